Source: an optimization exercise on an open RTL-to-GDS flow (aim: small area, a short achievable clock period and few clock cycles). Production flows keep margins and buffers that such runs may drop. In this exercise RTL edits were held to simulation tests only and were not proved equivalent to the original. Order is by start time. A run may have started before the one above it ended, and the first run may already hold edits. Not every run is shown, and edits may drop behaviour that the tests do not exercise. No activity file was given, so power comes from the tool's default toggle rates.

## design.v

```verilog
package hlsm_pkg;
   localparam int MaxLines   = 64;
   localparam int CountWidth = $clog2(MaxLines + 1);
   localparam int DistWidth  = 16;
   localparam int AngleWidth = 15;
   localparam logic [AngleWidth-1:0] TolReset      = 15'd1638;
   localparam logic [AngleWidth-1:0] SkipLowReset  = 15'd12288;
   localparam logic [AngleWidth-1:0] SkipHighReset = 15'd13517;
   localparam int CsrIndexWidth = 2;
   localparam logic [CsrIndexWidth-1:0] CsrMergeTol  = 2'd0;
   localparam logic [CsrIndexWidth-1:0] CsrSkipLow   = 2'd1;
   localparam logic [CsrIndexWidth-1:0] CsrSkipHigh  = 2'd2;
   typedef struct packed {
      logic signed [DistWidth-1:0] distance;
      logic [AngleWidth-1:0]       angle;
   } line_type;
   typedef struct packed {
      logic insert;   
      logic shift;    
   } cell_ctl_type;
   typedef struct packed {
      logic [AngleWidth-1:0] merge_tol;
      logic [AngleWidth-1:0] skip_low;
      logic [AngleWidth-1:0] skip_high;
   } csr_type;
endpackage
module hlsm_cell (
   input  logic                  clock,
   input  hlsm_pkg::cell_ctl_type ctl,
   input  hlsm_pkg::line_type    new_line,
   input  hlsm_pkg::line_type    prev_line,
   input  logic                  prev_keep,
   input  hlsm_pkg::line_type    next_line,
   input  logic                  occupied,
   output hlsm_pkg::line_type    line_out,
   output logic                  keep_out
);
   hlsm_pkg::line_type line_ff;
   hlsm_pkg::line_type line_in;
   assign keep_out = occupied && ($signed(line_ff.distance) >= $signed(new_line.distance));
   always_comb begin
      line_in = line_ff;
      if (ctl.insert) begin
         if (!keep_out) begin
            line_in = prev_keep ? new_line : prev_line;
         end
      end else if (ctl.shift) begin
         line_in = next_line;
      end
   end
   always_ff @(posedge clock) begin
      line_ff <= line_in;
   end
   assign line_out = line_ff;
endmodule
module hlsm_walk (
   input  logic                 clock,
   input  logic                 reset,
   input  logic                 active,
   input  hlsm_pkg::line_type   head_line,
   input  logic [hlsm_pkg::AngleWidth-1:0] next_angle,
   input  logic                 last_line,
   input  hlsm_pkg::csr_type    csr,
   output logic                 step,
   output logic                 out_valid,
   input  logic                 out_ready,
   output hlsm_pkg::line_type   out_line,
   output logic                 out_keep,
   output logic                 out_last
);
   localparam int AW = hlsm_pkg::AngleWidth;
   localparam int DW = hlsm_pkg::DistWidth;
   logic signed [DW-1:0] run_distance_ff, run_distance_in;
   logic [AW-1:0]        run_angle_ff, run_angle_in;
   logic                 run_open_ff, run_open_in;
   logic                 out_valid_ff, out_valid_in;
   hlsm_pkg::line_type   out_line_ff, out_line_in;
   logic                 out_keep_ff, out_keep_in;
   logic                 out_last_ff, out_last_in;
   logic [AW-1:0]        angle_diff;
   logic                 close;
   logic                 run_open;
   logic [AW:0]          angle_sum;
   logic signed [DW:0]   dist_sum;
   logic signed [DW:0]   dist_adj;
   hlsm_pkg::line_type   avg_line;
   hlsm_pkg::line_type   emit_line;
   logic                 emit;
   assign step = active && (!out_valid_ff || out_ready);
   assign angle_diff = (head_line.angle > next_angle) ? (head_line.angle - next_angle)
                                                      : (next_angle - head_line.angle);
   assign close      = !last_line && (angle_diff < csr.merge_tol);
   assign run_open   = run_open_ff;
   assign angle_sum = {1'b0, run_angle_ff} + {1'b0, head_line.angle};
   assign dist_sum  = {run_distance_ff[DW-1], run_distance_ff}
                    + {head_line.distance[DW-1], head_line.distance};
   assign dist_adj  = dist_sum + {{DW{1'b0}}, dist_sum[DW]};
   assign avg_line.distance = dist_adj[DW:1];
   assign avg_line.angle    = angle_sum[AW:1];
   always_comb begin
      run_distance_in = run_distance_ff;
      run_angle_in    = run_angle_ff;
      run_open_in     = run_open_ff;
      emit            = 1'b0;
      emit_line       = head_line;
      if (step) begin
         if (last_line || !close) begin
            emit            = 1'b1;
            emit_line       = run_open ? avg_line : head_line;
            run_distance_in = '0;
            run_angle_in    = '0;
            run_open_in     = 1'b0;
         end else begin
            run_distance_in = run_open ? avg_line.distance : head_line.distance;
            run_angle_in    = run_open ? avg_line.angle : head_line.angle;
            run_open_in     = 1'b1;
         end
      end
   end
   always_comb begin
      out_valid_in = out_valid_ff && !out_ready;
      out_line_in  = out_line_ff;
      out_keep_in  = out_keep_ff;
      out_last_in  = out_last_ff;
      if (emit) begin
         out_valid_in = 1'b1;
         out_line_in  = emit_line;
         out_keep_in  = !((emit_line.angle > csr.skip_low) && (emit_line.angle < csr.skip_high));
         out_last_in  = last_line;
      end
   end
   always_ff @(posedge clock) begin
      if (reset) begin
         run_distance_ff <= '0;
         run_angle_ff    <= '0;
         run_open_ff     <= 1'b0;
         out_valid_ff    <= 1'b0;
      end else begin
         run_distance_ff <= run_distance_in;
         run_angle_ff    <= run_angle_in;
         run_open_ff     <= run_open_in;
         out_valid_ff    <= out_valid_in;
      end
   end
   always_ff @(posedge clock) begin
      out_line_ff <= out_line_in;
      out_keep_ff <= out_keep_in;
      out_last_ff <= out_last_in;
   end
   assign out_valid = out_valid_ff;
   assign out_line  = out_line_ff;
   assign out_keep  = out_keep_ff;
   assign out_last  = out_last_ff;
endmodule
module hough_line_sort_merge (
   input  logic        clock,
   input  logic        reset,
   input  logic [31:0] req_tdata,
   input  logic        req_tlast,
   input  logic        req_tvalid,
   output logic        req_tready,
   output logic [31:0] rsp_tdata,
   output logic        rsp_tuser,    
   output logic        rsp_tlast,
   output logic        rsp_tvalid,
   input  logic        rsp_tready,
   input  logic        csr_valid,
   output logic        csr_ready,
   input  logic [hlsm_pkg::CsrIndexWidth-1:0] csr_index,
   input  logic [hlsm_pkg::AngleWidth-1:0]    csr_data
);
   localparam int N  = hlsm_pkg::MaxLines;
   localparam int CW = hlsm_pkg::CountWidth;
   localparam int DW = hlsm_pkg::DistWidth;
   localparam int AW = hlsm_pkg::AngleWidth;
   localparam logic StLoad = 1'b0;
   localparam logic StWalk = 1'b1;
   logic                state_ff, state_in;
   logic [CW-1:0]       count_ff, count_in;
   hlsm_pkg::csr_type   csr_ff, csr_in;
   logic                req_accept;
   logic                do_insert;
   logic                walk_step;
   logic                last_line;
   hlsm_pkg::line_type  new_line;
   hlsm_pkg::cell_ctl_type ctl;
   logic [N-1:0][DW+AW-1:0] cell_line;   
   logic [N-1:0]        cell_keep;
   hlsm_pkg::line_type  out_line;
   assign csr_ready  = 1'b1;
   assign req_tready = (state_ff == StLoad);
   assign req_accept = req_tvalid && req_tready;
   assign do_insert  = req_accept && (count_ff < CW'(N));
   assign new_line.distance = req_tdata[DW-1:0];
   assign new_line.angle    = req_tdata[DW+AW-1:DW];
   assign ctl.insert = do_insert;
   assign ctl.shift  = walk_step;
   always_comb begin
      csr_in = csr_ff;
      if (csr_valid) begin
         unique case (csr_index)
            hlsm_pkg::CsrMergeTol: csr_in.merge_tol = csr_data;
            hlsm_pkg::CsrSkipLow:  csr_in.skip_low  = csr_data;
            hlsm_pkg::CsrSkipHigh: csr_in.skip_high = csr_data;
            default:               csr_in = csr_ff;
         endcase
      end
   end
   always_comb begin
      state_in = state_ff;
      count_in = count_ff;
      unique case (state_ff)
         StLoad: begin
            if (do_insert) begin
               count_in = count_ff + CW'(1);
            end
            if (req_accept && req_tlast) begin
               state_in = StWalk;
            end
         end
         StWalk: begin
            if (walk_step) begin
               count_in = count_ff - CW'(1);
               if (last_line) begin
                  state_in = StLoad;
               end
            end
         end
         default: state_in = StLoad;
      endcase
   end
   always_ff @(posedge clock) begin
      if (reset) begin
         state_ff         <= StLoad;
         count_ff         <= '0;
         csr_ff.merge_tol <= hlsm_pkg::TolReset;
         csr_ff.skip_low  <= hlsm_pkg::SkipLowReset;
         csr_ff.skip_high <= hlsm_pkg::SkipHighReset;
      end else begin
         state_ff <= state_in;
         count_ff <= count_in;
         csr_ff   <= csr_in;
      end
   end
   for (genvar i = 0; i < N; i++) begin : g_cell
      hlsm_pkg::line_type prev_line;
      hlsm_pkg::line_type next_line;
      logic               prev_keep;
      logic               occupied;
      assign occupied = (CW'(i) < count_ff);
      if (i == 0) begin : g_head
         assign prev_line = new_line;
         assign prev_keep = 1'b1;
      end else begin : g_body
         assign prev_line = cell_line[i-1];
         assign prev_keep = cell_keep[i-1];
      end
      if (i == N - 1) begin : g_tail
         assign next_line = '0;
      end else begin : g_mid
         assign next_line = cell_line[i+1];
      end
      hlsm_cell u_cell (
         .clock     (clock),
         .ctl       (ctl),
         .new_line  (new_line),
         .prev_line (prev_line),
         .prev_keep (prev_keep),
         .next_line (next_line),
         .occupied  (occupied),
         .line_out  (cell_line[i]),
         .keep_out  (cell_keep[i])
      );
   end
   assign last_line = (count_ff == CW'(1));
   hlsm_walk u_walk (
      .clock      (clock),
      .reset      (reset),
      .active     (state_ff == StWalk),
      .head_line  (cell_line[0]),
      .next_angle (cell_line[1][AW-1:0]),
      .last_line  (last_line),
      .csr        (csr_ff),
      .step       (walk_step),
      .out_valid  (rsp_tvalid),
      .out_ready  (rsp_tready),
      .out_line   (out_line),
      .out_keep   (rsp_tuser),
      .out_last   (rsp_tlast)
   );
   assign rsp_tdata = {1'b0, out_line.angle, out_line.distance};
endmodule
```

## run.sh

```bash
#!/bin/bash
# synth_recipe.tcl (not shown) runs the flow's synth.tcl, then flattens the netlist and writes it again
# the make line also repeats each setting of config.mk as NAME=value (left out here)
make -C /OpenROAD-flow-scripts/flow DESIGN_CONFIG=/design/flow/config.mk WORK_HOME=/design/flow/orfs CLKGATE_MAP_FILE= SYNTH_SCRIPT=/design/flow/synth_recipe.tcl finish
```

## config.mk

```make
export PLATFORM = sky130hd
export DESIGN_NAME = hough_line_sort_merge
export DESIGN_NICKNAME = hough_line_sort_merge
export VERILOG_FILES = /design/flow/design.v
export SDC_FILE = /design/flow/constraint.sdc
export NUM_CORES = 4
export LEC_CHECK = 0
export CAP_MARGIN = 20
export CORE_MARGIN = 2
export CORE_UTILIZATION = 40
export SLEW_MARGIN = 20
```

## constraint.sdc

```tcl
create_clock -name core_clock -period 8.0 [get_ports {clock}]
set_input_delay 1.6000 -clock core_clock [delete_from_list [all_inputs] [get_ports {clock}]]
set_output_delay 1.6000 -clock core_clock [all_outputs]
set_load 0.01 [all_outputs]
```

==> results of run 1 <==
-- state kept, by name, summed over array words and instances (netlist names) --
| name | flops |
|---|---|
| g_cell.u_cell.line_ff | 1984 |
| csr_ff | 45 |
| u_walk.out_line_ff | 31 |
| u_walk.run_distance_ff | 16 |
| u_walk.run_angle_ff | 15 |
| count_ff | 7 |
| state_ff | 1 |
| u_walk.out_keep_ff | 1 |
| u_walk.out_last_ff | 1 |
| u_walk.out_valid_ff | 1 |
| u_walk.run_open_ff | 1 |
-- cell type report --
type,count,share of cell area
tap,4346,0.03765
antenna,7,0.0001213
multi-input combinational,9430,0.4501
clock inverter,110,0.006350
inverter,240,0.006498
sequential,2103,0.4313
clock buffer,325,0.04489
timing repair buffer,385,0.02312
-- per-stage QoR --
stage | instance area [um^2] | utilization | hold WS (ns) | setup WS, ns
finish | 144400 | 0.4415 | 0.4548 | 0.6486
global route | 144400 | 0.4414 | 0.4747 | 0.1923
CTS | 144400 | 0.4414 | 0.4556 | 0.3676
detailed placement | 137000 | 0.4188 | 0.4479 | 0.4622
global placement | 137000 | 0.4188 | 0.4420 | 0.3942
floorplan | 131400 | - | 0.4308 | 0.4448
-- worst max-delay path by stage --
| stage | end | start | cells past startpoint |
|---|---|---|---|
| floorplan | g_cell[39].u_cell.line_ff[0]$_DFFE_PP_ | req_tdata[4] | 10 |
| global placement | u_walk.out_keep_ff$_DFFE_PP_ | g_cell[0].u_cell.line_ff[4]$_DFFE_PP_ | 30 |
| detailed placement | u_walk.out_keep_ff$_DFFE_PP_ | g_cell[0].u_cell.line_ff[4]$_DFFE_PP_ | 26 |
| CTS | u_walk.out_keep_ff$_DFFE_PP_ | g_cell[0].u_cell.line_ff[4]$_DFFE_PP_ | 26 |
| global route | u_walk.out_keep_ff$_DFFE_PP_ | g_cell[0].u_cell.line_ff[4]$_DFFE_PP_ | 30 |
| finish | u_walk.out_keep_ff$_DFFE_PP_ | g_cell[0].u_cell.line_ff[4]$_DFFE_PP_ | 27 |
-- cells by family (layout without fill, tap and decap cells) --
logic type / after synthesis / after routing
adder cells (fa/ha/maj): 1119 / 1119
multiplexers: 1603 / 1603
XOR/XNOR: 51 / 51
AND/OR/NAND/NOR: 3407 / 3407
AO/OA/AOI/OAI: 3248 / 3248
flip-flops: 2103 / 2103
other: 2 / 9
buffers and inverters: 1226 / 1060
-- routing by layer --
metal,vias to the layer above,share of wire,track usage
li1,46750,-,-
met1,49730,0.44,0.3300
met2,2801,0.47,0.3977
met3,577,0.062,0.03163
met4,2,0.028,0.06324
met5,-,0.000032,0
-- power by group through the flow --
stage	registers [mW]	clock network [mW]	logic, mW
after floorplan	16.4	0	7.14
after global placement	17.2	0	9.71
after detailed placement	17.2	0	9.93
after CTS	17.0	11.0	9.98
after global routing	17.2	11.4	11.3
final	17.0	10.8	10.1
-- cell usage in the layout (no fill, tap or decap), drive strengths merged, types with 11 or more instances in the layout --
cell type / count
nand2b: 42
inv: 243
a2111oi: 32
nor2: 225
ha: 1115
clkinv: 93
o2111ai: 12
o22ai: 36
clkbuf: 325
a31oi: 59
clkdlybuf4s50: 56
a21o: 230
bufinv: 12
o221ai: 32
dfxtp: 86
a221oi: 15
o21a: 108
nor3b: 11
nor3: 68
buf: 329
or3: 25
nand3: 423
xnor2: 28
mux2i: 1596
nand2: 2239
and2: 16
o211ai: 327
o21ai: 1921
edfxtp: 2017
nand4: 195
xor2: 23
a21oi: 304
nor2b: 90
a211oi: 35
a211o: 21
o31ai: 28
nor4: 19
-- worst register-to-register path, stage by stage (launching register included) --
cell and delay [ns]:
edfxtp_1 0.50, ha_1 0.39, and2_1 0.17, a221o_1 0.34, a21o_1 0.21, a211oi_2 0.30
o211ai_1 0.22, a21oi_2 0.23, a2bb2oi_4 0.17, buf_4 0.21, mux2i_1 0.25, xnor2_1 0.14
ha_1 0.35, a41o_1 0.17, a21oi_1 0.05, o21a_1 0.15, o21ai_0 0.21, a311o_1 0.47
nand2_4 0.21, nor2_2 0.47, mux2_2 0.45, ha_1 0.29, nor2b_1 0.13, o21ai_0 0.26
o41ai_1 0.14, a211oi_1 0.20, o2111ai_1 0.15, a41o_1 0.22
-- repair_timing --
action	CTS	global route
setup buffers	0	1
setup endpoints to repair	0	1
resized for setup	0	2
==> results.cfg, run 1 <==
[min_path]
hold_start = csr_ff[34]$_SDFFE_PP0P_
hold_depth = 2
hold_class = flop to flop
holdPathEnd = csr_ff[34]$_SDFFE_PP0P_

[place]
portBuffers = 88
place_congestion = 0.8937
dp.cells = 16500
dp.final_hpwl_um = 283700

[yosys]
yosys.area.top_type_share = 0.4610
synth_area_um2 = 131400
synthAdderAreaFrac = 0.1068
synth_area_leaders = edfxtp_1 (46%), mux2i_1 (12%), ha_1 (11%), o21ai_0 (6.9%), nand2_1 (6.4%)
ys_seq_area_frac = 0.4741
yosysMostFrequentCell = nand2_1
synthXorXnorAreaFrac = 0.003400
avgSynthCellArea_um2 = 10.30
yosysTopAreaCell = edfxtp_1
muxShareOfSynthArea = 0.1222
synth_cell_types = 91
synth.net_count = 13930
synth_comb_area_leader = compound AO/OA/AOI/OAI gates
async_reset_ff_frac = 0
ys_top_cells_by_count = nand2_1 (2238), edfxtp_1 (2017), o21ai_0 (1814), mux2i_1 (1596), ha_1 (1115)
synth.ff_latch_count = 2103
synth_edf_count = 2017
yosysWarnings = 3
synth-compound-area-share = 0.1455
synthSimpleGateAreaFrac = 0.1115
netlist_instances = 12760
ys.flop_type = edfxtp_1

[power]
power_density_nw_per_um2 = 262.4
power_frac_clock = 0.286
p_switching_mw = 12.80
p_leak_nw = 59.55
pwr-share-seq = 0.448
p_total_mw = 37.90
internal_power_mw = 25.10
swShare = 0.3377
peakVddDrop_uv = 203.6
power_frac_comb = 0.266

[clock_tree]
clockRootBuffer = clkbuf_16
cts_tree = done
cts_buffer_depth = 4
ctsHtreeMaxLevel = 4
clk_latency_ns = 0.96
clk_pin_slew_worst_paths_ns = 0.06
holdBufCountCts = 0
cts_sinks = 2103
cts_buffers = 241

[setup_path]
path_delay_family = compound AO/OA/AOI/OAI gates
r2r-end = u_walk.out_keep_ff$_DFFE_PP_
cp_common_cell = ha_1
r2r-start = g_cell[0].u_cell.line_ff[4]$_DFFE_PP_
arrival_ns = 8.00
rr_worst_depth = 27
cp.required_ns = 8.65
slowest_delay_ns = 0.50
regToRegSetupSlack_ns = 0.65
cp_num_buf_inv = 1
worstPathMaxFanout = 17
start_kind = flop
critPathSlowestCell = edfxtp_1
critPathCaptureType = flop
path_class = flop to flop

[layout]
final-seq-area_um2 = 62290
nNetsFinal = 13580
drive_above_1_share = 0.06392
multi_input_area_um2 = 65000
fin_cells = 16950
fill_cells = 31360
area_growth_pct = 9.921

[run]
cap_violations = 0

[route]
drc = 0
via_per_inst = 5.892
initialDrtViolationCount = 9158
routedWlPerCell_um = 24.30
vias = 99850
wirelength_um = 411900
dr.pass1.iters = 7
ant_nets = 0

[outcome]
outcome = finished clean

[sta]
finalHoldViolations = 0
finalCritPeriodShare = 0.9189
slew_violations = 0
worst_pin_slew_ns = 1.218
slew_headroom = 0.1878
min_period_ns = 7.351
fmax_mhz = 136.0
rsz0062_at_grt = false
finalSetupViolations = 0
finClkSkew_ns = 0.07866
tns_ns = 0

[global_routing]
gr-usage-all-layers = 0.2400
grt_pass1_vias = 99400
grt-ovfl-total = 0
grt_max_degree = 224
antenna_found_initial = 19
grt_pass1_wl_um = 622400

[floorplan]
io_pins = 92
die_area_um2 = 333100
die_y_um = 577.1
die_x_um = 577.1
start_util = 0.4016
rows = 210
core_area_um2 = 327100
Testbench counts, summed over its fixed seeds: cycles 29,656.
==> inputs of run 2 (changes only) <==
==> design.v (replaced) <==
package hlsm_pkg;
   localparam int MaxLines   = 64;
   localparam int CountWidth = $clog2(MaxLines + 1);
   localparam int DistWidth  = 16;
   localparam int AngleWidth = 15;
   localparam logic [AngleWidth-1:0] TolReset      = 15'd1638;
   localparam logic [AngleWidth-1:0] SkipLowReset  = 15'd12288;
   localparam logic [AngleWidth-1:0] SkipHighReset = 15'd13517;
   localparam int CsrIndexWidth = 2;
   localparam logic [CsrIndexWidth-1:0] CsrMergeTol  = 2'd0;
   localparam logic [CsrIndexWidth-1:0] CsrSkipLow   = 2'd1;
   localparam logic [CsrIndexWidth-1:0] CsrSkipHigh  = 2'd2;
   typedef struct packed {
      logic signed [DistWidth-1:0] distance;
      logic [AngleWidth-1:0]       angle;
   } line_type;
   typedef struct packed {
      logic insert;   
      logic shift;    
   } cell_ctl_type;
   typedef struct packed {
      logic [AngleWidth-1:0] merge_tol;
      logic [AngleWidth-1:0] skip_low;
      logic [AngleWidth-1:0] skip_high;
   } csr_type;
endpackage
module hlsm_cell (
   input  logic                  clock,
   input  hlsm_pkg::cell_ctl_type ctl,
   input  hlsm_pkg::line_type    new_line,
   input  logic                  new_tag,
   input  hlsm_pkg::line_type    prev_line,
   input  logic                  prev_tag,
   input  logic                  prev_keep,
   input  hlsm_pkg::line_type    next_line,
   input  logic                  next_tag,
   input  logic                  next_keep,
   input  logic                  occupied,
   input  logic                  complete,
   output hlsm_pkg::line_type    line_out,
   output logic                  tag_out,
   output logic                  keep_out
);
   hlsm_pkg::line_type line_ff;
   hlsm_pkg::line_type line_in;
   logic               tag_ff;
   logic               tag_in;
   assign keep_out = complete
                  || (occupied && ($signed(line_ff.distance) >= $signed(new_line.distance)));
   always_comb begin
      line_in = line_ff;
      tag_in  = tag_ff;
      if (ctl.insert && ctl.shift) begin
         if (next_keep) begin
            line_in = next_line;
            tag_in  = next_tag;
         end else if (keep_out) begin
            line_in = new_line;
            tag_in  = new_tag;
         end
      end else if (ctl.insert) begin
         if (!keep_out) begin
            line_in = prev_keep ? new_line : prev_line;
            tag_in  = prev_keep ? new_tag : prev_tag;
         end
      end else if (ctl.shift) begin
         line_in = next_line;
         tag_in  = next_tag;
      end
   end
   always_ff @(posedge clock) begin
      line_ff <= line_in;
      tag_ff  <= tag_in;
   end
   assign line_out = line_ff;
   assign tag_out  = tag_ff;
endmodule
module hlsm_walk (
   input  logic                 clock,
   input  logic                 reset,
   input  logic                 active,
   input  hlsm_pkg::line_type   head_line,
   input  logic [hlsm_pkg::AngleWidth-1:0] next_angle,
   input  logic                 last_line,
   input  hlsm_pkg::csr_type    csr,
   output logic                 step,
   output logic                 out_valid,
   input  logic                 out_ready,
   output hlsm_pkg::line_type   out_line,
   output logic                 out_keep,
   output logic                 out_last
);
   localparam int AW = hlsm_pkg::AngleWidth;
   localparam int DW = hlsm_pkg::DistWidth;
   logic signed [DW-1:0] run_distance_ff, run_distance_in;
   logic [AW-1:0]        run_angle_ff, run_angle_in;
   logic                 run_open_ff, run_open_in;
   logic                 em_valid_ff, em_valid_in;
   hlsm_pkg::line_type   em_line_ff, em_line_in;
   logic                 em_last_ff, em_last_in;
   logic                 q0_valid_ff, q0_valid_in, q1_valid_ff, q1_valid_in;
   hlsm_pkg::line_type   q0_line_ff, q0_line_in, q1_line_ff, q1_line_in;
   logic                 q0_keep_ff, q0_keep_in, q1_keep_ff, q1_keep_in;
   logic                 q0_last_ff, q0_last_in, q1_last_ff, q1_last_in;
   logic [AW-1:0]        angle_diff;
   logic                 close;
   logic [AW:0]          angle_sum;
   logic signed [DW:0]   dist_sum;
   logic signed [DW:0]   dist_adj;
   hlsm_pkg::line_type   avg_line;
   logic                 emit;
   hlsm_pkg::line_type   emit_line;
   logic                 em_keep;
   logic                 pop;
   logic                 push;
   assign step = active && !(em_valid_ff && q0_valid_ff && q1_valid_ff);
   assign angle_diff = (head_line.angle > next_angle) ? (head_line.angle - next_angle)
                                                      : (next_angle - head_line.angle);
   assign close      = !last_line && (angle_diff < csr.merge_tol);
   assign angle_sum = {1'b0, run_angle_ff} + {1'b0, head_line.angle};
   assign dist_sum  = {run_distance_ff[DW-1], run_distance_ff}
                    + {head_line.distance[DW-1], head_line.distance};
   assign dist_adj  = dist_sum + {{DW{1'b0}}, dist_sum[DW]};
   assign avg_line.distance = dist_adj[DW:1];
   assign avg_line.angle    = angle_sum[AW:1];
   always_comb begin
      run_distance_in = run_distance_ff;
      run_angle_in    = run_angle_ff;
      run_open_in     = run_open_ff;
      emit            = 1'b0;
      emit_line       = run_open_ff ? avg_line : head_line;
      if (step) begin
         if (!close) begin
            emit            = 1'b1;
            run_distance_in = '0;
            run_angle_in    = '0;
            run_open_in     = 1'b0;
         end else begin
            run_distance_in = emit_line.distance;
            run_angle_in    = emit_line.angle;
            run_open_in     = 1'b1;
         end
      end
   end
   assign pop     = q0_valid_ff && out_ready;
   assign push    = em_valid_ff && (!q1_valid_ff || pop);
   assign em_keep = !((em_line_ff.angle > csr.skip_low) && (em_line_ff.angle < csr.skip_high));
   always_comb begin
      em_valid_in = em_valid_ff && !push;
      em_line_in  = em_line_ff;
      em_last_in  = em_last_ff;
      if (emit) begin
         em_valid_in = 1'b1;
         em_line_in  = emit_line;
         em_last_in  = last_line;
      end
   end
   always_comb begin
      q0_valid_in = q0_valid_ff;
      q0_line_in  = q0_line_ff;
      q0_keep_in  = q0_keep_ff;
      q0_last_in  = q0_last_ff;
      q1_valid_in = q1_valid_ff;
      q1_line_in  = q1_line_ff;
      q1_keep_in  = q1_keep_ff;
      q1_last_in  = q1_last_ff;
      if (pop) begin
         q0_valid_in = q1_valid_ff;
         q0_line_in  = q1_line_ff;
         q0_keep_in  = q1_keep_ff;
         q0_last_in  = q1_last_ff;
         q1_valid_in = 1'b0;
      end
      if (push) begin
         if (!q0_valid_in) begin
            q0_valid_in = 1'b1;
            q0_line_in  = em_line_ff;
            q0_keep_in  = em_keep;
            q0_last_in  = em_last_ff;
         end else begin
            q1_valid_in = 1'b1;
            q1_line_in  = em_line_ff;
            q1_keep_in  = em_keep;
            q1_last_in  = em_last_ff;
         end
      end
   end
   always_ff @(posedge clock) begin
      if (reset) begin
         run_distance_ff <= '0;
         run_angle_ff    <= '0;
         run_open_ff     <= 1'b0;
         em_valid_ff     <= 1'b0;
         q0_valid_ff     <= 1'b0;
         q1_valid_ff     <= 1'b0;
      end else begin
         run_distance_ff <= run_distance_in;
         run_angle_ff    <= run_angle_in;
         run_open_ff     <= run_open_in;
         em_valid_ff     <= em_valid_in;
         q0_valid_ff     <= q0_valid_in;
         q1_valid_ff     <= q1_valid_in;
      end
   end
   always_ff @(posedge clock) begin
      em_line_ff <= em_line_in;
      em_last_ff <= em_last_in;
      q0_line_ff <= q0_line_in;
      q0_keep_ff <= q0_keep_in;
      q0_last_ff <= q0_last_in;
      q1_line_ff <= q1_line_in;
      q1_keep_ff <= q1_keep_in;
      q1_last_ff <= q1_last_in;
   end
   assign out_valid = q0_valid_ff;
   assign out_line  = q0_line_ff;
   assign out_keep  = q0_keep_ff;
   assign out_last  = q0_last_ff;
endmodule
module hough_line_sort_merge (
   input  logic        clock,
   input  logic        reset,
   input  logic [31:0] req_tdata,
   input  logic        req_tlast,
   input  logic        req_tvalid,
   output logic        req_tready,
   output logic [31:0] rsp_tdata,
   output logic        rsp_tuser,    
   output logic        rsp_tlast,
   output logic        rsp_tvalid,
   input  logic        rsp_tready,
   input  logic        csr_valid,
   output logic        csr_ready,
   input  logic [hlsm_pkg::CsrIndexWidth-1:0] csr_index,
   input  logic [hlsm_pkg::AngleWidth-1:0]    csr_data
);
   localparam int N  = hlsm_pkg::MaxLines;
   localparam int CW = hlsm_pkg::CountWidth;
   localparam int DW = hlsm_pkg::DistWidth;
   localparam int AW = hlsm_pkg::AngleWidth;
   logic                in_valid_ff, in_valid_in;
   hlsm_pkg::line_type  in_line_ff, in_line_in;
   logic                in_last_ff, in_last_in;
   logic [CW-1:0]       occ_ff, occ_in;         
   logic [CW-1:0]       cmpl_ff, cmpl_in;       
   logic [CW-1:0]       set_count_ff, set_count_in;
   logic                tag_ff, tag_in;         
   hlsm_pkg::csr_type   csr_ff, csr_in;
   logic                drop;
   logic                consume;
   logic                set_done;
   logic                do_insert;
   logic                walk_step;
   logic                last_line;
   hlsm_pkg::cell_ctl_type ctl;
   logic [N-1:0][DW+AW-1:0] cell_line;   
   logic [N-1:0]        cell_tag;
   logic [N-1:0]        cell_keep;
   hlsm_pkg::line_type  out_line;
   assign csr_ready  = 1'b1;
   assign drop       = (set_count_ff == CW'(N));
   assign consume    = in_valid_ff && (drop || (occ_ff != CW'(N)));
   assign do_insert  = consume && !drop;
   assign set_done   = consume && in_last_ff;
   assign req_tready = !in_valid_ff || consume;
   always_comb begin
      in_valid_in = in_valid_ff && !consume;
      in_line_in  = in_line_ff;
      in_last_in  = in_last_ff;
      if (req_tready) begin
         in_valid_in     = req_tvalid;
         in_line_in.distance = req_tdata[DW-1:0];
         in_line_in.angle    = req_tdata[DW+AW-1:DW];
         in_last_in      = req_tlast;
      end
   end
   assign ctl.insert = do_insert;
   assign ctl.shift  = walk_step;
   always_comb begin
      csr_in = csr_ff;
      if (csr_valid) begin
         unique case (csr_index)
            hlsm_pkg::CsrMergeTol: csr_in.merge_tol = csr_data;
            hlsm_pkg::CsrSkipLow:  csr_in.skip_low  = csr_data;
            hlsm_pkg::CsrSkipHigh: csr_in.skip_high = csr_data;
            default:               csr_in = csr_ff;
         endcase
      end
   end
   always_comb begin
      occ_in       = occ_ff + CW'(do_insert) - CW'(walk_step);
      cmpl_in      = set_done ? occ_in : (cmpl_ff - CW'(walk_step));
      set_count_in = set_done ? '0 : (set_count_ff + CW'(do_insert));
      tag_in       = tag_ff ^ set_done;
   end
   always_ff @(posedge clock) begin
      if (reset) begin
         in_valid_ff      <= 1'b0;
         occ_ff           <= '0;
         cmpl_ff          <= '0;
         set_count_ff     <= '0;
         tag_ff           <= 1'b0;
         csr_ff.merge_tol <= hlsm_pkg::TolReset;
         csr_ff.skip_low  <= hlsm_pkg::SkipLowReset;
         csr_ff.skip_high <= hlsm_pkg::SkipHighReset;
      end else begin
         in_valid_ff  <= in_valid_in;
         occ_ff       <= occ_in;
         cmpl_ff      <= cmpl_in;
         set_count_ff <= set_count_in;
         tag_ff       <= tag_in;
         csr_ff       <= csr_in;
      end
   end
   always_ff @(posedge clock) begin
      in_line_ff <= in_line_in;
      in_last_ff <= in_last_in;
   end
   for (genvar i = 0; i < N; i++) begin : g_cell
      hlsm_pkg::line_type prev_line;
      hlsm_pkg::line_type next_line;
      logic               prev_tag;
      logic               next_tag;
      logic               prev_keep;
      logic               next_keep;
      logic               occupied;
      logic               complete;
      assign occupied = (CW'(i) < occ_ff);
      assign complete = (CW'(i) < cmpl_ff);
      if (i == 0) begin : g_head
         assign prev_line = in_line_ff;
         assign prev_tag  = tag_ff;
         assign prev_keep = 1'b1;
      end else begin : g_body
         assign prev_line = cell_line[i-1];
         assign prev_tag  = cell_tag[i-1];
         assign prev_keep = cell_keep[i-1];
      end
      if (i == N - 1) begin : g_tail
         assign next_line = '0;
         assign next_tag  = 1'b0;
         assign next_keep = 1'b0;
      end else begin : g_mid
         assign next_line = cell_line[i+1];
         assign next_tag  = cell_tag[i+1];
         assign next_keep = cell_keep[i+1];
      end
      hlsm_cell u_cell (
         .clock     (clock),
         .ctl       (ctl),
         .new_line  (in_line_ff),
         .new_tag   (tag_ff),
         .prev_line (prev_line),
         .prev_tag  (prev_tag),
         .prev_keep (prev_keep),
         .next_line (next_line),
         .next_tag  (next_tag),
         .next_keep (next_keep),
         .occupied  (occupied),
         .complete  (complete),
         .line_out  (cell_line[i]),
         .tag_out   (cell_tag[i]),
         .keep_out  (cell_keep[i])
      );
   end
   assign last_line = (cmpl_ff < CW'(2)) || (cell_tag[1] != cell_tag[0]);
   hlsm_walk u_walk (
      .clock      (clock),
      .reset      (reset),
      .active     (cmpl_ff != '0),
      .head_line  (cell_line[0]),
      .next_angle (cell_line[1][AW-1:0]),
      .last_line  (last_line),
      .csr        (csr_ff),
      .step       (walk_step),
      .out_valid  (rsp_tvalid),
      .out_ready  (rsp_tready),
      .out_line   (out_line),
      .out_keep   (rsp_tuser),
      .out_last   (rsp_tlast)
   );
   assign rsp_tdata = {1'b0, out_line.angle, out_line.distance};
endmodule
==> run 2 against run 1 <==
Against the previous run: clock-buffer cell count grew 33; utilization shrank 0.20 points; critical path depth shrank 8; register-to-register slack gained 1.1 ns; area after synthesis grew 21%; sequential power grew 79%; clock skew shrank 0.025 ns; largest power group is now combinational cells.
==> results.cfg, run 2 <==
[setup_path]
worstPathMaxFanout = 19
critPathCaptureType = flop
path_class = flop to flop
cp.required_ns = 8.85
arrival_ns = 7.11
start_kind = flop

[layout]
fin_area_um2 = 173900
nNetsFinal = 17190
mostFrequentLayoutCells = nor2_1 (2574), edfxtp_1 (2145), o22ai_1 (1304)
layout_commonest_cell = nor2_1
regMostFlops = g_cell.u_cell.line_ff
area_growth_pct = 9.495
drive_above_1_share = 0.1117
final_util = 0.4395
largest_register_ffs = 1984
top_regs = g_cell.u_cell.line_ff (1984), g_cell.u_cell.tag_ff (64), csr_ff (45)

[clock_tree]
clk_pin_slew_worst_paths_ns = 0.06
holdBufCountCts = 0
clockRootBuffer = clkbuf_16
cts_buffer_depth = 4
ctsHtreeMaxLevel = 5
clk_latency_ns = 0.95
cts_buffers = 280
cts_tree = done
cts_sinks = 2281
cts_resized = 0
cts_setup_buffers = 0

[floorplan]
die_area_um2 = 402100
die_y_um = 634.1
die_x_um = 634.1
core_area_um2 = 395700
rows = 231
start_util = 0.4014
io_pins = 92

[sta]
finalCritPeriodShare = 0.7825
finClkSkew_ns = 0.05329
min_period_ns = 6.260
finalHoldViolations = 0
fmax_mhz = 159.7
worst_pin_slew_ns = 1.353
worst_slack_ns = 1.740
slew_headroom = 0.09455
slew_violations = 0
rsz0062_at_grt = false
tns_ns = 0
finalSetupViolations = 0

[place]
place_congestion = 0.9298
dp_slack_ns = 1.580
dp.final_hpwl_um = 410100
portBuffers = 88
post_dp_cell_area_um2 = 165000

[outcome]
outcome = finished clean

[route]
routedWlPerCell_um = 27.91
initialDrtViolationCount = 18890
wirelength_um = 598500
dr.pass1.iters = 9
vias = 141000
drc = 0
ant_nets = 0
via_per_inst = 6.574

[yosys]
synthAdderAreaFrac = 0.09146
synth_cell_types = 110
synth.ff_latch_count = 2281
avgSynthCellArea_um2 = 9.552
yosys.area.top_type_share = 0.4055
synth_area_um2 = 158800
synth-compound-area-share = 0.2404
netlist_instances = 16630
ys.flop_type = edfxtp_1
synth_comb_area_leader = compound AO/OA/AOI/OAI gates
synth_area_leaders = edfxtp_1 (41%), ha_1 (9.1%), nor2_1 (6.1%), o22ai_1 (5.1%), mux2i_1 (4.1%)
async_reset_ff_frac = 0
yosysTopAreaCell = edfxtp_1
muxShareOfSynthArea = 0.05493
synth_edf_count = 2145
yosysWarnings = 3
synthSimpleGateAreaFrac = 0.1400
ys_top_cells_by_count = nor2_1 (2587), edfxtp_1 (2145), o22ai_1 (1307), ha_1 (1153), clkbuf_1 (1133)
yosysMostFrequentCell = nor2_1
synth.net_count = 17840
synthXorXnorAreaFrac = 0.004025
ys_seq_area_frac = 0.4227

[power]
p_leak_nw = 64.72
power_density_nw_per_um2 = 504.9
peakVddDrop_uv = 341.1
p_total_mw = 87.80

[global_routing]
antenna_found_initial = 21
gr-usage-all-layers = 0.2854
grt-ovfl-total = 0
grt_pass1_wl_um = 885800
grt_pass1_vias = 130800
grt_max_degree = 156

[min_path]
hold_class = flop to flop

[run]
cap_violations = 0
run 2: final cells by class:
class | instances | area (um^2)
repair buffers | 537 | 4723
well taps | 5242 | 6559
fillers | 37640 | 221800
clock inverters | 143 | 1147
flip-flops and latches | 2281 | 67140
inverters | 364 | 1450
diodes | 14 | 35.03
clock buffers | 358 | 7581
multi-input cells | 12510 | 85270
run 2: final timing paths:
path	start	to	slack, ns	depth (start not counted)
min reg2reg	u_walk.em_line_ff[18]$_DFFE_PP_	u_walk.q1_line_ff[18]$_DFFE_PP_	0.45	0
min	u_walk.em_line_ff[18]$_DFFE_PP_	u_walk.q1_line_ff[18]$_DFFE_PP_	0.45	0
max	g_cell[1].u_cell.line_ff[1]$_DFFE_PP_	u_walk.run_distance_ff[14]$_SDFFE_PP0P_	1.74	19
max reg2reg	g_cell[1].u_cell.line_ff[1]$_DFFE_PP_	u_walk.run_distance_ff[14]$_SDFFE_PP0P_	1.74	19
run 2: report_power, final:
group	internal [mW]	leakage, nW	switching, mW
clock	7.16	4.26	5.52
sequential	22.8	22.3	7.63
combinational	17.8	38.1	27.0
total	47.7	64.7	40.1
run 2: kinds of logic (layout without fill, tap and decap cells):
family,after synthesis,in the layout
xor gates and xnor gates,73,73
muxes,847,847
buffers and inverters,1838,1402
and+or+nand+nor,5055,5055
other,2,16
adders and majority gates,1158,1158
AOI/OAI and AO/OA,5373,5373
DFF,2281,2281
run 2: per-layer routing:
layer,share of wire,global-route usage,vias up
met4,0.049,0.1276,8
met1,0.42,0.4059,68780
li1,-,-,63400
met5,0.00010,0,-
met2,0.43,0.4200,7644
met3,0.10,0.05227,1155
run 2: worst max-delay path, stage by stage, from the launching register on:
cell and delay, ns:
edfxtp_1 0.56, inv_1 0.15, ha_1 0.35, nor2b_1 0.15
o31ai_1 0.30, a21oi_1 0.17, a311o_1 0.43, a2111oi_2 0.49
nor3b_1 0.10, o21a_1 0.44, mux2i_1 0.28, xnor2_1 0.16
ha_1 0.27, a21o_1 0.16, a21oi_1 0.14, nor2b_1 0.06
a2111oi_1 0.69, and3_1 0.88, nand2_1 0.18, o21ai_0 0.19
run 2: per-stage QoR:
stage          hold WS, ns  instances
2_1_floorplan       0.4272      16630
3_3_place_gp        0.4339      20930
3_5_place_dp        0.4351      20930
4_1_cts             0.4514      21430
5_1_grt             0.4658      21440
6_report            0.4522      21450
Testbench counts for the RTL of run 2, summed over its fixed seeds: cycles 15,334.
==> inputs of run 3 (changes only) <==
--- a/design.v
+++ b/design.v
@@ -27,53 +27,65 @@
 module hlsm_cell (
    input  logic                  clock,
    input  hlsm_pkg::cell_ctl_type ctl,
-   input  hlsm_pkg::line_type    new_line,
+   input  hlsm_pkg::line_type    new_line,       
    input  logic                  new_tag,
+   input  logic                  new_ge,         
+   input  logic [hlsm_pkg::DistWidth-1:0] cmp_distance,   
    input  hlsm_pkg::line_type    prev_line,
    input  logic                  prev_tag,
    input  logic                  prev_keep,
+   input  logic                  prev_ge,
    input  hlsm_pkg::line_type    next_line,
    input  logic                  next_tag,
    input  logic                  next_keep,
+   input  logic                  next_ge,
    input  logic                  occupied,
    input  logic                  complete,
    output hlsm_pkg::line_type    line_out,
    output logic                  tag_out,
-   output logic                  keep_out
+   output logic                  keep_out,
+   output logic                  ge_out
 );
-   hlsm_pkg::line_type line_ff;
-   hlsm_pkg::line_type line_in;
-   logic               tag_ff;
-   logic               tag_in;
-   assign keep_out = complete
-                  || (occupied && ($signed(line_ff.distance) >= $signed(new_line.distance)));
-   always_comb begin
-      line_in = line_ff;
-      tag_in  = tag_ff;
-      if (ctl.insert && ctl.shift) begin
-         if (next_keep) begin
-            line_in = next_line;
-            tag_in  = next_tag;
-         end else if (keep_out) begin
-            line_in = new_line;
-            tag_in  = new_tag;
-         end
-      end else if (ctl.insert) begin
-         if (!keep_out) begin
-            line_in = prev_keep ? new_line : prev_line;
-            tag_in  = prev_keep ? new_tag : prev_tag;
-         end
-      end else if (ctl.shift) begin
-         line_in = next_line;
-         tag_in  = next_tag;
+   localparam int W  = hlsm_pkg::DistWidth + hlsm_pkg::AngleWidth + 1;
+   localparam int DW = hlsm_pkg::DistWidth;
+   logic [W-1:0] data_ff;
+   logic [W-1:0] data_in;
+   logic         ge_ff;
+   logic         ge_in;
+   logic         take_new, load;
+   function automatic logic rho_ge(input logic [DW-1:0] a, input logic [DW-1:0] b);
+      logic [DW-1:0] ua, ub;
+      logic          ge;
+      ua = {~a[DW-1], a[DW-2:0]};
+      ub = {~b[DW-1], b[DW-2:0]};
+      ge = 1'b1;
+      for (int k = 0; k < DW; k++) begin
+         ge = (ua[k] & ~ub[k]) | (~(ua[k] ^ ub[k]) & ge);
+      end
+      rho_ge = ge;
+   endfunction
+   assign ge_out = rho_ge(data_ff[W-1:W-DW], cmp_distance);
+   assign keep_out = complete || (occupied && ge_ff);
+   assign take_new  = ctl.insert && (ctl.shift ? (keep_out && !next_keep)
+                                               : (!keep_out && prev_keep));
+   assign load      = ctl.shift ? (!ctl.insert || keep_out) : (ctl.insert && !keep_out);
+   assign data_in = take_new  ? {new_line, new_tag}
+                  : ctl.shift ? {next_line, next_tag}
+                  :             {prev_line, prev_tag};
+   assign ge_in = !load    ? ge_out
+                : take_new  ? new_ge
+                : ctl.shift ? next_ge
+                :             prev_ge;
+   always_ff @(posedge clock) begin
+      if (load) begin
+         data_ff <= data_in;
       end
    end
    always_ff @(posedge clock) begin
-      line_ff <= line_in;
-      tag_ff  <= tag_in;
+      ge_ff <= ge_in;
    end
-   assign line_out = line_ff;
-   assign tag_out  = tag_ff;
+   assign line_out = data_ff[W-1:1];
+   assign tag_out  = data_ff[0];
 endmodule
 module hlsm_walk (
    input  logic                 clock,
@@ -102,11 +114,10 @@
    hlsm_pkg::line_type   q0_line_ff, q0_line_in, q1_line_ff, q1_line_in;
    logic                 q0_keep_ff, q0_keep_in, q1_keep_ff, q1_keep_in;
    logic                 q0_last_ff, q0_last_in, q1_last_ff, q1_last_in;
-   logic [AW-1:0]        angle_diff;
    logic                 close;
    logic [AW:0]          angle_sum;
    logic signed [DW:0]   dist_sum;
-   logic signed [DW:0]   dist_adj;
+   logic signed [DW:0]   dist_sum1;
    hlsm_pkg::line_type   avg_line;
    logic                 emit;
    hlsm_pkg::line_type   emit_line;
@@ -114,45 +125,49 @@
    logic                 pop;
    logic                 push;
    assign step = active && !(em_valid_ff && q0_valid_ff && q1_valid_ff);
-   assign angle_diff = (head_line.angle > next_angle) ? (head_line.angle - next_angle)
-                                                      : (next_angle - head_line.angle);
-   assign close      = !last_line && (angle_diff < csr.merge_tol);
+   function automatic logic diff_below(input logic [AW-1:0] a, input logic [AW-1:0] b,
+                                       input logic [AW-1:0] t);
+      logic [AW+1:0] x, y, z, s, c, r;
+      x = {2'b00, a};
+      y = ~{2'b00, b};
+      z = ~{2'b00, t};
+      s = x ^ y ^ z;
+      c = {(x[AW:0] & y[AW:0]) | (x[AW:0] & z[AW:0]) | (y[AW:0] & z[AW:0]), 1'b0};
+      r = s + c + (AW+2)'(2);
+      diff_below = r[AW+1];
+   endfunction
+   assign close = !last_line
+               && diff_below(head_line.angle, next_angle, csr.merge_tol)
+               && diff_below(next_angle, head_line.angle, csr.merge_tol);
    assign angle_sum = {1'b0, run_angle_ff} + {1'b0, head_line.angle};
    assign dist_sum  = {run_distance_ff[DW-1], run_distance_ff}
                     + {head_line.distance[DW-1], head_line.distance};
-   assign dist_adj  = dist_sum + {{DW{1'b0}}, dist_sum[DW]};
-   assign avg_line.distance = dist_adj[DW:1];
+   assign dist_sum1 = {run_distance_ff[DW-1], run_distance_ff}
+                    + {head_line.distance[DW-1], head_line.distance} + (DW+1)'(1);
+   assign avg_line.distance = dist_sum[DW] ? dist_sum1[DW:1] : dist_sum[DW:1];
    assign avg_line.angle    = angle_sum[AW:1];
+   assign emit_line = run_open_ff ? avg_line : head_line;
+   assign emit      = step && !close;
    always_comb begin
       run_distance_in = run_distance_ff;
       run_angle_in    = run_angle_ff;
       run_open_in     = run_open_ff;
-      emit            = 1'b0;
-      emit_line       = run_open_ff ? avg_line : head_line;
       if (step) begin
-         if (!close) begin
-            emit            = 1'b1;
-            run_distance_in = '0;
-            run_angle_in    = '0;
-            run_open_in     = 1'b0;
-         end else begin
-            run_distance_in = emit_line.distance;
-            run_angle_in    = emit_line.angle;
-            run_open_in     = 1'b1;
-         end
+         run_distance_in = emit_line.distance;
+         run_angle_in    = emit_line.angle;
+         run_open_in     = close;
       end
    end
    assign pop     = q0_valid_ff && out_ready;
    assign push    = em_valid_ff && (!q1_valid_ff || pop);
    assign em_keep = !((em_line_ff.angle > csr.skip_low) && (em_line_ff.angle < csr.skip_high));
    always_comb begin
-      em_valid_in = em_valid_ff && !push;
+      em_valid_in = emit || (em_valid_ff && !push);
       em_line_in  = em_line_ff;
       em_last_in  = em_last_ff;
-      if (emit) begin
-         em_valid_in = 1'b1;
-         em_line_in  = emit_line;
-         em_last_in  = last_line;
+      if (step) begin
+         em_line_in = emit_line;
+         em_last_in = last_line;
       end
    end
    always_comb begin
@@ -187,30 +202,28 @@
    end
    always_ff @(posedge clock) begin
       if (reset) begin
-         run_distance_ff <= '0;
-         run_angle_ff    <= '0;
-         run_open_ff     <= 1'b0;
-         em_valid_ff     <= 1'b0;
-         q0_valid_ff     <= 1'b0;
-         q1_valid_ff     <= 1'b0;
+         run_open_ff <= 1'b0;
+         em_valid_ff <= 1'b0;
+         q0_valid_ff <= 1'b0;
+         q1_valid_ff <= 1'b0;
       end else begin
-         run_distance_ff <= run_distance_in;
-         run_angle_ff    <= run_angle_in;
-         run_open_ff     <= run_open_in;
-         em_valid_ff     <= em_valid_in;
-         q0_valid_ff     <= q0_valid_in;
-         q1_valid_ff     <= q1_valid_in;
+         run_open_ff <= run_open_in;
+         em_valid_ff <= em_valid_in;
+         q0_valid_ff <= q0_valid_in;
+         q1_valid_ff <= q1_valid_in;
       end
    end
    always_ff @(posedge clock) begin
-      em_line_ff <= em_line_in;
-      em_last_ff <= em_last_in;
-      q0_line_ff <= q0_line_in;
-      q0_keep_ff <= q0_keep_in;
-      q0_last_ff <= q0_last_in;
-      q1_line_ff <= q1_line_in;
-      q1_keep_ff <= q1_keep_in;
-      q1_last_ff <= q1_last_in;
+      run_distance_ff <= run_distance_in;
+      run_angle_ff    <= run_angle_in;
+      em_line_ff      <= em_line_in;
+      em_last_ff      <= em_last_in;
+      q0_line_ff      <= q0_line_in;
+      q0_keep_ff      <= q0_keep_in;
+      q0_last_ff      <= q0_last_in;
+      q1_line_ff      <= q1_line_in;
+      q1_keep_ff      <= q1_keep_in;
+      q1_last_ff      <= q1_last_in;
    end
    assign out_valid = q0_valid_ff;
    assign out_line  = q0_line_ff;
@@ -241,39 +254,72 @@
    logic                in_valid_ff, in_valid_in;
    hlsm_pkg::line_type  in_line_ff, in_line_in;
    logic                in_last_ff, in_last_in;
+   logic                ins_valid_ff, ins_valid_in;    
+   hlsm_pkg::line_type  ins_line_ff, ins_line_in;
+   logic                ins_tag_ff, ins_tag_in;
+   logic                ins_last_ff, ins_last_in;
    logic [CW-1:0]       occ_ff, occ_in;         
    logic [CW-1:0]       cmpl_ff, cmpl_in;       
+   logic [CW-1:0]       occ_plus, occ_minus, cmpl_minus;
    logic [CW-1:0]       set_count_ff, set_count_in;
    logic                tag_ff, tag_in;         
    hlsm_pkg::csr_type   csr_ff, csr_in;
    logic                drop;
-   logic                consume;
+   logic                advance;
+   logic                full_next;
+   logic                occ_full_ff;            
+   logic                occ_near_ff;            
+   logic                walk_ready_ff;          
    logic                set_done;
    logic                do_insert;
    logic                walk_step;
    logic                last_line;
+   logic                new_ge;
    hlsm_pkg::cell_ctl_type ctl;
    logic [N-1:0][DW+AW-1:0] cell_line;   
    logic [N-1:0]        cell_tag;
    logic [N-1:0]        cell_keep;
+   logic [N-1:0]        cell_ge;
    hlsm_pkg::line_type  out_line;
+   function automatic logic count_above(input logic [CW-1:0] c, input int k);
+      logic gt;
+      gt = 1'b0;
+      for (int b = 0; b < CW; b++) begin
+         if (k[b]) gt = c[b] & gt;
+         else      gt = c[b] | gt;
+      end
+      count_above = gt;
+   endfunction
    assign csr_ready  = 1'b1;
+   assign do_insert  = ins_valid_ff;
+   assign occ_plus   = occ_ff + CW'(do_insert);
+   assign occ_minus  = occ_plus - CW'(1);
+   assign cmpl_minus = cmpl_ff - CW'(1);
+   assign occ_in     = walk_step ? occ_minus : occ_plus;
    assign drop       = (set_count_ff == CW'(N));
-   assign consume    = in_valid_ff && (drop || (occ_ff != CW'(N)));
-   assign do_insert  = consume && !drop;
-   assign set_done   = consume && in_last_ff;
-   assign req_tready = !in_valid_ff || consume;
+   assign full_next  = (occ_full_ff && (do_insert == walk_step))
+                    || (occ_near_ff && do_insert && !walk_step);
+   assign advance    = in_valid_ff && (drop || !full_next);
+   assign req_tready = !in_valid_ff || advance;
+   assign set_done   = (ins_valid_ff && ins_last_ff) || (advance && drop && in_last_ff);
    always_comb begin
-      in_valid_in = in_valid_ff && !consume;
+      in_valid_in = in_valid_ff && !advance;
       in_line_in  = in_line_ff;
       in_last_in  = in_last_ff;
       if (req_tready) begin
-         in_valid_in     = req_tvalid;
+         in_valid_in         = req_tvalid;
          in_line_in.distance = req_tdata[DW-1:0];
          in_line_in.angle    = req_tdata[DW+AW-1:DW];
-         in_last_in      = req_tlast;
+         in_last_in          = req_tlast;
       end
    end
+   always_comb begin
+      ins_valid_in = advance && !drop;
+      ins_line_in  = in_line_ff;
+      ins_tag_in   = tag_ff;
+      ins_last_in  = in_last_ff;
+   end
+   assign new_ge = ($signed(ins_line_ff.distance) >= $signed(in_line_ff.distance));
    assign ctl.insert = do_insert;
    assign ctl.shift  = walk_step;
    always_comb begin
@@ -288,15 +334,18 @@
       end
    end
    always_comb begin
-      occ_in       = occ_ff + CW'(do_insert) - CW'(walk_step);
-      cmpl_in      = set_done ? occ_in : (cmpl_ff - CW'(walk_step));
-      set_count_in = set_done ? '0 : (set_count_ff + CW'(do_insert));
-      tag_in       = tag_ff ^ set_done;
+      cmpl_in      = set_done ? occ_in : (walk_step ? cmpl_minus : cmpl_ff);
+      set_count_in = (advance && in_last_ff) ? '0 : (set_count_ff + CW'(advance && !drop));
+      tag_in       = tag_ff ^ (advance && in_last_ff);
    end
    always_ff @(posedge clock) begin
       if (reset) begin
          in_valid_ff      <= 1'b0;
+         ins_valid_ff     <= 1'b0;
          occ_ff           <= '0;
+         occ_full_ff      <= 1'b0;
+         occ_near_ff      <= 1'b0;
+         walk_ready_ff    <= 1'b0;
          cmpl_ff          <= '0;
          set_count_ff     <= '0;
          tag_ff           <= 1'b0;
@@ -305,7 +354,12 @@
          csr_ff.skip_high <= hlsm_pkg::SkipHighReset;
       end else begin
          in_valid_ff  <= in_valid_in;
+         ins_valid_ff <= ins_valid_in;
          occ_ff       <= occ_in;
+         occ_full_ff  <= (occ_in == CW'(N));
+         occ_near_ff  <= (occ_in == CW'(N - 1));
+         walk_ready_ff <= set_done ? (occ_in != '0)
+                                   : (walk_step ? (cmpl_ff > CW'(1)) : (cmpl_ff != '0));
          cmpl_ff      <= cmpl_in;
          set_count_ff <= set_count_in;
          tag_ff       <= tag_in;
@@ -315,6 +369,9 @@
    always_ff @(posedge clock) begin
       in_line_ff <= in_line_in;
       in_last_ff <= in_last_in;
+      ins_line_ff <= ins_line_in;
+      ins_tag_ff  <= ins_tag_in;
+      ins_last_ff <= ins_last_in;
    end
    for (genvar i = 0; i < N; i++) begin : g_cell
       hlsm_pkg::line_type prev_line;
@@ -323,51 +380,62 @@
       logic               next_tag;
       logic               prev_keep;
       logic               next_keep;
+      logic               prev_ge;
+      logic               next_ge;
       logic               occupied;
       logic               complete;
-      assign occupied = (CW'(i) < occ_ff);
-      assign complete = (CW'(i) < cmpl_ff);
+      assign occupied = count_above(occ_ff, i);
+      assign complete = count_above(cmpl_ff, i);
       if (i == 0) begin : g_head
-         assign prev_line = in_line_ff;
-         assign prev_tag  = tag_ff;
+         assign prev_line = ins_line_ff;
+         assign prev_tag  = ins_tag_ff;
          assign prev_keep = 1'b1;
+         assign prev_ge   = new_ge;
       end else begin : g_body
          assign prev_line = cell_line[i-1];
          assign prev_tag  = cell_tag[i-1];
          assign prev_keep = cell_keep[i-1];
+         assign prev_ge   = cell_ge[i-1];
       end
       if (i == N - 1) begin : g_tail
          assign next_line = '0;
          assign next_tag  = 1'b0;
          assign next_keep = 1'b0;
+         assign next_ge   = 1'b0;
       end else begin : g_mid
          assign next_line = cell_line[i+1];
          assign next_tag  = cell_tag[i+1];
          assign next_keep = cell_keep[i+1];
+         assign next_ge   = cell_ge[i+1];
       end
       hlsm_cell u_cell (
          .clock     (clock),
          .ctl       (ctl),
-         .new_line  (in_line_ff),
-         .new_tag   (tag_ff),
+         .new_line  (ins_line_ff),
+         .new_tag   (ins_tag_ff),
+         .new_ge    (new_ge),
+         .cmp_distance (in_line_ff.distance),
          .prev_line (prev_line),
          .prev_tag  (prev_tag),
          .prev_keep (prev_keep),
+         .prev_ge   (prev_ge),
          .next_line (next_line),
          .next_tag  (next_tag),
          .next_keep (next_keep),
+         .next_ge   (next_ge),
          .occupied  (occupied),
          .complete  (complete),
          .line_out  (cell_line[i]),
          .tag_out   (cell_tag[i]),
-         .keep_out  (cell_keep[i])
+         .keep_out  (cell_keep[i]),
+         .ge_out    (cell_ge[i])
       );
    end
    assign last_line = (cmpl_ff < CW'(2)) || (cell_tag[1] != cell_tag[0]);
    hlsm_walk u_walk (
       .clock      (clock),
       .reset      (reset),
-      .active     (cmpl_ff != '0),
+      .active     (walk_ready_ff),
       .head_line  (cell_line[0]),
       .next_angle (cell_line[1][AW-1:0]),
       .last_line  (last_line),
==> run 3 against run 2 <==
Against the previous run: maximum frequency fell by 5.1%; clock-buffer cell count increased by 20; critical path depth down 10; critical path type is now flop to primary output; highest routed layer unchanged.
==> results.cfg, run 3 <==
[sta]
finalCritPeriodShare = 0.8242
finClkSkew_ns = 0.03994
min_period_ns = 6.593
slew_headroom = 0.1769
whs_ns = 0.3349
finalHoldViolations = 0
finalSetupViolations = 0
slew_violations = 0
rsz0062_at_grt = false
worst_pin_slew_ns = 1.229
fmax_mhz = 151.7
tns_ns = 0

[setup_path]
rr_worst_depth = 8
start_kind = flop
r2r-end = g_cell[29].u_cell.data_ff[8]$_DFFE_PN_
path_class = flop to primary output
critPathCaptureType = primary output
critPathSlowestCell = a31oi_1
arrival_ns = 4.99
regToRegSetupSlack_ns = 2.72
cp.required_ns = 6.40
crit_path_cell_trace = nand3_1 > nand2_4 > inv_8 > nand2_1 > a21oi_1 > a31oi_1 > nand3b_1 > buf_4 > clkdlybuf4s50_1
path_delay_family = buffers and inverters
worstPathMaxFanout = 87
slowest_delay_ns = 0.89
r2r-start = u_walk.q1_valid_ff$_SDFF_PP0_
cp_num_buf_inv = 3

[layout]
fin_cells = 19700
layout_commonest_cell = nand2_1
multi_input_area_um2 = 68350
largest_register_ffs = 2048
mostFrequentLayoutCells = nand2_1 (3984), edfxtp_1 (2145), nor2_1 (1888)
nNetsFinal = 15940
drive_above_1_share = 0.05795
regMostFlops = g_cell.u_cell.data_ff
area_growth_pct = 9.570
fill_cells = 33780
top_regs = g_cell.u_cell.data_ff (2048), g_cell.u_cell.ge_ff (64), csr_ff (45)
final-seq-area_um2 = 68660

[clock_tree]
holdBufCountCts = 0
cts_sinks = 2351
cts_buffer_depth = 4
clockRootBuffer = clkbuf_16
cts_tree = done
clk_pin_slew_worst_paths_ns = 0.06
cts_setup_buffers = 0
clk_latency_ns = 0.93
cts_resized = 0
ctsHtreeMaxLevel = 5
cts_buffers = 279

[yosys]
yosys.area.top_type_share = 0.4548
synthXorXnorAreaFrac = 0.007606
synth-compound-area-share = 0.1508
muxShareOfSynthArea = 0.03063
ys.flop_type = edfxtp_1
synth.ff_latch_count = 2351
yosysWarnings = 3
ys_top_cells_by_count = nand2_1 (4018), edfxtp_1 (2145), nor2_1 (1893), a31oi_1 (1688), ha_1 (1098)
netlist_instances = 15350
yosysMostFrequentCell = nand2_1
ys_seq_area_frac = 0.4839
synthAdderAreaFrac = 0.1014
synth_edf_count = 2145
synth_area_leaders = edfxtp_1 (45%), nand2_1 (11%), ha_1 (9.7%), a31oi_1 (7.5%), nor2_1 (5.0%)
synth_area_um2 = 141600
avgSynthCellArea_um2 = 9.227
synthSimpleGateAreaFrac = 0.1853
synth_comb_area_leader = simple AND/OR/NAND/NOR gates
yosysTopAreaCell = edfxtp_1
synth.net_count = 16530
async_reset_ff_frac = 0
synth_cell_types = 91

[floorplan]
die_area_um2 = 358900
die_y_um = 599.1
core_area_um2 = 352400
die_x_um = 599.1
io_pins = 92
start_util = 0.4019
rows = 218

[run]
cap_violations = 0

[min_path]
hold_class = flop to flop
hold_depth = 0
holdPathEnd = ins_line_ff[9]$_DFF_P_
hold_start = in_line_ff[9]$_DFFE_PN_

[route]
via_per_inst = 5.906
routedWlPerCell_um = 24.80
highest_layer = met5
wl_met2_um = 211700
wl_met3_um = 42220
dr.pass1.iters = 7
drc = 0
vias = 116300
wirelength_um = 488500
ant_nets = 0
wl_met1_um = 208300
initialDrtViolationCount = 14500

[power]
peakVddDrop_uv = 334.0
p_total_mw = 75.98
power_density_nw_per_um2 = 489.6
p_leak_nw = 61.96

[global_routing]
grt_pass1_vias = 108300
grt_pass1_wl_um = 723400
grt_max_degree = 209
gr-usage-all-layers = 0.2643
antenna_found_initial = 18
grt-ovfl-total = 0

[outcome]
outcome = finished clean

[place]
portBuffers = 88
dp.cells = 19200
place_congestion = 0.9968
dp.final_hpwl_um = 322200
## run 3: cell types whose count changed in the layout (fill, tap and decap cells not counted), moves of 158 or more
cell	before	now
mux2_2	190	27
a211oi_1	536	76
o221a_2	415	0
buf_4	409	232
nand2_1	650	3984
o22ai_1	1304	11
nor2_1	2574	1888
a21oi_1	937	338
nor3_1	935	38
a31oi_1	114	1688
mux2i_1	628	403
o22a_1	196	38
## run 3: stage by stage
step	setup slack [ns]	cell area, um^2	util
finish	1.407	155200	0.4404
global route	1.284	155200	0.4404
CTS	1.540	155100	0.4402
detailed placement	2.527	146500	0.4157
global placement	2.532	146500	0.4156
floorplan	3.827	141600	-
## run 3: worst max path at each step
| stage | from | to | slack (ns) | depth (start not counted) |
|---|---|---|---|---|
| 6_report | u_walk.q1_valid_ff$_SDFF_PP0_ | req_tready | 1.41 | 9 |
| 5_1_grt | u_walk.q0_valid_ff$_SDFF_PP0_ | req_tready | 1.28 | 9 |
| 4_1_cts | u_walk.q1_valid_ff$_SDFF_PP0_ | req_tready | 1.54 | 9 |
| 3_5_place_dp | u_walk.q1_valid_ff$_SDFF_PP0_ | req_tready | 2.53 | 9 |
| 3_3_place_gp | u_walk.q1_valid_ff$_SDFF_PP0_ | req_tready | 2.53 | 9 |
| 2_1_floorplan | cmpl_ff[1]$_SDFFE_PP0P_ | g_cell[36].u_cell.ge_ff$_DFF_P_ | 3.83 | 11 |
## run 3: cells by family after synthesis
| kind of cell | Yosys count |
|---|---|
| fa+ha+maj | 1130 |
| flops | 2351 |
| simple gates | 6560 |
| other cells | 2 |
| xor+xnor | 123 |
| buf+inv | 1399 |
| compound gates | 3356 |
| mux | 430 |
## run 3: power breakdown
part           internal [mW]  switching, mW  total [mW]
registers               24.2           6.41        30.6
clock network           7.10           5.43        12.5
logic                   11.9           21.0        32.8
## run 3: worst reg2reg max path, delay by kind of cell, from the launching register on
family / cells / cell delay [ns]
buffers and inverters: 4 / 3.31
AOI/OAI and AO/OA: 1 / 0.11
muxes: 1 / 0.32
and+or+nand+nor: 2 / 0.83
DFF: 1 / 0.43
## run 3: layout make-up
class,instances,area share
clock buffers,378,0.04973
repair buffers,333,0.01851
multi-input cells,11600,0.4404
diodes,4,0.00006450
well taps,4730,0.03813
inverters,187,0.004797
clock inverters,112,0.005966
flip-flops and latches,2351,0.4424
## run 3: layer usage
layer / up-vias / track usage
met1: 56060 / 0.3688
met5: - / 0
met2: 5269 / 0.4007
met4: 8 / 0.1262
li1: 54000 / -
met3: 980 / 0.04133
Testbench counts for the RTL of run 3, summed over its fixed seeds: cycles 15,340.
==> inputs of run 4 (changes only) <==
--- a/config.mk
+++ b/config.mk
@@ -8,4 +8,5 @@
 export CAP_MARGIN = 20
 export CORE_MARGIN = 2
 export CORE_UTILIZATION = 40
+export SETUP_SLACK_MARGIN = 2.5
 export SLEW_MARGIN = 20
==> run 4 against run 3 <==
Against the previous run: still clean; synthesized cell count stayed put; die area unchanged; clock power about the same; largest power group unchanged; routed wire length down 0.10%; sequential share of layout area about the same.
==> results.cfg, run 4 <==
[layout]
regMostFlops = g_cell.u_cell.data_ff
fin_cells = 19710
area_growth_pct = 9.636
layout_commonest_cell = nand2_1
mostFrequentLayoutCells = nand2_1 (3984), edfxtp_1 (2145), nor2_1 (1888)
drive_above_1_share = 0.05827
largest_register_ffs = 2048
fin_area_um2 = 155300
nNetsFinal = 15940
top_regs = g_cell.u_cell.data_ff (2048), g_cell.u_cell.ge_ff (64), csr_ff (45)
fill_cells = 33780

[clock_tree]
clk_latency_ns = 0.92
cts_tree = done
ctsHtreeMaxLevel = 5
cts_buffers = 279
cts_buffer_depth = 4
clockRootBuffer = clkbuf_16
cts_sinks = 2351
clk_pin_slew_worst_paths_ns = 0.06

[power]
peakVddDrop_uv = 334.3
p_total_mw = 75.99
power_density_nw_per_um2 = 489.3
p_leak_nw = 61.98

[floorplan]
die_x_um = 599.1
die_y_um = 599.1
die_area_um2 = 358900
rows = 218
start_util = 0.4019
io_pins = 92
core_area_um2 = 352400

[place]
place_congestion = 0.9968
dp_slack_ns = 2.527
dp.final_hpwl_um = 322200
portBuffers = 88
post_dp_cell_area_um2 = 146500
dp.cells = 19200

[setup_path]
cp.required_ns = 6.40
worstPathMaxFanout = 87
arrival_ns = 3.70
regToRegSetupSlack_ns = 2.85
start_kind = flop
critPathCaptureType = primary output
path_class = flop to primary output

[yosys]
synth.net_count = 16530
yosysTopAreaCell = edfxtp_1
ys_seq_area_frac = 0.4839
synth.ff_latch_count = 2351
ys.flop_type = edfxtp_1
synth_area_um2 = 141600
yosysWarnings = 3
synth_edf_count = 2145
async_reset_ff_frac = 0
yosys.area.top_type_share = 0.4548
ys_top_cells_by_count = nand2_1 (4018), edfxtp_1 (2145), nor2_1 (1893), a31oi_1 (1688), ha_1 (1098)
avgSynthCellArea_um2 = 9.227
netlist_instances = 15350
yosysMostFrequentCell = nand2_1
synth_area_leaders = edfxtp_1 (45%), nand2_1 (11%), ha_1 (9.7%), a31oi_1 (7.5%), nor2_1 (5.0%)
synth_cell_types = 91

[route]
via_per_inst = 5.912
wirelength_um = 488000
dr.pass1.iters = 6
vias = 116500
drc = 0
initialDrtViolationCount = 14410
ant_nets = 0
routedWlPerCell_um = 24.76

[sta]
slew_headroom = 0.1751
finClkSkew_ns = 0.03943
tns_ns = 0
min_period_ns = 5.301
finalSetupViolations = 0
finalHoldViolations = 0
fmax_mhz = 188.6
slew_violations = 0
rsz0062_at_grt = false
worst_pin_slew_ns = 1.237
worst_slack_ns = 2.699
finalCritPeriodShare = 0.6626

[global_routing]
gr-usage-all-layers = 0.2644
antenna_found_initial = 20
grt_pass1_wl_um = 723700
grt_pass1_vias = 108300
grt_max_degree = 209
grt-ovfl-total = 0

[outcome]
outcome = finished clean

[min_path]
hold_class = flop to flop

[run]
cap_violations = 0
## run 4: final cells by class
type                    count  area [um^2]  area share
flip-flops and latches   2351        68660      0.4422
multi-input cells       11600        68390      0.4404
inverters                 187        744.5    0.004794
clock buffers             378         7717     0.04970
diodes                     13        32.53   0.0002095
clock inverters           112        925.9    0.005962
well taps                4730         5918     0.03811
repair buffers            335         2895     0.01864
## run 4: per-layer routing
metal  vias to the layer above  track usage  share of wire
met5                         -            0        0.00025
met3                      1031      0.04190          0.090
met1                     55980       0.3687           0.42
met2                      5474       0.4002           0.43
met4                        14       0.1274          0.055
li1                      54010            -              -
## run 4: kinds of logic after synthesis
family	Yosys count	share of synthesized area
XOR/XNOR	123	0.007606
adder cells (fa/ha/maj)	1130	0.1014
other	2	0.00005302
AO/OA/AOI/OAI	3356	0.1508
multiplexers	430	0.03063
buffers and inverters	1399	0.04037
AND/OR/NAND/NOR	6560	0.1853
flip-flops	2351	0.4839
## run 4: path summary, 6_finish.rpt
path / to / cells after the start / startpoint
setup / recovery: req_tready / 9 / u_walk.q1_valid_ff$_SDFF_PP0_
hold / removal: ins_line_ff[9]$_DFF_P_ / 0 / in_line_ff[9]$_DFFE_PN_
setup reg to reg: g_cell[29].u_cell.data_ff[8]$_DFFE_PN_ / 9 / u_walk.q1_valid_ff$_SDFF_PP0_
hold reg to reg: ins_line_ff[9]$_DFF_P_ / 0 / in_line_ff[9]$_DFFE_PN_
## run 4: power breakdown
group,internal [mW],leakage (nW),switching (mW)
Sequential,24.2,22.6,6.42
Combinational,11.9,35.2,20.9
Clock,7.10,4.21,5.44
Total,43.2,62.0,32.8
## run 4: through the flow
stage | hold WS [ns] | utilization
after floorplan | 0.3233 | -
after global placement | 0.3261 | 0.4156
after detailed placement | 0.3295 | 0.4157
after CTS | 0.3413 | 0.4404
after global routing | 0.3484 | 0.4406
final | 0.3367 | 0.4406
## run 4: critical path, cell delays in order, from the launching register on
cell and delay [ns]:
dfxtp_1 0.48, nand3_4 0.23, nand2_8 0.14, inv_8 0.18
nand2_1 0.15, a21oi_1 0.11, a31oi_4 0.35, nand3b_1 0.19
buf_8 0.29, clkdlybuf4s50_1 0.60
## run 4: what timing repair did
| item | in CTS | in global routing |
|---|---|---|
| setup buffers | 1 | 1 |
| hold buffers | 0 | 0 |
| gates resized for setup | 6 | 1 |
| hold endpoints to repair | 0 | 0 |
| pin swaps | 1 | 0 |
| endpoints found under the setup margin | 1 | 1 |
| gates cloned | 1 | 0 |
==> inputs of run 5 (changes only) <==
--- a/design.v
+++ b/design.v
@@ -52,7 +52,7 @@
    logic [W-1:0] data_in;
    logic         ge_ff;
    logic         ge_in;
-   logic         take_new, load;
+   logic         take_new, take_next, load;
    function automatic logic rho_ge(input logic [DW-1:0] a, input logic [DW-1:0] b);
       logic [DW-1:0] ua, ub;
       logic          ge;
@@ -69,12 +69,13 @@
    assign take_new  = ctl.insert && (ctl.shift ? (keep_out && !next_keep)
                                                : (!keep_out && prev_keep));
    assign load      = ctl.shift ? (!ctl.insert || keep_out) : (ctl.insert && !keep_out);
+   assign take_next = ctl.shift && (!ctl.insert || next_keep);
    assign data_in = take_new  ? {new_line, new_tag}
-                  : ctl.shift ? {next_line, next_tag}
+                  : take_next ? {next_line, next_tag}
                   :             {prev_line, prev_tag};
    assign ge_in = !load    ? ge_out
                 : take_new  ? new_ge
-                : ctl.shift ? next_ge
+                : take_next ? next_ge
                 :             prev_ge;
    always_ff @(posedge clock) begin
       if (load) begin
@@ -90,12 +91,12 @@
 module hlsm_walk (
    input  logic                 clock,
    input  logic                 reset,
-   input  logic                 active,
+   input  logic                 step,        
    input  hlsm_pkg::line_type   head_line,
    input  logic [hlsm_pkg::AngleWidth-1:0] next_angle,
    input  logic                 last_line,
    input  hlsm_pkg::csr_type    csr,
-   output logic                 step,
+   output logic                 room_next,   
    output logic                 out_valid,
    input  logic                 out_ready,
    output hlsm_pkg::line_type   out_line,
@@ -124,7 +125,7 @@
    logic                 em_keep;
    logic                 pop;
    logic                 push;
-   assign step = active && !(em_valid_ff && q0_valid_ff && q1_valid_ff);
+   assign room_next = !(em_valid_in && q0_valid_in && q1_valid_in);
    function automatic logic diff_below(input logic [AW-1:0] a, input logic [AW-1:0] b,
                                        input logic [AW-1:0] t);
       logic [AW+1:0] x, y, z, s, c, r;
@@ -269,7 +270,9 @@
    logic                full_next;
    logic                occ_full_ff;            
    logic                occ_near_ff;            
-   logic                walk_ready_ff;          
+   logic                walk_ready_in;
+   logic                walk_step_ff;           
+   logic                room_next;
    logic                set_done;
    logic                do_insert;
    logic                walk_step;
@@ -333,6 +336,9 @@
          endcase
       end
    end
+   assign walk_step     = walk_step_ff;
+   assign walk_ready_in = set_done ? (occ_in != '0)
+                                   : (walk_step ? (cmpl_ff > CW'(1)) : (cmpl_ff != '0));
    always_comb begin
       cmpl_in      = set_done ? occ_in : (walk_step ? cmpl_minus : cmpl_ff);
       set_count_in = (advance && in_last_ff) ? '0 : (set_count_ff + CW'(advance && !drop));
@@ -345,7 +351,7 @@
          occ_ff           <= '0;
          occ_full_ff      <= 1'b0;
          occ_near_ff      <= 1'b0;
-         walk_ready_ff    <= 1'b0;
+         walk_step_ff     <= 1'b0;
          cmpl_ff          <= '0;
          set_count_ff     <= '0;
          tag_ff           <= 1'b0;
@@ -358,8 +364,7 @@
          occ_ff       <= occ_in;
          occ_full_ff  <= (occ_in == CW'(N));
          occ_near_ff  <= (occ_in == CW'(N - 1));
-         walk_ready_ff <= set_done ? (occ_in != '0)
-                                   : (walk_step ? (cmpl_ff > CW'(1)) : (cmpl_ff != '0));
+         walk_step_ff  <= walk_ready_in && room_next;
          cmpl_ff      <= cmpl_in;
          set_count_ff <= set_count_in;
          tag_ff       <= tag_in;
@@ -435,12 +440,12 @@
    hlsm_walk u_walk (
       .clock      (clock),
       .reset      (reset),
-      .active     (walk_ready_ff),
+      .step       (walk_step),
       .head_line  (cell_line[0]),
       .next_angle (cell_line[1][AW-1:0]),
       .last_line  (last_line),
       .csr        (csr_ff),
-      .step       (walk_step),
+      .room_next  (room_next),
       .out_valid  (rsp_tvalid),
       .out_ready  (rsp_tready),
       .out_line   (out_line),
--- a/config.mk
+++ b/config.mk
@@ -7,6 +7,7 @@
 export LEC_CHECK = 0
 export CAP_MARGIN = 20
 export CORE_MARGIN = 2
-export CORE_UTILIZATION = 40
-export SETUP_SLACK_MARGIN = 2.5
+export CORE_UTILIZATION = 55
+export PLACE_DENSITY = 0.65
+export SETUP_SLACK_MARGIN = 4.5
 export SLEW_MARGIN = 20
==> run 5 against run 4 <==
Against the previous run: global-route usage grew 5.8 points; utilization grew 17 points; area after synthesis grew 2.0%; sequential power is essentially flat; critical path type unchanged; clock power is essentially flat; critical path depth shrank 4; synthesized cell count shrank 9.8%; die area shrank 26%; largest power group unchanged; still clean; highest routed layer unchanged; first-iteration DRC count shrank 18%.
==> results.cfg, run 5 <==
[yosys]
yosysWarnings = 3
synth_comb_area_leader = multiplexers
ys_top_cells_by_count = edfxtp_1 (2145), mux2i_1 (2098), a21oi_1 (1990), nor2_1 (1871), ha_1 (1162)
avgSynthCellArea_um2 = 10.43
synthAdderAreaFrac = 0.1049
synth-compound-area-share = 0.1332
synth_cell_types = 98
yosysMostFrequentCell = edfxtp_1
synth.net_count = 15100
yosys.area.top_type_share = 0.4460
synth_edf_count = 2145
synthSimpleGateAreaFrac = 0.09619
synth.ff_latch_count = 2351
ys.flop_type = edfxtp_1
synthXorXnorAreaFrac = 0.003214
ys_seq_area_frac = 0.4746
yosysTopAreaCell = edfxtp_1
async_reset_ff_frac = 0
synth_area_leaders = edfxtp_1 (45%), mux2i_1 (15%), ha_1 (10%), a21oi_1 (6.9%), nor2_1 (4.9%)
netlist_instances = 13850
synth_area_um2 = 144400
muxShareOfSynthArea = 0.1502

[clock_tree]
clockRootBuffer = clkbuf_16
cts_tree = done
clk_pin_slew_worst_paths_ns = 0.06
cts_sinks = 2351
clk_latency_ns = 0.96
holdBufCountCts = 0
ctsHtreeMaxLevel = 5
cts_buffers = 289
cts_buffer_depth = 4

[floorplan]
io_pins = 92
die_area_um2 = 266700
rows = 188
start_util = 0.5516
die_x_um = 516.4
die_y_um = 516.4
core_area_um2 = 261800

[setup_path]
start_kind = flop
slowest_delay_ns = 0.50
critPathCaptureType = primary output
cp.required_ns = 6.40
arrival_ns = 2.30
cp_num_buf_inv = 2
critPathSlowestCell = dfxtp_4
path_class = flop to primary output
worstPathMaxFanout = 3
crit_path_cell_trace = inv_16 > ha_4 > a32o_4 > nand3_4 > buf_6
path_delay_family = flip-flops

[route]
wl_met2_um = 192900
via_per_inst = 6.280
drc = 0
wl_met3_um = 36940
vias = 108000
highest_layer = met5
ant_nets = 0
wl_met1_um = 191200
wirelength_um = 442200
routedWlPerCell_um = 25.71
dr.pass1.iters = 9
initialDrtViolationCount = 11870

[power]
p_switching_mw = 31.12
power_density_nw_per_um2 = 483.4
swShare = 0.4057
internal_power_mw = 45.60
p_leak_nw = 62.40
peakVddDrop_uv = 397.6
power_frac_clock = 0.165
power_frac_comb = 0.433
pwr-share-seq = 0.403

[layout]
regMostFlops = g_cell.u_cell.data_ff
final_util = 0.6062
layout_commonest_cell = edfxtp_1
nNetsFinal = 14720
mostFrequentLayoutCells = edfxtp_1 (2145), mux2i_1 (2097), a21oi_1 (1985)
fin_area_um2 = 158700
largest_register_ffs = 2048
top_regs = g_cell.u_cell.data_ff (2048), g_cell.u_cell.ge_ff (64), csr_ff (45)
area_growth_pct = 9.897
drive_above_1_share = 0.07910

[sta]
worst_pin_slew_ns = 1.207
slew_violations = 0
whs_ns = 0.3244
finalHoldViolations = 0
slew_headroom = 0.1951
finalSetupViolations = 0
finClkSkew_ns = 0.06097
finalCritPeriodShare = 0.4869
rsz0062_at_grt = true
tns_ns = 0
fmax_mhz = 256.7
min_period_ns = 3.895

[global_routing]
grt_max_degree = 67
gr-usage-all-layers = 0.3221
grt_pass1_wl_um = 656100
grt-ovfl-total = 0
antenna_found_initial = 7
grt_pass1_vias = 102300

[run]
cap_violations = 0

[outcome]
outcome = finished clean

[place]
portBuffers = 88
post_dp_cell_area_um2 = 147700
dp.final_hpwl_um = 298200
place_congestion = 0.9855

[min_path]
hold_class = flop to flop
==> run 5: routing by layer <==
layer	GRT usage	vias to the layer above
li1	-	50150
met2	0.4888	4676
met5	0	-
met1	0.4539	52320
met4	0.1426	4
met3	0.05331	867
==> run 5: layout make-up <==
type                    instances  area (um^2)
fillers                     21240       103100
multi-input cells           10150        71890
flip-flops and latches       2351        68680
clock buffers                 359         7796
well taps                    3515         4398
repair buffers                354         3435
inverters                     318         1344
clock inverters               137         1095
repair inverters                6        56.30
diodes                          5        12.51
==> run 5: what timing repair did <==
item                                    in CTS  in global routing
pin swaps                                   17                 22
gates resized for setup                    152                115
setup buffers                               42                 21
cloned                                      15                  5
endpoints found under the setup margin    1252               1674
==> run 5: power groups by stage <==
stage / Combinational [mW] / Sequential (mW) / Clock, mW
after floorplan: 24.4 / 27.1 / 0
after global placement: 30.4 / 30.7 / 0
after detailed placement: 31.8 / 30.9 / 0
after CTS: 32.5 / 30.6 / 12.8
after global routing: 36.7 / 31.4 / 13.2
final: 33.2 / 30.9 / 12.6
==> run 5: path summary, 6_finish.rpt <==
kind	from	slack [ns]	cells after the start	end
worst min-delay path	in_line_ff[13]$_DFFE_PN_	0.32	0	ins_line_ff[13]$_DFF_P_
worst min register to register	in_line_ff[13]$_DFFE_PN_	0.32	0	ins_line_ff[13]$_DFF_P_
worst max register to register	occ_ff[1]$_SDFF_PP0_	4.40	8	walk_step_ff$_SDFF_PP0_
worst max-delay path	ins_valid_ff$_SDFF_PP0_	4.10	5	req_tready
==> run 5: cell families (layout without fill, tap and decap cells) <==
kind of cell / after synthesis / in the layout
AO/OA/AOI/OAI: 3414 / 3414
AND/OR/NAND/NOR: 3323 / 3334
flip-flops: 2351 / 2351
multiplexers: 2158 / 2158
buffers and inverters: 1355 / 1174
adder cells (fa/ha/maj): 1193 / 1193
XOR/XNOR: 53 / 53
other: 2 / 7
==> run 5: metrics by stage <==
stage	setup slack, ns	power (mW)	cells
2_1_floorplan	4.384	51.47	13850
4_1_cts	4.037	75.87	17170
5_1_grt	4.099	81.28	17200
3_5_place_dp	3.165	62.66	16610
3_3_place_gp	3.206	61.05	16610
6_report	4.105	76.72	17200
Testbench counts for the RTL of run 5, summed over its fixed seeds: cycles 15,340.
==> inputs of run 6 (changes only) <==
--- a/design.v
+++ b/design.v
@@ -39,19 +39,21 @@
    input  logic                  next_tag,
    input  logic                  next_keep,
    input  logic                  next_ge,
-   input  logic                  occupied,
-   input  logic                  complete,
+   input  logic                  occupied_next,   
+   input  logic                  complete_next,   
    output hlsm_pkg::line_type    line_out,
    output logic                  tag_out,
    output logic                  keep_out,
+   output logic                  complete_out,
    output logic                  ge_out
 );
    localparam int W  = hlsm_pkg::DistWidth + hlsm_pkg::AngleWidth + 1;
    localparam int DW = hlsm_pkg::DistWidth;
    logic [W-1:0] data_ff;
    logic [W-1:0] data_in;
-   logic         ge_ff;
    logic         ge_in;
+   logic         kept_ff;        
+   logic         complete_ff;    
    logic         take_new, take_next, load;
    function automatic logic rho_ge(input logic [DW-1:0] a, input logic [DW-1:0] b);
       logic [DW-1:0] ua, ub;
@@ -65,7 +67,8 @@
       rho_ge = ge;
    endfunction
    assign ge_out = rho_ge(data_ff[W-1:W-DW], cmp_distance);
-   assign keep_out = complete || (occupied && ge_ff);
+   assign keep_out     = complete_ff || kept_ff;
+   assign complete_out = complete_ff;
    assign take_new  = ctl.insert && (ctl.shift ? (keep_out && !next_keep)
                                                : (!keep_out && prev_keep));
    assign load      = ctl.shift ? (!ctl.insert || keep_out) : (ctl.insert && !keep_out);
@@ -83,7 +86,8 @@
       end
    end
    always_ff @(posedge clock) begin
-      ge_ff <= ge_in;
+      kept_ff     <= occupied_next && ge_in;
+      complete_ff <= complete_next;
    end
    assign line_out = data_ff[W-1:1];
    assign tag_out  = data_ff[0];
@@ -105,16 +109,22 @@
 );
    localparam int AW = hlsm_pkg::AngleWidth;
    localparam int DW = hlsm_pkg::DistWidth;
+   localparam int QN = 3;
+   localparam int LW = DW + AW;
+   logic                 wk_valid_ff;
+   hlsm_pkg::line_type   wk_line_ff;
+   logic                 wk_last_ff;
+   logic                 wk_close_ff;
    logic signed [DW-1:0] run_distance_ff, run_distance_in;
    logic [AW-1:0]        run_angle_ff, run_angle_in;
    logic                 run_open_ff, run_open_in;
    logic                 em_valid_ff, em_valid_in;
    hlsm_pkg::line_type   em_line_ff, em_line_in;
    logic                 em_last_ff, em_last_in;
-   logic                 q0_valid_ff, q0_valid_in, q1_valid_ff, q1_valid_in;
-   hlsm_pkg::line_type   q0_line_ff, q0_line_in, q1_line_ff, q1_line_in;
-   logic                 q0_keep_ff, q0_keep_in, q1_keep_ff, q1_keep_in;
-   logic                 q0_last_ff, q0_last_in, q1_last_ff, q1_last_in;
+   logic [QN-1:0]        q_valid_ff, q_valid_in;
+   logic [QN-1:0][LW-1:0] q_line_ff, q_line_in;    
+   logic [QN-1:0]        q_keep_ff, q_keep_in;
+   logic [QN-1:0]        q_last_ff, q_last_in;
    logic                 close;
    logic [AW:0]          angle_sum;
    logic signed [DW:0]   dist_sum;
@@ -125,7 +135,7 @@
    logic                 em_keep;
    logic                 pop;
    logic                 push;
-   assign room_next = !(em_valid_in && q0_valid_in && q1_valid_in);
+   logic [2:0]           in_flight;
    function automatic logic diff_below(input logic [AW-1:0] a, input logic [AW-1:0] b,
                                        input logic [AW-1:0] t);
       logic [AW+1:0] x, y, z, s, c, r;
@@ -140,78 +150,93 @@
    assign close = !last_line
                && diff_below(head_line.angle, next_angle, csr.merge_tol)
                && diff_below(next_angle, head_line.angle, csr.merge_tol);
-   assign angle_sum = {1'b0, run_angle_ff} + {1'b0, head_line.angle};
+   always_ff @(posedge clock) begin
+      if (reset) begin
+         wk_valid_ff <= 1'b0;
+      end else begin
+         wk_valid_ff <= step;
+      end
+   end
+   always_ff @(posedge clock) begin
+      if (step) begin
+         wk_line_ff  <= head_line;
+         wk_last_ff  <= last_line;
+         wk_close_ff <= close;
+      end
+   end
+   assign angle_sum = {1'b0, run_angle_ff} + {1'b0, wk_line_ff.angle};
    assign dist_sum  = {run_distance_ff[DW-1], run_distance_ff}
-                    + {head_line.distance[DW-1], head_line.distance};
+                    + {wk_line_ff.distance[DW-1], wk_line_ff.distance};
    assign dist_sum1 = {run_distance_ff[DW-1], run_distance_ff}
-                    + {head_line.distance[DW-1], head_line.distance} + (DW+1)'(1);
+                    + {wk_line_ff.distance[DW-1], wk_line_ff.distance} + (DW+1)'(1);
    assign avg_line.distance = dist_sum[DW] ? dist_sum1[DW:1] : dist_sum[DW:1];
    assign avg_line.angle    = angle_sum[AW:1];
-   assign emit_line = run_open_ff ? avg_line : head_line;
-   assign emit      = step && !close;
+   assign emit_line = run_open_ff ? avg_line : wk_line_ff;
+   assign emit      = wk_valid_ff && !wk_close_ff;
    always_comb begin
       run_distance_in = run_distance_ff;
       run_angle_in    = run_angle_ff;
       run_open_in     = run_open_ff;
-      if (step) begin
+      if (wk_valid_ff) begin
          run_distance_in = emit_line.distance;
          run_angle_in    = emit_line.angle;
-         run_open_in     = close;
+         run_open_in     = wk_close_ff;
       end
    end
-   assign pop     = q0_valid_ff && out_ready;
-   assign push    = em_valid_ff && (!q1_valid_ff || pop);
+   assign pop     = q_valid_ff[0] && out_ready;
+   assign push    = em_valid_ff && (!q_valid_ff[QN-1] || pop);
    assign em_keep = !((em_line_ff.angle > csr.skip_low) && (em_line_ff.angle < csr.skip_high));
    always_comb begin
       em_valid_in = emit || (em_valid_ff && !push);
       em_line_in  = em_line_ff;
       em_last_in  = em_last_ff;
-      if (step) begin
+      if (wk_valid_ff) begin
          em_line_in = emit_line;
-         em_last_in = last_line;
+         em_last_in = wk_last_ff;
       end
    end
    always_comb begin
-      q0_valid_in = q0_valid_ff;
-      q0_line_in  = q0_line_ff;
-      q0_keep_in  = q0_keep_ff;
-      q0_last_in  = q0_last_ff;
-      q1_valid_in = q1_valid_ff;
-      q1_line_in  = q1_line_ff;
-      q1_keep_in  = q1_keep_ff;
-      q1_last_in  = q1_last_ff;
+      q_valid_in = q_valid_ff;
+      q_line_in  = q_line_ff;
+      q_keep_in  = q_keep_ff;
+      q_last_in  = q_last_ff;
       if (pop) begin
-         q0_valid_in = q1_valid_ff;
-         q0_line_in  = q1_line_ff;
-         q0_keep_in  = q1_keep_ff;
-         q0_last_in  = q1_last_ff;
-         q1_valid_in = 1'b0;
+         q_valid_in = {1'b0, q_valid_ff[2:1]};
+         q_line_in  = {q_line_ff[2], q_line_ff[2:1]};
+         q_keep_in  = {q_keep_ff[2], q_keep_ff[2:1]};
+         q_last_in  = {q_last_ff[2], q_last_ff[2:1]};
       end
       if (push) begin
-         if (!q0_valid_in) begin
-            q0_valid_in = 1'b1;
-            q0_line_in  = em_line_ff;
-            q0_keep_in  = em_keep;
-            q0_last_in  = em_last_ff;
+         if (!q_valid_in[0]) begin
+            q_valid_in[0] = 1'b1;
+            q_line_in[0]  = em_line_ff;
+            q_keep_in[0]  = em_keep;
+            q_last_in[0]  = em_last_ff;
+         end else if (!q_valid_in[1]) begin
+            q_valid_in[1] = 1'b1;
+            q_line_in[1]  = em_line_ff;
+            q_keep_in[1]  = em_keep;
+            q_last_in[1]  = em_last_ff;
          end else begin
-            q1_valid_in = 1'b1;
-            q1_line_in  = em_line_ff;
-            q1_keep_in  = em_keep;
-            q1_last_in  = em_last_ff;
+            q_valid_in[2] = 1'b1;
+            q_line_in[2]  = em_line_ff;
+            q_keep_in[2]  = em_keep;
+            q_last_in[2]  = em_last_ff;
          end
       end
    end
+   assign in_flight = 3'(step) + 3'(em_valid_in) + 3'(q_valid_in[0]) + 3'(q_valid_in[1])
+                    + 3'(q_valid_in[2]);
+   assign room_next = (in_flight <= 3'd3);
    always_ff @(posedge clock) begin
       if (reset) begin
          run_open_ff <= 1'b0;
          em_valid_ff <= 1'b0;
-         q0_valid_ff <= 1'b0;
-         q1_valid_ff <= 1'b0;
+         q_valid_ff  <= '0;
       end else begin
          run_open_ff <= run_open_in;
          em_valid_ff <= em_valid_in;
-         q0_valid_ff <= q0_valid_in;
-         q1_valid_ff <= q1_valid_in;
+         q_valid_ff  <= q_valid_in;
       end
    end
    always_ff @(posedge clock) begin
@@ -219,17 +244,14 @@
       run_angle_ff    <= run_angle_in;
       em_line_ff      <= em_line_in;
       em_last_ff      <= em_last_in;
-      q0_line_ff      <= q0_line_in;
-      q0_keep_ff      <= q0_keep_in;
-      q0_last_ff      <= q0_last_in;
-      q1_line_ff      <= q1_line_in;
-      q1_keep_ff      <= q1_keep_in;
-      q1_last_ff      <= q1_last_in;
-   end
-   assign out_valid = q0_valid_ff;
-   assign out_line  = q0_line_ff;
-   assign out_keep  = q0_keep_ff;
-   assign out_last  = q0_last_ff;
+      q_line_ff       <= q_line_in;
+      q_keep_ff       <= q_keep_in;
+      q_last_ff       <= q_last_in;
+   end
+   assign out_valid = q_valid_ff[0];
+   assign out_line  = hlsm_pkg::line_type'(q_line_ff[0]);
+   assign out_keep  = q_keep_ff[0];
+   assign out_last  = q_last_ff[0];
 endmodule
 module hough_line_sort_merge (
    input  logic        clock,
@@ -258,10 +280,12 @@
    logic                ins_valid_ff, ins_valid_in;    
    hlsm_pkg::line_type  ins_line_ff, ins_line_in;
    logic                ins_tag_ff, ins_tag_in;
-   logic                ins_last_ff, ins_last_in;
+   logic                ins_done_ff, ins_done_in;   
    logic [CW-1:0]       occ_ff, occ_in;         
    logic [CW-1:0]       cmpl_ff, cmpl_in;       
    logic [CW-1:0]       occ_plus, occ_minus, cmpl_minus;
+   logic [N-1:0]        cell_complete;
+   logic [N+1:0]        occ_therm;               
    logic [CW-1:0]       set_count_ff, set_count_in;
    logic                tag_ff, tag_in;         
    hlsm_pkg::csr_type   csr_ff, csr_in;
@@ -304,7 +328,7 @@
                     || (occ_near_ff && do_insert && !walk_step);
    assign advance    = in_valid_ff && (drop || !full_next);
    assign req_tready = !in_valid_ff || advance;
-   assign set_done   = (ins_valid_ff && ins_last_ff) || (advance && drop && in_last_ff);
+   assign set_done   = ins_done_ff;
    always_comb begin
       in_valid_in = in_valid_ff && !advance;
       in_line_in  = in_line_ff;
@@ -320,7 +344,7 @@
       ins_valid_in = advance && !drop;
       ins_line_in  = in_line_ff;
       ins_tag_in   = tag_ff;
-      ins_last_in  = in_last_ff;
+      ins_done_in  = advance && in_last_ff;
    end
    assign new_ge = ($signed(ins_line_ff.distance) >= $signed(in_line_ff.distance));
    assign ctl.insert = do_insert;
@@ -348,6 +372,7 @@
       if (reset) begin
          in_valid_ff      <= 1'b0;
          ins_valid_ff     <= 1'b0;
+         ins_done_ff      <= 1'b0;
          occ_ff           <= '0;
          occ_full_ff      <= 1'b0;
          occ_near_ff      <= 1'b0;
@@ -361,6 +386,7 @@
       end else begin
          in_valid_ff  <= in_valid_in;
          ins_valid_ff <= ins_valid_in;
+         ins_done_ff  <= ins_done_in;
          occ_ff       <= occ_in;
          occ_full_ff  <= (occ_in == CW'(N));
          occ_near_ff  <= (occ_in == CW'(N - 1));
@@ -376,7 +402,13 @@
       in_last_ff <= in_last_in;
       ins_line_ff <= ins_line_in;
       ins_tag_ff  <= ins_tag_in;
-      ins_last_ff <= ins_last_in;
+   end
+   always_comb begin
+      occ_therm[0]   = 1'b1;
+      occ_therm[N+1] = 1'b0;
+      for (int k = 0; k < N; k++) begin
+         occ_therm[k+1] = count_above(occ_ff, k);
+      end
    end
    for (genvar i = 0; i < N; i++) begin : g_cell
       hlsm_pkg::line_type prev_line;
@@ -389,8 +421,15 @@
       logic               next_ge;
       logic               occupied;
       logic               complete;
-      assign occupied = count_above(occ_ff, i);
-      assign complete = count_above(cmpl_ff, i);
+      assign occupied = !reset && ((do_insert && !walk_step) ? occ_therm[i]
+                                 : (walk_step && !do_insert) ? occ_therm[i+2]
+                                 :                             occ_therm[i+1]);
+      if (i == N - 1) begin : g_last
+         assign complete = !reset && (set_done ? occupied : (!walk_step && cell_complete[i]));
+      end else begin : g_inner
+         assign complete = !reset && (set_done ? occupied
+                                    : (walk_step ? cell_complete[i+1] : cell_complete[i]));
+      end
       if (i == 0) begin : g_head
          assign prev_line = ins_line_ff;
          assign prev_tag  = ins_tag_ff;
@@ -428,11 +467,12 @@
          .next_tag  (next_tag),
          .next_keep (next_keep),
          .next_ge   (next_ge),
-         .occupied  (occupied),
-         .complete  (complete),
+         .occupied_next (occupied),
+         .complete_next (complete),
          .line_out  (cell_line[i]),
          .tag_out   (cell_tag[i]),
          .keep_out  (cell_keep[i]),
+         .complete_out (cell_complete[i]),
          .ge_out    (cell_ge[i])
       );
    end
--- a/config.mk
+++ b/config.mk
@@ -9,5 +9,5 @@
 export CORE_MARGIN = 2
 export CORE_UTILIZATION = 55
 export PLACE_DENSITY = 0.65
-export SETUP_SLACK_MARGIN = 4.5
+export SETUP_SLACK_MARGIN = 5
 export SLEW_MARGIN = 20
==> run 6 against run 5 <==
Against the previous run: final cell count rose by 4.8%; via count rose by 5.5%; routed wire length rose by 4.4%; power fell by 4.5%; utilization rose by 1.2 points; clock skew fell by 0.023 ns; maximum frequency fell by 3.2%; first-iteration DRC count rose by 13%.
==> results.cfg, run 6 <==
[layout]
mostFrequentLayoutCells = a21oi_1 (2223), edfxtp_1 (2178), nor2_1 (2129)
area_growth_pct = 11.75
fin_area_um2 = 167500
regMostFlops = g_cell.u_cell.data_ff
largest_register_ffs = 2048
fin_cells = 18030
top_regs = g_cell.u_cell.data_ff (2048), u_walk.q_line_ff (93)
drive_above_1_share = 0.09612
final_util = 0.6180
nNetsFinal = 15470
fill_cells = 21650
layout_commonest_cell = a21oi_1

[route]
routedWlPerCell_um = 25.62
vias = 114000
drc = 0
wl_met1_um = 197500
wirelength_um = 461800
highest_layer = met5
initialDrtViolationCount = 13410
ant_nets = 0
via_per_inst = 6.325
dr.pass1.iters = 6
wl_met3_um = 43950
wl_met2_um = 198700

[sta]
slew_headroom = 0.1770
finalHoldViolations = 0
whs_ns = 0.3388
finalSetupViolations = 0
worst_pin_slew_ns = 1.234
slew_violations = 0
finalCritPeriodShare = 0.5032
tns_ns = 0
fmax_mhz = 248.4
rsz0062_at_grt = true
min_period_ns = 4.026
finClkSkew_ns = 0.03836

[yosys]
ys.flop_type = edfxtp_1
yosysMostFrequentCell = a21oi_1
yosysTopAreaCell = edfxtp_1
synth.ff_latch_count = 2483
synth_area_leaders = edfxtp_1 (44%), mux2i_1 (14%), ha_1 (9.7%), a21oi_1 (7.5%), nor2_1 (5.3%)
avgSynthCellArea_um2 = 10.31
yosys.area.top_type_share = 0.4364
netlist_instances = 14540
synth_area_um2 = 149900
synth_edf_count = 2178
synth_cell_types = 95
async_reset_ff_frac = 0
synth.net_count = 15790
ys_seq_area_frac = 0.4772
yosysWarnings = 3
ys_top_cells_by_count = a21oi_1 (2247), edfxtp_1 (2178), nor2_1 (2131), mux2i_1 (2115), ha_1 (1162)

[floorplan]
core_area_um2 = 271000
io_pins = 92
die_y_um = 526.0
rows = 191
die_x_um = 526.0
die_area_um2 = 276700
start_util = 0.5530

[clock_tree]
cts_buffers = 288
ctsHtreeMaxLevel = 5
cts_sinks = 2483
cts_buffer_depth = 4
clk_pin_slew_worst_paths_ns = 0.07
cts_tree = done
clk_latency_ns = 0.94
clockRootBuffer = clkbuf_16
holdBufCountCts = 0

[global_routing]
grt_max_degree = 75
grt_pass1_vias = 107800
grt_pass1_wl_um = 683400
gr-usage-all-layers = 0.3193
antenna_found_initial = 13
grt-ovfl-total = 0

[place]
portBuffers = 88
post_dp_cell_area_um2 = 153800
dp.cells = 17290
dp.final_hpwl_um = 303500
place_congestion = 0.8835

[power]
p_leak_nw = 65.62
peakVddDrop_uv = 276.9
power_density_nw_per_um2 = 437.5

[setup_path]
cp.required_ns = 6.40
slowest_delay_ns = 0.41
start_kind = flop
arrival_ns = 2.43
path_class = flop to primary output
worstPathMaxFanout = 2
crit_path_cell_trace = clkinvlp_4 > ha_1 > a32o_2 > nand3_4 > buf_6
critPathSlowestCell = dfxtp_4
critPathCaptureType = primary output

[min_path]
hold_class = flop to flop

[outcome]
outcome = finished clean

[run]
cap_violations = 0
-- run 6: cell count changes in the layout (fill, tap and decap cells not counted), moves of 52 or more --
cell     previous run  this run
nand2_1           820       716
o21ai_0           661       422
nor2_1           1863      2129
a31oi_1            64       119
a21oi_1          1985      2223
inv_1             278       370
dfxtp_1           162       233
nor4_1              7       110
buf_6              28        90
o31ai_1            48       120
buf_4             202       272
and3_1             70        18
-- run 6: worst paths after layout --
kind	startpoint	end	slack, ns	cells past startpoint
worst max-delay path	ins_valid_ff$_SDFF_PP0_	req_tready	3.97	5
worst min-delay path	in_line_ff[6]$_DFFE_PN_	ins_line_ff[6]$_DFF_P_	0.34	0
worst max register to register	u_walk.em_line_ff[15]$_DFFE_PP_	u_walk.em_line_ff[29]$_DFFE_PP_	4.76	10
worst min register to register	in_line_ff[6]$_DFFE_PN_	ins_line_ff[6]$_DFF_P_	0.34	0
-- run 6: layer usage --
metal,up-vias,GRT usage
met5,-,0
met4,4,0.1375
met3,923,0.05113
met2,5350,0.4792
met1,54900,0.4572
li1,52820,-
-- run 6: kinds of logic after synthesis --
kind of cell	Yosys count	share of synthesized area
compound gates	3653	0.1381
xor+xnor	58	0.003440
fa+ha+maj	1195	0.1014
buf+inv	1524	0.03927
flops	2483	0.4772
mux	2164	0.1450
other cells	2	0.00005011
simple gates	3460	0.09571
-- run 6: report_power, final --
| part | total, mW | internal [mW] | switching, mW |
|---|---|---|---|
| combinational | 29.7 | 13.1 | 16.6 |
| clock | 12.6 | 7.00 | 5.63 |
| sequential | 31.0 | 24.4 | 6.56 |
-- run 6: what timing repair did --
action                                  in CTS  in global routing
pin swaps                                   55                129
setup buffers                              109                 80
gates cloned                                14                  9
resized for setup                          500                256
endpoints found under the setup margin    2982                397
-- run 6: worst max-delay path, delay by kind of cell (launching register included) --
kind / cells / cell delay, ns
DFF: 1 / 0.41
buffers and inverters: 2 / 0.29
AOI/OAI and AO/OA: 1 / 0.29
adders and majority gates: 1 / 0.28
and+or+nand+nor: 1 / 0.20
-- run 6: layout make-up --
cell class,instances,area (um^2),area share
Inverter,416,1777,0.01061
Tap cell,3570,4467,0.02667
Clock inverter,144,1080,0.006448
Multi-Input combinational cell,10530,75420,0.4503
Timing Repair inverter,10,72.57,0.0004333
Timing Repair Buffer,491,5291,0.03160
Clock buffer,374,7664,0.04576
Antenna cell,4,10.01,0.00005977
Sequential cell,2483,71690,0.4281
-- run 6: through the flow --
step | worst slack (ns) | power, mW
after detailed placement | 3.160 | 58.46
after floorplan | 3.816 | 48.78
after global routing | 3.983 | 77.54
after global placement | 3.218 | 56.79
final | 3.974 | 73.27
after CTS | 3.966 | 72.10
Testbench counts for the RTL of run 6, summed over its fixed seeds: cycles 15,331.
==> inputs of run 7 (changes only) <==
--- a/design.v
+++ b/design.v
@@ -54,7 +54,7 @@
    logic         ge_in;
    logic         kept_ff;        
    logic         complete_ff;    
-   logic         take_new, take_next, load;
+   logic         take_new, take_next, take_prev, load;
    function automatic logic rho_ge(input logic [DW-1:0] a, input logic [DW-1:0] b);
       logic [DW-1:0] ua, ub;
       logic          ge;
@@ -73,17 +73,17 @@
                                                : (!keep_out && prev_keep));
    assign load      = ctl.shift ? (!ctl.insert || keep_out) : (ctl.insert && !keep_out);
    assign take_next = ctl.shift && (!ctl.insert || next_keep);
-   assign data_in = take_new  ? {new_line, new_tag}
-                  : take_next ? {next_line, next_tag}
-                  :             {prev_line, prev_tag};
+   assign take_prev = ctl.insert && !ctl.shift && !keep_out && !prev_keep;
+   assign data_in = ({W{!load}}     & data_ff)
+                  | ({W{take_prev}} & {prev_line, prev_tag})
+                  | ({W{take_next}} & {next_line, next_tag})
+                  | ({W{take_new}}  & {new_line, new_tag});
    assign ge_in = !load    ? ge_out
                 : take_new  ? new_ge
                 : take_next ? next_ge
                 :             prev_ge;
    always_ff @(posedge clock) begin
-      if (load) begin
-         data_ff <= data_in;
-      end
+      data_ff <= data_in;
    end
    always_ff @(posedge clock) begin
       kept_ff     <= occupied_next && ge_in;
@@ -135,7 +135,6 @@
    logic                 em_keep;
    logic                 pop;
    logic                 push;
-   logic [2:0]           in_flight;
    function automatic logic diff_below(input logic [AW-1:0] a, input logic [AW-1:0] b,
                                        input logic [AW-1:0] t);
       logic [AW+1:0] x, y, z, s, c, r;
@@ -225,9 +224,8 @@
          end
       end
    end
-   assign in_flight = 3'(step) + 3'(em_valid_in) + 3'(q_valid_in[0]) + 3'(q_valid_in[1])
-                    + 3'(q_valid_in[2]);
-   assign room_next = (in_flight <= 3'd3);
+   assign room_next = !((step && em_valid_in && q_valid_in[1])
+                     || ((step || em_valid_in) && q_valid_in[2]));
    always_ff @(posedge clock) begin
       if (reset) begin
          run_open_ff <= 1'b0;
@@ -292,6 +290,8 @@
    logic                drop;
    logic                advance;
    logic                full_next;
+   logic                req_tready_ff;          
+   logic                walk_step_in;
    logic                occ_full_ff;            
    logic                occ_near_ff;            
    logic                walk_ready_in;
@@ -327,7 +327,7 @@
    assign full_next  = (occ_full_ff && (do_insert == walk_step))
                     || (occ_near_ff && do_insert && !walk_step);
    assign advance    = in_valid_ff && (drop || !full_next);
-   assign req_tready = !in_valid_ff || advance;
+   assign req_tready = req_tready_ff;
    assign set_done   = ins_done_ff;
    always_comb begin
       in_valid_in = in_valid_ff && !advance;
@@ -360,6 +360,17 @@
          endcase
       end
    end
+   assign walk_step_in = walk_ready_in && room_next;
+   always_ff @(posedge clock) begin
+      if (reset) begin
+         req_tready_ff <= 1'b1;
+      end else begin
+         req_tready_ff <= !in_valid_in
+                       || (set_count_in == CW'(N))
+                       || !(((occ_in == CW'(N)) && (ins_valid_in == walk_step_in))
+                            || ((occ_in == CW'(N - 1)) && ins_valid_in && !walk_step_in));
+      end
+   end
    assign walk_step     = walk_step_ff;
    assign walk_ready_in = set_done ? (occ_in != '0)
                                    : (walk_step ? (cmpl_ff > CW'(1)) : (cmpl_ff != '0));
@@ -390,7 +401,7 @@
          occ_ff       <= occ_in;
          occ_full_ff  <= (occ_in == CW'(N));
          occ_near_ff  <= (occ_in == CW'(N - 1));
-         walk_step_ff  <= walk_ready_in && room_next;
+         walk_step_ff  <= walk_step_in;
          cmpl_ff      <= cmpl_in;
          set_count_ff <= set_count_in;
          tag_ff       <= tag_in;
--- a/config.mk
+++ b/config.mk
@@ -8,6 +8,8 @@
 export CAP_MARGIN = 20
 export CORE_MARGIN = 2
 export CORE_UTILIZATION = 55
+export CTS_CLUSTER_DIAMETER = 120
+export CTS_CLUSTER_SIZE = 20
 export PLACE_DENSITY = 0.65
 export SETUP_SLACK_MARGIN = 5
 export SLEW_MARGIN = 20
==> run 7 against run 6 <==
Against the previous run: critical path depth increased by 8; clock-buffer cell count decreased by 188; via count increased by 8.8%; routed wire length increased by 13%; power decreased by 29%; worst hold slack improved by 0.0045 ns; sequential power decreased by 26%; final cell count decreased by 5.1%; first-iteration DRC count increased by 110%; maximum frequency increased by 28%; sequential cell count increased by 1; critical path type is now flop to flop; largest power group unchanged.
==> results.cfg, run 7 <==
[outcome]
outcome = finished clean

[place]
portBuffers = 88
dp.final_hpwl_um = 322300
dp_slack_ns = 3.279
place_congestion = 0.9334
dp.cells = 16670

[power]
peakVddDrop_uv = 244.7
power_density_nw_per_um2 = 375.2
p_leak_nw = 62.26

[sta]
tns_ns = 0
rsz0062_at_grt = true
finClkSkew_ns = 0.03690
slew_violations = 0
worst_slack_ns = 4.857
slew_headroom = 0.1653
finalSetupViolations = 0
worst_pin_slew_ns = 1.251
finalHoldViolations = 0
fmax_mhz = 318.1
whs_ns = 0.3433
min_period_ns = 3.143
finalCritPeriodShare = 0.3929

[yosys]
netlist_instances = 14720
synth_edf_count = 130
yosysWarnings = 3
yosys.area.top_type_share = 0.3686
avgSynthCellArea_um2 = 8.687
synth_cell_types = 91
synth_area_leaders = dfxtp_1 (37%), a222oi_1 (16%), nand2_1 (13%), ha_1 (11%), clkbuf_1 (3.2%)
synth_area_um2 = 127900
ys_seq_area_frac = 0.3991
yosysTopAreaCell = dfxtp_1
ys.flop_type = dfxtp_1
synth.net_count = 15960
synth.ff_latch_count = 2484
ys_top_cells_by_count = nand2_1 (4458), dfxtp_1 (2354), a222oi_1 (2048), ha_1 (1160), clkbuf_1 (1091)
async_reset_ff_frac = 0
yosysMostFrequentCell = nand2_1

[layout]
final_util = 0.6052
regMostFlops = g_cell.u_cell.data_ff
largest_register_ffs = 2048
top_regs = g_cell.u_cell.data_ff (2048), u_walk.q_line_ff (93)
layout_commonest_cell = nand2_1
fin_cells = 17100
mostFrequentLayoutCells = nand2_1 (4454), dfxtp_1 (2289), a222oi_1 (2048)
nNetsFinal = 15250
area_growth_pct = 9.133
fill_cells = 19590
drive_above_1_share = 0.09106

[setup_path]
path_class = flop to flop
cp_num_buf_inv = 4
path_delay_family = compound AO/OA/AOI/OAI gates
worstPathMaxFanout = 9
slowest_delay_ns = 0.47
cp.required_ns = 8.74
start_kind = flop
critPathSlowestCell = edfxtp_1
critPathCaptureType = flop
arrival_ns = 3.88
crit_path_cell_trace = clkinvlp_4 > buf_12 > buf_12 > ha_1 > a21o_1 > a21oi_2 > o21ai_1 > a31o_4 > a2111oi_4 > o31a_1 > buf_6 > a221oi_1 > o31a_1

[floorplan]
core_area_um2 = 230600
die_x_um = 486.1
die_area_um2 = 236300
rows = 176
die_y_um = 486.1
start_util = 0.5545
io_pins = 92

[clock_tree]
cts_buffer_depth = 3
clk_latency_ns = 0.86
cts_sinks = 2484
clk_pin_slew_worst_paths_ns = 0.09
clockRootBuffer = clkbuf_16
cts_buffers = 142
holdBufCountCts = 0
cts_tree = done
ctsHtreeMaxLevel = 4

[global_routing]
grt_pass1_wl_um = 747400
gr-usage-all-layers = 0.4116
antenna_found_initial = 18
grt_max_degree = 78
grt-ovfl-total = 0
grt_pass1_vias = 111800

[run]
cap_violations = 0

[route]
initialDrtViolationCount = 27710
routedWlPerCell_um = 30.45
vias = 124000
dr.pass1.iters = 22
wirelength_um = 520600
via_per_inst = 7.252
ant_nets = 0
drc = 0

[min_path]
hold_class = flop to flop
run 7: changes by cell type in the layout (fill, tap and decap cells not counted), moves of 53 or more:
| cell | delta |
|---|---|
| clkinv_1 | -66 |
| a222oi_1 | +2048 |
| buf_6 | -68 |
| a21oi_1 | -1875 |
| o21ai_0 | -181 |
| dfxtp_1 | +2056 |
| clkbuf_16 | -140 |
| mux2i_1 | -1997 |
| o21ai_4 | -53 |
| edfxtp_1 | -2048 |
| nand2_1 | +3738 |
| nor3_1 | +73 |
| nor2_1 | -1869 |
run 7: worst reg2reg max path: stages (launching register included):
cell	delay, ns
edfxtp_1	0.47
clkinvlp_4	0.16
buf_12	0.19
buf_12	0.22
ha_1	0.30
a21o_1	0.17
a21oi_2	0.16
o21ai_1	0.11
a31o_4	0.26
a2111oi_4	0.29
o31a_1	0.17
buf_6	0.14
a221oi_1	0.09
o31a_1	0.33
run 7: per-stage QoR:
stage / total power, mW / cell area [um^2]
2_1_floorplan: 34.49 / 129400
3_3_place_gp: 41.00 / 130200
3_5_place_dp: 41.99 / 130200
4_1_cts: 50.42 / 137100
5_1_grt: 54.83 / 139500
6_report: 52.35 / 139500
run 7: final cells by class:
cell class	count	area, um^2	share of cell area
timing repair buffer	505	5431	0.03893
clock inverter	6	75.07	0.0005380
timing repair inverter	4	40.04	0.0002870
clock buffer	186	3867	0.02772
multi-input combinational	10510	73610	0.5276
antenna	15	37.54	0.0002690
inverter	363	1468	0.01052
sequential	2484	51210	0.3670
tap	3026	3786	0.02713
run 7: logic make-up after synthesis:
| family | count (synthesis) | share of synthesized area |
|---|---|---|
| AO/OA/AOI/OAI | 3679 | 0.2432 |
| adder cells (fa/ha/maj) | 1192 | 0.1184 |
| multiplexers | 133 | 0.01056 |
| AND/OR/NAND/NOR | 5433 | 0.1723 |
| buffers and inverters | 1737 | 0.05240 |
| XOR/XNOR | 57 | 0.003963 |
| flip-flops | 2484 | 0.3991 |
| other | 2 | 0.00005874 |
run 7: timing repair:
action	4_1_cts	5_1_grt
pin swaps	90	105
setup buffers	99	74
cloned	32	14
resized for setup	483	266
endpoints found under the setup margin	2101	215
run 7: final timing paths:
| kind | from | end | slack, ns | depth (start not counted) |
|---|---|---|---|---|
| max | in_line_ff[16]$_DFFE_PP_ | g_cell[41].u_cell.kept_ff$_DFF_P_ | 4.86 | 13 |
| min | in_line_ff[11]$_DFFE_PP_ | ins_line_ff[11]$_DFF_P_ | 0.34 | 0 |
| max reg2reg | in_line_ff[16]$_DFFE_PP_ | g_cell[41].u_cell.kept_ff$_DFF_P_ | 4.86 | 13 |
| min reg2reg | in_line_ff[11]$_DFFE_PP_ | ins_line_ff[11]$_DFF_P_ | 0.34 | 0 |
run 7: report_power, final:
group          internal, mW  switching, mW  total, mW
combinational          8.73           13.0       21.7
sequential             16.7           6.03       22.8
clock                  3.40           4.42       7.82
run 7: metal layers:
metal | routed length (um) | vias up | track usage
li1 | - | 54270 | -
met4 | 32040 | 10 | 0.2128
met2 | 203700 | 9087 | 0.5634
met3 | 77450 | 1179 | 0.1108
met1 | 207400 | 59440 | 0.5869
met5 | 56 | - | 0
Testbench counts for the RTL of run 7, summed over its fixed seeds: cycles 15,331.
==> inputs of run 8 (changes only) <==
--- a/design.v
+++ b/design.v
@@ -23,6 +23,28 @@
       logic [AngleWidth-1:0] skip_low;
       logic [AngleWidth-1:0] skip_high;
    } csr_type;
+   function automatic logic [16:0] add17(input logic [16:0] a, input logic [16:0] b,
+                                         input logic cin);
+      logic [16:0] g, p, gg, pp;
+      logic [17:0] c;
+      g  = a & b;
+      p  = a ^ b;
+      gg = g;
+      pp = p;
+      for (int l = 0; l < 5; l++) begin
+         for (int i = 0; i < 17; i++) begin
+            if (((i >> l) & 1) == 1) begin
+               gg[i] = gg[i] | (pp[i] & gg[((i >> l) << l) - 1]);
+               pp[i] = pp[i] & pp[((i >> l) << l) - 1];
+            end
+         end
+      end
+      c[0] = cin;
+      for (int i = 0; i < 17; i++) begin
+         c[i+1] = gg[i] | (pp[i] & cin);
+      end
+      add17 = p ^ c[16:0];
+   endfunction
 endpackage
 module hlsm_cell (
    input  logic                  clock,
@@ -78,15 +100,15 @@
                   | ({W{take_prev}} & {prev_line, prev_tag})
                   | ({W{take_next}} & {next_line, next_tag})
                   | ({W{take_new}}  & {new_line, new_tag});
-   assign ge_in = !load    ? ge_out
-                : take_new  ? new_ge
-                : take_next ? next_ge
-                :             prev_ge;
+   assign ge_in = (!load     && occupied_next && ge_out)
+               || (take_new  && occupied_next && new_ge)
+               || (take_next && occupied_next && next_ge)
+               || (take_prev && occupied_next && prev_ge);
    always_ff @(posedge clock) begin
       data_ff <= data_in;
    end
    always_ff @(posedge clock) begin
-      kept_ff     <= occupied_next && ge_in;
+      kept_ff     <= ge_in;
       complete_ff <= complete_next;
    end
    assign line_out = data_ff[W-1:1];
@@ -126,7 +148,7 @@
    logic [QN-1:0]        q_keep_ff, q_keep_in;
    logic [QN-1:0]        q_last_ff, q_last_in;
    logic                 close;
-   logic [AW:0]          angle_sum;
+   logic [AW+1:0]        angle_sum;
    logic signed [DW:0]   dist_sum;
    logic signed [DW:0]   dist_sum1;
    hlsm_pkg::line_type   avg_line;
@@ -163,11 +185,11 @@
          wk_close_ff <= close;
       end
    end
-   assign angle_sum = {1'b0, run_angle_ff} + {1'b0, wk_line_ff.angle};
-   assign dist_sum  = {run_distance_ff[DW-1], run_distance_ff}
-                    + {wk_line_ff.distance[DW-1], wk_line_ff.distance};
-   assign dist_sum1 = {run_distance_ff[DW-1], run_distance_ff}
-                    + {wk_line_ff.distance[DW-1], wk_line_ff.distance} + (DW+1)'(1);
+   assign angle_sum = hlsm_pkg::add17({2'b00, run_angle_ff}, {2'b00, wk_line_ff.angle}, 1'b0);
+   assign dist_sum  = hlsm_pkg::add17({run_distance_ff[DW-1], run_distance_ff},
+                                      {wk_line_ff.distance[DW-1], wk_line_ff.distance}, 1'b0);
+   assign dist_sum1 = hlsm_pkg::add17({run_distance_ff[DW-1], run_distance_ff},
+                                      {wk_line_ff.distance[DW-1], wk_line_ff.distance}, 1'b1);
    assign avg_line.distance = dist_sum[DW] ? dist_sum1[DW:1] : dist_sum[DW:1];
    assign avg_line.angle    = angle_sum[AW:1];
    assign emit_line = run_open_ff ? avg_line : wk_line_ff;
==> run 8 against run 7 <==
Against the previous run: die area fell by 0.62%; register-to-register slack barely moved; critical path type unchanged; worst setup slack improved by 0.0064 ns; power barely moved; maximum frequency rose by 0.20%; non-clock buffer count fell by 69; first-iteration DRC count fell by 16%; still clean; global-route usage fell by 2.7 points; clock-buffer cell count fell by 17; clock power fell by 1%.
==> results.cfg, run 8 <==
[layout]
fin_area_um2 = 137000
final_util = 0.5958
mostFrequentLayoutCells = nand2_1 (4393), dfxtp_1 (2284), a222oi_1 (2073)
fill_cells = 19790
drive_above_1_share = 0.08089
layout_commonest_cell = nand2_1
largest_register_ffs = 2048
area_growth_pct = 7.809
fin_cells = 16820
regMostFlops = g_cell.u_cell.data_ff
nNetsFinal = 15000
top_regs = g_cell.u_cell.data_ff (2048), u_walk.q_line_ff (93)

[place]
place_congestion = 0.9620
dp.cells = 16450
post_dp_cell_area_um2 = 128500
dp_slack_ns = 3.439
dp.final_hpwl_um = 306500
portBuffers = 88

[yosys]
synth_area_um2 = 127000
avgSynthCellArea_um2 = 8.744
netlist_instances = 14530
synth.net_count = 15780
ys_seq_area_frac = 0.4016
yosysWarnings = 3
synth_cell_types = 81
ys_top_cells_by_count = nand2_1 (4394), dfxtp_1 (2354), a222oi_1 (2073), ha_1 (1159), clkbuf_1 (1085)
synth_edf_count = 130
ys.flop_type = dfxtp_1
synth.ff_latch_count = 2484
yosysTopAreaCell = dfxtp_1
yosysMostFrequentCell = nand2_1
synth_area_leaders = dfxtp_1 (37%), a222oi_1 (16%), nand2_1 (13%), ha_1 (11%), clkbuf_1 (3.2%)
yosys.area.top_type_share = 0.3709
async_reset_ff_frac = 0

[setup_path]
worstSetupStartpoint = in_line_ff[27]$_DFFE_PP_
r2r-end = g_cell[38].u_cell.kept_ff$_DFF_P_
crit_end = g_cell[38].u_cell.kept_ff$_DFF_P_
regToRegSetupSlack_ns = 4.86
cp.required_ns = 8.71
worstPathMaxFanout = 20
slowest_delay_ns = 0.51
arrival_ns = 3.85
path_class = flop to flop
rr_worst_depth = 11
r2r-start = in_line_ff[27]$_DFFE_PP_
crit_path_cell_trace = clkinvlp_4 > buf_6 > buf_12 > ha_1 > or4_4 > nor3_4 > nand3_1 > o21bai_4 > and3_4 > a222oi_1 > a21oi_1
critPathSlowestCell = or4_4
critPathCaptureType = flop
start_kind = flop

[sta]
finClkSkew_ns = 0.04825
finalSetupViolations = 0
finalCritPeriodShare = 0.3921
rsz0062_at_grt = true
slew_violations = 0
worst_slack_ns = 4.863
fmax_mhz = 318.8
slew_headroom = 0.1789
min_period_ns = 3.137
finalHoldViolations = 0
tns_ns = 0
worst_pin_slew_ns = 1.232

[min_path]
hold_class = flop to flop

[power]
power_frac_clock = 0.147
swShare = 0.4370
internal_power_mw = 29.46
power_density_nw_per_um2 = 382.1
p_leak_nw = 61.02
pwr-share-seq = 0.445
power_frac_comb = 0.407
peakVddDrop_uv = 250.7
p_switching_mw = 22.87

[route]
dr.pass1.iters = 17
vias = 120700
drc = 0
via_per_inst = 7.177
initialDrtViolationCount = 23330
routedWlPerCell_um = 29.13
wirelength_um = 490100
ant_nets = 0

[floorplan]
start_util = 0.5526
die_y_um = 484.6
io_pins = 92
die_x_um = 484.6
core_area_um2 = 229900
die_area_um2 = 234900
rows = 176

[clock_tree]
clk_latency_ns = 0.85
clockRootBuffer = clkbuf_16
cts_sinks = 2484
ctsHtreeMaxLevel = 4
cts_buffers = 142
holdBufCountCts = 0
clk_pin_slew_worst_paths_ns = 0.09
cts_buffer_depth = 3
cts_tree = done

[global_routing]
grt_pass1_wl_um = 705000
grt_max_degree = 79
grt_pass1_vias = 112500
grt-ovfl-total = 0
gr-usage-all-layers = 0.3846
antenna_found_initial = 21

[run]
cap_violations = 0

[outcome]
outcome = finished clean
-- run 8: cell types whose count changed after synthesis, sizes merged, moves of 64 or more --
cell / delta
a21oi: -105
o31ai: -77
nand2: -64
or4: +64
inv: -91
a211oi: +75
nor2: -64
-- run 8: power by group through the flow --
stage	Clock, mW	Sequential [mW]	Combinational (mW)
global route	8.19	23.5	23.3
finish	7.71	23.3	21.3
floorplan	0	20.2	14.8
detailed placement	0	23.3	19.1
CTS	7.76	23.0	20.0
global placement	0	23.2	18.3
-- run 8: area by class of cell --
class                   count  area (um^2)  share of cell area
diodes                     12        30.03           0.0002192
clock buffers             169         3740             0.02730
clock inverters             8        85.08           0.0006212
inverters                 271         1212            0.008852
multi-input cells       10400        72180              0.5269
flip-flops and latches   2484        51210              0.3739
well taps                3026         3786             0.02764
repair buffers            436         4619             0.03373
repair inverters           12        111.4           0.0008130
-- run 8: per-stage QoR --
stage | hold WS [ns] | total power, mW
detailed placement | 0.3259 | 42.45
floorplan | 0.3233 | 34.97
finish | 0.3363 | 52.33
CTS | 0.3391 | 50.72
global placement | 0.3232 | 41.57
global route | 0.3515 | 55.03
-- run 8: what timing repair did --
action,in CTS,in global routing
cloned,31,16
pin swaps,80,152
setup buffers,76,59
resized for setup,517,255
setup endpoints to repair,2179,186
-- run 8: layer usage --
metal	part of all wire	GRT usage
met4	0.077	0.2517
met1	0.36	0.4516
met5	0.00022	0.001429
met3	0.099	0.07415
met2	0.46	0.6404
-- run 8: how the worst min path moves through the flow --
stage / startpoint / endpoint / depth (start not counted)
final: in_line_ff[4]$_DFFE_PP_ / ins_line_ff[4]$_DFF_P_ / 0
after global routing: in_line_ff[10]$_DFFE_PP_ / ins_line_ff[10]$_DFF_P_ / 0
after detailed placement: in_line_ff[2]$_DFFE_PP_ / ins_line_ff[2]$_DFF_P_ / 0
after CTS: in_line_ff[4]$_DFFE_PP_ / ins_line_ff[4]$_DFF_P_ / 0
after global placement: in_line_ff[5]$_DFFE_PP_ / ins_line_ff[5]$_DFF_P_ / 0
after floorplan: in_line_ff[0]$_DFFE_PP_ / ins_line_ff[0]$_DFF_P_ / 0
-- run 8: logic make-up after synthesis --
| family | share of synthesized area |
|---|---|
| and+or+nand+nor | 0.1780 |
| AOI/OAI and AO/OA | 0.2400 |
| DFF | 0.4016 |
| buffers and inverters | 0.04987 |
| adders and majority gates | 0.1200 |
| muxes | 0.007691 |
| xor gates and xnor gates | 0.002826 |
| other | 0.00005911 |
-- run 8: critical path, delay by kind of cell, from the launching register on --
family	cells	cell delay (ns)
adders and majority gates	1	0.24
AOI/OAI and AO/OA	3	0.75
DFF	1	0.45
buffers and inverters	3	0.47
and+or+nand+nor	4	1.03
Testbench counts for the RTL of run 8, summed over its fixed seeds: cycles 15,331.
==> inputs of run 9 (changes only) <==
--- a/design.v
+++ b/design.v
@@ -78,15 +78,18 @@
    logic         complete_ff;    
    logic         take_new, take_next, take_prev, load;
    function automatic logic rho_ge(input logic [DW-1:0] a, input logic [DW-1:0] b);
-      logic [DW-1:0] ua, ub;
-      logic          ge;
+      logic [DW-1:0] ua, ub, gt, eq;
       ua = {~a[DW-1], a[DW-2:0]};
       ub = {~b[DW-1], b[DW-2:0]};
-      ge = 1'b1;
-      for (int k = 0; k < DW; k++) begin
-         ge = (ua[k] & ~ub[k]) | (~(ua[k] ^ ub[k]) & ge);
+      gt = ua & ~ub;
+      eq = ~(ua ^ ub);
+      for (int w = 1; w < DW; w = w * 2) begin
+         for (int k = 0; k + w < DW; k = k + 2 * w) begin
+            gt[k] = gt[k + w] | (eq[k + w] & gt[k]);
+            eq[k] = eq[k + w] & eq[k];
+         end
       end
-      rho_ge = ge;
+      rho_ge = gt[0] | eq[0];
    endfunction
    assign ge_out = rho_ge(data_ff[W-1:W-DW], cmp_distance);
    assign keep_out     = complete_ff || kept_ff;
@@ -246,8 +249,20 @@
          end
       end
    end
-   assign room_next = !((step && em_valid_in && q_valid_in[1])
-                     || ((step || em_valid_in) && q_valid_in[2]));
+   logic room_pop, room_hold;
+   logic em_pop, em_hold;
+   logic [QN-1:0] q_pop, q_hold;
+   assign em_hold   = emit || (em_valid_ff && q_valid_ff[2]);
+   assign q_hold[0] = q_valid_ff[0] || em_valid_ff;
+   assign q_hold[1] = q_valid_ff[1] || (em_valid_ff && q_valid_ff[0] && !q_valid_ff[2]);
+   assign q_hold[2] = q_valid_ff[2] || (em_valid_ff && q_valid_ff[1]);
+   assign em_pop    = emit;
+   assign q_pop[0]  = q_valid_ff[1] || em_valid_ff;
+   assign q_pop[1]  = q_valid_ff[2] || (em_valid_ff && q_valid_ff[1]);
+   assign q_pop[2]  = em_valid_ff && q_valid_ff[2];
+   assign room_hold = !((step && em_hold && q_hold[1]) || ((step || em_hold) && q_hold[2]));
+   assign room_pop  = !((step && em_pop && q_pop[1]) || ((step || em_pop) && q_pop[2]));
+   assign room_next = pop ? room_pop : room_hold;
    always_ff @(posedge clock) begin
       if (reset) begin
          run_open_ff <= 1'b0;
==> run 9 against run 8 <==
Against the previous run: still clean on timing, DRC and antenna; global-route usage fell by 3.0 points; critical path depth fell by 1; maximum frequency fell by 1.8%; first-iteration DRC count fell by 3.9%; routed wire length fell by 9.9%; register-to-register slack got worse by 0.06 ns; cell area rose by 0.27%; clock-buffer cell count rose by 7; utilization rose by 0.16 points; via count fell by 2.1%; sequential power fell by 3%; combinational power fell by 4%; critical endpoint is now g_cell[42].u_cell.kept_ff$_DFF_P_; highest routed layer is now met4.
==> results.cfg, run 9 <==
[yosys]
yosys.area.top_type_share = 0.3709
synth_cell_types = 78
synthAdderAreaFrac = 0.1263
synth_edf_count = 130
yosysTopAreaCell = dfxtp_1
muxShareOfSynthArea = 0.009699
synth-compound-area-share = 0.2444
ys_seq_area_frac = 0.4016
yosysWarnings = 3
synth.ff_latch_count = 2484
avgSynthCellArea_um2 = 8.819
synthSimpleGateAreaFrac = 0.1648
synth_area_um2 = 127100
async_reset_ff_frac = 0
synthXorXnorAreaFrac = 0.003102
netlist_instances = 14410
synth_area_leaders = dfxtp_1 (37%), a222oi_1 (16%), nand2_1 (13%), ha_1 (12%), clkbuf_1 (3.3%)
ys.flop_type = dfxtp_1
ys_top_cells_by_count = nand2_1 (4356), dfxtp_1 (2354), a222oi_1 (2074), ha_1 (1224), clkbuf_1 (1133)
yosysMostFrequentCell = nand2_1
synth.net_count = 15720
synth_comb_area_leader = compound AO/OA/AOI/OAI gates

[route]
via_per_inst = 7.070
wirelength_um = 441500
initialDrtViolationCount = 22410
ant_nets = 0
drc = 0
vias = 118200
routedWlPerCell_um = 26.41
dr.pass1.iters = 15

[sta]
rsz0062_at_grt = true
finalCritPeriodShare = 0.3992
finClkSkew_ns = 0.04494
finalSetupViolations = 0
tns_ns = 0
fmax_mhz = 313.2
finalHoldViolations = 0
worst_pin_slew_ns = 1.213
slew_headroom = 0.1912
min_period_ns = 3.193
slew_violations = 0

[floorplan]
die_area_um2 = 234900
start_util = 0.5527
rows = 176
io_pins = 92
die_x_um = 484.7
die_y_um = 484.7
core_area_um2 = 229900

[power]
p_leak_nw = 60.68
power_density_nw_per_um2 = 371.0
peakVddDrop_uv = 251.7
p_total_mw = 50.96

[min_path]
hold_class = flop to flop

[place]
portBuffers = 88
dp.final_hpwl_um = 291000
post_dp_cell_area_um2 = 128700
place_congestion = 0.9189

[clock_tree]
clockRootBuffer = clkbuf_16
cts_buffer_depth = 3
cts_tree = done
clk_latency_ns = 0.85
cts_buffers = 142
ctsHtreeMaxLevel = 4
cts_sinks = 2484
clk_pin_slew_worst_paths_ns = 0.08

[global_routing]
gr-usage-all-layers = 0.3547
busiest_layer = met2
antenna_found_initial = 13
grt_max_degree = 92
met2_usage = 0.5671
grt-ovfl-total = 0
grt_pass1_vias = 111700
grt.met3_usage = 0.05147
grt_util_met1 = 0.4767
grt_pass1_wl_um = 674000

[layout]
fill_cells = 19530
layout_commonest_cell = nand2_1
drive_above_1_share = 0.08328
top_regs = g_cell.u_cell.data_ff (2048), u_walk.q_line_ff (93)
fin_area_um2 = 137300
largest_register_ffs = 2048
nNetsFinal = 14970
regMostFlops = g_cell.u_cell.data_ff
mostFrequentLayoutCells = nand2_1 (4342), dfxtp_1 (2284), a222oi_1 (2074)
area_growth_pct = 8.085

[run]
cap_violations = 0

[setup_path]
cp_num_buf_inv = 3
path_delay_family = compound AO/OA/AOI/OAI gates
critPathCaptureType = flop
crit_path_cell_trace = clkinvlp_4 > clkbuf_16 > ha_4 > or4_4 > o22a_1 > a31oi_4 > buf_6 > mux2_8 > a222oi_1 > a211oi_1
start_kind = flop
worstPathMaxFanout = 8
critPathSlowestCell = or4_4
arrival_ns = 3.87
cp.required_ns = 8.68
path_class = flop to flop
slowest_delay_ns = 0.53

[outcome]
outcome = finished clean
## run 9: cell count changes after synthesis, moves of 55 or more
cell / before / now
a21o_1: 171 / 114
nand2b_1: 146 / 21
a21oi_1: 322 / 390
or4_1: 71 / 7
buf_1: 242 / 171
o211ai_1: 11 / 80
o21a_1: 124 / 61
o21ai_0: 339 / 283
nor2_1: 255 / 314
nor4_1: 117 / 62
ha_1: 1159 / 1224
## run 9: what timing repair did
item                                    in CTS  in global routing
cloned                                      17                  4
endpoints found under the setup margin    1881                 94
pin swaps                                   96                152
hold buffers                                 0                  0
resized for setup                          486                258
setup buffers                               88                 59
## run 9: where the power goes
| part | total (mW) | switching (mW) | internal (mW) |
|---|---|---|---|
| sequential | 22.7 | 5.67 | 17.0 |
| combinational | 20.5 | 12.2 | 8.35 |
| clock | 7.71 | 4.34 | 3.37 |
| total | 51.0 | 22.2 | 28.8 |
## run 9: worst paths after layout
path | from | endpoint | slack, ns | depth (start not counted)
setup / recovery | in_line_ff[21]$_DFFE_PP_ | g_cell[42].u_cell.kept_ff$_DFF_P_ | 4.81 | 10
hold / removal | in_line_ff[7]$_DFFE_PP_ | ins_line_ff[7]$_DFF_P_ | 0.34 | 0
hold reg to reg | in_line_ff[7]$_DFFE_PP_ | ins_line_ff[7]$_DFF_P_ | 0.34 | 0
setup reg to reg | in_line_ff[21]$_DFFE_PP_ | g_cell[42].u_cell.kept_ff$_DFF_P_ | 4.81 | 10
## run 9: final cells by class
type	count	area (um^2)	area share
antenna	6	15.01	0.0001093
clock buffer	176	3809	0.02773
clock inverter	6	82.58	0.0006013
inverter	295	1194	0.008691
multi-input combinational	10280	72600	0.5286
sequential	2484	51220	0.3730
tap	3026	3786	0.02757
timing repair buffer	443	4606	0.03353
timing repair inverter	3	23.77	0.0001731
## run 9: logic make-up after synthesis
kind of cell / count (synthesis)
mux: 120
xor+xnor: 45
flops: 2484
buf+inv: 1650
other cells: 2
simple gates: 5221
compound gates: 3625
fa+ha+maj: 1261
## run 9: layer usage
layer / share of wire / vias up
met3: 0.094 / 1007
met5: 0 / -
met2: 0.45 / 6363
met4: 0.045 / 0
li1: - / 53620
met1: 0.41 / 57220
## run 9: per-stage QoR
step	hold slack, ns	instances	setup WS, ns	util
floorplan	0.3233	14410	4.522	-
global placement	0.3232	16360	3.720	0.5590
detailed placement	0.3267	16360	3.661	0.5598
CTS	0.3422	16650	4.827	0.5883
global route	0.3495	16720	4.772	0.5974
finish	0.3423	16720	4.807	0.5974
Testbench counts for the RTL of run 9, summed over its fixed seeds: cycles 15,331.
==> inputs of run 10 (changes only) <==
--- a/design.v
+++ b/design.v
@@ -45,6 +45,13 @@
       end
       add17 = p ^ c[16:0];
    endfunction
+   function automatic logic rho_lo_ge(input logic [7:0] a, input logic [7:0] b);
+      rho_lo_ge = (a >= b);
+   endfunction
+   function automatic logic rho_hi_ge(input logic [7:0] a, input logic [7:0] b,
+                                      input logic lo_ge);
+      rho_hi_ge = ({~a[7], a[6:0], lo_ge} >= {~b[7], b[6:0], 1'b1});
+   endfunction
 endpackage
 module hlsm_cell (
    input  logic                  clock,
@@ -52,46 +59,40 @@
    input  hlsm_pkg::line_type    new_line,       
    input  logic                  new_tag,
    input  logic                  new_ge,         
-   input  logic [hlsm_pkg::DistWidth-1:0] cmp_distance,   
+   input  logic                  new_lo,         
+   input  logic [7:0]            cmp_lo,         
+   input  logic [7:0]            cmp_hi,         
    input  hlsm_pkg::line_type    prev_line,
    input  logic                  prev_tag,
    input  logic                  prev_keep,
    input  logic                  prev_ge,
+   input  logic                  prev_lo,
    input  hlsm_pkg::line_type    next_line,
    input  logic                  next_tag,
    input  logic                  next_keep,
    input  logic                  next_ge,
+   input  logic                  next_lo,
    input  logic                  occupied_next,   
    input  logic                  complete_next,   
    output hlsm_pkg::line_type    line_out,
    output logic                  tag_out,
    output logic                  keep_out,
    output logic                  complete_out,
-   output logic                  ge_out
+   output logic                  ge_out,
+   output logic                  lo_out
 );
    localparam int W  = hlsm_pkg::DistWidth + hlsm_pkg::AngleWidth + 1;
    localparam int DW = hlsm_pkg::DistWidth;
    logic [W-1:0] data_ff;
    logic [W-1:0] data_in;
    logic         ge_in;
+   logic         lo_in;
+   logic         lo_ff;          
    logic         kept_ff;        
    logic         complete_ff;    
    logic         take_new, take_next, take_prev, load;
-   function automatic logic rho_ge(input logic [DW-1:0] a, input logic [DW-1:0] b);
-      logic [DW-1:0] ua, ub, gt, eq;
-      ua = {~a[DW-1], a[DW-2:0]};
-      ub = {~b[DW-1], b[DW-2:0]};
-      gt = ua & ~ub;
-      eq = ~(ua ^ ub);
-      for (int w = 1; w < DW; w = w * 2) begin
-         for (int k = 0; k + w < DW; k = k + 2 * w) begin
-            gt[k] = gt[k + w] | (eq[k + w] & gt[k]);
-            eq[k] = eq[k + w] & eq[k];
-         end
-      end
-      rho_ge = gt[0] | eq[0];
-   endfunction
-   assign ge_out = rho_ge(data_ff[W-1:W-DW], cmp_distance);
+   assign ge_out = hlsm_pkg::rho_hi_ge(data_ff[W-1:W-8], cmp_hi, lo_ff);
+   assign lo_out = hlsm_pkg::rho_lo_ge(data_ff[W-9:W-16], cmp_lo);
    assign keep_out     = complete_ff || kept_ff;
    assign complete_out = complete_ff;
    assign take_new  = ctl.insert && (ctl.shift ? (keep_out && !next_keep)
@@ -110,7 +111,12 @@
    always_ff @(posedge clock) begin
       data_ff <= data_in;
    end
+   assign lo_in = (!load     && lo_out)
+               || (take_new  && new_lo)
+               || (take_next && next_lo)
+               || (take_prev && prev_lo);
    always_ff @(posedge clock) begin
+      lo_ff       <= lo_in;
       kept_ff     <= ge_in;
       complete_ff <= complete_next;
    end
@@ -312,6 +318,10 @@
    logic                in_valid_ff, in_valid_in;
    hlsm_pkg::line_type  in_line_ff, in_line_in;
    logic                in_last_ff, in_last_in;
+   logic                mid_valid_ff, mid_valid_in;    
+   hlsm_pkg::line_type  mid_line_ff, mid_line_in;
+   logic                mid_tag_ff, mid_tag_in;
+   logic                mid_done_ff, mid_done_in;
    logic                ins_valid_ff, ins_valid_in;    
    hlsm_pkg::line_type  ins_line_ff, ins_line_in;
    logic                ins_tag_ff, ins_tag_in;
@@ -319,6 +329,9 @@
    logic [CW-1:0]       occ_ff, occ_in;         
    logic [CW-1:0]       cmpl_ff, cmpl_in;       
    logic [CW-1:0]       occ_plus, occ_minus, cmpl_minus;
+   logic [CW-1:0]       com_ff, com_in;         
+   logic [CW-1:0]       com_plus, com_minus;
+   logic                com_full_ff;            
    logic [N-1:0]        cell_complete;
    logic [N+1:0]        occ_therm;               
    logic [CW-1:0]       set_count_ff, set_count_in;
@@ -326,11 +339,8 @@
    hlsm_pkg::csr_type   csr_ff, csr_in;
    logic                drop;
    logic                advance;
-   logic                full_next;
    logic                req_tready_ff;          
    logic                walk_step_in;
-   logic                occ_full_ff;            
-   logic                occ_near_ff;            
    logic                walk_ready_in;
    logic                walk_step_ff;           
    logic                room_next;
@@ -339,11 +349,13 @@
    logic                walk_step;
    logic                last_line;
    logic                new_ge;
+   logic                new_lo;
    hlsm_pkg::cell_ctl_type ctl;
    logic [N-1:0][DW+AW-1:0] cell_line;   
    logic [N-1:0]        cell_tag;
    logic [N-1:0]        cell_keep;
    logic [N-1:0]        cell_ge;
+   logic [N-1:0]        cell_lo;
    hlsm_pkg::line_type  out_line;
    function automatic logic count_above(input logic [CW-1:0] c, input int k);
       logic gt;
@@ -361,9 +373,10 @@
    assign cmpl_minus = cmpl_ff - CW'(1);
    assign occ_in     = walk_step ? occ_minus : occ_plus;
    assign drop       = (set_count_ff == CW'(N));
-   assign full_next  = (occ_full_ff && (do_insert == walk_step))
-                    || (occ_near_ff && do_insert && !walk_step);
-   assign advance    = in_valid_ff && (drop || !full_next);
+   assign advance    = in_valid_ff && (drop || !com_full_ff || walk_step);
+   assign com_plus   = com_ff + CW'(advance && !drop);
+   assign com_minus  = com_plus - CW'(1);
+   assign com_in     = walk_step ? com_minus : com_plus;
    assign req_tready = req_tready_ff;
    assign set_done   = ins_done_ff;
    always_comb begin
@@ -378,12 +391,17 @@
       end
    end
    always_comb begin
-      ins_valid_in = advance && !drop;
-      ins_line_in  = in_line_ff;
-      ins_tag_in   = tag_ff;
-      ins_done_in  = advance && in_last_ff;
+      mid_valid_in = advance && !drop;
+      mid_line_in  = in_line_ff;
+      mid_tag_in   = tag_ff;
+      mid_done_in  = advance && in_last_ff;
+      ins_valid_in = mid_valid_ff;
+      ins_line_in  = mid_line_ff;
+      ins_tag_in   = mid_tag_ff;
+      ins_done_in  = mid_done_ff;
    end
-   assign new_ge = ($signed(ins_line_ff.distance) >= $signed(in_line_ff.distance));
+   assign new_lo = hlsm_pkg::rho_lo_ge(ins_line_ff.distance[7:0], in_line_ff.distance[7:0]);
+   assign new_ge = ($signed(ins_line_ff.distance) >= $signed(mid_line_ff.distance));
    assign ctl.insert = do_insert;
    assign ctl.shift  = walk_step;
    always_comb begin
@@ -402,10 +420,8 @@
       if (reset) begin
          req_tready_ff <= 1'b1;
       end else begin
-         req_tready_ff <= !in_valid_in
-                       || (set_count_in == CW'(N))
-                       || !(((occ_in == CW'(N)) && (ins_valid_in == walk_step_in))
-                            || ((occ_in == CW'(N - 1)) && ins_valid_in && !walk_step_in));
+         req_tready_ff <= !in_valid_in || (set_count_in == CW'(N))
+                       || (com_in != CW'(N)) || walk_step_in;
       end
    end
    assign walk_step     = walk_step_ff;
@@ -419,11 +435,13 @@
    always_ff @(posedge clock) begin
       if (reset) begin
          in_valid_ff      <= 1'b0;
+         mid_valid_ff     <= 1'b0;
+         mid_done_ff      <= 1'b0;
          ins_valid_ff     <= 1'b0;
          ins_done_ff      <= 1'b0;
          occ_ff           <= '0;
-         occ_full_ff      <= 1'b0;
-         occ_near_ff      <= 1'b0;
+         com_ff           <= '0;
+         com_full_ff      <= 1'b0;
          walk_step_ff     <= 1'b0;
          cmpl_ff          <= '0;
          set_count_ff     <= '0;
@@ -433,11 +451,13 @@
          csr_ff.skip_high <= hlsm_pkg::SkipHighReset;
       end else begin
          in_valid_ff  <= in_valid_in;
+         mid_valid_ff <= mid_valid_in;
+         mid_done_ff  <= mid_done_in;
          ins_valid_ff <= ins_valid_in;
          ins_done_ff  <= ins_done_in;
          occ_ff       <= occ_in;
-         occ_full_ff  <= (occ_in == CW'(N));
-         occ_near_ff  <= (occ_in == CW'(N - 1));
+         com_ff       <= com_in;
+         com_full_ff  <= (com_in == CW'(N));
          walk_step_ff  <= walk_step_in;
          cmpl_ff      <= cmpl_in;
          set_count_ff <= set_count_in;
@@ -448,6 +468,8 @@
    always_ff @(posedge clock) begin
       in_line_ff <= in_line_in;
       in_last_ff <= in_last_in;
+      mid_line_ff <= mid_line_in;
+      mid_tag_ff  <= mid_tag_in;
       ins_line_ff <= ins_line_in;
       ins_tag_ff  <= ins_tag_in;
    end
@@ -467,6 +489,8 @@
       logic               next_keep;
       logic               prev_ge;
       logic               next_ge;
+      logic               prev_lo;
+      logic               next_lo;
       logic               occupied;
       logic               complete;
       assign occupied = !reset && ((do_insert && !walk_step) ? occ_therm[i]
@@ -483,22 +507,26 @@
          assign prev_tag  = ins_tag_ff;
          assign prev_keep = 1'b1;
          assign prev_ge   = new_ge;
+         assign prev_lo   = new_lo;
       end else begin : g_body
          assign prev_line = cell_line[i-1];
          assign prev_tag  = cell_tag[i-1];
          assign prev_keep = cell_keep[i-1];
          assign prev_ge   = cell_ge[i-1];
+         assign prev_lo   = cell_lo[i-1];
       end
       if (i == N - 1) begin : g_tail
          assign next_line = '0;
          assign next_tag  = 1'b0;
          assign next_keep = 1'b0;
          assign next_ge   = 1'b0;
+         assign next_lo   = 1'b0;
       end else begin : g_mid
          assign next_line = cell_line[i+1];
          assign next_tag  = cell_tag[i+1];
          assign next_keep = cell_keep[i+1];
          assign next_ge   = cell_ge[i+1];
+         assign next_lo   = cell_lo[i+1];
       end
       hlsm_cell u_cell (
          .clock     (clock),
@@ -506,22 +534,27 @@
          .new_line  (ins_line_ff),
          .new_tag   (ins_tag_ff),
          .new_ge    (new_ge),
-         .cmp_distance (in_line_ff.distance),
+         .new_lo    (new_lo),
+         .cmp_lo    (in_line_ff.distance[7:0]),
+         .cmp_hi    (mid_line_ff.distance[15:8]),
          .prev_line (prev_line),
          .prev_tag  (prev_tag),
          .prev_keep (prev_keep),
          .prev_ge   (prev_ge),
+         .prev_lo   (prev_lo),
          .next_line (next_line),
          .next_tag  (next_tag),
          .next_keep (next_keep),
          .next_ge   (next_ge),
+         .next_lo   (next_lo),
          .occupied_next (occupied),
          .complete_next (complete),
          .line_out  (cell_line[i]),
          .tag_out   (cell_tag[i]),
          .keep_out  (cell_keep[i]),
          .complete_out (cell_complete[i]),
-         .ge_out    (cell_ge[i])
+         .ge_out    (cell_ge[i]),
+         .lo_out    (cell_lo[i])
       );
    end
    assign last_line = (cmpl_ff < CW'(2)) || (cell_tag[1] != cell_tag[0]);
==> run 10 against run 9 <==
Against the previous run: still clean on timing, DRC and antenna; via count is 1.7% higher; worst hold slack worse by 0.026 ns; synthesized cell count increased by 3.5%; clock-buffer cell count rose by 11; combinational power decreased by 16%; area after synthesis grew 2.9%; sequential cell count increased by 104; critical path depth is 9 lower; first-iteration DRC count increased by 0.68%; global-route usage is 0.45 points lower; critical endpoint is now req_tready; largest cell class unchanged; highest routed layer is now met5.
==> results.cfg, run 10 <==
[clock_tree]
cts_tree = done
cts_buffer_depth = 3
clk_latency_ns = 0.86
clockRootBuffer = clkbuf_16
cts_sinks = 2588
ctsHtreeMaxLevel = 4
holdBufCountCts = 0
clk_pin_slew_worst_paths_ns = 0.09
cts_buffers = 147

[route]
dr.pass1.iters = 17
drc = 0
via_per_inst = 6.956
initialDrtViolationCount = 22560
ant_nets = 0
routedWlPerCell_um = 25.96
wirelength_um = 448800
vias = 120300

[floorplan]
start_util = 0.5515
io_pins = 92
core_area_um2 = 237200
die_x_um = 491.7
die_y_um = 491.7
die_area_um2 = 241700
rows = 179

[sta]
rsz0062_at_grt = true
worst_slack_ns = 4.908
finalHoldViolations = 0
slew_headroom = 0.1306
tns_ns = 0
slew_violations = 0
fmax_mhz = 323.5
finalSetupViolations = 0
finClkSkew_ns = 0.02787
min_period_ns = 3.092
finalCritPeriodShare = 0.3864
worst_pin_slew_ns = 1.303

[place]
dp.cells = 17000
place_congestion = 0.8780
portBuffers = 88
dp.final_hpwl_um = 292900
dp_slack_ns = 3.171

[yosys]
synth_area_um2 = 130800
ys.flop_type = dfxtp_1
synth.ff_latch_count = 2588
avgSynthCellArea_um2 = 8.773
async_reset_ff_frac = 0
synth_area_leaders = dfxtp_1 (38%), a222oi_1 (16%), nand2_1 (13%), ha_1 (12%), clkbuf_1 (3.1%)
synth_cell_types = 90
yosysWarnings = 3
yosysMostFrequentCell = nand2_1
yosysTopAreaCell = dfxtp_1
netlist_instances = 14910
ys_top_cells_by_count = nand2_1 (4466), dfxtp_1 (2458), a222oi_1 (2103), ha_1 (1232), clkbuf_1 (1078)
synth_edf_count = 130
yosys.area.top_type_share = 0.3762
synth.net_count = 16230
ys_seq_area_frac = 0.4060

[global_routing]
antenna_found_initial = 4
grt_pass1_wl_um = 682700
grt_max_degree = 81
grt-ovfl-total = 0
grt_pass1_vias = 111900
gr-usage-all-layers = 0.3501

[min_path]
hold_class = flop to flop
hold_start = mid_line_ff[9]$_DFF_P_

[power]
power_density_nw_per_um2 = 337.8
pwr-share-seq = 0.463
internal_power_mw = 27.06
power_frac_clock = 0.170
p_leak_nw = 61.88
power_frac_comb = 0.367
swShare = 0.4225
p_switching_mw = 19.80
peakVddDrop_uv = 275.4

[layout]
mostFrequentLayoutCells = nand2_1 (4462), dfxtp_1 (2372), a222oi_1 (2103)
drive_above_1_share = 0.06318
area_growth_pct = 6.064
layout_commonest_cell = nand2_1
top_regs = g_cell.u_cell.data_ff (2048), u_walk.q_line_ff (93)
largest_register_ffs = 2048
regMostFlops = g_cell.u_cell.data_ff
fin_cells = 17290
nNetsFinal = 15400

[setup_path]
cp.required_ns = 6.40
path_class = flop to primary output
r2r-start = u_walk.run_distance_ff[0]$_DFFE_PP_
cp_num_buf_inv = 1
worstPathMaxFanout = 2
crit_path_cell_trace = buf_6
critPathCaptureType = primary output
slowest_delay_ns = 0.50
worstSetupStartpoint = req_tready_ff$_SDFF_PP1_
critPathSlowestCell = dfxtp_4
path_delay_family = flip-flops
start_kind = flop
arrival_ns = 1.49

[run]
cap_violations = 0

[outcome]
outcome = finished clean
## run 10: cell count changes after synthesis, moves of 55 or more
cell,delta
dfxtp_1,+104
o211ai_1,-55
inv_1,+94
nand2b_1,+63
nor3_1,+55
o21bai_1,-62
nand2_1,+110
clkbuf_1,-55
nor2_1,+91
a21oi_1,+58
nor2b_1,+65
buf_2,+136
## run 10: power by group through the flow
stage / Combinational [mW] / Sequential [mW] / Clock, mW
finish: 17.2 / 21.7 / 7.95
floorplan: 12.4 / 19.5 / 0
detailed placement: 16.2 / 21.7 / 0
global placement: 15.4 / 21.6 / 0
CTS: 16.6 / 21.4 / 8.07
global route: 19.0 / 22.0 / 8.49
## run 10: cells by family after synthesis
logic type	Yosys count	share of synthesized area
AO/OA/AOI/OAI	3630	0.2376
flip-flops	2588	0.4060
multiplexers	86	0.006839
AND/OR/NAND/NOR	5503	0.1688
buffers and inverters	1773	0.05329
other	2	0.00005741
XOR/XNOR	58	0.003884
adder cells (fa/ha/maj)	1270	0.1235
## run 10: layer usage
layer | share of wire | track usage
met1 | 0.41 | 0.4797
met2 | 0.43 | 0.5327
met3 | 0.11 | 0.06029
met4 | 0.051 | 0.1712
met5 | 0.000033 | 0
## run 10: area by class of cell
| class | instances | area (um^2) |
|---|---|---|
| sequential | 2588 | 53310 |
| fill | 20530 | 98440 |
| tap | 3167 | 3963 |
| clock inverter | 5 | 51.30 |
| clock buffer | 187 | 3956 |
| timing repair inverter | 3 | 23.77 |
| inverter | 390 | 1551 |
| antenna | 3 | 7.507 |
| timing repair buffer | 391 | 3864 |
| multi-input combinational | 10550 | 72010 |
## run 10: repair_timing
item                                    in CTS  in global routing
pin swaps                                   14                 53
setup buffers                               38                 31
endpoints found under the setup margin    1829                139
cloned                                      12                  8
resized for setup                          325                128
## run 10: final timing paths
| kind | to | slack (ns) | depth (start not counted) |
|---|---|---|---|
| worst min register to register | ins_line_ff[9]$_DFF_P_ | 0.32 | 0 |
| worst max register to register | u_walk.run_distance_ff[8]$_DFFE_PP_ | 4.95 | 12 |
| worst min-delay path | ins_line_ff[9]$_DFF_P_ | 0.32 | 0 |
| worst max-delay path | req_tready | 4.91 | 1 |
## run 10: metrics by stage
step / instance area, um^2 / power [mW] / hold slack (ns) / util
floorplan: 131000 / 31.92 / 0.3096 / -
global placement: 132400 / 37.02 / 0.3094 / 0.5583
detailed placement: 132500 / 37.91 / 0.3131 / 0.5588
CTS: 137800 / 46.10 / 0.3229 / 0.5810
global route: 138700 / 49.55 / 0.3269 / 0.5849
finish: 138700 / 46.87 / 0.3165 / 0.5849
Testbench counts for the RTL of run 10, summed over its fixed seeds: cycles 15,367.
==> inputs of run 11 (changes only) <==
--- a/design.v
+++ b/design.v
@@ -383,7 +383,7 @@
       in_valid_in = in_valid_ff && !advance;
       in_line_in  = in_line_ff;
       in_last_in  = in_last_ff;
-      if (req_tready) begin
+      if (!in_valid_ff || advance) begin
          in_valid_in         = req_tvalid;
          in_line_in.distance = req_tdata[DW-1:0];
          in_line_in.angle    = req_tdata[DW+AW-1:DW];
==> run 11 against run 10 <==
Against the previous run: global-route usage grew 2.2 points; routed wire length is 7.4% higher; largest power group unchanged; sequential cell count stayed put; critical endpoint is now g_cell[2].u_cell.kept_ff$_DFF_P_; highest routed layer unchanged; critical path type is now flop to flop; worst setup slack lost 0.12 ns.
==> results.cfg, run 11 <==
[outcome]
outcome = finished clean

[layout]
fill_cells = 20620
area_growth_pct = 6.366
nNetsFinal = 15560
layout_commonest_cell = nand2_1
fin_area_um2 = 140400
top_regs = g_cell.u_cell.data_ff (2048), u_walk.q_line_ff (93)
drive_above_1_share = 0.06691
final_util = 0.5893
fin_cells = 17450
mostFrequentLayoutCells = nand2_1 (4398), dfxtp_1 (2379), a222oi_1 (2086)
largest_register_ffs = 2048
regMostFlops = g_cell.u_cell.data_ff

[yosys]
yosysWarnings = 3
netlist_instances = 15040
yosys.area.top_type_share = 0.3727
synth_area_leaders = dfxtp_1 (37%), a222oi_1 (16%), nand2_1 (13%), ha_1 (12%), clkbuf_1 (3.2%)
synth_edf_count = 130
yosysMostFrequentCell = nand2_1
avgSynthCellArea_um2 = 8.780
synth.net_count = 16360
ys_top_cells_by_count = nand2_1 (4400), dfxtp_1 (2458), a222oi_1 (2086), ha_1 (1232), clkbuf_1 (1127)
synth_cell_types = 88
ys_seq_area_frac = 0.4023
synth_area_um2 = 132000
yosysTopAreaCell = dfxtp_1
synth.ff_latch_count = 2588
async_reset_ff_frac = 0
ys.flop_type = dfxtp_1

[place]
portBuffers = 88
post_dp_cell_area_um2 = 134000
dp.cells = 17130
dp.final_hpwl_um = 303500
place_congestion = 0.8907

[setup_path]
slowest_delay_ns = 0.59
arrival_ns = 3.90
critPathCaptureType = flop
cp.required_ns = 8.69
critPathSlowestCell = or4_4
path_delay_family = buffers and inverters
cp_num_buf_inv = 5
r2r-start = mid_line_ff[23]$_DFF_P_
r2r-end = g_cell[2].u_cell.kept_ff$_DFF_P_
crit_path_cell_trace = clkinvlp_4 > buf_12 > buf_16 > ha_4 > nand4_1 > or4_4 > o2111ai_4 > buf_8 > buf_4 > mux2_4 > o21ai_2 > a211oi_2
start_kind = flop
path_class = flop to flop
regToRegSetupSlack_ns = 4.79
path_depth = 12
worstPathMaxFanout = 8
rr_worst_depth = 12

[clock_tree]
clk_latency_ns = 0.85
cts_tree = done
ctsHtreeMaxLevel = 4
cts_sinks = 2588
cts_buffer_depth = 3
clk_pin_slew_worst_paths_ns = 0.09
cts_buffers = 147
clockRootBuffer = clkbuf_16
holdBufCountCts = 0

[global_routing]
antenna_found_initial = 5
gr-usage-all-layers = 0.3717
grt_max_degree = 78
grt-ovfl-total = 0
grt_pass1_wl_um = 720800
grt_pass1_vias = 115800

[sta]
whs_ns = 0.3256
tns_ns = 0
finClkSkew_ns = 0.02747
slew_headroom = 0.1609
fmax_mhz = 311.3
slew_violations = 0
finalCritPeriodShare = 0.4015
min_period_ns = 3.212
rsz0062_at_grt = true
finalHoldViolations = 0
worst_pin_slew_ns = 1.257
finalSetupViolations = 0

[route]
wl_met1_um = 190400
initialDrtViolationCount = 24550
ant_nets = 0
via_per_inst = 7.135
dr.pass1.iters = 17
wirelength_um = 482000
wl_met2_um = 213300
vias = 124500
routedWlPerCell_um = 27.63
wl_met3_um = 53390
drc = 0
highest_layer = met5

[floorplan]
die_x_um = 493.9
die_area_um2 = 244000
rows = 179
core_area_um2 = 238300
die_y_um = 493.9
start_util = 0.5540
io_pins = 92

[power]
power_density_nw_per_um2 = 353.9
p_leak_nw = 62.97
peakVddDrop_uv = 291.6

[min_path]
holdPathEnd = ins_line_ff[5]$_DFF_P_
hold_depth = 0
hold_class = flop to flop
hold_start = mid_line_ff[5]$_DFF_P_

[run]
cap_violations = 0
run 11: layer usage:
layer / vias to the layer above / GRT usage
li1: 55520 / -
met1: 59970 / 0.4936
met2: 7690 / 0.5807
met3: 1292 / 0.07048
met4: 4 / 0.1789
met5: - / 0
run 11: worst max-delay path by stage:
stage	startpoint	endpoint	slack [ns]
after floorplan	mid_line_ff[24]$_DFF_P_	g_cell[45].u_cell.kept_ff$_DFF_P_	4.64
after global placement	rsp_tready	req_tready_ff$_SDFF_PP1_	3.95
after detailed placement	mid_line_ff[26]$_DFF_P_	g_cell[61].u_cell.kept_ff$_DFF_P_	3.86
after CTS	mid_line_ff[23]$_DFF_P_	g_cell[61].u_cell.kept_ff$_DFF_P_	4.83
after global routing	mid_line_ff[23]$_DFF_P_	g_cell[28].u_cell.kept_ff$_DFF_P_	4.75
final	mid_line_ff[23]$_DFF_P_	g_cell[2].u_cell.kept_ff$_DFF_P_	4.79
run 11: cells by family (layout without fill, tap and decap cells):
group,after synthesis,after routing,share of synthesized area
AO/OA/AOI/OAI,3819,3826,0.2441
XOR/XNOR,57,57,0.003782
adder cells (fa/ha/maj),1271,1271,0.1225
buffers and inverters,1758,975,0.05171
flip-flops,2588,2588,0.4023
multiplexers,112,119,0.008881
other,2,8,0.00005689
AND/OR/NAND/NOR,5428,5435,0.1667
run 11: power breakdown:
group / switching [mW] / internal (mW) / total, mW
Sequential: 5.54 / 17.4 / 22.9
Combinational: 11.4 / 7.35 / 18.7
Clock: 4.57 / 3.45 / 8.02
run 11: repair_timing:
action                                  CTS  global route
endpoints found under the hold margin     0             0
pin swaps                                25            48
gates resized for setup                 313            99
gates cloned                             23             7
setup endpoints to repair              1588           404
setup buffers                            61            27
run 11: area by class of cell:
| type | instances | area, um^2 | share of cell area |
|---|---|---|---|
| Clock buffer | 179 | 3884 | 0.02766 |
| Timing Repair inverter | 4 | 31.28 | 0.0002228 |
| Antenna cell | 6 | 15.01 | 0.0001069 |
| Inverter | 363 | 1475 | 0.01051 |
| Timing Repair Buffer | 418 | 4100 | 0.02920 |
| Clock inverter | 11 | 145.1 | 0.001034 |
| Multi-Input combinational cell | 10710 | 73480 | 0.5233 |
| Tap cell | 3167 | 3963 | 0.02822 |
| Sequential cell | 2588 | 53320 | 0.3798 |
run 11: metrics by stage:
stage / power, mW / setup slack, ns
finish: 49.69 / 4.788
global route: 52.49 / 4.746
CTS: 48.82 / 4.825
detailed placement: 40.63 / 3.862
global placement: 39.78 / 3.953
floorplan: 33.95 / 4.644
Testbench counts for the RTL of run 11, summed over its fixed seeds: cycles 15,367.

-- port drivers added, routing unchanged --
No port has a modelled driver above. Below, the same layouts with a new extraction and two added sets of constraints.
Step 1, drivers: a clkbuf_16 drives clock and a buf_2 each remaining input, both assumed.
Step 2 moves the port delays by t, midway between the first and last clock arrival at a register: inputs arrive t later, outputs are due t later. That takes back most of the time a late clock gives input paths.
a / b / c = ideal / step 1 / step 2; a / b = the first two.
| run | shift t [ns] | setup WS [ns] | worst setup path after step 2 | latest minus earliest clock arrival (ns) | cell pins on the clock port's net |
|---|---|---|---|---|---|
| run 1 | 1.020 | 0.649 / 0.649 / 0.649 | register to register | 0.081 / 0.081 | 1 |
| run 2 | 1.034 | 1.740 / 1.740 / 1.740 | register to register | 0.057 / 0.057 | 1 |
| run 3 | 1.012 | 1.407 / 1.302 / 2.314 | register to output | 0.043 / 0.042 | 1 |
| run 4 | 1.008 | 2.699 / 2.595 / 2.854 | register to register | 0.042 / 0.042 | 1 |
| run 5 | 1.030 | 4.105 / 3.999 / 4.059 | input to register | 0.068 / 0.067 | 1 |
| run 6 | 1.023 | 3.974 / 3.868 / 3.992 | input to register | 0.039 / 0.038 | 1 |
| run 7 | 0.935 | 4.857 / 4.842 / 4.102 | input to register | 0.044 / 0.044 | 1 |
| run 8 | 0.924 | 4.863 / 4.862 / 4.246 | input to register | 0.057 / 0.058 | 1 |
| run 9 | 0.921 | 4.807 / 4.807 / 4.229 | input to register | 0.055 / 0.055 | 1 |
| run 10 | 0.949 | 4.908 / 4.810 / 4.183 | input to register | 0.029 / 0.029 | 1 |
| run 11 | 0.936 | 4.788 / 4.788 / 4.278 | input to register | 0.036 / 0.036 | 1 |
After both steps setup and hold are still met in every run listed. For run 7, which loses most, drivers alone change the setup slack by -0.015 ns; drivers and shift together by -0.755 ns.
